This is an optimization exercise on Yosys and OpenROAD, whose aim is small area, not a production implementation.
RTL that was checked went through simulation tests only; none was proved equivalent to the original.
Runs are listed by start time; runs that overlapped did not see each other's results, and the first one shown may already differ from the original design.
The series may have gaps, and a smaller design here may also do less where the tests do not look.
The RTL of runs 3 to 8 was laid out without a check of its function.
No driver is modelled on the clock port, so clocking that relies on it looks cheaper here than on a real chip.

==> flow/design.v <==
package isotp_rx_pkg;
	localparam logic [1:0] OP_ARM   = 2'd0;
	localparam logic [1:0] OP_FRAME = 2'd1;
	localparam logic [1:0] OP_ABORT = 2'd2;
	localparam logic [1:0] KIND_BYTE  = 2'd0;
	localparam logic [1:0] KIND_FLOW  = 2'd1;
	localparam logic [1:0] KIND_ERROR = 2'd2;
	localparam logic [2:0] ERR_SINGLE = 3'd0;
	localparam logic [2:0] ERR_FIRST  = 3'd1;
	localparam logic [2:0] ERR_SEQ    = 3'd2;
	localparam logic [2:0] ERR_SHORT  = 3'd3;
	localparam logic [2:0] ERR_TYPE   = 3'd4;
endpackage
import isotp_rx_pkg::*;
module isotp_receive_reassembler #(
	parameter int MAX_MESSAGE_BYTES = 64
) (
	input  logic       clk,
	input  logic       arst_n,
	input  logic       in_valid,
	output logic       in_ready,
	input  logic [1:0] op,
	input  logic [3:0] dlc,
	input  logic [7:0] byte_0,
	input  logic [7:0] byte_1,
	input  logic [7:0] byte_2,
	input  logic [7:0] byte_3,
	input  logic [7:0] byte_4,
	input  logic [7:0] byte_5,
	input  logic [7:0] byte_6,
	input  logic [7:0] byte_7,
	output logic       out_valid,
	input  logic       out_ready,
	output logic [1:0] kind,
	output logic [7:0] data_byte,
	output logic [5:0] byte_index,
	output logic [6:0] msg_length,
	output logic [2:0] error_code,
	output logic       last
);
	logic       armed_q;
	logic       multi_q;
	logic       strm_q;
	logic [5:0] w_q;
	logic       ov_q;
	logic [6:0] total_q;
	logic [5:0] rem_q;
	logic [3:0] seq_q;
	logic [1:0] kind_q;
	logic [2:0] code_q;
	logic [7:0] data_q;
	logic [5:0] idx_q;
	logic [7:0] ring [64];
	logic [7:0][7:0] b;
	logic       out_free;
	logic       aligned;
	logic       accept;
	logic [3:0] pci;
	logic [3:0] nib;
	logic [3:0] n;
	logic [11:0] ftot;
	logic [2:0] copy;
	logic       cf_final;
	logic       last_shown;
	logic       emit;
	assign b        = {byte_7, byte_6, byte_5, byte_4, byte_3, byte_2, byte_1, byte_0};
	assign out_free = !ov_q || out_ready;
	assign aligned  = (w_q == 6'd5);
	assign in_ready = !strm_q && aligned && out_free;
	assign accept   = in_valid && in_ready;
	assign pci      = byte_0[7:4];
	assign nib      = byte_0[3:0];
	assign n        = dlc[3] ? 4'd8 : dlc;
	assign ftot     = {nib, byte_1};
	assign copy     = (rem_q[5:3] != 3'd0) ? 3'd7 : rem_q[2:0];
	assign cf_final = (rem_q[5:3] == 3'd0);
	assign last_shown = ((idx_q + 6'd1) == total_q[5:0]);
	assign emit     = strm_q && aligned && out_free && !(ov_q && last_shown);
	logic       wr;         
	logic [2:0] wcnt;       
	logic       start;      
	logic       err;
	logic [2:0] ecode;
	logic       flow;
	always_comb begin
		wr    = 1'b0;
		wcnt  = 3'd7;
		start = 1'b0;
		err   = 1'b0;
		ecode = ERR_TYPE;
		flow  = 1'b0;
		if (op == OP_FRAME && armed_q && dlc != 4'd0) begin
			case (pci)
				4'h0: begin
					if (nib == 4'd0 || nib > 4'd7 || nib >= n) begin
						err   = 1'b1;
						ecode = ERR_SINGLE;
					end else begin
						wr    = 1'b1;
						start = 1'b1;
					end
				end
				4'h1: begin
					if (!dlc[3]) begin
						err = 1'b1;
					end else if (ftot <= 12'd7 || ftot > 12'd64) begin
						err   = 1'b1;
						ecode = ERR_FIRST;
					end else begin
						wr   = 1'b1;
						flow = 1'b1;
					end
				end
				4'h2: begin
					if (!multi_q) begin
						err = 1'b1;
					end else if (nib != seq_q) begin
						err   = 1'b1;
						ecode = ERR_SEQ;
					end else if ({1'b0, copy} >= n) begin
						err   = 1'b1;
						ecode = ERR_SHORT;
					end else begin
						wr    = 1'b1;
						wcnt  = copy;
						start = cf_final;
					end
				end
				default: begin
					err = 1'b1;
				end
			endcase
		end
	end
	always_ff @(posedge clk or negedge arst_n) begin
		if (!arst_n) begin
			armed_q <= 1'b0;
			multi_q <= 1'b0;
			strm_q  <= 1'b0;
			w_q     <= '0;
			ov_q    <= 1'b0;
		end else begin
			if (emit || err && accept) begin
				ov_q <= 1'b1;
			end else if (flow && accept) begin
				ov_q <= 1'b1;
			end else if (out_ready) begin
				ov_q <= 1'b0;
			end
			if (strm_q && ov_q && last_shown && out_ready) begin
				strm_q <= 1'b0;
			end
			if (accept) begin
				case (op)
					OP_ARM: begin
						armed_q <= 1'b1;
						multi_q <= 1'b0;
					end
					OP_ABORT: begin
						armed_q <= 1'b0;
						multi_q <= 1'b0;
					end
					default: begin
					end
				endcase
				if (flow) begin
					multi_q <= 1'b1;
				end
				if (err && ecode == ERR_SEQ) begin
					multi_q <= 1'b0;
				end
				if (start) begin
					armed_q <= 1'b0;
					multi_q <= 1'b0;
					strm_q  <= 1'b1;
				end
			end
			if (accept && wr) begin
				if (start) begin
					w_q <= (pci == 4'h0) ? 6'd6 : (6'd6 + total_q[5:0] - rem_q);
				end else begin
					w_q <= 6'd63;
				end
			end else if (!emit) begin
				w_q <= w_q + 6'd1;
			end
		end
	end
	always_ff @(posedge clk) begin
		if (accept && wr) begin
			if (pci == 4'h0) begin
				total_q <= {3'b0, nib};
			end else if (flow) begin
				total_q <= ftot[6:0];
				rem_q   <= ftot[5:0] - 6'd6;
				seq_q   <= 4'd1;
			end else begin
				rem_q   <= rem_q - 6'd7;
				seq_q   <= seq_q + 4'd1;
			end
		end
	end
	always_ff @(posedge clk) begin
		if (emit) begin
			kind_q <= KIND_BYTE;
			code_q <= 3'd0;
			data_q <= ring[5];
			idx_q  <= idx_q + 6'd1;
		end else if (accept && (err || flow)) begin
			kind_q <= err ? KIND_ERROR : KIND_FLOW;
			code_q <= err ? ecode : 3'd0;
			data_q <= 8'd0;
			idx_q  <= 6'd0;
		end else if (accept && start) begin
			idx_q  <= 6'd63;
		end
	end
	always_ff @(posedge clk) begin
		for (int k = 0; k < 64; k++) begin
			if (k < 7 && accept && wr && k + wcnt >= 7) begin
				ring[k] <= b[(7 - k) % 8];
			end else begin
				ring[k] <= ring[(k + 63) % 64];
			end
		end
	end
	assign out_valid  = ov_q;
	assign kind       = kind_q;
	assign data_byte  = data_q;
	assign byte_index = idx_q;
	assign msg_length = (kind_q == KIND_BYTE) ? total_q : 7'd0;
	assign error_code = code_q;
	assign last       = (kind_q != KIND_BYTE) || last_shown;
endmodule
==> flow/run.sh <==
#!/bin/bash
# synth_recipe.tcl (not shown) runs the flow's synth.tcl, then flattens the netlist and writes it again
# the make line also repeats each setting of config.mk as NAME=value (left out here)
make -C /OpenROAD-flow-scripts/flow DESIGN_CONFIG=/design/flow/config.mk WORK_HOME=/design/flow/orfs CLKGATE_MAP_FILE= SYNTH_SCRIPT=/design/flow/synth_recipe.tcl finish
==> flow/config.mk <==
export PLATFORM = sky130hd
export DESIGN_NAME = isotp_receive_reassembler
export DESIGN_NICKNAME = isotp_receive_reassembler
export VERILOG_FILES = /design/flow/design.v
export SDC_FILE = /design/flow/constraint.sdc
export NUM_CORES = 4
export LEC_CHECK = 0
export CAP_MARGIN = 20
export CORE_MARGIN = 2
export CORE_UTILIZATION = 40
export SLEW_MARGIN = 20
==> flow/constraint.sdc <==
create_clock -name core_clock -period 7.0 [get_ports {clk}]
set_input_delay 1.4000 -clock core_clock [delete_from_list [all_inputs] [get_ports {clk}]]
set_output_delay 1.4000 -clock core_clock [all_outputs]
set_load 0.01 [all_outputs]
==> summary.md, run 1 <==
Setup repair after global routing left no endpoint under its margin. The number of inserted filler cells in the final layout is 2997, and the arrival time of the worst setup path is 4940 ps. Measured along the x axis, the die boundary spans 193 um. Synthesized net count: 1007. The synthesized-area fraction occupied by and/or/nand/nor cells was 5.72%. The cell class contributing the biggest share of worst-path delay is compound AO/OA/AOI/OAI gates. During I/O placement, the number of pins put on the boundary was 103. The worst path required time came out at 7430 ps.

In the post-synthesis netlist, the biggest area contributors are dfxtp_1 (72%), edfxtp_1 (6.5%), mux2_4 (4.2%). The final core utilization is 49.7%, and the gate count of the mapped netlist is 907. Final count of negative-setup-slack endpoints: 0. Dividing the detail-routed via count by the number of cells gives 4.29. Detailed routing inserted a total of 6674 vias. After layout, the minimum clock period comes to 4510 ps. After detailed routing, the number of remaining DRC violations is 0.

Clock skew on the completed layout was measured at 14.7 ps. For the smallest setup slack after layout, the log shows 2490 ps. Highest achievable clock rate: 222 MHz. For the worst flop-to-flop path, the logic depth is 14. The path class of the tightest hold or removal check is reg2reg. Dividing the detail-routed wire length by the instance count gives 14.7 um. CTS saw 558 sinks. Counting flops with a built-in enable in the synthesized netlist gives 31. The Yosys step of the flow raised 51 warnings. The HPWL after detailed placement is 14.8 mm. Dividing the synthesized area by the synthesized cell count gives 15.8 um2.

The die covers 37400 um2. TritonCTS created 49 clock buffers. Initial antenna violation count: 1. The root buffer cell chosen for the clock tree is clkbuf_16. After the first detailed-routing iteration, the DRC count stood at 295. The critical path crosses 14 cells after its start point.

Prior to clock tree synthesis, the placed netlist has a worst setup slack of 1910 ps. The number of standard cells in the layout, taps in and fillers out is 1557, and the maximum fanout count along the critical path is 8. The share of synthesized area in the top cell type comes to 72.1%. The slew at the pin with the worst max-slew slack is 813 ps. In this run, placement finished with an instance count of 1466.

The largest buffer count on any clock path is 3. For hold timing, the worst endpoint is ring[50][3]. The height of the die is 193 um, and the layout overhead on the synthesized area is 22.8%.

For the clock insertion delay at the later pin of the skew report, the log shows 550 ps. Traced cell by cell, the critical path runs through clkdlybuf4s50_1 -> inv_1 -> nand2_1 -> ha_1 -> a21o_1 -> a31oi_1 -> o21a_1 -> nand4_1 -> or2_2 -> ha_1 -> a21oi_1 -> nor2b_1 -> o21ai_4 -> mux2_4. The region available for standard cell placement spans 35500 um2. The run gives 0 as the total count of hold-check failures in the final report. The startpoint of the worst hold path is ring[49][3]. Setup total negative slack on the finished layout was measured at 0 ps. Among all flip-flop cells after synthesis, the most frequent one is dfxtp_1. TritonCTS built the clock tree. In this run the critical register-to-register path is launched from rem_q[4]. After Yosys synthesis, XOR and XNOR cells account for 2.30% of the synthesized area. The logs give 0 for the final count of pins violating max slew and 2 for the number of levels in the clock H-tree.

The critical path is of the in2reg type. The part of the Yosys area used for sequential elements is 80.3%. The worst setup path is captured at a flop.

The delay contributed by the slowest stage of the critical path is 530 ps, and the overall fraction of global-route tracks in use is 12.3%. Cell seen most often among critical-path stages: ha_1. The cell count of the worst hold path is 0.

For this design, the slowest cell found on the critical path is clkdlybuf4s50_1. The worst slew margin relative to its limit was 45.6%. Buffers added to address setup during post-CTS repair amount to 0. For this design, the CTS-stage hold fixing added 0 buffers. The flow ran to the end and the layout has no timing, DRC or antenna violations. Routability-driven placement finished with a final weighted congestion of 0.819. The kind of launch point of the worst setup path is a primary input. The setup slack of the worst register-to-register path was 2710 ps; the fraction of synthesized area in multiplexers was 5.72%. The library cell with the highest instance count after synthesis was dfxtp_1.

Adder and majority cell fraction of the synthesized area: 2.32%. Tracing the worst setup path back leads to its startpoint at dlc[3]. In the synthesized netlist, the cells that appear most often are dfxtp_1 (517), mux2_4 (40), nand2_1 (36), edfxtp_1 (31), ha_1 (25). Global routing finished with a remaining overflow of 0. The final layout contains routed wiring with a total length of 22.9 mm. The most area-hungry cell type in the Yosys netlist is dfxtp_1. The logs give 1156 for the number of nets in the final layout and 0 for the antenna cell count. The initial cell density of the core is 40.5%.

The first detailed-routing pass took 4 iterations. In this run the critical register-to-register path is captured at ring[0][5]. Synthesis instantiated 59 different standard cells from the library. In this run the core area contains 69 standard-cell rows.

The share of the clock period used by the worst path after layout is 64.5%, and the share of flip-flops with an asynchronous set or reset after synthesis is 1.79%. The maximum number of pins on one net before global-route repair is 21, and the number of buffers and inverters on the critical path is 2. The flip-flop and latch count after synthesis came out at 558.

The reported max-cap violation count came out at 0. The number of global-route vias before repair was 6631. The post-cts resize count was 0. The number of buffers added on ports was 102.

The clock input transition at the sequential cells of the worst setup and hold paths is 60 ps, and the share of final-layout standard cells stronger than drive strength 1 is 14.6%. For the antenna violation net count after detailed routing, the log shows 0. The tools report the first-pass GRT wire length as 36.4 mm. After synthesis, the largest family of logic cells by area is simple AND/OR/NAND/NOR gates. Summing the areas of all compound-gate instances in the mapped netlist gives 2.81% of the synthesized area. In this run the cell area of the synthesized design comes to 14400 um2.
## flip-flops by register name, indices dropped and copies added (netlist names)
register  flops
armed_q       1
code_q        3
data_q        8
idx_q         6
kind_q        2
multi_q       1
ov_q          1
rem_q         6
ring        512
seq_q         4
strm_q        1
total_q       7
w_q           6
## stage by stage
stage	hold slack, ps	instance area, um2
final	322	17600
after floorplan	310	14400
after global placement	310	16000
after CTS	324	17600
after detailed placement	312	16000
after global routing	326	17600
## routing by layer
| metal | GRT usage [%] | vias to the layer above | share of wire (%) |
|---|---|---|---|
| li1 | - | 3314 | - |
| met1 | 18.5 | 3156 | 51 |
| met2 | 16.9 | 167 | 40 |
| met3 | 3.47 | 37 | 6.9 |
| met4 | 4.07 | 0 | 2.0 |
| met5 | 0 | - | 0 |
## worst max path at each step
| stage | end | slack [ps] |
|---|---|---|
| floorplan | ring[0][0] | 2990 |
| global placement | ring[0][1] | 1970 |
| detailed placement | ring[0][3] | 1910 |
| CTS | ring[0][5] | 2480 |
| global route | ring[0][5] | 2250 |
| finish | ring[0][5] | 2490 |
## logic make-up after synthesis
logic type                 Yosys count
AOI/OAI and AO/OA                   57
xor gates and xnor gates            33
adders and majority gates           26
buffers and inverters               29
DFF                                558
muxes                               60
and+or+nand+nor                    144
## cell usage in the layout (no fill, tap or decap), types with 10 or more instances in the layout
master / n
clkinv_2: 10
xor2_1: 14
and2_1: 18
nor2_1: 17
edfxtp_1: 31
ha_1: 25
dfxtp_1: 517
clkdlybuf4s50_1: 102
mux2_4: 40
nand2_1: 36
dfrtp_1: 10
o21ai_0: 15
nor3_1: 17
inv_1: 22
xnor2_1: 16
clkbuf_16: 50
a21oi_1: 15
## final cells by class
class	count	area [um2]	area share, %
clock inverter	33	374	2.12
timing repair buffer	105	1040	5.92
tap	461	577	3.27
multi-input combinational	320	2720	15.4
clock buffer	58	1310	7.43
inverter	22	82.6	0.468
sequential	558	11500	65.4
Power of run 1 is not shown: the default activity estimate is doubtful for this run.
==> run 2: changes to the inputs <==
--- a/flow/config.mk
+++ b/flow/config.mk
@@ -8,4 +8,5 @@
 export CAP_MARGIN = 20
 export CORE_MARGIN = 2
 export CORE_UTILIZATION = 40
+export CTS_BUF_LIST = sky130_fd_sc_hd__clkbuf_2 sky130_fd_sc_hd__clkbuf_4 sky130_fd_sc_hd__clkbuf_8
 export SLEW_MARGIN = 20
==> run 2 against run 1 <==
Net effect: still clean; via count up 3.0%; highest routed layer unchanged; worst setup slack better by 32 ps; die area unchanged; hold slack worse by 18 ps; critical path depth unchanged.
==> summary.md, run 2 <==
The first-pass GRT wire length is 37.6 mm (+3.3%). The worst-case setup slack after placement was 1910 ps (unchanged). The total via count in the routed design came out at 6871 (+3.0%).

The tools report the startpoint of the worst hold path as ring[16][3]. Critical path endpoint category: a flop. For this run, the leading register cell type out of synthesis is dfxtp_1. The cell depth of the worst flop-to-flop path is 14 (unchanged). Setup repair after global routing left no endpoint under its margin. Maximum clock skew at final layout: 28.2 ps (+13.5 ps).

The main combinational cell family by area after synthesis is simple AND/OR/NAND/NOR gates. The startpoint identified for the worst register-to-register timing path is rem_q[4]. The antenna cell count is 0 (unchanged).

The largest buffer count on any clock path was 3 (unchanged); the maximum fanout count along the critical path was 8 (unchanged). The number of global-route vias before repair is 7045 (+6.2%), and the number of levels in the clock H-tree is 3 (+1). The cell count of the worst hold path is 0 (unchanged). For the number of inserted filler cells in the final layout, the log shows 3014 (+0.57%). The count of TritonRoute iterations in the first routing pass was 4 (unchanged). The clock insertion delay at the later pin of the skew report came out at 610 ps (+60 ps). Chip width: 193 um (unchanged). The run gives 907 (unchanged) as the gate count of the mapped netlist.

For hold timing, the worst endpoint is ring[17][3]. The library cell with the highest instance count after synthesis is dfxtp_1. The synthesized-area fraction occupied by and/or/nand/nor cells came out at 5.72% (unchanged). For the number of buffers added for setup after CTS, the log shows 0 (unchanged). The layout overhead on the synthesized area came out at 23.9%.

The overall overflow remaining after global route came out at 0 (unchanged). The area of the die came out at 37400 um2 (unchanged). The tools report the hold buffer count at CTS as 0 (unchanged).

The fraction of synthesized area in multiplexers works out to 5.72% (unchanged). The height of the die works out to 193 um (unchanged). The library cell used most frequently in the layout, excluding fill and tap cells, is dfxtp_1. The total clock sinks is 558 (unchanged).

For the half-perimeter wire length after placement, the log shows 14.8 mm (unchanged). The share of the clock period used by the worst path after layout is 64.0% (-0.46 points), and the final instance area is 17800 um2 (+0.91%). The tools report the maximum number of pins on one net before global-route repair as 21 (unchanged). The violation count after the first detailed-route iteration was 254 (-14%); the post-synthesis xor/xnor area fraction was 2.30% (unchanged). Slew at the pin with the worst max-slew slack: 812 ps (-0.617 ps). Classification of the worst setup path: in2reg. The synthesized area divided by synthesized cell count was 15.8 um2 (unchanged). The count of flip-flops with a built-in enable after synthesis came out at 31 (unchanged). By area the synthesized netlist is led by dfxtp_1 (72%), edfxtp_1 (6.5%), mux2_4 (4.2%). The initial cell density of the core is 40.5% (unchanged). The run finished with no timing, DRC or antenna violations.

In the layout the commonest cells are dfxtp_1 (517), clkbuf_8 (103), clkdlybuf4s50_1 (102), mux2_4 (40), nand2_1 (36). The floorplan row count is 69 (unchanged), and the post-detailed-route via-to-cell ratio is 4.25 (-0.75%). The kind of launch point of the worst setup path is a primary input. The run gives 23.5 mm (+2.4%) as the final wirelength. The largest registers in the layout are ring (512), data_q (8), total_q (7).

The arrival time of the worst setup path was 4960 ps (+20 ps); the combined area of all synthesized cells was 14400 um2 (unchanged). The number of buffers added on ports is 102 (unchanged), and the number of flip-flops under the largest register name is 512 (unchanged). For the total count of hold-check failures in the final report, the log shows 0 (unchanged). The post-cts resize count was 0 (unchanged); the share of final-layout standard cells stronger than drive strength 1 was 19.5% (+4.9 points). Synthesized net count: 1007 (unchanged).

The fraction of the mapped netlist area in compound gates was 2.81% (unchanged); the share of flip-flops with an asynchronous set or reset after synthesis was 1.79% (unchanged). The post-detailed-route DRC marker count is 0 (unchanged), and the area of the core is 35500 um2 (unchanged). The reported max-cap violation count came out at 0 (unchanged). The antenna violation net count after detailed routing is 0 (unchanged), and the number of buffers inserted during clock tree synthesis is 82 (+67%). The final critical-path required period is 4480 ps (-32.2 ps). The cell area after placement came out at 16000 um2 (unchanged). The class of the tightest hold or removal check was reg2reg.

For the post-synthesis cell type count, the log shows 59 (unchanged). The number of warnings printed during yosys synthesis was 51 (unchanged). The endpoint identified for the worst register-to-register timing path is ring[0][3].

The largest register by flop count was ring. The adder and majority cell fraction of the synthesized area was 2.32% (unchanged). For the last weighted congestion value of the routability-driven placer, the log shows 0.819 (unchanged). The final setup TNS is 0 ps (unchanged).

The part of the Yosys area used for sequential elements is 80.3% (unchanged). Most area-hungry cell type in the Yosys netlist: dfxtp_1. The average wire per standard cell works out to 14.5 um (-1.3%). The run gives 45.7% (about the same) as the worst slew margin relative to its limit. The run gives 1189 (+2.9%) as the number of nets in the final layout. The setup slack of the worst register-to-register path was 2710 ps (about the same). The initial antenna violation count was 1 (unchanged); the worst path required time was 7480 ps (+50 ps).

Clock input transition at the sequential cells of the worst setup and hold paths: 60 ps (about the same). TritonCTS built the clock tree. The flip-flop and latch count after synthesis was 558 (unchanged); the final count of negative-setup-slack endpoints was 0 (unchanged).

The tools report the overall fraction of global-route tracks in use as 12.8% (+0.48 points). The area share of the largest cell type after synthesis came out at 72.1% (unchanged). The highest achievable clock rate was 223 MHz (+0.72%). The tools report the clock root buffer as clkbuf_8. Smallest setup slack after layout: 2520 ps (+32.2 ps). The worst hold slack after final layout was 305 ps (-17.6 ps); the final count of pins violating max slew was 0 (unchanged). The number of primary I/O pins was 103 (unchanged). Counting instances in the post-synthesis netlist gives the leading cell types as dfxtp_1 (517), mux2_4 (40), nand2_1 (36), edfxtp_1 (31), ha_1 (25).
-- run 2: changes by cell type in the layout (fill, tap and decap cells not counted), sizes merged --
cell	previous run	this run
inv	25	27
clkinvlp	7	3
bufinv	6	4
clkbuf	58	126
clkinv	17	11
-- run 2: cell type report --
cell class | instances | area, um2 | share of cell area [%]
Tap cell | 461 | 577 | 3.24
Clock inverter | 23 | 255 | 1.43
Timing Repair Buffer | 105 | 1040 | 5.86
Inverter | 22 | 82.6 | 0.464
Clock buffer | 126 | 1590 | 8.94
Sequential cell | 558 | 11500 | 64.8
Multi-Input combinational cell | 320 | 2720 | 15.3
-- run 2: worst max path at each step --
stage / endpoint / slack [ps] / from / cells after the start
global route: ring[0][5] / 2310 / dlc[3] / 14
global placement: ring[0][1] / 1970 / dlc[3] / 14
detailed placement: ring[0][3] / 1910 / dlc[3] / 14
CTS: ring[0][3] / 2540 / dlc[3] / 14
floorplan: ring[0][0] / 2990 / dlc[3] / 13
finish: ring[0][3] / 2520 / dlc[3] / 14
-- run 2: layer usage --
layer | track usage (%) | up-vias | part of all wire (%)
li1 | - | 3404 | -
met1 | 18.9 | 3254 | 52
met2 | 17.1 | 168 | 41
met3 | 3.71 | 45 | 5.0
met4 | 6.11 | 0 | 2.0
met5 | 0 | - | 0
-- run 2: metrics by stage --
stage	instances	util, %
global route	1615	50.2
finish	1615	50.2
detailed placement	1466	45.0
floorplan	907	-
global placement	1466	45.0
CTS	1615	50.2
-- run 2: kinds of logic (layout without fill, tap and decap cells) --
group / count (synthesis) / count (layout)
and+or+nand+nor: 144 / 144
DFF: 558 / 558
muxes: 60 / 60
AOI/OAI and AO/OA: 57 / 57
buffers and inverters: 29 / 276
adders and majority gates: 26 / 26
xor gates and xnor gates: 33 / 33
-- run 2: worst max-delay path, stage by stage --
cell,delay [ps]
clkdlybuf4s50_1,530
inv_1,170
nand2_1,110
ha_1,320
a21o_1,180
a31oi_1,230
o21a_1,200
nand4_1,140
or2_2,360
ha_1,290
a21oi_1,150
nor2b_1,90
o21ai_4,450
mux2_4,340
Power of run 2 is not shown: the default activity estimate is doubtful for this run.
==> run 3: changes to the inputs <==
==> flow/design.v (replaced) <==
package isotp_rx_pkg;
	localparam logic [1:0] OP_ARM   = 2'd0;
	localparam logic [1:0] OP_FRAME = 2'd1;
	localparam logic [1:0] OP_ABORT = 2'd2;
	localparam logic [1:0] KIND_BYTE  = 2'd0;
	localparam logic [1:0] KIND_FLOW  = 2'd1;
	localparam logic [1:0] KIND_ERROR = 2'd2;
	localparam logic [2:0] ERR_SINGLE = 3'd0;
	localparam logic [2:0] ERR_FIRST  = 3'd1;
	localparam logic [2:0] ERR_SEQ    = 3'd2;
	localparam logic [2:0] ERR_SHORT  = 3'd3;
	localparam logic [2:0] ERR_TYPE   = 3'd4;
endpackage
import isotp_rx_pkg::*;
module isotp_receive_reassembler #(
	parameter int MAX_MESSAGE_BYTES = 64
) (
	input  logic       clk,
	input  logic       arst_n,
	input  logic       in_valid,
	output logic       in_ready,
	input  logic [1:0] op,
	input  logic [3:0] dlc,
	input  logic [7:0] byte_0,
	input  logic [7:0] byte_1,
	input  logic [7:0] byte_2,
	input  logic [7:0] byte_3,
	input  logic [7:0] byte_4,
	input  logic [7:0] byte_5,
	input  logic [7:0] byte_6,
	input  logic [7:0] byte_7,
	output logic       out_valid,
	input  logic       out_ready,
	output logic [1:0] kind,
	output logic [7:0] data_byte,
	output logic [5:0] byte_index,
	output logic [6:0] msg_length,
	output logic [2:0] error_code,
	output logic       last
);
	localparam logic [1:0] ST_U = 2'b00;
	localparam logic [1:0] ST_A = 2'b01;
	localparam logic [1:0] ST_M = 2'b11;
	localparam logic [1:0] ST_S = 2'b10;
	localparam logic [2:0] C_FLOW = 3'b110;
	logic [1:0] st_q;
	logic [5:0] w_q;
	logic       ov_q;
	logic [5:0] total_q;    
	logic [3:0] seq_q;
	logic [2:0] c_q;
	logic [7:0] data_q;
	logic [5:0] idx_q;
	logic [7:0] ring [64];
	logic [7:0][7:0] b;
	logic       armed;
	logic       multi;
	logic       strm;
	logic       out_free;
	logic       aligned;
	logic       accept;
	logic [3:0] pci;
	logic [3:0] nib;
	logic [3:0] n;
	logic [11:0] ftot;
	logic [6:0] total;
	logic [6:0] thr;        
	logic [5:0] wfin;       
	logic [2:0] copy;
	logic       cf_final;
	logic       last_shown;
	logic       emit;
	assign b        = {byte_7, byte_6, byte_5, byte_4, byte_3, byte_2, byte_1, byte_0};
	assign armed    = st_q[0];
	assign multi    = (st_q == ST_M);
	assign strm     = (st_q == ST_S);
	assign out_free = !ov_q || out_ready;
	assign aligned  = (w_q == 6'd5);
	assign in_ready = !strm && aligned && out_free;
	assign accept   = in_valid && in_ready;
	assign pci      = byte_0[7:4];
	assign nib      = byte_0[3:0];
	assign n        = dlc[3] ? 4'd8 : dlc;
	assign ftot     = {nib, byte_1};
	assign total    = {total_q == 6'd0, total_q};
	assign thr  = {seq_q, 3'b110} - {3'b0, seq_q};
	assign wfin = thr[5:0] - 6'd1;
	assign cf_final   = (total <= thr);
	assign copy       = cf_final ? (total_q[2:0] + seq_q[2:0] + 3'd1) : 3'd7;
	assign last_shown = ((idx_q + 6'd1) == total_q);
	assign emit       = strm && aligned && out_free && !(ov_q && last_shown);
	logic       wr;         
	logic [2:0] wcnt;       
	logic       start;      
	logic       err;
	logic [2:0] ecode;
	logic       flow;
	always_comb begin
		wr    = 1'b0;
		wcnt  = 3'd7;
		start = 1'b0;
		err   = 1'b0;
		ecode = ERR_TYPE;
		flow  = 1'b0;
		if (op == OP_FRAME && armed && dlc != 4'd0) begin
			case (pci)
				4'h0: begin
					if (nib == 4'd0 || nib > 4'd7 || nib >= n) begin
						err   = 1'b1;
						ecode = ERR_SINGLE;
					end else begin
						wr    = 1'b1;
						start = 1'b1;
					end
				end
				4'h1: begin
					if (!dlc[3]) begin
						err = 1'b1;
					end else if (ftot <= 12'd7 || ftot > 12'd64) begin
						err   = 1'b1;
						ecode = ERR_FIRST;
					end else begin
						wr   = 1'b1;
						flow = 1'b1;
					end
				end
				4'h2: begin
					if (!multi) begin
						err = 1'b1;
					end else if (nib != seq_q) begin
						err   = 1'b1;
						ecode = ERR_SEQ;
					end else if ({1'b0, copy} >= n) begin
						err   = 1'b1;
						ecode = ERR_SHORT;
					end else begin
						wr    = 1'b1;
						wcnt  = copy;
						start = cf_final;
					end
				end
				default: begin
					err = 1'b1;
				end
			endcase
		end
	end
	always_ff @(posedge clk or negedge arst_n) begin
		if (!arst_n) begin
			st_q <= ST_U;
			w_q  <= '0;
			ov_q <= 1'b0;
		end else begin
			if (emit || (err || flow) && accept) begin
				ov_q <= 1'b1;
			end else if (out_ready) begin
				ov_q <= 1'b0;
			end
			if (strm && ov_q && last_shown && out_ready) begin
				st_q <= ST_U;
			end
			if (accept) begin
				if (op == OP_ARM) begin
					st_q <= ST_A;
				end else if (op == OP_ABORT) begin
					st_q <= ST_U;
				end else if (start) begin
					st_q <= ST_S;
				end else if (flow) begin
					st_q <= ST_M;
				end else if (err && ecode == ERR_SEQ) begin
					st_q <= ST_A;
				end
			end
			if (accept && wr) begin
				if (start) begin
					w_q <= (pci == 4'h0) ? 6'd6 : wfin;
				end else begin
					w_q <= 6'd63;
				end
			end else if (!emit) begin
				w_q <= w_q + 6'd1;
			end
		end
	end
	always_ff @(posedge clk) begin
		if (accept && wr) begin
			if (pci == 4'h0) begin
				total_q <= {2'b0, nib};
			end else if (flow) begin
				total_q <= ftot[5:0];
				seq_q   <= 4'd1;
			end else begin
				seq_q   <= seq_q + 4'd1;
			end
		end
	end
	always_ff @(posedge clk) begin
		if (accept && (err || flow)) begin
			c_q <= flow ? C_FLOW : ecode;
		end
		if (emit) begin
			data_q <= ring[5];
		end
		if (emit) begin
			idx_q <= idx_q + 6'd1;
		end else if (accept && start) begin
			idx_q <= 6'd63;
		end
	end
	always_ff @(posedge clk) begin
		for (int k = 0; k < 64; k++) begin
			if (k < 7 && accept && wr && k + wcnt >= 7) begin
				ring[k] <= b[(7 - k) % 8];
			end else begin
				ring[k] <= ring[(k + 63) % 64];
			end
		end
	end
	assign out_valid  = ov_q;
	assign kind       = strm ? KIND_BYTE : ((c_q[2:1] == 2'b11) ? KIND_FLOW : KIND_ERROR);
	assign data_byte  = strm ? data_q : 8'd0;
	assign byte_index = strm ? idx_q : 6'd0;
	assign msg_length = strm ? total : 7'd0;
	assign error_code = (strm || c_q[2:1] == 2'b11) ? 3'd0 : c_q;
	assign last       = !strm || last_shown;
endmodule
--- a/flow/config.mk
+++ b/flow/config.mk
@@ -8,5 +8,7 @@
 export CAP_MARGIN = 20
 export CORE_MARGIN = 2
 export CORE_UTILIZATION = 40
-export CTS_BUF_LIST = sky130_fd_sc_hd__clkbuf_2 sky130_fd_sc_hd__clkbuf_4 sky130_fd_sc_hd__clkbuf_8
+export CTS_BUF_LIST = sky130_fd_sc_hd__clkbuf_4
+export CTS_CLUSTER_DIAMETER = 50
+export CTS_CLUSTER_SIZE = 12
 export SLEW_MARGIN = 20
==> run 3 against run 2 <==
Net effect: still clean; synthesized area down 1.9%; via count down 4.0%; global-route usage down 0.94 points; cell area down 9.2%; sequential cell count down 10; worst setup slack worse by 1800 ps; wire length down 7.7%.
==> summary.md, run 3 <==
Post-detailed-route DRC marker count: 0 (unchanged). Count of TritonRoute iterations in the first routing pass: 6 (+2). STA classifies the critical path startpoint as a flop. The signal on the critical path passes through ha_1 -> nor4_1 -> nor2_1 -> ha_1 -> o21a_1 -> o22ai_1 -> a31oi_1 -> buf_4 -> or2_2 -> ha_1 -> a211oi_1 -> o211ai_4 -> or2_1 -> or3_1 -> ha_1 -> or4b_1 -> nor3_1 -> o21a_1 -> mux2_2.

The final setup TNS came out at 0 ps (unchanged). The share of flip-flops with an asynchronous set or reset after synthesis was 1.64% (-0.15 points). The floorplan row count was 68 (-1.4%); the post-synthesis xor/xnor area fraction was 2.09% (-0.21 points). The run gives 6426 (-8.8%) as the number of global-route vias before repair. The average wire per standard cell came out at 14.3 um (-1.4%).

The logs give 2 (+1) for the initial antenna violation count and 11.9% (-0.94 points) for the overall fraction of global-route tracks in use. Compared with the post-synthesis result, the final layout area differs by 14.7%. The worst flop-to-flop path startpoint was seq_q[0]. The gate count of the mapped netlist is 897 (-1.1%). Most frequent standard cell in the layout excluding fill and tap cells: dfxtp_1.

The worst slew margin relative to its limit is 35.3% (-10 points). The share of the clock period used by the worst path after layout is 89.2% (+25 points), and the overall overflow remaining after global route is 0 (unchanged). For the number of nets in the final layout, the log shows 1144 (-3.8%). Largest register by flop count: ring. The half-perimeter wire length after placement came out at 14.7 mm (-0.16%). dfxtp_1 is the most common cell in the netlist.

The tools report the number of inserted filler cells in the final layout as 2994 (-0.66%). Sorting the synthesized cells by area gives the leading types as dfxtp_1 (73%), edfxtp_1 (5.8%), mux2_2 (2.8%). The run gives 710 ps (+100 ps) as the clock insertion delay at the later pin of the skew report. The run gives 0 (unchanged) as the total count of hold-check failures in the final report. The met3 routing resource usage after global routing was 2.91% (-0.81 points); the total via count in the routed design was 6596 (-4.0%). The height of the die is 192 um (-0.96%), and the delay contributed by the slowest stage of the critical path is 570 ps (+40 ps). TritonCTS built the clock tree. The final count of negative-setup-slack endpoints came out at 0 (unchanged). The synthesized area divided by synthesized cell count is 15.7 um2 (-0.85%). In the layout the commonest cells are dfxtp_1 (512), clkdlybuf4s50_1 (102), clkbuf_4 (57), nand2_1 (37), mux2_2 (35).

Standard cell with the maximum stage delay on the critical path: edfxtp_1. The number of primary I/O pins was 103 (unchanged); the global-route met1 utilization was 18.3% (-0.59 points). The most used flip-flop cell after synthesis is dfxtp_1. For the final wirelength, the log shows 21.7 mm (-7.7%).

The maximum fanout count along the critical path is 10 (+2), and the fraction of the mapped netlist area in compound gates is 2.88% (+0.065 points). The clock root buffer is clkbuf_4. Setup repair after global routing left no endpoint under its margin.

The reported max-cap violation count was 0 (unchanged); the final instance area was 16200 um2 (-9.2%). The maximum clock skew at final layout came out at 55.2 ps (+27.0 ps). The worst hold path belongs to the class reg2reg.

The area share of the largest cell type after synthesis was 72.8% (+0.72 points); the number of buffers added on ports was 102 (unchanged). The cell depth of the worst flop-to-flop path was 19 (+5). Cell seen most often among critical-path stages: ha_1.

The flow ran to the end and the layout has no timing, DRC or antenna violations. The count of flip-flops with a built-in enable after synthesis works out to 27 (-13%). Critical path endpoint category: a flop.

The first-pass GRT wire length came out at 34.0 mm (-9.6%). The combined area of all synthesized cells is 14100 um2 (-1.9%), and the fraction of synthesized area in multiplexers is 4.98% (-0.75 points). The cell area after placement was 15600 um2 (-2.0%).

Main combinational cell family by area after synthesis: simple AND/OR/NAND/NOR gates. Part of the Yosys area used for sequential elements: 80.1% (-0.15 points). The most area-hungry cell type in the Yosys netlist was dfxtp_1. For the highest achievable clock rate, the log shows 160 MHz (-28%). The worst hold path begins at ring[37][4]. The post-cts resize count was 0 (unchanged); the number of placed instances, taps included was 1446 (-1.4%).

For the post-synthesis cell type count, the log shows 66 (+12%). For the number of buffers inserted during clock tree synthesis, the log shows 52 (-37%). The number of flip-flops under the largest register name is 512 (unchanged).

The commonest cells after synthesis are dfxtp_1 (512), nand2_1 (37), mux2_2 (35), edfxtp_1 (27), and2_1 (25). The logs give 1512 (-6.4%) for the number of standard cells in the layout, taps in and fillers out and 36700 um2 (-1.9%) for the area of the die. Most heavily used metal layer in global routing: met1.

For the last weighted congestion value of the routability-driven placer, the log shows 0.837 (+2.2%). The cell count of the worst hold path is 0 (unchanged), and the final critical-path required period is 6250 ps (+1770 ps). For the total clock sinks, the log shows 548 (-1.8%). The largest registers in the layout are ring (512), data_q (8). The tools report the antenna violation net count after detailed routing as 0 (unchanged). The maximum number of pins on one net before global-route repair is 26 (+24%). The arrival time of the worst setup path was 6840 ps (+1880 ps).

The flip-flop and latch count after synthesis was 548 (-1.8%). Number of levels in the clock H-tree: 2 (-1). The tools report the final count of pins violating max slew as 0 (unchanged). The logs give 996 (-1.1%) for the synthesized net count and 40.7% (+0.19 points) for the initial cell density of the core. The slew at the pin with the worst max-slew slack works out to 963 ps (+151 ps).

The tools report the start point of the critical path as seq_q[0]. Classification of the worst setup path: reg2reg. The synthesized-area fraction occupied by and/or/nand/nor cells was 6.73% (+1.0 points). The worst path required time was 7590 ps (+110 ps); the number of buffers added for setup after CTS was 0 (unchanged).

For the largest buffer count on any clock path, the log shows 3 (unchanged). Hold buffer count at CTS: 0 (unchanged). The post-detailed-route via-to-cell ratio is 4.36 (+2.5%), and the chip width is 192 um (-0.96%). The share of final-layout standard cells stronger than drive strength 1 is 13.0% (-6.5 points).

The violation count after the first detailed-route iteration is 257 (+1.2%), and the met2 usage is 16.1% (-1.0 points). The area of the core is 34600 um2 (-2.4%). The adder and majority cell fraction of the synthesized area is 2.27% (-0.043 points).

The final core utilization came out at 46.7% (-3.5 points). The clock input transition at the sequential cells of the worst setup and hold paths was 120 ps (+60 ps). For the number of warnings printed during yosys synthesis, the log shows 51 (unchanged).
## run 3: cell types whose count changed after synthesis, sizes merged, moves of 5 or more
| cell | change |
|---|---|
| o21ai | -10 |
| a21oi | -8 |
| and3 | -8 |
| inv | -8 |
| and2 | +6 |
| buf | +5 |
| dfxtp | -5 |
| or3 | +5 |
## run 3: worst paths after layout
check	endpoint	slack, ps
worst min register to register	ring[38][4]	300
max in group asynchronous	w_q[2]	5660
worst max-delay path	ring[2][6]	750
worst min-delay path	ring[38][4]	300
min in group asynchronous	ov_q	1040
worst max register to register	ring[2][6]	750
## run 3: cell families after synthesis
logic type / Yosys count
buf+inv: 25
mux: 57
fa+ha+maj: 25
simple gates: 157
xor+xnor: 32
flops: 548
compound gates: 53
## run 3: layout make-up
cell class | count | area [um2] | area share (%)
multi-input cells | 324 | 2680 | 16.6
flip-flops and latches | 548 | 11300 | 69.9
clock buffers | 57 | 428 | 2.65
repair buffers | 105 | 1040 | 6.46
inverters | 14 | 52.6 | 0.325
well taps | 455 | 569 | 3.52
diodes | 1 | 2.50 | 0.0155
clock inverters | 8 | 92.6 | 0.573
## run 3: stage by stage
stage          hold WS [ps]  setup WS, ps
3_3_place_gp            310           992
2_1_floorplan           310          1490
4_1_cts                 294           828
6_report                301           753
3_5_place_dp            312           818
5_1_grt                 297           451
## run 3: worst max-delay path, delay by kind of cell (launching register included)
kind,cells,cell delay (ps)
mux,1,400
compound gates,6,1680
flops,1,570
buf+inv,1,180
fa+ha+maj,4,1340
simple gates,7,1990
## run 3: layer usage
layer  wire length (um)  share of wire [%]  up-vias
met4                448                2.1        0
met5                  0                  0        -
met2               8170                 38      152
met3               1140                5.3       42
met1              11900                 55     3115
li1                   -                  -     3287
Power of run 3 is not shown: the default activity estimate is doubtful for this run.
==> run 4: changes to the inputs <==
--- a/flow/config.mk
+++ b/flow/config.mk
@@ -8,7 +8,7 @@
 export CAP_MARGIN = 20
 export CORE_MARGIN = 2
 export CORE_UTILIZATION = 40
-export CTS_BUF_LIST = sky130_fd_sc_hd__clkbuf_4
-export CTS_CLUSTER_DIAMETER = 50
-export CTS_CLUSTER_SIZE = 12
+export CTS_BUF_LIST = sky130_fd_sc_hd__clkbuf_8
+export CTS_CLUSTER_DIAMETER = 60
+export CTS_CLUSTER_SIZE = 20
 export SLEW_MARGIN = 20
==> run 4 against run 3 <==
Net effect: worst setup slack worse by 21 ps; synthesized cell count unchanged; synthesized area unchanged; critical path depth did not move; wire length decreased by 1.7%; cell count fell by 1.1%; highest routed layer unchanged; still clean on timing, DRC and antenna; non-clock buffer count is the same; first-iteration DRC count rose by 5.1%; hold slack better by 13 ps.
==> summary.md, run 4 <==
The post-detailed-route via-to-cell ratio is 4.34 (-0.45%), and the first-pass GRT wire length is 33.4 mm (-1.8%). The tools report the initial cell density of the core as 40.7% (unchanged). The run gives 548 (unchanged) as the total clock sinks. The fraction of the mapped netlist area in compound gates works out to 2.88% (unchanged). Post-detailed-route DRC marker count: 0 (unchanged). The largest total area in the synthesized netlist belongs to dfxtp_1. The post-synthesis xor/xnor area fraction came out at 2.09% (unchanged). Ranked by flip-flop count, first place goes to ring. The logs give 0.837 (unchanged) for the last weighted congestion value of the routability-driven placer and 11.7% (-0.18 points) for the overall fraction of global-route tracks in use. For the final count of pins violating max slew, the log shows 0 (unchanged). The fraction of synthesized area in multiplexers was 4.98% (unchanged); the floorplan row count was 68 (unchanged).

The number of levels in the clock H-tree is 2 (unchanged). The flip-flop and latch count after synthesis was 548 (unchanged); the violation count after the first detailed-route iteration was 270 (+5.1%). The logs give 0 ps (unchanged) for the final setup TNS and 46.9% (+0.25 points) for the final core utilization.

The tools report the setup slack of the worst register-to-register path as 730 ps (-20 ps). In this run the worst setup path begins at seq_q[0]. The main combinational cell family by area after synthesis is simple AND/OR/NAND/NOR gates. The run gives 4 (-2) as the count of TritonRoute iterations in the first routing pass.

The total via count in the routed design came out at 6497 (-1.5%). Synthesized area divided by synthesized cell count: 15.7 um2 (unchanged). The run gives 160 MHz (-0.34%) as the highest achievable clock rate. The half-perimeter wire length after placement was 14.7 mm (unchanged); the largest buffer count on any clock path was 3 (unchanged). Area of the core: 34600 um2 (unchanged). STA classifies the critical path endpoint as a flop. Following the worst setup path forward leads to its endpoint at ring[2][0]. In the layout the commonest cells are dfxtp_1 (512), clkdlybuf4s50_1 (102), nand2_1 (37), clkbuf_8 (37), mux2_2 (35).

The final wirelength came out at 21.3 mm (-1.7%). Setup repair after global routing left no endpoint under its margin. The worst register-to-register path begins at seq_q[0]. Among all flip-flop cells after synthesis, the most frequent one is dfxtp_1. The number of flip-flops under the largest register name works out to 512 (unchanged). The final critical-path required period is 6270 ps (+21.4 ps), and the share of the clock period used by the worst path after layout is 89.5% (+0.31 points).

The post-cts resize count is 0 (unchanged), and the maximum clock skew at final layout is 23.0 ps (-32.2 ps). The tools report the worst slew margin relative to its limit as 33.2% (-2.1 points). The setup path with the least slack is of type reg2reg. The final count of negative-setup-slack endpoints was 0 (unchanged); the adder and majority cell fraction of the synthesized area was 2.27% (unchanged). The tools report the number of primary I/O pins as 103 (unchanged). The tools report the combined area of all synthesized cells as 14100 um2 (unchanged). The number of buffers added on ports is 102 (unchanged), and the gate count of the mapped netlist is 897 (unchanged). The average wire per standard cell was 14.2 um (-0.62%); the area share of the largest cell type after synthesis was 72.8% (unchanged). The clock input transition at the sequential cells of the worst setup and hold paths came out at 110 ps (about the same).

Post-synthesis cell type count: 66 (unchanged). Cell count of the worst hold path: 0 (unchanged). The initial antenna violation count was 1 (-1); the synthesized net count was 996 (unchanged). The min-delay analysis places its worst path in the category reg2reg. The flow ran to the end and the layout has no timing, DRC or antenna violations. For the arrival time of the worst setup path, the log shows 6720 ps (-120 ps). The clock insertion delay at the later pin of the skew report is 560 ps (-150 ps), and the synthesized-area fraction occupied by and/or/nand/nor cells is 6.73% (unchanged). The count of flip-flops with a built-in enable after synthesis was 27 (unchanged).

TritonCTS built the clock tree. dfxtp_1 is the most common cell in the netlist. The share of flip-flops with an asynchronous set or reset after synthesis works out to 1.64% (unchanged).

The library cell used most frequently in the layout, excluding fill and tap cells, is dfxtp_1. The chip width works out to 192 um (unchanged). In this run the critical register-to-register path is captured at ring[2][0].

STA classifies the critical path startpoint as a flop. The tools report the number of buffers inserted during clock tree synthesis as 35 (-33%). The height of the die is 192 um (unchanged). The overall overflow remaining after global route is 0 (unchanged), and the maximum fanout count along the critical path is 10 (unchanged). The worst path required time came out at 7450 ps (-140 ps). The number of global-route vias before repair was 6278 (-2.3%); the layout overhead on the synthesized area was 15.3%.

The number of buffers added for setup after CTS came out at 0 (unchanged). The cell depth of the worst flop-to-flop path is 19 (unchanged). The share of final-layout standard cells stronger than drive strength 1 was 11.2% (-1.8 points); the slew at the pin with the worst max-slew slack was 994 ps (+30.6 ps). The logs give 0 (unchanged) for the antenna violation net count after detailed routing and 2975 (-0.63%) for the number of inserted filler cells in the final layout.

The number of warnings printed during yosys synthesis was 51 (unchanged). The largest registers in the layout are ring (512), data_q (8). The hold buffer count at CTS was 0 (unchanged).

Area of the die: 36700 um2 (unchanged). The run gives 1127 (-1.5%) as the number of nets in the final layout. The maximum number of pins on one net before global-route repair came out at 26 (unchanged).

By count the netlist is led by dfxtp_1 (512), nand2_1 (37), mux2_2 (35), edfxtp_1 (27), and2_1 (25). The total count of hold-check failures in the final report is 0 (unchanged). Sorting the synthesized cells by area gives the leading types as dfxtp_1 (73%), edfxtp_1 (5.8%), mux2_2 (2.8%). The reported max-cap violation count is 0 (unchanged). The clock root buffer was clkbuf_8. The part of the Yosys area used for sequential elements was 80.1% (unchanged).
run 4: worst max-delay path, stage by stage (launching register included):
cell	delay, ps
edfxtp_1	560
ha_1	420
nor4_1	350
nor2_1	130
ha_1	330
o21a_1	200
o22ai_1	130
a31oi_1	60
buf_4	180
or2_2	280
ha_1	300
a211oi_1	550
o211ai_4	240
or2_1	300
or3_1	350
ha_1	290
or4b_1	430
nor3_1	150
o21a_1	510
mux2_2	400
run 4: metal layers:
metal,track usage (%),wire [um],share of wire [%]
met1,18.1,11500,54
met2,15.8,7980,37
met3,2.67,1400,6.6
met4,3.91,429,2.0
met5,0,0,0
run 4: layout make-up:
class / count / area [um2] / area share, %
well taps: 455 / 569 / 3.51
clock buffers: 37 / 509 / 3.14
multi-input cells: 324 / 2680 / 16.5
diodes: 2 / 5.00 / 0.0308
inverters: 14 / 52.6 / 0.324
flip-flops and latches: 548 / 11300 / 69.5
clock inverters: 11 / 93.8 / 0.578
repair buffers: 105 / 1040 / 6.43
run 4: worst min-delay path by stage:
stage,from,endpoint,slack [ps]
2_1_floorplan,ring[9][0],ring[10][0],310
3_3_place_gp,ring[13][7],ring[14][7],310
3_5_place_dp,ring[9][6],ring[10][6],310
4_1_cts,ring[6][6],ring[7][6],310
5_1_grt,ring[6][6],ring[7][6],310
6_report,ring[6][6],ring[7][6],310
run 4: stage by stage:
| step | std cells | setup WS [ps] | instance area [um2] | hold WS (ps) |
|---|---|---|---|---|
| after floorplan | 897 | 1490 | 14100 | 310 |
| after global placement | 1446 | 992 | 15600 | 310 |
| after detailed placement | 1446 | 818 | 15600 | 312 |
| after CTS | 1494 | 792 | 16200 | 309 |
| after global routing | 1494 | 417 | 16200 | 314 |
| final | 1496 | 732 | 16200 | 313 |
run 4: logic make-up (layout without fill, tap and decap cells):
family / Yosys count / after routing
flip-flops: 548 / 548
multiplexers: 57 / 57
buffers and inverters: 25 / 167
adder cells (fa/ha/maj): 25 / 25
XOR/XNOR: 32 / 32
other: 0 / 2
AND/OR/NAND/NOR: 157 / 157
AO/OA/AOI/OAI: 53 / 53
Power of run 4 is not shown: the default activity estimate is doubtful for this run.
==> run 5: changes to the inputs <==
--- a/flow/design.v
+++ b/flow/design.v
@@ -47,10 +47,10 @@
 	logic [5:0] w_q;
 	logic       ov_q;
 	logic [5:0] total_q;    
-	logic [3:0] seq_q;
+	logic [5:0] cnt_q;
+	logic [5:0] cnt_inc;
 	logic [2:0] c_q;
 	logic [7:0] data_q;
-	logic [5:0] idx_q;
 	logic [7:0] ring [64];
 	logic [7:0][7:0] b;
 	logic       armed;
@@ -83,11 +83,12 @@
 	assign n        = dlc[3] ? 4'd8 : dlc;
 	assign ftot     = {nib, byte_1};
 	assign total    = {total_q == 6'd0, total_q};
-	assign thr  = {seq_q, 3'b110} - {3'b0, seq_q};
+	assign cnt_inc = cnt_q + 6'd1;
+	assign thr  = {cnt_q[3:0], 3'b110} - {3'b0, cnt_q[3:0]};
 	assign wfin = thr[5:0] - 6'd1;
 	assign cf_final   = (total <= thr);
-	assign copy       = cf_final ? (total_q[2:0] + seq_q[2:0] + 3'd1) : 3'd7;
-	assign last_shown = ((idx_q + 6'd1) == total_q);
+	assign copy       = cf_final ? (total_q[2:0] + cnt_inc[2:0]) : 3'd7;
+	assign last_shown = (cnt_inc == total_q);
 	assign emit       = strm && aligned && out_free && !(ov_q && last_shown);
 	logic       wr;         
 	logic [2:0] wcnt;       
@@ -127,7 +128,7 @@
 				4'h2: begin
 					if (!multi) begin
 						err = 1'b1;
-					end else if (nib != seq_q) begin
+					end else if (nib != cnt_q[3:0]) begin
 						err   = 1'b1;
 						ecode = ERR_SEQ;
 					end else if ({1'b0, copy} >= n) begin
@@ -189,10 +190,14 @@
 				total_q <= {2'b0, nib};
 			end else if (flow) begin
 				total_q <= ftot[5:0];
-				seq_q   <= 4'd1;
-			end else begin
-				seq_q   <= seq_q + 4'd1;
-			end
+			end
+		end
+		if (accept && start) begin
+			cnt_q <= 6'd63;
+		end else if (accept && flow) begin
+			cnt_q <= 6'd1;
+		end else if (accept && wr || emit) begin
+			cnt_q <= cnt_inc;
 		end
 	end
 	always_ff @(posedge clk) begin
@@ -201,11 +206,6 @@
 		end
 		if (emit) begin
 			data_q <= ring[5];
-		end
-		if (emit) begin
-			idx_q <= idx_q + 6'd1;
-		end else if (accept && start) begin
-			idx_q <= 6'd63;
 		end
 	end
 	always_ff @(posedge clk) begin
@@ -220,7 +220,7 @@
 	assign out_valid  = ov_q;
 	assign kind       = strm ? KIND_BYTE : ((c_q[2:1] == 2'b11) ? KIND_FLOW : KIND_ERROR);
 	assign data_byte  = strm ? data_q : 8'd0;
-	assign byte_index = strm ? idx_q : 6'd0;
+	assign byte_index = strm ? cnt_q : 6'd0;
 	assign msg_length = strm ? total : 7'd0;
 	assign error_code = (strm || c_q[2:1] == 2'b11) ? 3'd0 : c_q;
 	assign last       = !strm || last_shown;
==> flow/flow/run.sh (new file) <==
#!/bin/bash
# Standard ORFS layout with smaller port buffers and a lighter clock tree.
set -euo pipefail
here=$(pwd)
export BUFFER_PORTS_ARGS="-buffer_cell sky130_fd_sc_hd__buf_1"
export CTS_ARGS="-sink_clustering_enable -repair_clock_nets -sink_clustering_size 20 -sink_clustering_max_diameter 60 -buf_list sky130_fd_sc_hd__clkbuf_8 -dont_use_dummy_load"
if [[ -f flow/post_cts.tcl ]]; then export POST_CTS_TCL=$here/flow/post_cts.tcl; fi
bash standard.sh > standard.log 2>&1
==> flow/flow/post_cts.tcl (new file) <==
# recover area: downsize cells on paths with slack to spare
repair_timing -recover_power 100 -verbose
==> flow/standard.sh (new file) <==
#!/bin/bash
# synth_recipe.tcl (not shown) runs the flow's synth.tcl, then flattens the netlist and writes it again
# the make line also repeats each setting of config.mk as NAME=value (left out here)
make -C /OpenROAD-flow-scripts/flow DESIGN_CONFIG=/design/flow/config.mk WORK_HOME=/design/flow/orfs CLKGATE_MAP_FILE= SYNTH_SCRIPT=/design/flow/synth_recipe.tcl "${@:-finish}"
--- a/flow/config.mk
+++ b/flow/config.mk
@@ -8,7 +8,4 @@
 export CAP_MARGIN = 20
 export CORE_MARGIN = 2
 export CORE_UTILIZATION = 40
-export CTS_BUF_LIST = sky130_fd_sc_hd__clkbuf_8
-export CTS_CLUSTER_DIAMETER = 60
-export CTS_CLUSTER_SIZE = 20
 export SLEW_MARGIN = 20
removed: flow/run.sh
==> run 5 against run 4 <==
Net effect: first-iteration DRC count up 5.6%; via count up 0.38%; cell count down 1.1%; die area down 1.2%; clock skew up 54 ps; global-route usage up 0.58 points; wire length up 4.0%; register-to-register slack better by 330 ps; still clean on timing, DRC and antenna; sequential cell count down 4; cell area down 6.8%.
==> summary.md, run 5 <==
The run finished with no timing, DRC or antenna violations. The count of TritonRoute iterations in the first routing pass was 4 (unchanged); the share of the clock period used by the worst path after layout was 84.8% (-4.8 points). The largest registers in the layout are ring (512), data_q (8). The number of buffers and inverters on the critical path was 2 (+1); the number of primary I/O pins was 103 (unchanged). The library cells used most frequently in the layout, excluding fill and tap cells, are dfxtp_1 (518), buf_1 (101), mux2_1 (38), nand2_1 (34), clkbuf_8 (34).

The tools report the initial antenna violation count as 1 (unchanged). The library cell used most frequently in the layout, excluding fill and tap cells, is dfxtp_1. The cell class contributing the biggest share of worst-path delay is compound AO/OA/AOI/OAI gates. In the synthesized netlist, the cells that appear most often are dfxtp_1 (518), nand2_1 (32), ha_1 (27), mux2_4 (24), nor2_1 (23).

The count of flip-flops with a built-in enable after synthesis works out to 17 (-37%). The height of the die came out at 190 um (-0.63%). The tools report the number of standard cells in the layout, taps in and fillers out as 1479 (-1.1%).

Counting flops per register, the top entry is ring. Maximum number of pins on one net before global-route repair: 21 (-19%). By area the synthesized netlist is led by dfxtp_1 (75%), edfxtp_1 (3.7%), mux2_4 (2.6%). The cell that appears most often on the critical path is ha_1. The run gives 0 (unchanged) as the reported max-cap violation count. The run gives 560 ps (about the same) as the clock insertion delay at the later pin of the skew report. TritonCTS built the clock tree.

For the post-synthesis cell type count, the log shows 65 (-1.5%). For the final setup TNS, the log shows 0 ps (unchanged). The clock input transition at the sequential cells of the worst setup and hold paths is 110 ps (about the same). The run gives 0 (unchanged) as the antenna violation net count after detailed routing.

Standard cell with the maximum stage delay on the critical path: o311a_1. The tools report the arrival time of the worst setup path as 6340 ps (-380 ps). The most used flip-flop cell after synthesis is dfxtp_1. Walking the worst path, the cells encountered are ha_1 -> nand2_1 -> a21oi_1 -> xnor2_1 -> ha_1 -> nand4_1 -> o221ai_1 -> a211oi_1 -> ha_1 -> nand2b_1 -> a211oi_1 -> clkbuf_1 -> o211a_1 -> o311a_1 -> clkbuf_1 -> nand2_1 -> mux2_1.

The tools report the total via count in the routed design as 6522 (+0.38%). Area share of the largest cell type after synthesis: 74.6% (+1.8 points). The logs give 0 (unchanged) for the post-detailed-route DRC marker count and 285 (+5.6%) for the violation count after the first detailed-route iteration. The chip width is 190 um (-0.63%). The antenna cell count came out at 0 (-2). The worst setup path is launched from a flop. In this run the worst hold path is classified as reg2reg. Number of buffers added on ports: 102 (unchanged). The number of warnings printed during yosys synthesis is 51 (unchanged), and the final critical-path required period is 5930 ps (-334 ps). The tools report the number of placed instances, taps included as 1445 (-0.069%).

The total clock sinks was 544 (-0.73%). The part of the Yosys area used for sequential elements came out at 79.9% (-0.26 points). The worst path required time came out at 7410 ps (-40 ps).

The library cell with the highest instance count after synthesis was dfxtp_1. The run gives 33.4% (+0.14 points) as the worst slew margin relative to its limit. Final count of pins violating max slew: 0 (unchanged).

Setup repair after global routing left no endpoint under its margin. The run gives 76.8 ps (+53.8 ps) as the maximum clock skew at final layout. The number of global-route vias before repair is 6471 (+3.1%).

The tools report the smallest setup slack after layout as 1070 ps (+334 ps). The half-perimeter wire length after placement is 15.3 mm (+4.0%), and the initial cell density of the core is 40.4% (-0.22 points). The setup path with the least slack is of type reg2reg. The slew at the pin with the worst max-slew slack works out to 992 ps (-2.04 ps). The share of final-layout standard cells stronger than drive strength 1 works out to 6.15% (-5.0 points). The last weighted congestion value of the routability-driven placer was 0.854 (+2.0%); the number of flip-flops under the largest register name was 512 (unchanged). The combined area of all synthesized cells is 13900 um2 (-1.3%). Critical path endpoint category: a flop. The share of flip-flops with an asynchronous set or reset after synthesis is 1.65% (+0.012 points), and the area of the die is 36300 um2 (-1.2%). The logs give 34.7 mm (+4.1%) for the first-pass GRT wire length and 12.3% (+0.58 points) for the overall fraction of global-route tracks in use.

For the total count of hold-check failures in the final report, the log shows 0 (unchanged). The tools report the number of nets in the final layout as 1128 (+0.089%). The highest achievable clock rate came out at 169 MHz (+5.6%). For the final count of negative-setup-slack endpoints, the log shows 0 (unchanged). The area of the core is 34400 um2 (-0.74%), and the post-detailed-route via-to-cell ratio is 4.41 (+1.5%). For the gate count of the mapped netlist, the log shows 897 (unchanged). Flip-flop and latch count after synthesis: 544 (-0.73%). The most area-hungry cell type in the Yosys netlist is dfxtp_1.

The synthesized net count is 999 (+0.30%). For the overall overflow remaining after global route, the log shows 0 (unchanged). The synthesized area divided by synthesized cell count works out to 15.5 um2 (-1.3%). For the floorplan row count, the log shows 68 (unchanged). The maximum fanout count along the critical path was 15 (+5); the average wire per standard cell was 15.0 um (+5.2%). The delay contributed by the slowest stage of the critical path works out to 610 ps (+50 ps). The number of inserted filler cells in the final layout was 3187 (+7.1%); the worst-case setup slack after placement was 1250 ps (+430 ps). The area growth from synthesis to layout is 8.86%.

For the final wirelength, the log shows 22.2 mm (+4.0%).
## run 5: cell types whose count changed after synthesis, moves of 6 or more
cell	delta
dfxtp_1	+6
edfxtp_1	-10
mux2_1	+8
mux2_2	-15
mux2_4	+8
nand4_1	+7
nor2_1	+8
o21ai_0	+8
xor2_1	-6
## run 5: final timing paths
| path | from | endpoint | slack, ps | cells past startpoint |
|---|---|---|---|---|
| min | ring[20][5] | ring[21][5] | 300 | 0 |
| min in group asynchronous | arst_n | w_q[4] | 860 | 1 |
| max in group asynchronous | arst_n | w_q[3] | 5760 | 1 |
| min reg2reg | ring[20][5] | ring[21][5] | 300 | 0 |
| max reg2reg | cnt_q[0] | ring[1][0] | 1070 | 17 |
| max | cnt_q[0] | ring[1][0] | 1070 | 17 |
## run 5: cell families (layout without fill, tap and decap cells)
logic type | Yosys count | count (layout) | share of synthesized area, %
adders and majority gates | 28 | 28 | 2.57
xor gates and xnor gates | 24 | 24 | 1.61
muxes | 57 | 57 | 5.27
buffers and inverters | 29 | 156 | 0.900
DFF | 544 | 544 | 79.9
and+or+nand+nor | 146 | 146 | 5.97
AOI/OAI and AO/OA | 69 | 69 | 3.80
## run 5: area by class of cell
class	count	area (um2)	area share [%]
repair buffers	106	398	2.63
well taps	455	569	3.76
multi-input cells	324	2530	16.7
clock buffers	34	468	3.09
flip-flops and latches	544	11100	73.4
inverters	16	61.3	0.405
## run 5: through the flow
| step | hold slack, ps | utilization, % | cell area [um2] |
|---|---|---|---|
| floorplan | 310 | - | 13900 |
| global placement | 310 | 43.1 | 14800 |
| detailed placement | 312 | 43.1 | 14800 |
| global route | 290 | 44.0 | 15100 |
| finish | 295 | 44.0 | 15100 |
## run 5: layer usage
layer / vias up / GRT usage, % / wire (um)
met3: 33 / 2.47 / 1110
met5: - / 0 / 0
met4: 0 / 3.79 / 418
li1: 3227 / - / -
met1: 3116 / 18.6 / 11800
met2: 146 / 17.6 / 8870
Power of run 5 is not shown: the default activity estimate is doubtful for this run.
==> run 6: changes to the inputs <==
removed: flow/flow/post_cts.tcl
==> run 6 against run 5 <==
Net effect: non-clock buffer count stayed put; sequential share of layout area decreased by 0.74 points; clock skew down 1.5 ps; first-iteration DRC count fell by 12%; critical path type unchanged.
==> summary.md, run 6 <==
The run finished with no timing, DRC or antenna violations. The final critical-path required period was 5730 ps (-201 ps). The cell count of the worst hold path was 0 (unchanged); the clock insertion delay at the later pin of the skew report was 550 ps (about the same). For the setup slack of the worst register-to-register path, the log shows 1270 ps (+200 ps).

The area of the core is 34400 um2 (unchanged). Worst flop-to-flop path startpoint: cnt_q[0]. The number of flip-flops under the largest register name came out at 512 (unchanged). The height of the die is 190 um (unchanged).

The most used flip-flop cell after synthesis is dfxtp_1. After synthesis, the most frequently instantiated cells are dfxtp_1 (518), nand2_1 (32), ha_1 (27), mux2_4 (24), nor2_1 (23). The critical path in this run is classified as reg2reg.

The largest registers in the layout are ring (512), data_q (8). The worst hold slack after final layout was 295 ps (-0.00200 ps). The count of flip-flops with a built-in enable after synthesis is 17 (unchanged).

The share of final-layout standard cells stronger than drive strength 1 came out at 9.77% (+3.6 points). TritonCTS built the clock tree. The class of the tightest hold or removal check was reg2reg. Maximum clock skew at final layout: 75.3 ps (-1.52 ps). The first-pass GRT wire length came out at 34.8 mm (+0.14%).

The run gives 0 (unchanged) as the overall overflow remaining after global route. The kind of launch point of the worst setup path was a flop. The tools report the half-perimeter wire length after placement as 15.3 mm (unchanged). The most frequent standard cell in the layout excluding fill and tap cells is dfxtp_1. For the total via count in the routed design, the log shows 6524 (+0.031%).

The maximum fanout count along the critical path was 9 (-6). The flip-flop and latch count after synthesis is 544 (unchanged), and the number of buffers added on ports is 102 (unchanged). The worst setup path is captured at a flop. The run gives 79.9% (unchanged) as the part of the Yosys area used for sequential elements.

The most area-hungry cell type in the Yosys netlist is dfxtp_1. The clock input transition at the sequential cells of the worst setup and hold paths was 110 ps (about the same). The floorplan row count is 68 (unchanged). The run gives 897 (unchanged) as the gate count of the mapped netlist.

The tools report the final setup TNS as 0 ps (unchanged). The total clock sinks was 544 (unchanged); the total count of hold-check failures in the final report was 0 (unchanged). The worst hold path begins at ring[20][5].

For the total met2 wirelength after detailed routing, the log shows 8.82 mm (-0.63%). The logs give 12.3% (+0.024 points) for the overall fraction of global-route tracks in use and 7430 ps (+20 ps) for the worst path required time. The synthesized net count was 999 (unchanged); the number of inserted filler cells in the final layout was 3155 (-1.0%). The number of primary I/O pins came out at 103 (unchanged).

The share of flip-flops with an asynchronous set or reset after synthesis was 1.65% (unchanged). Synthesized area divided by synthesized cell count: 15.5 um2 (unchanged). The area share of the largest cell type after synthesis was 74.6% (unchanged); the post-detailed-route DRC marker count was 0 (unchanged). The post-synthesis cell type count was 65 (unchanged); the worst slew margin relative to its limit was 30.5% (-2.9 points). The worst register-to-register path ends at ring[6][5]. The logs give 2670 um2 (+5.5%) for the multi-input combinational cell area and 11100 um2 (unchanged) for the footprint of the flip-flops and latches. In the layout the commonest cells are dfxtp_1 (518), buf_1 (102), clkbuf_8 (34), nand2_1 (32), ha_1 (27).

Sorting the synthesized cells by area gives the leading types as dfxtp_1 (75%), edfxtp_1 (3.7%), mux2_4 (2.6%). For hold timing, the worst endpoint is ring[21][5]. Largest register by flop count: ring. For the reported max-cap violation count, the log shows 0 (unchanged). The count of TritonRoute iterations in the first routing pass was 4 (unchanged).

The most common cell in the synthesized netlist is dfxtp_1. The share of the clock period used by the worst path after layout works out to 81.9% (-2.9 points). The run gives 2 (+1) as the initial antenna violation count.

The tools report the area of the die as 36300 um2 (unchanged). The final count of negative-setup-slack endpoints is 0 (unchanged). Maximum number of pins on one net before global-route repair: 21 (unchanged). The final count of pins violating max slew was 0 (unchanged); the length of routed wiring on met1 was 11.6 mm (-1.6%). Setup repair after global routing left no endpoint under its margin. Layout overhead on the synthesized area: 9.97%. The highest achievable clock rate was 174 MHz (+3.5%). The average wire per standard cell was 15.0 um (about the same).

For the number of warnings printed during yosys synthesis, the log shows 51 (unchanged). For the number of global-route vias before repair, the log shows 6454 (-0.26%). The length of routed met3 wiring is 1.27 mm (+14%), and the number of nets in the final layout is 1128 (unchanged). The arrival time of the worst setup path was 6160 ps (-180 ps); the initial cell density of the core was 40.4% (unchanged). The antenna cell count is 0 (unchanged).

Top metal layer carrying routed signals: met4. The slew at the pin with the worst max-slew slack came out at 1040 ps (+43.4 ps). The run gives 250 (-12%) as the violation count after the first detailed-route iteration. The logs give 0 (unchanged) for the antenna violation net count after detailed routing and 22.1 mm (about the same) for the final wirelength. The combined area of all synthesized cells was 13900 um2 (unchanged); the chip width was 190 um (unchanged). Post-detailed-route via-to-cell ratio: 4.41 (about the same). The last weighted congestion value of the routability-driven placer is 0.854 (unchanged).

Cell depth of the worst flop-to-flop path: 19 (+2).
==> run 6: cell counts after synthesis <==
Identical to the previous run, type by type.
==> run 6: metal layers <==
metal	track usage (%)	vias up
li1	-	3227
met5	0	-
met3	2.47	35
met2	17.6	164
met4	3.79	0
met1	18.6	3098
==> run 6: worst max path at each step <==
stage          slack [ps]         end  depth (start not counted)      from
6_report             1270  ring[6][5]                         19  cnt_q[0]
5_1_grt               840  ring[6][6]                         19  cnt_q[0]
3_5_place_dp         1250  ring[6][5]                         20  cnt_q[0]
3_3_place_gp         1440  ring[6][2]                         20  cnt_q[0]
2_1_floorplan        1840  ring[6][0]                         20  cnt_q[3]
==> run 6: final cells by class <==
type,instances,share of cell area [%]
Sequential cell,544,72.6
Multi-Input combinational cell,324,17.5
Tap cell,455,3.72
Clock buffer,34,3.06
Timing Repair Buffer,106,2.70
Inverter,16,0.401
==> run 6: per-stage QoR <==
step / instances / worst slack [ps] / instance area, um2 / utilization, %
floorplan: 897 / 1840 / 13900 / -
global placement: 1445 / 1440 / 14800 / 43.1
detailed placement: 1445 / 1250 / 14800 / 43.1
global route: 1479 / 845 / 15300 / 44.5
finish: 1479 / 1270 / 15300 / 44.5
==> run 6: cell families after synthesis <==
family	synth area share (%)
adder cells (fa/ha/maj)	2.57
flip-flops	79.9
multiplexers	5.27
AO/OA/AOI/OAI	3.80
XOR/XNOR	1.61
buffers and inverters	0.900
AND/OR/NAND/NOR	5.97
==> run 6: critical path, cell delays in order, from the launching register on <==
cell and delay [ps]:
dfxtp_1 550, ha_1 360, nand2_1 100, a21oi_1 240
xnor2_1 240, ha_1 320, nand4_1 120, o221ai_1 170
o21ai_0 470, nand2b_1 130, ha_1 300, o21ai_0 580
o211ai_2 210, or3_4 470, clkinv_2 100, ha_1 150
o2111ai_1 100, o41ai_1 490, nand2_4 220, mux2_4 340
Power of run 6 is not shown: the default activity estimate is doubtful for this run.
==> run 7: changes to the inputs <==
==> flow/flow/run.sh (replaced) <==
#!/bin/bash
# Standard ORFS layout with smaller port buffers and a lighter clock tree.
set -euo pipefail
here=$(pwd)
export BUFFER_PORTS_ARGS="-buffer_cell sky130_fd_sc_hd__buf_1"
export CTS_ARGS="-sink_clustering_enable -repair_clock_nets -sink_clustering_size 16 -sink_clustering_max_diameter 45 -buf_list sky130_fd_sc_hd__clkbuf_8 -dont_use_dummy_load"
if [[ -f flow/post_cts.tcl ]]; then export POST_CTS_TCL=$here/flow/post_cts.tcl; fi
bash standard.sh > standard.log 2>&1
==> flow/flow/post_cts.tcl (new file) <==
# recover area: downsize cells on paths with slack to spare
repair_timing -recover_power 100 -verbose
==> run 7 against run 6 <==
Net effect: worst setup slack worse by 260 ps; synthesized area stayed put; critical path type unchanged; cell area is 0.13% lower; sequential share of layout area is 0.095 points higher; critical endpoint is now ring[1][0]; core utilization is 0.058 points lower; global-route usage hardly changed; cell count is 0.68% higher; largest cell class unchanged; clock skew is 14 ps lower; sequential cell count stayed put.
==> summary.md, run 7 <==
The run finished with no timing, DRC or antenna violations. The total via count in the routed design was 6529 (+0.077%); the final count of pins violating max slew was 0 (unchanged). The run gives 68 (unchanged) as the floorplan row count. The antenna cell count came out at 0 (unchanged). The worst-case setup slack after placement came out at 1250 ps (unchanged). Clock input transition at the sequential cells of the worst setup and hold paths: 90 ps (-20 ps). The final wirelength came out at 22.3 mm (+0.60%).

The part of the Yosys area used for sequential elements was 79.9% (unchanged). The run gives 44.4% (-0.058 points) as the final core utilization. The tools report the number of placed instances, taps included as 1445 (unchanged). The worst path required time was 7420 ps (about the same); the maximum clock skew at final layout was 61.0 ps (-14.3 ps). The share of flip-flops with an asynchronous set or reset after synthesis was 1.65% (unchanged); the area of the die was 36300 um2 (unchanged). Average wire per standard cell: 15.0 um (about the same). The share of final-layout standard cells stronger than drive strength 1 was 6.96% (-2.8 points); the arrival time of the worst setup path was 6410 ps (+250 ps).

In the final layout, the registers with the most flip-flops are ring (512), data_q (8). The kind of launch point of the worst setup path is a flop. The reported max-cap violation count is 0 (unchanged).

Last weighted congestion value of the routability-driven placer: 0.854 (unchanged). The number of warnings printed during yosys synthesis is 51 (unchanged), and the flip-flop and latch count after synthesis is 544 (unchanged). Synthesized net count: 999 (unchanged). In the synthesized netlist the dominant register cell turns out to be dfxtp_1.

The library cell with the highest instance count after synthesis is dfxtp_1. Counting stages on the worst path, the most repeated cell is ha_1. The count of flip-flops with a built-in enable after synthesis is 17 (unchanged). Leaving out fill and tap cells, the most frequent cell in the layout is dfxtp_1.

The tools report the initial antenna violation count as 1 (-1). The slew at the pin with the worst max-slew slack came out at 1060 ps (+29.4 ps). The commonest cells after synthesis are dfxtp_1 (518), nand2_1 (32), ha_1 (27), mux2_4 (24), nor2_1 (23). TritonCTS built the clock tree. Among all stages on the critical path, the largest delay is contributed by o311a_1. The number of nets in the final layout was 1138 (+0.89%).

In this run the critical register-to-register path is launched from cnt_q[0]. The chip width was 190 um (unchanged); the final count of negative-setup-slack endpoints was 0 (unchanged). The most area-hungry cell type in the Yosys netlist is dfxtp_1.

The delay contributed by the slowest stage of the critical path is 610 ps (+30 ps). The post-detailed-route via-to-cell ratio came out at 4.38 (-0.60%). The tools report the worst slew margin relative to its limit as 28.5% (-2.0 points).

In this run the critical register-to-register path is captured at ring[1][0]. The run gives 3164 (+0.29%) as the number of inserted filler cells in the final layout. The layout overhead on the synthesized area is 9.83%.

Half-perimeter wire length after placement: 15.3 mm (unchanged). The classification of the worst setup path is reg2reg. The tools report the clock insertion delay at the later pin of the skew report as 570 ps (+20 ps).

The overall fraction of global-route tracks in use is 12.3% (+0.016 points). The number of global-route vias before repair was 6491 (+0.57%); the antenna violation net count after detailed routing was 0 (unchanged). The top cell types in the final layout, fill and taps aside, are dfxtp_1 (518), buf_1 (101), clkbuf_8 (44), mux2_1 (39), nand2_1 (34). The violation count after the first detailed-route iteration came out at 281 (+12%).

The most critical setup path has its endpoint at ring[1][0]. The overall overflow remaining after global route came out at 0 (unchanged). The highest achievable clock rate was 167 MHz (-4.3%); the total clock sinks was 544 (unchanged). The cell depth of the worst flop-to-flop path came out at 17 (-2). The logs give 1010 ps (-260 ps) for the setup slack of the worst register-to-register path and 34400 um2 (unchanged) for the area of the core.

The final critical-path required period was 5990 ps (+260 ps). The total count of hold-check failures in the final report is 0 (unchanged). The tools report the initial cell density of the core as 40.4% (unchanged). The height of the die came out at 190 um (unchanged).

Number of buffers added on ports: 102 (unchanged). Traced cell by cell, the critical path runs through ha_1 -> nand2_1 -> a21oi_1 -> xnor2_1 -> ha_1 -> nand4_1 -> o221ai_1 -> a211oi_1 -> ha_1 -> nand2b_1 -> a211oi_1 -> clkbuf_1 -> o211a_1 -> o311a_1 -> clkbuf_1 -> nand2_1 -> mux2_1. Post-detailed-route DRC marker count: 0 (unchanged). Largest register by flop count: ring. The critical path starts at cnt_q[0].

The smallest setup slack after layout was 1010 ps (-260 ps); the final setup TNS was 0 ps (unchanged). The gate count of the mapped netlist came out at 897 (unchanged). The maximum fanout count along the critical path came out at 15 (+6). For the maximum number of pins on one net before global-route repair, the log shows 21 (unchanged). For the first-pass GRT wire length, the log shows 34.8 mm (+0.18%). The number of flip-flops under the largest register name is 512 (unchanged). Sorting the synthesized cells by area gives the leading types as dfxtp_1 (75%), edfxtp_1 (3.7%), mux2_4 (2.6%).

The class of the tightest hold or removal check was reg2reg. The run gives 13900 um2 (unchanged) as the combined area of all synthesized cells. Post-synthesis cell type count: 65 (unchanged). The number of primary I/O pins is 103 (unchanged).

STA classifies the critical path endpoint as a flop. The count of TritonRoute iterations in the first routing pass is 4 (unchanged). The synthesized area divided by synthesized cell count was 15.5 um2 (unchanged); the area share of the largest cell type after synthesis was 74.6% (unchanged). The number of standard cells in the layout, taps in and fillers out was 1489 (+0.68%).

Setup repair after global routing left no endpoint under its margin. The share of the clock period used by the worst path after layout was 85.6% (+3.7 points).
==> run 7: cell counts after synthesis <==
Identical to the previous run, type by type.
==> run 7: worst min path at each step <==
| stage | startpoint | end | slack (ps) | cells after the start |
|---|---|---|---|---|
| final | ring[22][4] | ring[23][4] | 280 | 0 |
| after global routing | ring[22][4] | ring[23][4] | 260 | 0 |
| after floorplan | ring[9][0] | ring[10][0] | 310 | 0 |
| after global placement | ring[23][3] | ring[24][3] | 310 | 0 |
| after detailed placement | ring[14][5] | ring[15][5] | 310 | 0 |
==> run 7: per-stage QoR <==
step | cell area (um2) | hold WS [ps]
after floorplan | 13900 | 310
after global placement | 14800 | 310
after detailed placement | 14800 | 312
after global routing | 15300 | 264
final | 15300 | 278
==> run 7: worst max-delay path: cells and delay by family, from the launching register on <==
family	cells	cell delay (ps)
XOR/XNOR	1	240
AND/OR/NAND/NOR	4	790
buffers and inverters	2	680
adder cells (fa/ha/maj)	3	1000
AO/OA/AOI/OAI	6	2140
multiplexers	1	460
flip-flops	1	540
==> run 7: area by class of cell <==
class	count	area [um2]	area share [%]
well taps	455	569	3.73
repair buffers	106	398	2.61
flip-flops and latches	544	11100	72.7
multi-input cells	324	2530	16.6
inverters	16	61.3	0.402
clock buffers	44	606	3.97
==> run 7: routing by layer <==
metal | vias up | track usage [%] | part of all wire (%)
met5 | - | 0 | 0
met4 | 0 | 3.85 | 2.0
met3 | 37 | 2.74 | 5.4
met2 | 150 | 17.5 | 40
met1 | 3089 | 18.5 | 53
li1 | 3253 | - | -
==> run 7: cell families (layout without fill, tap and decap cells) <==
kind of cell | count (synthesis) | in the layout | share of synthesized area, %
buffers and inverters | 29 | 166 | 0.900
AOI/OAI and AO/OA | 69 | 69 | 3.80
xor gates and xnor gates | 24 | 24 | 1.61
adders and majority gates | 28 | 28 | 2.57
and+or+nand+nor | 146 | 146 | 5.97
DFF | 544 | 544 | 79.9
muxes | 57 | 57 | 5.27
Power of run 7 is not shown: the default activity estimate is doubtful for this run.
==> run 8: changes to the inputs <==
==> flow/flow/run.sh (replaced) <==
#!/bin/bash
# Standard ORFS layout with smaller port buffers and a lighter clock tree.
set -euo pipefail
here=$(pwd)
export BUFFER_PORTS_ARGS="-buffer_cell sky130_fd_sc_hd__buf_1"
export CTS_ARGS="-sink_clustering_enable -repair_clock_nets -sink_clustering_size 20 -sink_clustering_max_diameter 60 -buf_list sky130_fd_sc_hd__clkbuf_8 -dont_use_dummy_load"
if [[ -f flow/post_cts.tcl ]]; then export POST_CTS_TCL=$here/flow/post_cts.tcl; fi
bash standard.sh > standard.log 2>&1
--- a/flow/config.mk
+++ b/flow/config.mk
@@ -7,5 +7,6 @@
 export LEC_CHECK = 0
 export CAP_MARGIN = 20
 export CORE_MARGIN = 2
-export CORE_UTILIZATION = 40
+export CORE_UTILIZATION = 65
+export PLACE_DENSITY = 0.8
 export SLEW_MARGIN = 20
==> run 8 against run 7 <==
Net effect: non-clock buffer count decreased by 1; cell area is 2.3% lower; first-iteration DRC count increased by 45%; die area down 38%; synthesized cell count unchanged; still clean on timing, DRC and antenna; register-to-register slack worse by 200 ps; critical endpoint is now ring[3][3].
==> summary.md, run 8 <==
The largest registers in the layout are ring (512), data_q (8). The clock input transition at the sequential cells of the worst setup and hold paths is 110 ps (+20 ps). Setup repair after global routing left no endpoint under its margin. Synthesized net count: 999 (unchanged).

The largest individual stage delay along the critical path comes from the cell a211oi_1. Antenna violation net count after detailed routing: 0 (unchanged). The number of buffers added on ports came out at 102 (unchanged).

The critical path endpoint category is a flop. The worst path required time is 7420 ps (about the same), and the final count of pins violating max slew is 0 (unchanged). The tools report the gate count of the mapped netlist as 897 (unchanged).

The initial cell density of the core is 66.1% (+26 points), and the number of global-route vias before repair is 6404 (-1.3%). More flip-flops sit in one register than any other, and that register is ring. Share of flip-flops with an asynchronous set or reset after synthesis: 1.65% (unchanged).

Reported max-cap violation count: 0 (unchanged). The highest achievable clock rate is 161 MHz (-3.3%). The tools report the final wirelength as 21.4 mm (-4.0%).

The height of the die is 150 um (-21%). The number of primary I/O pins was 103 (unchanged); the number of flip-flops under the largest register name was 512 (unchanged). The combined area of all synthesized cells was 13900 um2 (unchanged); the count of flip-flops with a built-in enable after synthesis was 17 (unchanged).

The worst setup path is of the reg2reg kind. By instance count, the cell type seen most on the critical path is ha_1. The total count of hold-check failures in the final report is 0 (unchanged). From synthesis to final layout, the design area changed by 7.33%.

The run gives 64.8 ps (+3.84 ps) as the maximum clock skew at final layout. The run gives 544 (unchanged) as the total clock sinks. The area share of the largest cell type after synthesis is 74.6% (unchanged), and the synthesized-area fraction occupied by and/or/nand/nor cells is 5.97% (unchanged). The last weighted congestion value of the routability-driven placer is 0.910 (+6.6%), and the total via count in the routed design is 6494 (-0.54%). The adder and majority cell fraction of the synthesized area was 2.57% (unchanged).

The most common cell in the synthesized netlist is dfxtp_1. TritonCTS built the clock tree. The final critical-path required period came out at 6200 ps (+204 ps). The most area-hungry cell type in the Yosys netlist was dfxtp_1.

Worst min-delay path endpoint: ring[16][2]. The tools report the overall fraction of global-route tracks in use as 19.5% (+7.2 points). Part of the Yosys area used for sequential elements: 79.9% (unchanged).

Clock insertion delay at the later pin of the skew report: 540 ps (-30 ps). The tools report the number of inserted filler cells in the final layout as 1376 (-57%). For the number of warnings printed during yosys synthesis, the log shows 51 (unchanged). By area the synthesized netlist is led by dfxtp_1 (75%), edfxtp_1 (3.7%), mux2_4 (2.6%). The area of the die is 22600 um2 (-38%). Flip-flop and latch count after synthesis: 544 (unchanged). Leaving out fill and tap cells, the most frequent cells in the layout are dfxtp_1 (518), buf_1 (101), nand2_1 (34), clkbuf_8 (34), mux2_1 (33). The average wire per standard cell is 16.5 um (+10%).

The tools report the antenna cell count as 0 (unchanged). The fraction of synthesized area in multiplexers came out at 5.27% (unchanged). The library cell used most frequently in the layout, excluding fill and tap cells, is dfxtp_1. The logs give 0 (unchanged) for the overall overflow remaining after global route and 1090 ps (-159 ps) for the worst-case setup slack after placement.

Sorting the synthesized cells by how often they occur yields dfxtp_1 (518), nand2_1 (32), ha_1 (27), mux2_4 (24), nor2_1 (23). The violation count after the first detailed-route iteration is 407 (+45%). The most used flip-flop cell after synthesis was dfxtp_1. The post-detailed-route via-to-cell ratio was 5.00 (+14%). The flow ran to the end and the layout has no timing, DRC or antenna violations.

By area, the combinational part of the netlist is dominated by simple AND/OR/NAND/NOR gates. Delay contributed by the slowest stage of the critical path: 660 ps (+50 ps). The share of final-layout standard cells stronger than drive strength 1 came out at 6.74% (-0.22 points). Startpoint of the worst hold path: ring[15][2]. Final setup TNS: 0 ps (unchanged). The fraction of the mapped netlist area in compound gates works out to 3.80% (unchanged).

The cell depth of the worst flop-to-flop path was 15 (-2); the post-detailed-route DRC marker count was 0 (unchanged). The tools report the critical register-to-register path endpoint as ring[3][3]. The post-synthesis xor/xnor area fraction was 1.61% (unchanged); the worst hold slack after final layout was 265 ps (-12.5 ps). Final count of negative-setup-slack endpoints: 0 (unchanged). The tools report the kind of launch point of the worst setup path as a flop. The arrival time of the worst setup path is 6620 ps (+210 ps), and the slew at the pin with the worst max-slew slack is 885 ps (-180 ps). The synthesized area divided by synthesized cell count was 15.5 um2 (unchanged). The worst flop-to-flop path startpoint was cnt_q[3]. The maximum number of pins on one net before global-route repair was 21 (unchanged); the worst slew margin relative to its limit was 40.6% (+12 points). The cell count of the worst hold path was 0 (unchanged); the smallest setup slack after layout was 803 ps (-204 ps). The setup slack of the worst register-to-register path is 800 ps (-200 ps), and the first-pass GRT wire length is 33.6 mm (-3.6%). In this run the worst hold path is classified as reg2reg. The share of the clock period used by the worst path after layout is 88.5% (+2.9 points), and the maximum fanout count along the critical path is 15 (unchanged).

For the area of the core, the log shows 21000 um2 (-39%). The critical path goes through inv_1 -> ha_1 -> xnor2_1 -> ha_1 -> o21ai_0 -> o221ai_1 -> a211oi_1 -> ha_1 -> nand2b_1 -> a211oi_1 -> o211a_1 -> o311a_1 -> clkbuf_1 -> nand2_1 -> mux2_1. The count of TritonRoute iterations in the first routing pass was 5 (+1). The floorplan row count is 53 (-22%).

The post-synthesis cell type count is 65 (unchanged). The chip width was 150 um (-21%); the initial antenna violation count was 0 (-1). The number of nets in the final layout was 1127 (-0.97%); the half-perimeter wire length after placement was 14.0 mm (-8.3%).
## run 8: how the worst max path moves through the flow
stage                     startpoint         end  slack, ps  cells past startpoint
after global placement      cnt_q[0]  ring[6][2]       1250                     19
after global routing        cnt_q[3]  ring[1][4]        510                     16
after detailed placement    cnt_q[3]  ring[6][2]       1090                     19
final                       cnt_q[3]  ring[3][3]        800                     15
after floorplan             cnt_q[3]  ring[6][0]       1840                     20
## run 8: final cells by class
class,instances,area [um2],area share (%)
Inverter,16,61.3,0.411
Sequential cell,544,11100,74.4
Tap cell,275,344,2.31
Clock buffer,34,468,3.14
Timing Repair Buffer,105,394,2.64
Multi-Input combinational cell,324,2550,17.1
## run 8: cells by family after synthesis
group           Yosys count
flops                   544
simple gates            146
compound gates           69
mux                      57
buf+inv                  29
fa+ha+maj                28
xor+xnor                 24
## run 8: per-stage QoR
step                      utilization [%]  instance area (um2)  std cells
after floorplan                         -                13900        897
after global placement               69.4                14600       1264
after detailed placement             69.4                14600       1264
after global routing                 71.0                14900       1298
final                                71.0                14900       1298
## run 8: routing by layer
| metal | share of wire [%] | track usage (%) | up-vias |
|---|---|---|---|
| li1 | - | - | 3227 |
| met1 | 50 | 29.2 | 3052 |
| met2 | 43 | 29.2 | 189 |
| met3 | 6.1 | 3.67 | 26 |
| met4 | 1.5 | 5.71 | 0 |
| met5 | 0 | 0 | - |
## run 8: worst max-delay path: cells and delay by family, from the launching register on
| family | cells | cell delay [ps] |
|---|---|---|
| buffers and inverters | 2 | 570 |
| xor gates and xnor gates | 1 | 390 |
| adders and majority gates | 3 | 1010 |
| DFF | 1 | 500 |
| AOI/OAI and AO/OA | 6 | 2630 |
| muxes | 1 | 460 |
| and+or+nand+nor | 2 | 550 |
Power of run 8 is not shown: the default activity estimate is doubtful for this run.
==> run 9: changes to the inputs <==
--- a/flow/design.v
+++ b/flow/design.v
@@ -64,8 +64,7 @@
 	logic [3:0] n;
 	logic [11:0] ftot;
 	logic [6:0] total;
-	logic [6:0] thr;        
-	logic [5:0] wfin;       
+	logic [5:0] have;       
 	logic [2:0] copy;
 	logic       cf_final;
 	logic       last_shown;
@@ -84,21 +83,20 @@
 	assign ftot     = {nib, byte_1};
 	assign total    = {total_q == 6'd0, total_q};
 	assign cnt_inc = cnt_q + 6'd1;
-	assign thr  = {cnt_q[3:0], 3'b110} - {3'b0, cnt_q[3:0]};
-	assign wfin = thr[5:0] - 6'd1;
-	assign cf_final   = (total <= thr);
-	assign copy       = cf_final ? (total_q[2:0] + cnt_inc[2:0]) : 3'd7;
+	assign have = {cnt_q[2:0], 3'b000} + ~{2'b0, cnt_q[3:0]};
+	assign cf_final   = (total_q[5:3] == 3'd0);
+	assign copy       = cf_final ? total_q[2:0] : 3'd7;
 	assign last_shown = (cnt_inc == total_q);
 	assign emit       = strm && aligned && out_free && !(ov_q && last_shown);
 	logic       wr;         
-	logic [2:0] wcnt;       
+	logic       wlow;       
 	logic       start;      
 	logic       err;
 	logic [2:0] ecode;
 	logic       flow;
 	always_comb begin
 		wr    = 1'b0;
-		wcnt  = 3'd7;
+		wlow  = 1'b1;
 		start = 1'b0;
 		err   = 1'b0;
 		ecode = ERR_TYPE;
@@ -136,7 +134,7 @@
 						ecode = ERR_SHORT;
 					end else begin
 						wr    = 1'b1;
-						wcnt  = copy;
+						wlow  = (cnt_q[3:0] != 4'd9);
 						start = cf_final;
 					end
 				end
@@ -175,7 +173,7 @@
 			end
 			if (accept && wr) begin
 				if (start) begin
-					w_q <= (pci == 4'h0) ? 6'd6 : wfin;
+					w_q <= (pci == 4'h0) ? 6'd6 : (have + 6'd6);
 				end else begin
 					w_q <= 6'd63;
 				end
@@ -189,7 +187,11 @@
 			if (pci == 4'h0) begin
 				total_q <= {2'b0, nib};
 			end else if (flow) begin
-				total_q <= ftot[5:0];
+				total_q <= ftot[5:0] - 6'd6;
+			end else if (start) begin
+				total_q <= total_q + have;
+			end else begin
+				total_q <= total_q - 6'd7;
 			end
 		end
 		if (accept && start) begin
@@ -210,7 +212,7 @@
 	end
 	always_ff @(posedge clk) begin
 		for (int k = 0; k < 64; k++) begin
-			if (k < 7 && accept && wr && k + wcnt >= 7) begin
+			if (k < 7 && accept && wr && (k >= 5 || wlow)) begin
 				ring[k] <= b[(7 - k) % 8];
 			end else begin
 				ring[k] <= ring[(k + 63) % 64];
==> flow/run.sh (new file) <==
#!/bin/bash
# synth_recipe.tcl (not shown) runs the flow's synth.tcl, then flattens the netlist and writes it again
# the make line also repeats each setting of config.mk as NAME=value (left out here)
make -C /OpenROAD-flow-scripts/flow DESIGN_CONFIG=/design/flow/config.mk WORK_HOME=/design/flow/orfs CLKGATE_MAP_FILE= SYNTH_SCRIPT=/design/flow/synth_recipe.tcl finish
--- a/flow/config.mk
+++ b/flow/config.mk
@@ -7,6 +7,8 @@
 export LEC_CHECK = 0
 export CAP_MARGIN = 20
 export CORE_MARGIN = 2
-export CORE_UTILIZATION = 65
-export PLACE_DENSITY = 0.8
+export CORE_UTILIZATION = 40
+export CTS_BUF_LIST = sky130_fd_sc_hd__clkbuf_8
+export CTS_CLUSTER_DIAMETER = 60
+export CTS_CLUSTER_SIZE = 20
 export SLEW_MARGIN = 20
removed: flow/flow/run.sh
removed: flow/flow/post_cts.tcl
removed: flow/standard.sh
==> run 9 against run 8 <==
Net effect: cell area up 5.1%; clock skew decreased by 47 ps; wire length down 3.1%; die area grew 57%; highest routed layer unchanged; non-clock buffer count fell by 1; count of clock-buffer cells in the layout increased by 2; core utilization down 24 points; synthesized cell count down 2.1%; worst setup slack better by 1500 ps; via count fell by 2.9%; synthesized area is 2.3% lower.
==> summary.md, run 9 <==
The synthesized area divided by synthesized cell count was 15.5 um2 (-0.13%). The number of nets in the final layout was 1099 (-2.5%); the post-detailed-route via-to-cell ratio was 4.32 (-14%). The number of clock buffers added by TritonCTS is 34. The run gives 67 (+26%) as the floorplan row count. The count of flip-flops with a built-in enable after synthesis came out at 17 (unchanged). The number of flip-flops under the largest register name was 512 (unchanged); the worst slew margin relative to its limit was 41.4% (+0.81 points).

The critical path is of the in2reg type. The flow ran to the end and the layout has no timing, DRC or antenna violations. The tools report the part of the Yosys area used for sequential elements as 81.7% (+1.8 points). The worst setup path is captured at a flop.

The antenna cell count came out at 0 (unchanged). The flip-flop and latch count after synthesis works out to 544 (unchanged). By area the synthesized netlist is led by dfxtp_1 (76%), mux2_2 (4.7%), edfxtp_1 (3.8%).

The area of the core is 33500 um2 (+60%), and the reported max-cap violation count is 0 (unchanged). The synthesized-area fraction occupied by and/or/nand/nor cells was 5.46% (-0.51 points); the gate count of the mapped netlist was 878 (-2.1%). In the synthesized netlist the dominant register cell turns out to be dfxtp_1. The critical path goes through clkdlybuf4s50_1 -> nor2b_1 -> ha_1 -> nand2b_1 -> a211oi_1 -> o21ai_0 -> o22ai_1 -> nand2_1 -> ha_1 -> a21o_1 -> a21oi_1 -> o21bai_1 -> a21oi_1 -> xor2_1 -> xnor2_1 -> a21oi_1.

STA classifies the critical path startpoint as a primary input. The clock input transition at the sequential cells of the worst setup and hold paths was 110 ps (about the same); the area of the die was 35500 um2 (+57%). The fraction of the mapped netlist area in compound gates came out at 3.17% (-0.63 points). The first-pass GRT wire length was 33.2 mm (-1.2%); the final count of negative-setup-slack endpoints was 0 (unchanged). The fraction of synthesized area in multiplexers works out to 4.87% (-0.39 points). The slew at the pin with the worst max-slew slack was 871 ps (-13.3 ps). The worst path required time is 7290 ps (-130 ps). The overall overflow remaining after global route is 0 (unchanged), and the hold buffer count at CTS is 0. Sorting the synthesized cells by how often they occur yields dfxtp_1 (518), mux2_2 (57), nand2_1 (28), and3_1 (24).

For the number of primary I/O pins, the log shows 103 (unchanged). The initial antenna violation count was 0 (unchanged). Setup repair after global routing left no endpoint under its margin. The logs give 212 MHz (+31%) for the highest achievable clock rate and 0 (unchanged) for the total count of hold-check failures in the final report. The final setup TNS came out at 0 ps (unchanged). The run gives 5020 ps (-1600 ps) as the arrival time of the worst setup path. The logs give 51 (unchanged) for the number of warnings printed during yosys synthesis and 0 (unchanged) for the final count of pins violating max slew.

The post-synthesis xor/xnor area fraction is 1.85% (+0.24 points). The total via count in the routed design was 6306 (-2.9%); the worst hold slack after final layout was 326 ps (+60.1 ps). Maximum clock skew at final layout: 17.8 ps (-47.1 ps). The H-tree was split into 2 levels.

Ranked by flip-flop count, first place goes to ring. Antenna violation net count after detailed routing: 0 (unchanged). The chip width is 188 um (+25%), and the post-synthesis cell type count is 59 (-9.2%). The combined area of all synthesized cells is 13600 um2 (-2.3%). Leaving out fill and tap cells, the most frequent cell in the layout is dfxtp_1. The count of TritonRoute iterations in the first routing pass is 4 (-1), and the delay contributed by the slowest stage of the critical path is 480 ps (-180 ps). By area, the combinational part of the netlist is dominated by simple AND/OR/NAND/NOR gates.

The number of buffers added on ports was 102 (unchanged); the maximum fanout count along the critical path was 5 (-10). The kind of cell with the highest combined delay along the critical path is compound AO/OA/AOI/OAI gates. In the layout the commonest cells are dfxtp_1 (518), clkdlybuf4s50_1 (102), mux2_2 (57), clkbuf_8 (36), nand2_1 (28). The clock insertion delay at the later pin of the skew report was 550 ps (about the same). The largest individual stage delay along the critical path comes from the cell clkdlybuf4s50_1.

The number of setup buffers added after CTS is 0. The share of the clock period used by the worst path after layout was 67.5% (-21 points); the post-cts resize count was 0. The worst hold path belongs to the class reg2reg.

The tools report the maximum number of pins on one net before global-route repair as 29 (+38%). TritonCTS built the clock tree. For the setup slack of the worst register-to-register path, the log shows 2850 ps (+2050 ps).

Cell seen most often among critical-path stages: a21oi_1. The tools report the largest buffer count on any clock path as 3. dfxtp_1 takes more of the synthesized area than any other cell.

The logs give 0.840 (-7.7%) for the last weighted congestion value of the routability-driven placer and 11.7% (-7.8 points) for the overall fraction of global-route tracks in use. The number of buffers and inverters on the critical path came out at 1 (-1). The average wire per standard cell is 14.2 um (-14%). The adder and majority cell fraction of the synthesized area is 2.08% (-0.49 points), and the share of final-layout standard cells stronger than drive strength 1 is 10.7% (+3.9 points). Relative to the synthesized area, the layout overhead comes to 15.4%. The run gives 6298 (-1.7%) as the number of global-route vias before repair.

The run gives 13.8 mm (-1.4%) as the half-perimeter wire length after placement. In this run the clock root is driven by a clkbuf_8. The violation count after the first detailed-route iteration came out at 297 (-27%).

Final critical-path required period: 4730 ps (-1470 ps). The synthesized net count is 974 (-2.5%), and the initial cell density of the core is 40.5% (-26 points). Area share of the largest cell type after synthesis: 76.3% (+1.7 points). Height of the die: 188 um (+25%).

Post-detailed-route DRC marker count: 0 (unchanged). The share of flip-flops with an asynchronous set or reset after synthesis came out at 1.65% (unchanged). The tools report the total clock sinks as 544 (unchanged). The library cell with the highest instance count after synthesis was dfxtp_1.

The run gives 20.7 mm (-3.1%) as the final wirelength. The largest registers in the layout are ring (512), data_q (8).
[run 9: cell count changes in the layout (fill, tap and decap cells not counted), sizes merged, moves of 4 or more]
cell	previous run	this run
and3	5	24
xor2	8	14
nand2	35	29
nand4	9	3
buf	101	2
clkdlybuf4s50	0	102
ha	27	21
a21oi	10	16
and2	20	2
a32oi	4	0
[run 9: cell families (layout without fill, tap and decap cells)]
family	count (synthesis)	count (layout)
flip-flops	544	544
AND/OR/NAND/NOR	134	134
AO/OA/AOI/OAI	66	66
multiplexers	59	59
XOR/XNOR	27	27
buffers and inverters	26	159
adder cells (fa/ha/maj)	22	22
[run 9: worst paths after layout]
path | from | to | cells after the start
setup / recovery | dlc[0] | total_q[5] | 16
max in group asynchronous | arst_n | w_q[1] | 1
hold reg to reg | ring[24][7] | ring[25][7] | 0
hold / removal | ring[24][7] | ring[25][7] | 0
min in group asynchronous | arst_n | w_q[4] | 1
setup reg to reg | total_q[3] | total_q[5] | 15
[run 9: stage by stage]
step	worst slack (ps)	utilization [%]	cells	cell area [um2]
CTS	2330	46.8	1459	15700
global route	1960	46.8	1459	15700
global placement	1830	45.1	1414	15100
finish	2270	46.8	1459	15700
detailed placement	1740	45.1	1415	15100
floorplan	2670	-	878	13600
[run 9: layout make-up]
type	count	area, um2
fillers	2961	17800
flip-flops and latches	544	11100
multi-input cells	308	2370
repair buffers	104	1050
well taps	448	561
clock buffers	36	495
clock inverters	8	63.8
inverters	11	41.3
[run 9: per-layer routing]
layer	vias to the layer above	GRT usage, %	share of wire [%]
met1	2950	18.0	53
met4	0	3.37	1.8
met3	34	2.70	5.8
met2	148	16.5	39
met5	-	0	0
li1	3174	-	-
Power of run 9 is not shown: the default activity estimate is doubtful for this run.
==> run 10: changes to the inputs <==
==> flow/flow/run.sh (new file) <==
#!/bin/bash
# Standard ORFS layout with smaller port buffers and a lighter clock tree.
set -euo pipefail
here=$(pwd)
export BUFFER_PORTS_ARGS="-buffer_cell sky130_fd_sc_hd__buf_1"
export CTS_ARGS="-sink_clustering_enable -repair_clock_nets -sink_clustering_size 20 -sink_clustering_max_diameter 60 -buf_list sky130_fd_sc_hd__clkbuf_8 -dont_use_dummy_load"
if [[ -f flow/post_cts.tcl ]]; then export POST_CTS_TCL=$here/flow/post_cts.tcl; fi
bash standard.sh > standard.log 2>&1
==> flow/flow/post_cts.tcl (new file) <==
# recover area: downsize cells on paths with slack to spare
repair_timing -recover_power 100 -verbose
==> flow/standard.sh (new file) <==
#!/bin/bash
# synth_recipe.tcl (not shown) runs the flow's synth.tcl, then flattens the netlist and writes it again
# the make line also repeats each setting of config.mk as NAME=value (left out here)
make -C /OpenROAD-flow-scripts/flow DESIGN_CONFIG=/design/flow/config.mk WORK_HOME=/design/flow/orfs CLKGATE_MAP_FILE= SYNTH_SCRIPT=/design/flow/synth_recipe.tcl "${@:-finish}"
--- a/flow/config.mk
+++ b/flow/config.mk
@@ -8,7 +8,4 @@
 export CAP_MARGIN = 20
 export CORE_MARGIN = 2
 export CORE_UTILIZATION = 40
-export CTS_BUF_LIST = sky130_fd_sc_hd__clkbuf_8
-export CTS_CLUSTER_DIAMETER = 60
-export CTS_CLUSTER_SIZE = 20
 export SLEW_MARGIN = 20
removed: flow/run.sh
==> run 10 against run 9 <==
Net effect: global-route usage shrank 0.13 points; die area is the same; wire length down 2.5%; via count grew 1.2%; hold slack worse by 32 ps; non-clock buffer count decreased by 1; cell area is 4.8% lower; synthesized area stayed put.
==> summary.md, run 10 <==
The layout overhead on the synthesized area works out to 9.87%. For the last weighted congestion value of the routability-driven placer, the log shows 0.844 (+0.49%). The run gives 2160 ps (+426 ps) as the worst-case setup slack after placement.

The share of final-layout standard cells stronger than drive strength 1 is 9.20% (-1.5 points), and the fraction of the mapped netlist area in compound gates is 3.17% (unchanged). The number of buffers added on ports is 102 (unchanged). The worst register-to-register path ends at total_q[5]. The arrival time of the worst setup path came out at 4690 ps (-330 ps). The startpoint identified for the worst register-to-register timing path is total_q[3]. The area share of the largest cell type after synthesis works out to 76.3% (unchanged). The final critical-path required period is 4450 ps (-283 ps).

ring holds more flip-flops than any other register. The final wirelength was 20.2 mm (-2.5%); the flip-flop and latch count after synthesis was 544 (unchanged). Top metal layer carrying routed signals: met4.

In the post-synthesis netlist, the cell with the most instances is dfxtp_1. The tools report the initial antenna violation count as 1 (+1). The share of the clock period used by the worst path after layout is 63.5% (-4.0 points), and the clock insertion delay at the later pin of the skew report is 550 ps (about the same). In the final layout, the registers with the most flip-flops are ring (512), data_q (8). For the reported max-cap violation count, the log shows 0 (unchanged). The smallest setup slack after layout came out at 2550 ps (+283 ps). The final count of negative-setup-slack endpoints was 0 (unchanged). The library cell used most frequently in the layout, excluding fill and tap cells, is dfxtp_1. The post-detailed-route DRC marker count is 0 (unchanged).

The critical path is of the in2reg type. The post-detailed-route via-to-cell ratio came out at 4.40 (+1.9%). Setup repair after global routing left no endpoint under its margin. The run gives 6204 (-1.5%) as the number of global-route vias before repair. The tools report the number of warnings printed during yosys synthesis as 51 (unchanged).

Counting instances in the post-synthesis netlist gives the leading cell types as dfxtp_1 (518), mux2_2 (57), nand2_1 (28), and3_1 (24). The tools report the post-synthesis cell type count as 59 (unchanged). Length of routed wiring on met1: 10.7 mm (-2.7%). The tools report the number of nets in the final layout as 1098 (-0.091%). The tools report the cell area after placement as 14500 um2 (-4.3%). The flow ran to the end and the layout has no timing, DRC or antenna violations. The number of flip-flops under the largest register name was 512 (unchanged). The count of flip-flops with a built-in enable after synthesis was 17 (unchanged).

For this run, the leading register cell type out of synthesis is dfxtp_1. The post-synthesis xor/xnor area fraction is 1.85% (unchanged), and the floorplan row count is 67 (unchanged). TritonCTS built the clock tree. Average wire per standard cell: 14.0 um (-1.8%). For the final setup TNS, the log shows 0 ps (unchanged). The logs give 57.9 ps (+40.2 ps) for the maximum clock skew at final layout and 7240 ps (-50 ps) for the worst path required time. The worst slew margin relative to its limit is 36.9% (-4.4 points), and the combined area of all synthesized cells is 13600 um2 (unchanged). The antenna violation net count after detailed routing came out at 0 (unchanged). The logs give 0 (unchanged) for the final count of pins violating max slew and 544 (unchanged) for the total clock sinks.

The height of the die works out to 188 um (unchanged). Following the worst setup path forward leads to its endpoint at total_q[5]. By area the synthesized netlist is led by dfxtp_1 (76%), mux2_2 (4.7%), edfxtp_1 (3.8%). The setup slack of the worst register-to-register path is 2740 ps (-110 ps), and the overall overflow remaining after global route is 0 (unchanged). Most area-hungry cell type in the Yosys netlist: dfxtp_1. Fraction of synthesized area in multiplexers: 4.87% (unchanged).

The area of the die is 35500 um2 (unchanged), and the cell depth of the worst flop-to-flop path is 15 (unchanged). For the total met2 wirelength after detailed routing, the log shows 7.76 mm (-4.6%). The area of the core was 33500 um2 (unchanged). Maximum fanout count along the critical path: 5 (unchanged).

The half-perimeter wire length after placement was 13.5 mm (-2.3%); the slew at the pin with the worst max-slew slack was 946 ps (+74.7 ps). The number of inserted filler cells in the final layout was 3094 (+4.5%). The top cell types in the final layout, fill and taps aside, are dfxtp_1 (518), buf_1 (101), mux2_2 (52), clkbuf_8 (34), nand2_1 (28).

The gate count of the mapped netlist is 878 (unchanged). For the first-pass GRT wire length, the log shows 32.7 mm (-1.4%). The run gives 103 (unchanged) as the number of primary I/O pins.

The total via count in the routed design was 6380 (+1.2%). For the overall fraction of global-route tracks in use, the log shows 11.6% (-0.13 points). By area, the combinational part of the netlist is dominated by simple AND/OR/NAND/NOR gates. Start point of the critical path: dlc[0]. The run gives 1.26 mm (+4.7%) as the length of routed met3 wiring. The critical path endpoint category was a flop. The worst setup path is launched from a primary input.

The logs give 40.5% (unchanged) for the initial cell density of the core and 44.5% (-2.3 points) for the final core utilization. The synthesized net count was 974 (unchanged). The share of flip-flops with an asynchronous set or reset after synthesis is 1.65% (unchanged), and the clock input transition at the sequential cells of the worst setup and hold paths is 110 ps (about the same).

Maximum number of pins on one net before global-route repair: 41 (+41%). Synthesized area divided by synthesized cell count: 15.5 um2 (unchanged). The adder and majority cell fraction of the synthesized area was 2.08% (unchanged). The final instance area is 14900 um2 (-4.8%). The worst hold path belongs to the class reg2reg. The count of TritonRoute iterations in the first routing pass was 5 (+1). The total count of hold-check failures in the final report is 0 (unchanged), and the synthesized-area fraction occupied by and/or/nand/nor cells is 5.46% (unchanged). For the highest achievable clock rate, the log shows 225 MHz (+6.4%). The part of the Yosys area used for sequential elements came out at 81.7% (unchanged).

The chip width is 188 um (unchanged). The violation count after the first detailed-route iteration was 302 (+1.7%).
run 10: worst min-delay path by stage:
stage	startpoint	endpoint	slack, ps	cells past startpoint
floorplan	ring[9][0]	ring[10][0]	310	0
global placement	ring[61][4]	ring[62][4]	310	0
detailed placement	ring[14][0]	ring[15][0]	310	0
global route	ring[44][5]	ring[45][5]	290	0
finish	ring[44][5]	ring[45][5]	290	0
run 10: cell type report:
type	count	area [um2]	share of cell area, %
Antenna cell	1	2.50	0.0168
Clock buffer	34	468	3.13
Inverter	11	41.3	0.277
Multi-Input combinational cell	308	2370	15.8
Sequential cell	544	11100	74.4
Tap cell	448	561	3.75
Timing Repair Buffer	103	387	2.59
run 10: critical path, cell delays in order:
cell      delay, ps
buf_1            90
nor2b_1         210
ha_1            260
nand2b_1        140
a211oi_1        350
o21ai_0         290
o22ai_1         470
nand2_1         160
ha_1            250
a21o_1          180
a21oi_1         210
o21bai_1         80
a21oi_1         170
xor2_1          190
xnor2_1         140
a21oi_1          80
run 10: logic make-up (layout without fill, tap and decap cells):
group,Yosys count,in the layout
AOI/OAI and AO/OA,66,66
xor gates and xnor gates,27,27
adders and majority gates,22,22
buffers and inverters,26,148
DFF,544,544
muxes,59,59
other,0,1
and+or+nand+nor,134,134
run 10: through the flow:
stage,hold WS (ps),instances
global route,293,1448
global placement,310,1414
finish,293,1449
detailed placement,312,1414
floorplan,310,878
run 10: metal layers:
metal / global-route usage [%] / up-vias
met1: 17.8 / 3022
met5: 0 / -
li1: - / 3151
met2: 16.0 / 171
met3: 2.72 / 36
met4: 3.85 / 0
Power of run 10 is not shown: the default activity estimate is doubtful for this run.
==> run 11: changes to the inputs <==
==> flow/flow/run.sh (replaced) <==
#!/bin/bash
# Standard ORFS layout with smaller port buffers and a lighter clock tree.
set -euo pipefail
here=$(pwd)
export BUFFER_PORTS_ARGS="-buffer_cell sky130_fd_sc_hd__buf_1"
export CTS_ARGS="-sink_clustering_enable -repair_clock_nets -sink_clustering_size 40 -sink_clustering_max_diameter 80 -buf_list sky130_fd_sc_hd__clkbuf_16 -dont_use_dummy_load"
if [[ -f flow/post_cts.tcl ]]; then export POST_CTS_TCL=$here/flow/post_cts.tcl; fi
bash standard.sh > standard.log 2>&1
==> run 11 against run 10 <==
Net effect: still clean on timing, DRC and antenna; synthesized area stayed put; die area stayed put; wire length is 1.7% lower; register-to-register slack is essentially flat; cell count decreased by 1.2%; non-clock buffer count stayed put; sequential share of layout area is 0.10 points higher; worst setup slack got worse by 15 ps; sequential cell count is the same; clock skew down 2.9 ps; first-iteration DRC count grew 5.6%; critical endpoint unchanged.
==> summary.md, run 11 <==
The final critical-path required period came out at 4460 ps (+14.6 ps). The total clock sinks was 544 (unchanged); the met3 routing resource usage after global routing was 2.09% (-0.63 points). The final count of pins violating max slew came out at 0 (unchanged).

The average wire per standard cell came out at 13.9 um (-0.48%). The area growth from synthesis to layout is 9.72%. The run gives 51 (unchanged) as the number of warnings printed during yosys synthesis. The flip-flop and latch count after synthesis came out at 544 (unchanged).

The largest total area in the synthesized netlist belongs to dfxtp_1. The met2 usage was 16.0% (-0.057 points). The maximum clock skew at final layout is 55.0 ps (-2.89 ps), and the worst path required time is 7230 ps (about the same). For the final instance area, the log shows 14900 um2 (-0.13%). The cell area after placement came out at 14500 um2 (unchanged). Sorting the synthesized cells by area gives the leading types as dfxtp_1 (76%), mux2_2 (4.7%), edfxtp_1 (3.8%). The maximum fanout count along the critical path works out to 5 (unchanged). The antenna cell count came out at 0 (-1). The run gives 224 MHz (-0.33%) as the highest achievable clock rate.

The final count of negative-setup-slack endpoints came out at 0 (unchanged). The initial cell density of the core was 40.5% (unchanged). The floorplan row count was 67 (unchanged); the clock input transition at the sequential cells of the worst setup and hold paths was 130 ps (+20 ps). The worst register-to-register path ends at total_q[5].

The arrival time of the worst setup path was 4690 ps (about the same); the setup slack of the worst register-to-register path was 2750 ps (about the same). The tools report the maximum number of pins on one net before global-route repair as 41 (unchanged). The count of TritonRoute iterations in the first routing pass is 4 (-1), and the total via count in the routed design is 6241 (-2.2%). The cell count of the worst hold path works out to 0 (unchanged).

The run gives 0 (unchanged) as the post-detailed-route DRC marker count. The library cell with the highest instance count after synthesis was dfxtp_1. STA classifies the critical path endpoint as a flop. Number of buffers added on ports: 102 (unchanged).

The cell depth of the worst flop-to-flop path came out at 15 (unchanged). In the layout the commonest cells are dfxtp_1 (518), buf_1 (101), mux2_2 (52), nand2_1 (28), and3_1 (24). The number of primary I/O pins was 103 (unchanged); the combined area of all synthesized cells was 13600 um2 (unchanged). Setup repair after global routing left no endpoint under its margin.

The violation count after the first detailed-route iteration was 319 (+5.6%). The smallest setup slack after layout came out at 2540 ps (-14.6 ps). The part of the Yosys area used for sequential elements came out at 81.7% (unchanged).

The synthesized area divided by synthesized cell count was 15.5 um2 (unchanged); the synthesized net count was 974 (unchanged). The critical path in this run is classified as in2reg. The number of global-route vias before repair was 6002 (-3.3%). The worst min-delay path endpoint is ring[8][5]. For the area of the die, the log shows 35500 um2 (unchanged).

The flow ran to the end and the layout has no timing, DRC or antenna violations. ring holds more flip-flops than any other register. Leaving out fill and tap cells, the most frequent cell in the layout is dfxtp_1. The run gives 0 (unchanged) as the reported max-cap violation count.

The run gives 1 (unchanged) as the initial antenna violation count. The run gives 0.844 (unchanged) as the last weighted congestion value of the routability-driven placer. The gate count of the mapped netlist is 878 (unchanged), and the worst-case setup slack after placement is 2160 ps (unchanged). The tools report the global-route met1 utilization as 17.5% (-0.24 points).

The worst slew margin relative to its limit is 39.2% (+2.3 points). The tools report the post-synthesis cell type count as 59 (unchanged). The clock insertion delay at the later pin of the skew report is 530 ps (-20 ps). TritonCTS built the clock tree.

The slew at the pin with the worst max-slew slack is 912 ps (-34.4 ps), and the area share of the largest cell type after synthesis is 76.3% (unchanged). The post-detailed-route via-to-cell ratio is 4.36 (-1.0%). The tools report the startpoint of the worst hold path as ring[7][5]. The overall overflow remaining after global route came out at 0 (unchanged). For the first-pass GRT wire length, the log shows 31.9 mm (-2.4%).

The chip width was 188 um (unchanged); the share of flip-flops with an asynchronous set or reset after synthesis was 1.65% (unchanged). The startpoint identified for the worst register-to-register timing path is total_q[3]. The run gives 13.5 mm (unchanged) as the half-perimeter wire length after placement. The run gives 3083 (-0.36%) as the number of inserted filler cells in the final layout.

Start point of the critical path: dlc[0]. The final wirelength is 19.9 mm (-1.7%), and the count of flip-flops with a built-in enable after synthesis is 17 (unchanged). The share of the clock period used by the worst path after layout works out to 63.7% (+0.21 points). STA classifies the critical path startpoint as a primary input. The final setup TNS was 0 ps (unchanged); the total count of hold-check failures in the final report was 0 (unchanged). The tools report the antenna violation net count after detailed routing as 0 (unchanged). After global routing, the most crowded layer is met1.

The path class of the tightest hold or removal check is reg2reg. Height of the die: 188 um (unchanged). Area of the core: 33500 um2 (unchanged). The most used flip-flop cell after synthesis is dfxtp_1. The number of nets in the final layout is 1082 (-1.5%). Counting instances in the post-synthesis netlist gives the leading cell types as dfxtp_1 (518), mux2_2 (57), nand2_1 (28), and3_1 (24). For the overall fraction of global-route tracks in use, the log shows 11.2% (-0.40 points). The largest registers in the layout are ring (512), data_q (8). The number of flip-flops under the largest register name came out at 512 (unchanged). The share of final-layout standard cells stronger than drive strength 1 came out at 7.72% (-1.5 points).
## run 11: logic make-up (layout without fill, tap and decap cells)
family,Yosys count,count (layout),synth area share [%]
buf+inv,26,132,0.847
mux,59,59,4.87
simple gates,134,134,5.46
xor+xnor,27,27,1.85
fa+ha+maj,22,22,2.08
compound gates,66,66,3.17
flops,544,544,81.7
## run 11: worst max-delay path by stage
stage / slack [ps] / cells after the start / end
after detailed placement: 2160 / 16 / total_q[5]
after floorplan: 2670 / 15 / total_q[5]
final: 2540 / 16 / total_q[5]
after global routing: 2240 / 16 / total_q[5]
after global placement: 2200 / 16 / total_q[5]
## run 11: metal layers
metal  wire length (um)  share of wire [%]
met3               1070                5.4
met1              10600                 54
met5                  0                  0
met4                420                2.1
met2               7760                 39
## run 11: metrics by stage
step | utilization, % | hold slack [ps] | cells
after floorplan | - | 310 | 878
after global placement | 43.2 | 310 | 1414
after detailed placement | 43.2 | 312 | 1414
after global routing | 44.5 | 279 | 1432
final | 44.5 | 286 | 1432
## run 11: final cells by class
type	count	area [um2]	area share (%)
clock buffers	18	450	3.02
well taps	448	561	3.76
multi-input cells	308	2370	15.9
inverters	11	41.3	0.277
repair buffers	103	387	2.59
flip-flops and latches	544	11100	74.5
## run 11: critical path: stages
cell and delay [ps]:
buf_1 90, nor2b_1 210, ha_1 260, nand2b_1 140, a211oi_1 340, o21ai_0 290, o22ai_1 460, nand2_1 170
ha_1 250, a21o_1 180, a21oi_1 210, o21bai_1 80, a21oi_1 170, xor2_1 190, xnor2_1 140, a21oi_1 80
Power of run 11 is not shown: the default activity estimate is doubtful for this run.
==> run 12: changes to the inputs <==
==> flow/flow/run.sh (replaced) <==
#!/bin/bash
# Standard ORFS layout with smaller port buffers and a lighter clock tree.
set -euo pipefail
here=$(pwd)
export BUFFER_PORTS_ARGS="-buffer_cell sky130_fd_sc_hd__buf_1"
export CTS_ARGS="-sink_clustering_enable -repair_clock_nets -sink_clustering_size 30 -sink_clustering_max_diameter 60 -buf_list {sky130_fd_sc_hd__clkbuf_8 sky130_fd_sc_hd__clkbuf_16} -dont_use_dummy_load"
if [[ -f flow/post_cts.tcl ]]; then export POST_CTS_TCL=$here/flow/post_cts.tcl; fi
bash standard.sh > standard.log 2>&1
==> run 12 against run 11 <==
Net effect: synthesized area stayed put; critical endpoint unchanged; global-route usage grew 0.22 points; sequential cell count is the same; still clean.
==> summary.md, run 12 <==
For the antenna violation net count after detailed routing, the log shows 0 (unchanged). The tightest min-delay check is of the reg2reg type. The number of primary I/O pins is 103 (unchanged), and the floorplan row count is 67 (unchanged). The count of flip-flops with a built-in enable after synthesis is 17 (unchanged), and the initial antenna violation count is 1 (unchanged). The area share of the largest cell type after synthesis was 76.3% (unchanged); the initial cell density of the core was 40.5% (unchanged). The clock input transition at the sequential cells of the worst setup and hold paths is 100 ps (-30 ps), and the average wire per standard cell is 14.0 um (+0.92%). The post-detailed-route DRC marker count is 0 (unchanged), and the maximum fanout count along the critical path is 5 (unchanged). The share of flip-flops with an asynchronous set or reset after synthesis was 1.65% (unchanged).

The tools report the total count of hold-check failures in the final report as 0 (unchanged). For the total via count in the routed design, the log shows 6377 (+2.2%). The number of global-route vias before repair was 6108 (+1.8%); the slew at the pin with the worst max-slew slack was 986 ps (+74.1 ps). The worst path required time is 7250 ps (+20 ps).

The run gives 51 (unchanged) as the number of warnings printed during yosys synthesis. In the final layout, the registers with the most flip-flops are ring (512), data_q (8). The arrival time of the worst setup path is 4710 ps (+20 ps), and the combined area of all synthesized cells is 13600 um2 (unchanged).

For the count of TritonRoute iterations in the first routing pass, the log shows 5 (+1). The clock insertion delay at the later pin of the skew report was 560 ps (+30 ps). Of all cell types, the one taking the most synthesized area is dfxtp_1.

Reported max-cap violation count: 0 (unchanged). The final count of pins violating max slew was 0 (unchanged). The half-perimeter wire length after placement was 13.5 mm (unchanged). Synthesized area divided by synthesized cell count: 15.5 um2 (unchanged).

Overall fraction of global-route tracks in use: 11.4% (+0.22 points). Final count of negative-setup-slack endpoints: 0 (unchanged). The run gives 33500 um2 (unchanged) as the area of the core. The number of nets in the final layout is 1092 (+0.92%), and the chip width is 188 um (unchanged). The final setup TNS was 0 ps (unchanged); the worst slew margin relative to its limit was 34.3% (-4.9 points). The kind of launch point of the worst setup path is a primary input. For the area of the die, the log shows 35500 um2 (unchanged). The number of buffers added on ports works out to 102 (unchanged). The top cell types in the final layout, fill and taps aside, are dfxtp_1 (518), buf_1 (101), mux2_2 (52), nand2_1 (28), clkbuf_16 (28). Yosys instantiated no cell more often than dfxtp_1.

Height of the die: 188 um (unchanged). The post-detailed-route via-to-cell ratio came out at 4.42 (+1.4%). Violation count after the first detailed-route iteration: 290 (-9.1%). The classification of the worst setup path was in2reg. The flow ran to the end and the layout has no timing, DRC or antenna violations.

TritonCTS built the clock tree. The synthesized net count was 974 (unchanged); the maximum clock skew at final layout was 46.1 ps (-8.88 ps). Counting instances in the post-synthesis netlist gives the leading cell types as dfxtp_1 (518), mux2_2 (57), nand2_1 (28), and3_1 (24).

The tools report the final wirelength as 20.2 mm (+1.7%). The part of the Yosys area used for sequential elements was 81.7% (unchanged); the highest achievable clock rate was 224 MHz (about the same). Setup repair after global routing left no endpoint under its margin. The first-pass GRT wire length was 32.4 mm (+1.6%). Leaving out fill and tap cells, the most frequent cell in the layout is dfxtp_1.

Ranked by total cell area, the synthesized netlist is headed by dfxtp_1 (76%), mux2_2 (4.7%), edfxtp_1 (3.8%). Final critical-path required period: 4460 ps (-1.93 ps). The most used flip-flop cell after synthesis is dfxtp_1. For the post-synthesis cell type count, the log shows 59 (unchanged).

The flip-flop and latch count after synthesis came out at 544 (unchanged). More flip-flops sit in one register than any other, and that register is ring. The area growth from synthesis to layout is 11.6%.

The tools report the gate count of the mapped netlist as 878 (unchanged). The share of final-layout standard cells stronger than drive strength 1 was 8.65% (+0.93 points); the share of the clock period used by the worst path after layout was 63.7% (about the same). Number of flip-flops under the largest register name: 512 (unchanged). The overall overflow remaining after global route is 0 (unchanged). Maximum number of pins on one net before global-route repair: 41 (unchanged). The total clock sinks is 544 (unchanged), and the last weighted congestion value of the routability-driven placer is 0.844 (unchanged). The worst setup path is captured at a flop.
run 12: cells by family (layout without fill, tap and decap cells):
| family | count (synthesis) | after routing | share of synthesized area [%] |
|---|---|---|---|
| compound gates | 66 | 66 | 3.17 |
| xor+xnor | 27 | 27 | 1.85 |
| fa+ha+maj | 22 | 22 | 2.08 |
| buf+inv | 26 | 142 | 0.847 |
| flops | 544 | 544 | 81.7 |
| mux | 59 | 59 | 4.87 |
| other cells | 0 | 1 | 0 |
| simple gates | 134 | 134 | 5.46 |
run 12: stage by stage:
stage / hold slack (ps) / instance area, um2 / instances / setup slack (ps) / util (%)
after floorplan: 310 / 13600 / 878 / 2670 / -
after global placement: 310 / 14500 / 1414 / 2200 / 43.2
after detailed placement: 312 / 14500 / 1414 / 2160 / 43.2
after global routing: 297 / 15200 / 1442 / 2260 / 45.2
final: 304 / 15200 / 1443 / 2540 / 45.2
run 12: layout make-up:
cell class / instances / area [um2]
Antenna cell: 1 / 2.50
Timing Repair Buffer: 103 / 387
Clock buffer: 28 / 701
Fill cell: 3067 / 18400
Inverter: 11 / 41.3
Sequential cell: 544 / 11100
Multi-Input combinational cell: 308 / 2370
Tap cell: 448 / 561
run 12: path summary, 6_finish.rpt:
kind,start,end,slack [ps],depth (start not counted)
max in group asynchronous,arst_n,w_q[5],5820,1
worst max register to register,total_q[3],total_q[5],2730,15
min in group asynchronous,arst_n,w_q[2],780,1
worst min-delay path,ring[17][0],ring[18][0],300,0
worst max-delay path,dlc[0],total_q[5],2540,16
worst min register to register,ring[17][0],ring[18][0],300,0
run 12: critical path: stages:
cell	delay [ps]
buf_1	90
nor2b_1	210
ha_1	260
nand2b_1	140
a211oi_1	350
o21ai_0	290
o22ai_1	480
nand2_1	170
ha_1	250
a21o_1	180
a21oi_1	210
o21bai_1	80
a21oi_1	170
xor2_1	190
xnor2_1	140
a21oi_1	80
run 12: metal layers:
| layer | wire [um] | GRT usage (%) |
|---|---|---|
| met4 | 618 | 3.55 |
| met1 | 10700 | 17.5 |
| met5 | 0 | 0 |
| met2 | 7800 | 16.2 |
| met3 | 1130 | 2.25 |
Power of run 12 is not shown: the default activity estimate is doubtful for this run.
==> run 13: changes to the inputs <==
==> flow/flow/run.sh (replaced) <==
#!/bin/bash
# Standard ORFS layout (standard synthesis) with three changes:
#  - after floorplan, the combinational logic is remapped for area (OpenROAD restructure,
#    i.e. ABC with an area target, on a liberty copy without the platform's don't-use cells),
#    then repaired for slew, capacitance and setup;
#  - port buffers are buf_1, and the clock tree uses clkbuf_8 clusters without dummy loads;
#  - after CTS, cells on paths with slack to spare are downsized.
set -euo pipefail
here=$(pwd)
mkdir -p "$here/rmp"
lib=$FLOW_HOME/platforms/sky130hd/lib/sky130_fd_sc_hd__tt_025C_1v80.lib
dont_use=$(sed -n '/^export DONT_USE_CELLS += /,/^#/p' "$FLOW_HOME/platforms/sky130hd/config.mk" | grep -o 'sky130_fd_sc_hd__[a-z0-9_]*' | tr '\n' ' ')
python3 flow/filterlib.py "$lib" "$here/rmp/area.lib" $dont_use > "$here/rmp/filterlib.log" 2>&1
export RMP_LIB="$here/rmp/area.lib"
export RMP_DIR="$here/rmp"
export POST_FLOORPLAN_TCL="$here/flow/post_floorplan.tcl"
export BUFFER_PORTS_ARGS="-buffer_cell sky130_fd_sc_hd__buf_1"
export CTS_ARGS="-sink_clustering_enable -repair_clock_nets -sink_clustering_size 20 -sink_clustering_max_diameter 60 -buf_list sky130_fd_sc_hd__clkbuf_8 -dont_use_dummy_load"
export POST_CTS_TCL="$here/flow/post_cts.tcl"
bash standard.sh > standard.log 2>&1
==> flow/flow/filterlib.py (new file) <==
# usage: filterlib.py IN.lib OUT.lib CELL...   copy of a liberty file without the named cells
import sys, re
src, dst, drop = sys.argv[1], sys.argv[2], set(sys.argv[3:])
out = []
skip = 0
depth = 0
for line in open(src):
    if skip:
        depth += line.count('{') - line.count('}')
        if depth <= 0:
            skip = 0
        continue
    m = re.match(r'\s*cell\s*\(\s*"?([\w]+)"?\s*\)', line)
    if m and m.group(1) in drop:
        depth = line.count('{') - line.count('}')
        skip = 1 if depth > 0 else 0
        continue
    out.append(line)
open(dst, 'w').writelines(out)
==> flow/flow/post_floorplan.tcl (new file) <==
# remap the combinational logic for area, then repair slew, capacitance and setup
restructure -target area -liberty_file $::env(RMP_LIB) \
  -tielo_port sky130_fd_sc_hd__conb_1/LO -tiehi_port sky130_fd_sc_hd__conb_1/HI \
  -work_dir $::env(RMP_DIR) -abc_logfile $::env(RMP_DIR)/abc.log
report_design_area
repair_design
repair_timing -setup -setup_margin 0.2
report_design_area
report_worst_slack
==> run 13 against run 12 <==
Net effect: still clean on timing, DRC and antenna; cell count grew 1.8%; synthesized cell count stayed put; wire length grew 2.8%; non-clock buffer count up 6; die area stayed put; largest cell class unchanged.
==> summary.md, run 13 <==
The flow ran to the end and the layout has no timing, DRC or antenna violations. Setup repair after global routing left no endpoint under its margin. The number of warnings printed during yosys synthesis was 51 (unchanged).

The last weighted congestion value of the routability-driven placer was 0.900 (+6.6%); the count of flip-flops with a built-in enable after synthesis was 17 (unchanged). The average wire per standard cell came out at 14.1 um (+0.96%). The run gives 560 ps (about the same) as the clock insertion delay at the later pin of the skew report. The number of flip-flops under the largest register name is 512 (unchanged), and the initial antenna violation count is 4 (+3).

The synthesized area divided by synthesized cell count is 15.5 um2 (unchanged), and the layout overhead on the synthesized area is 6.87%. The worst setup path is captured at a flop. dfxtp_1 is the most common cell in the netlist.

The run gives 0 (unchanged) as the total count of hold-check failures in the final report. The final count of pins violating max slew is 0 (unchanged), and the chip width is 188 um (unchanged). The run gives 197 MHz (-12%) as the highest achievable clock rate.

Classification of the worst setup path: in2reg. The biggest area contributor in the post-synthesis netlist is dfxtp_1. The tools report the area of the die as 35500 um2 (unchanged). The combined area of all synthesized cells was 13600 um2 (unchanged); the slew at the pin with the worst max-slew slack was 879 ps (-107 ps). The class of the tightest hold or removal check was reg2reg.

The clock input transition at the sequential cells of the worst setup and hold paths was 110 ps (about the same). The arrival time of the worst setup path is 5290 ps (+580 ps). The slowest stage of the critical path is the or4_1 cell. The share of final-layout standard cells stronger than drive strength 1 is 4.41% (-4.2 points), and the total via count in the routed design is 6506 (+2.0%). The part of the Yosys area used for sequential elements came out at 81.7% (unchanged). Ranked by flip-flop count, first place goes to ring. The post-detailed-route via-to-cell ratio works out to 4.43 (+0.22%).

The number of buffers added on ports is 102 (unchanged), and the final critical-path required period is 5070 ps (+609 ps). Synthesized net count: 974 (unchanged). The overall overflow remaining after global route was 0 (unchanged). TritonCTS built the clock tree.

Cell class contributing the biggest share of worst-path delay: compound AO/OA/AOI/OAI gates. The worst setup path is launched from a primary input. The gate count of the mapped netlist was 878 (unchanged); the number of primary I/O pins was 103 (unchanged). The logs give 1096 (+0.37%) for the number of nets in the final layout and 41.0% (+6.7 points) for the worst slew margin relative to its limit. The run gives 40.5% (unchanged) as the initial cell density of the core. Leaving out fill and tap cells, the most frequent cell in the layout is dfxtp_1. Final setup TNS: 0 ps (unchanged). The run gives 7230 ps (-20 ps) as the worst path required time. The flip-flop and latch count after synthesis is 544 (unchanged).

For the overall fraction of global-route tracks in use, the log shows 11.7% (+0.25 points). The number of global-route vias before repair was 6147 (+0.64%); the maximum number of pins on one net before global-route repair was 42 (+2.4%). Delay contributed by the slowest stage of the critical path: 550 ps (+70 ps). The violation count after the first detailed-route iteration came out at 339 (+17%). For the floorplan row count, the log shows 67 (unchanged). For this run, the leading register cell type out of synthesis is dfxtp_1.

Total clock sinks: 544 (unchanged). The largest registers in the layout are ring (512), data_q (8). The share of the clock period used by the worst path after layout was 72.4% (+8.7 points). The run gives 59 (unchanged) as the post-synthesis cell type count.

The run gives 20.8 mm (+2.8%) as the final wirelength. The half-perimeter wire length after placement came out at 13.6 mm (+0.64%). The top cell types in the final layout, fill and taps aside, are dfxtp_1 (518), buf_1 (101), nor2_1 (60), clkinv_1 (53), a22o_1 (49). For the first-pass GRT wire length, the log shows 32.8 mm (+1.3%).

The area of the core is 33500 um2 (unchanged), and the maximum clock skew at final layout is 88.6 ps (+42.5 ps). The run gives 0 (unchanged) as the post-detailed-route DRC marker count. After synthesis, the cell types taking the most area are dfxtp_1 (76%), mux2_2 (4.7%), edfxtp_1 (3.8%). The area share of the largest cell type after synthesis is 76.3% (unchanged), and the final count of negative-setup-slack endpoints is 0 (unchanged).

Reported max-cap violation count: 0 (unchanged). The height of the die was 188 um (unchanged). Ranked by instance count, the synthesized netlist is headed by dfxtp_1 (518), mux2_2 (57), nand2_1 (28), and3_1 (24). The maximum fanout count along the critical path was 11 (+6). The signal on the critical path passes through buf_1 -> clkinv_1 -> o22ai_1 -> or4_1 -> nor2_1 -> nand4b_1 -> o21ai_0 -> clkinv_1 -> nor2_1 -> clkinv_1 -> o22ai_1 -> nor2_1 -> a21oi_1 -> o22ai_1 -> nand2_1 -> o21ai_0 -> a21oi_1 -> a2bb2oi_1 -> a21oi_1 -> o22ai_1 -> nor2_1.

For the count of TritonRoute iterations in the first routing pass, the log shows 4 (-1). Share of flip-flops with an asynchronous set or reset after synthesis: 1.65% (unchanged). The number of buffers and inverters on the critical path is 4 (+3), and the antenna violation net count after detailed routing is 0 (unchanged).
==> run 13: cell counts after synthesis <==
No cell type changed its count.
==> run 13: worst paths after layout <==
check                       startpoint     endpoint  depth (start not counted)  slack (ps)
setup reg to reg            total_q[4]   total_q[5]                         20        2180
setup / recovery             byte_0[1]   total_q[5]                         21        1930
max in group asynchronous       arst_n      st_q[0]                          1        5820
min in group asynchronous       arst_n      st_q[1]                          1         830
hold / removal             ring[23][0]  ring[24][0]                          0         290
hold reg to reg            ring[23][0]  ring[24][0]                          0         290
==> run 13: area by class of cell <==
class / instances / area (um2)
fill: 3056 / 19000
antenna: 1 / 2.50
clock buffer: 37 / 509
inverter: 53 / 199
multi-input combinational: 277 / 1720
tap: 448 / 561
timing repair buffer: 109 / 424
sequential: 544 / 11100
==> run 13: cell families (layout without fill, tap and decap cells) <==
kind of cell	after synthesis	after routing	synth area share, %
mux	59	0	4.87
flops	544	544	81.7
other cells	0	1	0
buf+inv	26	199	0.847
fa+ha+maj	22	0	2.08
compound gates	66	154	3.17
xor+xnor	27	3	1.85
simple gates	134	120	5.46
==> run 13: worst reg2reg max path, delay by kind of cell, from the launching register on <==
kind / cells / cell delay [ps]
and+or+nand+nor: 7 / 1820
AOI/OAI and AO/OA: 11 / 1840
DFF: 1 / 420
buffers and inverters: 2 / 490
==> run 13: stage by stage <==
step	setup slack, ps	hold slack [ps]	area (um2)	utilization [%]	std cells
after floorplan	2670	310	13600	-	878
after global placement	1620	311	14000	41.8	1430
after detailed placement	1520	312	14000	41.8	1431
after global routing	1530	294	14500	43.3	1469
final	1930	291	14500	43.3	1469
==> run 13: metal layers <==
layer	wire length [um]	part of all wire, %	GRT usage [%]
met2	7720	37	15.6
met3	1490	7.2	3.45
met4	837	4.0	4.99
met1	10700	51	17.4
met5	40	0.19	0
Power of run 13 is not shown: the default activity estimate is doubtful for this run.
==> run 14: changes to the inputs <==
--- a/flow/design.v
+++ b/flow/design.v
@@ -49,8 +49,8 @@
 	logic [5:0] total_q;    
 	logic [5:0] cnt_q;
 	logic [5:0] cnt_inc;
+	logic [7:0] data_q;
 	logic [2:0] c_q;
-	logic [7:0] data_q;
 	logic [7:0] ring [64];
 	logic [7:0][7:0] b;
 	logic       armed;
@@ -64,7 +64,8 @@
 	logic [3:0] n;
 	logic [11:0] ftot;
 	logic [6:0] total;
-	logic [5:0] have;       
+	logic [6:0] thr;        
+	logic [5:0] wfin;       
 	logic [2:0] copy;
 	logic       cf_final;
 	logic       last_shown;
@@ -83,9 +84,10 @@
 	assign ftot     = {nib, byte_1};
 	assign total    = {total_q == 6'd0, total_q};
 	assign cnt_inc = cnt_q + 6'd1;
-	assign have = {cnt_q[2:0], 3'b000} + ~{2'b0, cnt_q[3:0]};
-	assign cf_final   = (total_q[5:3] == 3'd0);
-	assign copy       = cf_final ? total_q[2:0] : 3'd7;
+	assign thr  = {cnt_q[3:0], 3'b110} - {3'b0, cnt_q[3:0]};
+	assign wfin = thr[5:0] - 6'd1;
+	assign cf_final   = (total <= thr);
+	assign copy       = cf_final ? (total_q[2:0] + cnt_inc[2:0]) : 3'd7;
 	assign last_shown = (cnt_inc == total_q);
 	assign emit       = strm && aligned && out_free && !(ov_q && last_shown);
 	logic       wr;         
@@ -173,7 +175,7 @@
 			end
 			if (accept && wr) begin
 				if (start) begin
-					w_q <= (pci == 4'h0) ? 6'd6 : (have + 6'd6);
+					w_q <= (pci == 4'h0) ? 6'd6 : wfin;
 				end else begin
 					w_q <= 6'd63;
 				end
@@ -187,11 +189,7 @@
 			if (pci == 4'h0) begin
 				total_q <= {2'b0, nib};
 			end else if (flow) begin
-				total_q <= ftot[5:0] - 6'd6;
-			end else if (start) begin
-				total_q <= total_q + have;
-			end else begin
-				total_q <= total_q - 6'd7;
+				total_q <= ftot[5:0];
 			end
 		end
 		if (accept && start) begin
@@ -204,9 +202,8 @@
 	end
 	always_ff @(posedge clk) begin
 		if (accept && (err || flow)) begin
-			c_q <= flow ? C_FLOW : ecode;
-		end
-		if (emit) begin
+			data_q[2:0] <= flow ? C_FLOW : ecode;
+		end else if (emit) begin
 			data_q <= ring[5];
 		end
 	end
@@ -221,6 +218,7 @@
 	end
 	assign out_valid  = ov_q;
 	assign kind       = strm ? KIND_BYTE : ((c_q[2:1] == 2'b11) ? KIND_FLOW : KIND_ERROR);
+	assign c_q        = data_q[2:0];
 	assign data_byte  = strm ? data_q : 8'd0;
 	assign byte_index = strm ? cnt_q : 6'd0;
 	assign msg_length = strm ? total : 7'd0;
==> run 14 against run 13 <==
Net effect: sequential cell count shrank 3; sequential share of layout area grew 0.39 points; hold slack gained 9.2 ps; critical endpoint is now ring[4][7].
==> summary.md, run 14 <==
The final count of negative-setup-slack endpoints was 0 (unchanged). The run gives 6372 (-2.1%) as the total via count in the routed design. The violation count after the first detailed-route iteration is 350 (+3.2%).

Standard cell with the maximum stage delay on the critical path: clkbuf_1. Leaving out fill and tap cells, the most frequent cell in the layout is dfxtp_1. The highest achievable clock rate is 172 MHz (-13%). The overall fraction of global-route tracks in use came out at 11.7% (about the same). The average wire per standard cell was 14.6 um (+3.0%); the antenna violation net count after detailed routing was 0 (unchanged). The logs give 40.4% (-0.15 points) for the initial cell density of the core and 32.8 mm (-0.25%) for the first-pass GRT wire length.

TritonCTS built the clock tree. Combined area of all synthesized cells: 13800 um2 (+1.9%). For the area of the die, the log shows 36100 um2 (+1.8%). The maximum number of pins on one net before global-route repair was 42 (unchanged).

For the total clock sinks, the log shows 541 (-0.55%). For the post-detailed-route DRC marker count, the log shows 0 (unchanged). The run gives 42.9% (+1.9 points) as the worst slew margin relative to its limit. Overall overflow remaining after global route: 0 (unchanged). The share of final-layout standard cells stronger than drive strength 1 came out at 3.98% (-0.43 points).

The class of the tightest hold or removal check was reg2reg. Clock insertion delay at the later pin of the skew report: 550 ps (about the same). The run gives 79.6% (-2.2 points) as the part of the Yosys area used for sequential elements.

The post-synthesis cell type count came out at 63 (+6.8%). The final critical-path required period is 5800 ps (+733 ps). The run gives 0.878 (-2.4%) as the last weighted congestion value of the routability-driven placer. The tools report the synthesized net count as 1026 (+5.3%). From synthesis to final layout, the design area changed by 3.52%. Cell area after placement: 13900 um2 (-0.92%). The critical path is of the reg2reg type. Flip-flop and latch count after synthesis: 541 (-0.55%).

The final instance area was 14300 um2 (-1.3%). After synthesis, the most frequently instantiated cells are dfxtp_1 (518), nand2_1 (75), mux2_4 (41), ha_1 (25), nor2_1 (24). Setup repair after global routing left no endpoint under its margin. The largest total area in the synthesized netlist belongs to dfxtp_1.

Clock input transition at the sequential cells of the worst setup and hold paths: 110 ps (about the same). Delay contributed by the slowest stage of the critical path: 560 ps (about the same). For the antenna cell count, the log shows 0 (-1). The synthesized area divided by synthesized cell count was 15.0 um2 (-3.4%).

Count of TritonRoute iterations in the first routing pass: 4 (unchanged). For the final setup TNS, the log shows 0 ps (unchanged). The reported max-cap violation count was 0 (unchanged); the total count of hold-check failures in the final report was 0 (unchanged). The number of warnings printed during yosys synthesis came out at 51 (unchanged). The worst setup path is captured at a flop.

The half-perimeter wire length after placement was 14.6 mm (+6.9%). For the worst path required time, the log shows 7490 ps (+260 ps). Number of primary I/O pins: 103 (unchanged).

The maximum fanout count along the critical path was 41 (+30). Leaving out fill and tap cells, the most frequent cells in the layout are dfxtp_1 (518), buf_1 (101), clkinv_1 (64), nor2_1 (57), o22a_1 (56). The tools report the maximum clock skew at final layout as 77.5 ps (-11.1 ps). The register with the most flip-flops in the final layout is ring. The arrival time of the worst setup path came out at 6290 ps (+1000 ps). STA classifies the critical path startpoint as a flop.

The area share of the largest cell type after synthesis is 74.9% (-1.4 points). Slew at the pin with the worst max-slew slack: 854 ps (-24.9 ps). The logs give 926 (+5.5%) for the gate count of the mapped netlist and 34300 um2 (+2.3%) for the area of the core. The share of the clock period used by the worst path after layout was 82.8% (+10 points); the final wirelength was 21.3 mm (+2.4%). Chip width: 190 um (+0.92%). The run finished with no timing, DRC or antenna violations. Cell seen most often among critical-path stages: clkinv_1. The count of flip-flops with a built-in enable after synthesis is 14 (-3). The number of buffers added on ports was 102 (unchanged). The initial antenna violation count was 0 (-4). The floorplan row count came out at 68 (+1.5%).

The number of global-route vias before repair is 6071 (-1.2%). The most common cell in the synthesized netlist is dfxtp_1. The largest registers in the layout are ring (512), data_q (8). The number of inserted filler cells in the final layout is 3203 (+4.8%). The share of flip-flops with an asynchronous set or reset after synthesis was 1.66% (+0.0092 points); the number of flip-flops under the largest register name was 512 (unchanged).

After synthesis, the cell types taking the most area are dfxtp_1 (75%), mux2_4 (4.4%), edfxtp_1 (3.0%). The run gives 300 ps (+9.22 ps) as the worst hold slack after final layout. For the final count of pins violating max slew, the log shows 0 (unchanged).

The post-detailed-route via-to-cell ratio came out at 4.36 (-1.5%). Among all flip-flop cells after synthesis, the most frequent one is dfxtp_1. The height of the die is 190 um (+0.92%). The number of nets in the final layout is 1081 (-1.4%).
run 14: metrics by stage:
step | instances | util [%] | setup slack, ps
3_3_place_gp | 1423 | 40.4 | 1170
6_report | 1460 | 41.8 | 1200
3_5_place_dp | 1425 | 40.5 | 1670
2_1_floorplan | 926 | - | 2810
5_1_grt | 1460 | 41.8 | 605
run 14: cells by family (layout without fill, tap and decap cells):
kind of cell / Yosys count / count (layout) / share of synthesized area, %
xor gates and xnor gates: 23 / 0 / 1.45
DFF: 541 / 541 / 79.6
and+or+nand+nor: 183 / 108 / 6.65
adders and majority gates: 26 / 0 / 2.40
buffers and inverters: 37 / 208 / 1.25
AOI/OAI and AO/OA: 72 / 148 / 3.99
muxes: 44 / 0 / 4.69
run 14: worst paths after layout:
check                           depth (start not counted)   startpoint     endpoint  slack (ps)
worst max-delay path                                   25     cnt_q[2]   ring[4][7]        1200
worst min-delay path                                    0  ring[47][3]  ring[48][3]         300
worst max register to register                         25     cnt_q[2]   ring[4][7]        1200
worst min register to register                          0  ring[47][3]  ring[48][3]         300
max in group asynchronous                               1       arst_n       w_q[2]        5770
min in group asynchronous                               1       arst_n      st_q[0]         820
run 14: critical path, delay by kind of cell, from the launching register on:
family                 cells  cell delay, ps
AOI/OAI and AO/OA         11            2220
buffers and inverters     10            2340
DFF                        1             460
and+or+nand+nor            4             770
run 14: layout make-up:
class                      count  area (um2)  area share (%)
clock buffer                  34         468            3.26
inverter                      64         240            1.68
multi-input combinational    256        1610            11.2
sequential                   541       11000            76.9
tap                          455         569            3.97
timing repair buffer         110         430            3.00
run 14: layer usage:
layer  vias up  share of wire, %  GRT usage, %
li1       3172                 -             -
met1      2988                52          17.6
met2       175                40          16.7
met3        37               5.9          2.38
met4         0               2.1          3.79
met5         -                 0             0
Power of run 14 is not shown: the default activity estimate is doubtful for this run.
==> run 15: changes to the inputs <==
==> flow/flow/post_floorplan.tcl (replaced) <==
# remap the combinational logic for area, then repair slew, capacitance and setup
# (twice: the second pass still finds a little)
foreach pass {1 2} {
  restructure -target area -liberty_file $::env(RMP_LIB) \
    -tielo_port sky130_fd_sc_hd__conb_1/LO -tiehi_port sky130_fd_sc_hd__conb_1/HI \
    -work_dir $::env(RMP_DIR) -abc_logfile $::env(RMP_DIR)/abc_$pass.log
  report_design_area
}
report_design_area
repair_design
repair_timing -setup -setup_margin 0.2
report_design_area
report_worst_slack
==> run 15 against run 14 <==
Net effect: sequential cell count did not move; die area did not move; register-to-register slack got worse by 360 ps; via count decreased by 0.11%; critical path type unchanged; critical endpoint is now ring[2][7].
==> summary.md, run 15 <==
Library cell with the highest instance count after synthesis: dfxtp_1. The run gives 0 (unchanged) as the final count of negative-setup-slack endpoints. The count of flip-flops with a built-in enable after synthesis is 14 (unchanged). In the final layout, the registers with the most flip-flops are ring (512), data_q (8). The clock insertion delay at the later pin of the skew report is 560 ps (about the same). For the half-perimeter wire length after placement, the log shows 13.8 mm (-5.3%).

The fraction of synthesized area in multiplexers is 4.69% (unchanged). The violation count after the first detailed-route iteration came out at 344 (-1.7%). The tools report the overall fraction of global-route tracks in use as 11.3% (-0.38 points). The average wire per standard cell was 14.1 um (-3.1%); the final core utilization was 41.8% (about the same).

Multi-input combinational cell area: 1610 um2 (+0.16%). The logs give 7 (+7) for the initial antenna violation count and 36100 um2 (unchanged) for the area of the die. The arrival time of the worst setup path came out at 6600 ps (+310 ps). The total via count in the routed design was 6365 (-0.11%). In the synthesized netlist the dominant register cell turns out to be dfxtp_1.

The number of buffers added on ports is 102 (unchanged), and the initial cell density of the core is 40.4% (unchanged). The number of primary I/O pins was 103 (unchanged). The final critical-path required period was 6160 ps (+358 ps); the overall overflow remaining after global route was 0 (unchanged). The flip-flop and latch count after synthesis was 541 (unchanged). The final setup TNS is 0 ps (unchanged), and the post-synthesis xor/xnor area fraction is 1.45% (unchanged). The number of flip-flops under the largest register name was 512 (unchanged); the combined area of all synthesized cells was 13800 um2 (unchanged).

The layout overhead on the synthesized area was 3.53% (about the same). For the worst slew margin relative to its limit, the log shows 30.6% (-12 points). The footprint of the flip-flops and latches was 11000 um2 (unchanged). The synthesized area divided by synthesized cell count works out to 15.0 um2 (unchanged). Setup repair after global routing left no endpoint under its margin. The critical path endpoint category was a flop. The first-pass GRT wire length came out at 32.1 mm (-2.1%). The flow ran to the end and the layout has no timing, DRC or antenna violations. Of all cell types, the one taking the most synthesized area is dfxtp_1.

The final count of pins violating max slew is 0 (unchanged), and the total clock sinks is 541 (unchanged). The main combinational cell family by area after synthesis is simple AND/OR/NAND/NOR gates. The tools report the part of the Yosys area used for sequential elements as 79.6% (unchanged).

The post-detailed-route DRC marker count was 0 (unchanged); the cell count of the worst hold path was 0 (unchanged). The area share of the largest cell type after synthesis was 74.9% (unchanged); the slew at the pin with the worst max-slew slack was 1040 ps (+183 ps). TritonCTS built the clock tree. The chip width was 190 um (unchanged); the last weighted congestion value of the routability-driven placer was 0.900 (+2.6%). Height of the die: 190 um (unchanged). Ranked by instance count, the synthesized netlist is headed by dfxtp_1 (518), nand2_1 (75), mux2_4 (41), ha_1 (25), nor2_1 (24). The logs give 20.5 mm (-3.5%) for the final wirelength and 162 MHz (-5.8%) for the highest achievable clock rate.

The maximum clock skew at final layout was 89.6 ps (+12.1 ps). The classification of the worst setup path was reg2reg. Most frequent standard cell in the layout excluding fill and tap cells: dfxtp_1. The post-detailed-route via-to-cell ratio is 4.37 (+0.23%). The tools report the number of inserted filler cells in the final layout as 3142 (-1.9%).

The adder and majority cell fraction of the synthesized area was 2.40% (unchanged). Sorting the synthesized cells by area gives the leading types as dfxtp_1 (75%), mux2_4 (4.4%), edfxtp_1 (3.0%). The gate count of the mapped netlist was 926 (unchanged). The synthesized-area fraction occupied by and/or/nand/nor cells works out to 6.65% (unchanged). The area of the core was 34300 um2 (unchanged); the number of warnings printed during yosys synthesis was 51 (unchanged). The fraction of the mapped netlist area in compound gates is 3.99% (unchanged), and the total count of hold-check failures in the final report is 0 (unchanged). The share of flip-flops with an asynchronous set or reset after synthesis was 1.66% (unchanged). The library cells used most frequently in the layout, excluding fill and tap cells, are dfxtp_1 (518), buf_1 (101), clkinv_1 (61), a22o_1 (53), nor2_1 (51). The clock input transition at the sequential cells of the worst setup and hold paths was 110 ps (about the same). The share of final-layout standard cells stronger than drive strength 1 was 4.01% (+0.028 points).

The share of the clock period used by the worst path after layout was 88.0% (+5.1 points); the synthesized net count was 1026 (unchanged). The reported max-cap violation count is 0 (unchanged). The maximum fanout count along the critical path was 41 (unchanged); the floorplan row count was 68 (unchanged). The maximum number of pins on one net before global-route repair is 42 (unchanged), and the cell depth of the worst flop-to-flop path is 21 (-16%). The run gives 1074 (-0.65%) as the number of nets in the final layout. The number of global-route vias before repair came out at 6101 (+0.49%). The worst path required time was 7440 ps (-50 ps). The worst hold path belongs to the class reg2reg. The logs give 5 (+1) for the count of TritonRoute iterations in the first routing pass and 63 (unchanged) for the post-synthesis cell type count.

The antenna violation net count after detailed routing is 0 (unchanged). The worst setup path is launched from a flop. More flip-flops sit in one register than any other, and that register is ring.
==> run 15: cell count changes in the layout (fill, tap and decap cells not counted), sizes merged, moves of 3 or more <==
cell / previous run / this run
o22a: 56 / 2
a22o: 0 / 53
nor2: 57 / 51
a22oi: 3 / 8
clkinv: 64 / 61
o21ai: 23 / 20
==> run 15: cell type report <==
class | instances | area share (%)
Clock buffer | 36 | 3.46
Timing Repair Buffer | 107 | 2.85
Tap cell | 455 | 3.97
Multi-Input combinational cell | 253 | 11.2
Inverter | 61 | 1.60
Sequential cell | 541 | 76.8
Antenna cell | 2 | 0.0349
==> run 15: per-layer routing <==
layer  vias to the layer above  GRT usage (%)  routed length (um)
met2                       172           14.8                7710
met1                      2961           16.5               10300
li1                       3157              -                   -
met3                        65           4.08                1710
met4                        10           5.04                 755
met5                         -              0                  59
==> run 15: cell families after synthesis <==
kind of cell | count (synthesis)
xor+xnor | 23
compound gates | 72
simple gates | 183
flops | 541
buf+inv | 37
mux | 44
fa+ha+maj | 26
==> run 15: worst max-delay path, stage by stage, from the launching register on <==
cell and delay, ps:
dfxtp_1 470, clkinv_1 330, nor2_1 230, clkinv_1 140, o21ai_0 190, nor2_1 140, nor2_1 110, o21ai_0 90
nor4_1 290, a221oi_1 110, a21oi_1 130, a21oi_1 110, a221oi_1 340, a21oi_1 110, o21ai_0 240, clkinv_1 150
nor2_1 190, clkinv_1 170, o21ai_4 840, clkinv_1 1020, clkbuf_1 390, a22o_1 240
==> run 15: path summary, 6_finish.rpt <==
check                            from  slack (ps)          end
min reg2reg                ring[9][2]         260  ring[10][2]
max                          cnt_q[0]         840   ring[2][7]
min in group asynchronous      arst_n         800       w_q[3]
max in group asynchronous      arst_n        5790         ov_q
max reg2reg                  cnt_q[0]         840   ring[2][7]
min                        ring[9][2]         260  ring[10][2]
==> run 15: stage by stage <==
stage	cell area [um2]	worst slack [ps]	cells	hold WS, ps
final	14300	843	1455	265
after global placement	13800	811	1417	310
after global routing	14300	98.1	1454	256
after detailed placement	13800	814	1417	312
after floorplan	13800	2810	926	310
Power of run 15 is not shown: the default activity estimate is doubtful for this run.
==> run 16: changes to the inputs <==
==> flow/flow/post_floorplan.tcl (replaced) <==
# remap the combinational logic for area, then repair slew, capacitance and setup
restructure -target area -liberty_file $::env(RMP_LIB) \
  -tielo_port sky130_fd_sc_hd__conb_1/LO -tiehi_port sky130_fd_sc_hd__conb_1/HI \
  -work_dir $::env(RMP_DIR) -abc_logfile $::env(RMP_DIR)/abc.log
report_design_area
repair_design
repair_timing -setup -setup_margin 0.2
report_design_area
report_worst_slack
--- a/flow/config.mk
+++ b/flow/config.mk
@@ -7,5 +7,6 @@
 export LEC_CHECK = 0
 export CAP_MARGIN = 20
 export CORE_MARGIN = 2
-export CORE_UTILIZATION = 40
+export CORE_UTILIZATION = 60
+export PLACE_DENSITY = 0.75
 export SLEW_MARGIN = 20
==> run 16 against run 15 <==
Net effect: clock skew is 23 ps lower; synthesized area stayed put; register-to-register slack hardly changed; first-iteration DRC count is 69% higher; sequential cell count stayed put; core utilization is 20 points higher.
==> summary.md, run 16 <==
The flow ran to the end and the layout has no timing, DRC or antenna violations. The number of global-route vias before repair was 6276 (+2.9%); the floorplan row count was 55 (-19%). The register with the most flip-flops in the final layout is ring. Setup repair after global routing left no endpoint under its margin.

The tools report the maximum clock skew at final layout as 66.9 ps (-22.8 ps). The half-perimeter wire length after placement is 13.5 mm (-2.3%). The synthesized design spends more area on one cell type than any other, namely dfxtp_1. The gate count of the mapped netlist came out at 926 (unchanged). For this run, the leading register cell type out of synthesis is dfxtp_1. The tools report the first-pass GRT wire length as 31.8 mm (-0.80%).

By instance count, the leading cell after synthesis is dfxtp_1. TritonCTS built the clock tree. The final count of negative-setup-slack endpoints is 0 (unchanged).

The worst flop-to-flop path startpoint was cnt_q[2]. Last weighted congestion value of the routability-driven placer: 0.926 (+2.9%). The count of flip-flops with a built-in enable after synthesis is 14 (unchanged), and the height of the die is 156 um (-18%).

The setup slack of the worst register-to-register path is 850 ps (about the same), and the total clock sinks is 541 (unchanged). The number of buffers added on ports works out to 102 (unchanged). The slowest stage of the critical path is the clkbuf_1 cell. The run gives 22600 um2 (-34%) as the area of the core. The area share of the largest cell type after synthesis is 74.9% (unchanged).

Post-detailed-route via-to-cell ratio: 5.02 (+15%). The tools report the count of TritonRoute iterations in the first routing pass as 5 (unchanged). The library cell used most frequently in the layout, excluding fill and tap cells, is dfxtp_1.

For the number of primary I/O pins, the log shows 103 (unchanged). The critical path endpoint category is a flop. The total count of hold-check failures in the final report is 0 (unchanged). The worst hold path begins at ring[7][7].

The multi-input combinational cell area came out at 1620 um2 (+0.23%). The logs give 0 (-7) for the initial antenna violation count and 580 (+69%) for the violation count after the first detailed-route iteration. Yosys attributes the largest share of cell area to dfxtp_1 (75%), mux2_4 (4.4%), edfxtp_1 (3.0%). The final critical-path required period was 6150 ps (-8.47 ps); the synthesized net count was 1026 (unchanged). After synthesis, the most frequently instantiated cells are dfxtp_1 (518), nand2_1 (75), mux2_4 (41), ha_1 (25), nor2_1 (24). Maximum number of pins on one net before global-route repair: 42 (unchanged). Critical register-to-register path endpoint: cnt_q[5]. Traced cell by cell, the critical path runs through clkinv_1 -> o21ai_0 -> nand2_1 -> nor2_1 -> clkinv_1 -> o22ai_1 -> clkinv_1 -> a2111oi_0 -> and4b_1 -> o31a_1 -> a21oi_1 -> a211oi_1 -> o22ai_1 -> o21ai_0 -> clkinv_1 -> nor2_1 -> o2111ai_2 -> buf_4 -> clkinv_1 -> clkbuf_1 -> nor2_1 -> clkinv_1 -> nand2_1 -> o311ai_0.

The share of the clock period used by the worst path after layout was 87.8% (-0.12 points); the worst path required time was 7470 ps (+30 ps). The overall overflow remaining after global route is 0 (unchanged). Relative to the synthesized area, the layout overhead comes to 1.69%. The share of flip-flops with an asynchronous set or reset after synthesis came out at 1.66% (unchanged). For the antenna cell count, the log shows 0 (-2). The number of inserted filler cells in the final layout is 1690 (-46%), and the final setup TNS is 0 ps (unchanged).

The run gives 24300 um2 (-33%) as the area of the die. Reported max-cap violation count: 0 (unchanged). Number of warnings printed during yosys synthesis: 51 (unchanged). The cell that appears most often on the critical path is clkinv_1. The number of flip-flops under the largest register name was 512 (unchanged); the highest achievable clock rate was 163 MHz (+0.14%). The worst slew margin relative to its limit was 26.6% (-4.0 points); the combined area of all synthesized cells was 13800 um2 (unchanged). The clock input transition at the sequential cells of the worst setup and hold paths was 110 ps (about the same).

The maximum fanout count along the critical path is 21 (-49%), and the total via count in the routed design is 6447 (+1.3%). The cell count of the worst hold path works out to 0 (unchanged). In the layout the commonest cells are dfxtp_1 (518), buf_1 (101), clkinv_1 (63), nor2_1 (57), o22a_1 (56). Share of final-layout standard cells stronger than drive strength 1: 3.61% (-0.40 points).

The class of the tightest hold or removal check is reg2reg. The run gives 20.2 mm (-1.5%) as the final wirelength. For the footprint of the flip-flops and latches, the log shows 11000 um2 (unchanged). The synthesized area divided by synthesized cell count is 15.0 um2 (unchanged), and the average wire per standard cell is 15.8 um (+12%). The final core utilization was 62.2% (+20 points); the final count of pins violating max slew was 0 (unchanged). The slew at the pin with the worst max-slew slack came out at 1100 ps (+63.3 ps). The path with the worst hold slack has its endpoint at ring[8][7].

For the antenna violation net count after detailed routing, the log shows 0 (unchanged). The clock insertion delay at the later pin of the skew report was 610 ps (+50 ps). In the final layout, the registers with the most flip-flops are ring (512), data_q (8). The chip width is 156 um (-18%). The part of the Yosys area used for sequential elements is 79.6% (unchanged).

The delay contributed by the slowest stage of the critical path was 820 ps (-200 ps). The run gives 0 (unchanged) as the post-detailed-route DRC marker count. For the initial cell density of the core, the log shows 61.2% (+21 points). The classification of the worst setup path was reg2reg.

The arrival time of the worst setup path was 6620 ps (+20 ps). The tools report the post-synthesis cell type count as 63 (unchanged). Overall fraction of global-route tracks in use: 16.7% (+5.4 points). The run gives 1074 (unchanged) as the number of nets in the final layout. The cell depth of the worst flop-to-flop path came out at 24 (+14%). STA classifies the critical path startpoint as a flop.

The flip-flop and latch count after synthesis was 541 (unchanged).
[run 16: changes by cell type in the layout (fill, tap and decap cells not counted), moves of 3 or more]
cell,delta
a22o_1,-53
a22oi_1,-5
clkbuf_8,-5
nor2_1,+6
o21ai_0,+3
o22a_1,+54
[run 16: how the worst max path moves through the flow]
stage	cells past startpoint	start	end
after global placement	20	cnt_q[2]	ring[0][1]
after detailed placement	20	cnt_q[2]	ring[0][2]
after global routing	24	cnt_q[2]	cnt_q[5]
final	24	cnt_q[2]	cnt_q[5]
after floorplan	18	cnt_q[1]	ring[0][0]
[run 16: layer usage]
layer	global-route usage [%]	vias to the layer above	wire (um)
met2	25.1	236	8310
met1	24.5	3006	9870
met3	3.83	51	1580
met5	0	-	0
li1	-	3154	-
met4	4.46	0	473
[run 16: per-stage QoR]
| step | instance area (um2) | instances | hold WS [ps] | setup WS (ps) |
|---|---|---|---|---|
| 3_3_place_gp | 13600 | 1251 | 310 | 763 |
| 5_1_grt | 14100 | 1283 | 278 | 201 |
| 6_report | 14100 | 1283 | 286 | 852 |
| 3_5_place_dp | 13600 | 1251 | 312 | 493 |
| 2_1_floorplan | 13800 | 926 | 310 | 2810 |
[run 16: cell type report]
type                            count  share of cell area (%)
Sequential cell                   541                    78.2
Multi-Input combinational cell    256                    11.5
Clock buffer                       31                    3.03
Timing Repair Buffer              106                    3.02
Tap cell                          285                    2.53
Inverter                           64                    1.71
[run 16: cell families after synthesis]
family | share of synthesized area [%]
AO/OA/AOI/OAI | 3.99
XOR/XNOR | 1.45
adder cells (fa/ha/maj) | 2.40
buffers and inverters | 1.25
flip-flops | 79.6
multiplexers | 4.69
AND/OR/NAND/NOR | 6.65
[run 16: critical path, delay by kind of cell, from the launching register on]
family          cells  cell delay, ps
compound gates     10            2250
buf+inv             8            2120
simple gates        6            1190
flops               1             480
Power of run 16 is not shown: the default activity estimate is doubtful for this run.
==> run 17: changes to the inputs <==
--- a/flow/config.mk
+++ b/flow/config.mk
@@ -7,6 +7,6 @@
 export LEC_CHECK = 0
 export CAP_MARGIN = 20
 export CORE_MARGIN = 2
-export CORE_UTILIZATION = 60
-export PLACE_DENSITY = 0.75
+export CORE_UTILIZATION = 72
+export PLACE_DENSITY = 0.85
 export SLEW_MARGIN = 20
==> run 17 against run 16 <==
Net effect: still clean on timing, DRC and antenna; count of clock-buffer cells in the layout stayed put; largest cell class unchanged; worst setup slack better by 150 ps; clock skew is 28 ps higher; synthesized area stayed put; sequential cell count stayed put.
==> summary.md, run 17 <==
The most area-hungry cell type in the Yosys netlist is dfxtp_1. The tools report the reported max-cap violation count as 0 (unchanged). The synthesized area divided by synthesized cell count is 15.0 um2 (unchanged), and the part of the Yosys area used for sequential elements is 79.6% (unchanged). The worst setup path is launched from a flop. TritonCTS built the clock tree. The logs give 14.1 mm (+4.9%) for the half-perimeter wire length after placement and 103 (unchanged) for the number of primary I/O pins. Critical path endpoint category: a flop. The number of buffers and inverters on the critical path is 8 (unchanged).

For the total count of hold-check failures in the final report, the log shows 0 (unchanged). The floorplan row count is 50 (-9.1%), and the count of flip-flops with a built-in enable after synthesis is 14 (unchanged). The share of the clock period used by the worst path after layout was 85.6% (-2.2 points). Class of the tightest hold or removal check: reg2reg. The number of buffers added on ports is 102 (unchanged). The delay contributed by the slowest stage of the critical path came out at 660 ps (-160 ps). The average wire per standard cell is 17.3 um (+9.4%), and the final count of pins violating max slew is 0 (unchanged). The critical path goes through clkinv_1 -> o21ai_0 -> nand2_1 -> nor2_1 -> clkinv_1 -> o22ai_1 -> clkinv_1 -> a2111oi_0 -> and4b_1 -> o31a_1 -> a21oi_1 -> a211oi_1 -> a21oi_1 -> o21ai_0 -> clkinv_1 -> nor2_1 -> o2111ai_2 -> buf_4 -> clkinv_1 -> clkbuf_2 -> o21ai_4 -> inv_2 -> o22a_1.

The slew at the pin with the worst max-slew slack was 1070 ps (-27.6 ps); the post-detailed-route via-to-cell ratio was 5.26 (+4.6%). The logs give 6500 ps (-120 ps) for the arrival time of the worst setup path and 21.2 mm (+4.9%) for the final wirelength. The tools report the total via count in the routed design as 6471 (+0.37%).

The run gives 13800 um2 (unchanged) as the combined area of all synthesized cells. More flip-flops sit in one register than any other, and that register is ring. The clock insertion delay at the later pin of the skew report was 610 ps (about the same). Counting instances in the post-synthesis netlist gives the leading cell types as dfxtp_1 (518), nand2_1 (75), mux2_4 (41), ha_1 (25), nor2_1 (24).

The run gives 42 (unchanged) as the maximum number of pins on one net before global-route repair. The multi-input combinational cell area came out at 1620 um2 (unchanged). The largest registers in the layout are ring (512), data_q (8).

The height of the die works out to 143 um (-8.5%). The number of inserted filler cells in the final layout is 1138 (-33%). The area of the core was 18800 um2 (-17%); the final setup TNS was 0 ps (unchanged).

The adder and majority cell fraction of the synthesized area works out to 2.40% (unchanged). The run gives 73.8% (+13 points) as the initial cell density of the core. The final count of negative-setup-slack endpoints is 0 (unchanged), and the overall overflow remaining after global route is 0 (unchanged).

The share of final-layout standard cells stronger than drive strength 1 came out at 3.61% (+0.0036 points). The chip width works out to 143 um (-8.5%). The tools report the post-detailed-route DRC marker count as 0 (unchanged). The number of flip-flops under the largest register name works out to 512 (unchanged). Among the stages of the critical path, the cell type that occurs most often is clkinv_1. By area the synthesized netlist is led by dfxtp_1 (75%), mux2_4 (4.4%), edfxtp_1 (3.0%). Most frequent standard cell in the layout excluding fill and tap cells: dfxtp_1. Antenna cell count: 0 (unchanged).

Total clock sinks: 541 (unchanged). Overall fraction of global-route tracks in use: 21.0% (+4.4 points). The first-pass GRT wire length was 33.2 mm (+4.2%). The footprint of the flip-flops and latches was 11000 um2 (unchanged).

In the layout the commonest cells are dfxtp_1 (518), buf_1 (101), clkinv_1 (63), nor2_1 (57), o22a_1 (56). The tools report the number of warnings printed during yosys synthesis as 51 (unchanged). The logs give 94.8 ps (+27.9 ps) for the maximum clock skew at final layout and 0.936 (+1.1%) for the last weighted congestion value of the routability-driven placer. The fraction of synthesized area in multiplexers was 4.69% (unchanged). In the synthesized netlist the dominant register cell turns out to be dfxtp_1.

Fraction of the mapped netlist area in compound gates: 3.99% (unchanged). The area share of the largest cell type after synthesis came out at 74.9% (unchanged). Setup repair after global routing left no endpoint under its margin. The flip-flop and latch count after synthesis was 541 (unchanged); the number of nets in the final layout was 1073 (-0.093%). The final critical-path required period came out at 5990 ps (-155 ps). The classification of the worst setup path is reg2reg. By area, the combinational part of the netlist is dominated by simple AND/OR/NAND/NOR gates. Highest achievable clock rate: 167 MHz (+2.6%). The share of flip-flops with an asynchronous set or reset after synthesis is 1.66% (unchanged). The gate count of the mapped netlist was 926 (unchanged). The synthesized-area fraction occupied by and/or/nand/nor cells came out at 6.65% (unchanged). The area of the die came out at 20400 um2 (-16%).

The slowest stage of the critical path belongs to the cell inv_2. The clock input transition at the sequential cells of the worst setup and hold paths was 120 ps (about the same); the worst slew margin relative to its limit was 28.2% (+1.6 points). The post-synthesis cell type count is 63 (unchanged). The area growth from synthesis to layout is 1.04%. The tools report the count of TritonRoute iterations in the first routing pass as 5 (unchanged). The library cell with the highest instance count after synthesis is dfxtp_1.

The flow ran to the end and the layout has no timing, DRC or antenna violations. The antenna violation net count after detailed routing was 0 (unchanged). The tools report the initial antenna violation count as 0 (unchanged). The maximum fanout count along the critical path was 41 (+95%); the violation count after the first detailed-route iteration was 487 (-16%). Among cell families on the critical path, the largest total delay comes from compound AO/OA/AOI/OAI gates. The tools report the number of global-route vias before repair as 6305 (+0.46%). The synthesized net count was 1026 (unchanged). Post-synthesis xor/xnor area fraction: 1.45% (unchanged).

The run gives 7510 ps (+40 ps) as the worst path required time.
[run 17: changes by cell type in the layout (fill, tap and decap cells not counted)]
cell | previous run | this run
buf_16 | 1 | 0
clkbuf_2 | 0 | 1
clkbuf_1 | 3 | 2
[run 17: cells by family (layout without fill, tap and decap cells)]
logic type,Yosys count,after routing
AND/OR/NAND/NOR,183,108
XOR/XNOR,23,0
buffers and inverters,37,200
flip-flops,541,541
AO/OA/AOI/OAI,72,148
adder cells (fa/ha/maj),26,0
multiplexers,44,0
[run 17: cell type report]
cell class | count | share of cell area (%)
timing repair buffer | 105 | 2.85
tap | 234 | 2.09
clock buffer | 31 | 3.05
multi-input combinational | 256 | 11.5
sequential | 541 | 78.7
inverter | 64 | 1.72
[run 17: path summary, 6_finish.rpt]
path	to	from	cells past startpoint	slack, ps
min in group asynchronous	st_q[1]	arst_n	1	710
hold / removal	ring[7][1]	ring[6][1]	0	230
max in group asynchronous	st_q[0]	arst_n	1	5850
hold reg to reg	ring[7][1]	ring[6][1]	0	230
setup reg to reg	ring[1][1]	cnt_q[2]	23	1010
setup / recovery	ring[1][1]	cnt_q[2]	23	1010
[run 17: through the flow]
| stage | area, um2 | cells | setup WS (ps) | hold slack [ps] | util [%] |
|---|---|---|---|---|---|
| finish | 14000 | 1231 | 1010 | 225 | 74.5 |
| floorplan | 13800 | 926 | 2810 | 310 | - |
| global route | 14000 | 1231 | 399 | 210 | 74.5 |
| detailed placement | 13600 | 1200 | 428 | 312 | 72.3 |
| global placement | 13600 | 1200 | 703 | 310 | 72.3 |
[run 17: per-layer routing]
layer	GRT usage [%]	up-vias	share of wire, %
li1	-	3157	-
met1	30.4	2992	46
met2	32.7	270	44
met3	3.79	52	7.1
met4	6.83	0	2.7
met5	0	-	0
Power of run 17 is not shown: the default activity estimate is doubtful for this run.
==> run 18: changes to the inputs <==
--- a/flow/flow/run.sh
+++ b/flow/flow/run.sh
@@ -15,6 +15,6 @@
 export RMP_DIR="$here/rmp"
 export POST_FLOORPLAN_TCL="$here/flow/post_floorplan.tcl"
 export BUFFER_PORTS_ARGS="-buffer_cell sky130_fd_sc_hd__buf_1"
-export CTS_ARGS="-sink_clustering_enable -repair_clock_nets -sink_clustering_size 20 -sink_clustering_max_diameter 60 -buf_list sky130_fd_sc_hd__clkbuf_8 -dont_use_dummy_load"
+export CTS_ARGS="-sink_clustering_enable -repair_clock_nets -sink_clustering_size 14 -sink_clustering_max_diameter 40 -buf_list {sky130_fd_sc_hd__clkbuf_4 sky130_fd_sc_hd__clkbuf_8} -dont_use_dummy_load"
 export POST_CTS_TCL="$here/flow/post_cts.tcl"
 bash standard.sh > standard.log 2>&1
==> run 18 against run 17 <==
Net effect: still clean; sequential cell count unchanged; cell count increased by 1.2%; worst setup slack improved by 42 ps; synthesized area unchanged; die area unchanged; critical path depth unchanged; non-clock buffer count unchanged; synthesized cell count unchanged; hold slack improved by 41 ps; highest routed layer unchanged.
==> summary.md, run 18 <==
Yosys attributes the largest share of cell area to dfxtp_1 (75%), mux2_4 (4.4%), edfxtp_1 (3.0%). The min-delay analysis places its worst path in the category reg2reg. The library cells used most frequently in the layout, excluding fill and tap cells, are dfxtp_1 (518), buf_1 (101), clkinv_1 (63), nor2_1 (57), o22a_1 (56). The half-perimeter wire length after placement was 14.1 mm (unchanged); the total count of hold-check failures in the final report was 0 (unchanged).

The final critical-path required period works out to 5950 ps (-41.9 ps). The tools report the number of global-route vias before repair as 6560 (+4.0%). The final core utilization is 75.6% (+1.1 points). The run gives 0 ps (unchanged) as the final setup TNS.

In the synthesized netlist the dominant register cell turns out to be dfxtp_1. The share of the clock period used by the worst path after layout was 85.0% (-0.60 points); the arrival time of the worst setup path was 6440 ps (-60 ps). For the antenna violation net count after detailed routing, the log shows 0 (unchanged).

Counting flops per register, the top entry is ring. The logs give 103 (unchanged) for the number of primary I/O pins and 13800 um2 (unchanged) for the combined area of all synthesized cells. Floorplan row count: 50 (unchanged). The overall overflow remaining after global route is 0 (unchanged), and the number of inserted filler cells in the final layout is 1111 (-2.4%). The area of the core was 18800 um2 (unchanged); the average wire per standard cell was 17.4 um (+1.0%). The run gives 7490 ps (-20 ps) as the worst path required time. The number of flip-flops under the largest register name came out at 512 (unchanged). The library cell used most frequently in the layout, excluding fill and tap cells, is dfxtp_1.

The worst slew margin relative to its limit was 29.3% (+1.1 points); the flip-flop and latch count after synthesis was 541 (unchanged). The height of the die works out to 143 um (unchanged). The share of flip-flops with an asynchronous set or reset after synthesis was 1.66% (unchanged). TritonCTS built the clock tree. The post-detailed-route via-to-cell ratio is 5.24 (-0.39%), and the violation count after the first detailed-route iteration is 532 (+9.2%). For the first-pass GRT wire length, the log shows 34.1 mm (+2.7%). The tools report the initial cell density of the core as 73.8% (unchanged). The number of buffers added on ports was 102 (unchanged); the last weighted congestion value of the routability-driven placer was 0.936 (unchanged). The most critical setup path has its endpoint at ring[4][7]. Tracing the worst setup path back leads to its startpoint at cnt_q[2].

The largest registers in the layout are ring (512), data_q (8). The number of nets in the final layout was 1088 (+1.4%); the maximum number of pins on one net before global-route repair was 42 (unchanged). The worst setup path is captured at a flop. The initial antenna violation count is 0 (unchanged). The run gives 168 MHz (+0.70%) as the highest achievable clock rate. The run finished with no timing, DRC or antenna violations.

The synthesized area divided by synthesized cell count came out at 15.0 um2 (unchanged). The setup slack of the worst register-to-register path is 1050 ps (+40 ps). The worst register-to-register path begins at cnt_q[2].

The count of TritonRoute iterations in the first routing pass is 5 (unchanged), and the area share of the largest cell type after synthesis is 74.9% (unchanged). The tools report the reported max-cap violation count as 0 (unchanged). The largest total area in the synthesized netlist belongs to dfxtp_1. The run gives 21.9% (+0.82 points) as the overall fraction of global-route tracks in use. The antenna cell count is 0 (unchanged). The run gives 63 (unchanged) as the post-synthesis cell type count. The clock input transition at the sequential cells of the worst setup and hold paths was 90 ps (-30 ps); the layout overhead on the synthesized area was 2.53%. The part of the Yosys area used for sequential elements was 79.6% (unchanged); the gate count of the mapped netlist was 926 (unchanged). The classification of the worst setup path was reg2reg.

The area of the die is 20400 um2 (unchanged). Setup repair after global routing left no endpoint under its margin. The synthesized net count is 1026 (unchanged). The clock insertion delay at the later pin of the skew report was 570 ps (-40 ps); the final count of negative-setup-slack endpoints was 0 (unchanged). The library cell with the highest instance count after synthesis was dfxtp_1.

The maximum clock skew at final layout is 82.4 ps (-12.3 ps), and the slew at the pin with the worst max-slew slack is 1060 ps (-16.4 ps). The maximum fanout count along the critical path is 41 (unchanged). The endpoint identified for the worst register-to-register timing path is ring[4][7]. For the final count of pins violating max slew, the log shows 0 (unchanged). Share of final-layout standard cells stronger than drive strength 1: 5.04% (+1.4 points). The post-detailed-route DRC marker count came out at 0 (unchanged).

Cell depth of the worst flop-to-flop path: 23 (unchanged). The total clock sinks came out at 541 (unchanged). By count the netlist is led by dfxtp_1 (518), nand2_1 (75), mux2_4 (41), ha_1 (25), nor2_1 (24). The count of flip-flops with a built-in enable after synthesis was 14 (unchanged); the total via count in the routed design was 6524 (+0.82%). Final wirelength: 21.7 mm (+2.3%).

The chip width works out to 143 um (unchanged). The worst setup path is launched from a flop. The number of warnings printed during yosys synthesis came out at 51 (unchanged).
-- run 18: final cells by class --
type                       count  area [um2]  area share (%)
clock buffer                  46         633            4.46
multi-input combinational    256        1620            11.4
timing repair buffer         105         399            2.81
sequential                   541       11000            77.6
tap                          234         293            2.06
inverter                      64         240            1.69
-- run 18: worst min-delay path by stage --
stage / start / endpoint / slack [ps] / cells after the start
6_report: ring[8][1] / ring[9][1] / 270 / 0
2_1_floorplan: ring[9][0] / ring[10][0] / 310 / 0
3_5_place_dp: ring[48][3] / ring[49][3] / 310 / 0
3_3_place_gp: ring[28][4] / ring[29][4] / 310 / 0
5_1_grt: ring[8][1] / ring[9][1] / 260 / 0
-- run 18: logic make-up (layout without fill, tap and decap cells) --
family,count (synthesis),after routing,synth area share (%)
adder cells (fa/ha/maj),26,0,2.40
multiplexers,44,0,4.69
buffers and inverters,37,215,1.25
AO/OA/AOI/OAI,72,148,3.99
flip-flops,541,541,79.6
AND/OR/NAND/NOR,183,108,6.65
XOR/XNOR,23,0,1.45
-- run 18: per-layer routing --
layer / share of wire, % / global-route usage, %
met5: 0 / 0
met4: 3.3 / 9.02
met3: 7.1 / 5.00
met2: 44 / 33.9
met1: 45 / 30.2
-- run 18: metrics by stage --
| step | cells | cell area, um2 | worst slack (ps) | hold slack [ps] |
|---|---|---|---|---|
| 2_1_floorplan | 926 | 13800 | 2810 | 310 |
| 3_3_place_gp | 1200 | 13600 | 703 | 310 |
| 3_5_place_dp | 1200 | 13600 | 428 | 312 |
| 5_1_grt | 1246 | 14200 | 430 | 259 |
| 6_report | 1246 | 14200 | 1050 | 266 |
-- run 18: worst max-delay path, stage by stage (launching register included) --
cell       delay [ps]
dfxtp_1           460
clkinv_1          280
o21ai_0           270
nand2_1           110
nor2_1            200
clkinv_1          110
o22ai_1           220
clkinv_1          150
a2111oi_0         420
and4b_1           250
o31a_1            120
a21oi_1            80
a211oi_1          270
a21oi_1           110
o21ai_0           250
clkinv_1          150
nor2_1            200
o2111ai_2         140
buf_4             280
clkinv_1           60
clkbuf_2          440
o21ai_4           410
inv_2             660
o22a_1            240
Power of run 18 is not shown: the default activity estimate is doubtful for this run.
==> run 19: changes to the inputs <==
--- a/flow/flow/run.sh
+++ b/flow/flow/run.sh
@@ -15,6 +15,6 @@
 export RMP_DIR="$here/rmp"
 export POST_FLOORPLAN_TCL="$here/flow/post_floorplan.tcl"
 export BUFFER_PORTS_ARGS="-buffer_cell sky130_fd_sc_hd__buf_1"
-export CTS_ARGS="-sink_clustering_enable -repair_clock_nets -sink_clustering_size 14 -sink_clustering_max_diameter 40 -buf_list {sky130_fd_sc_hd__clkbuf_4 sky130_fd_sc_hd__clkbuf_8} -dont_use_dummy_load"
+export CTS_ARGS="-sink_clustering_enable -repair_clock_nets -sink_clustering_size 12 -sink_clustering_max_diameter 35 -buf_list sky130_fd_sc_hd__clkbuf_4 -dont_use_dummy_load"
 export POST_CTS_TCL="$here/flow/post_cts.tcl"
 bash standard.sh > standard.log 2>&1
==> run 19 against run 18 <==
Net effect: worst setup slack lost 100 ps; count of clock-buffer cells in the layout is 7 higher; synthesized area did not move; die area did not move; cell area is 1.7% lower; still clean; clock skew shrank 15 ps; via count grew 1.4%.
==> summary.md, run 19 <==
Setup repair after global routing left no endpoint under its margin. The cell count of the worst hold path was 0 (unchanged). After synthesis, the cell types taking the most area are dfxtp_1 (75%), mux2_4 (4.4%), edfxtp_1 (3.0%). The tools report the count of TritonRoute iterations in the first routing pass as 5 (unchanged). The run gives 0 (unchanged) as the overall overflow remaining after global route. The total clock sinks came out at 541 (unchanged).

The reported max-cap violation count was 0 (unchanged); the worst slew margin relative to its limit was 28.6% (-0.65 points). The number of nets in the final layout is 1094 (+0.55%). The share of final-layout standard cells stronger than drive strength 1 works out to 5.60% (+0.56 points). The worst setup path is of the reg2reg kind. The arrival time of the worst setup path is 6610 ps (+170 ps), and the overall fraction of global-route tracks in use is 21.2% (-0.70 points).

The library cell with the highest instance count after synthesis is dfxtp_1. The final setup TNS was 0 ps (unchanged); the violation count after the first detailed-route iteration was 435 (-18%). The most frequent standard cell in the layout excluding fill and tap cells is dfxtp_1.

The post-detailed-route via-to-cell ratio works out to 5.28 (+0.79%). In this run the most critical hold path is launched from ring[6][1]. The worst hold path terminates at ring[7][1]. The height of the die is 143 um (unchanged), and the setup slack of the worst register-to-register path is 950 ps (-100 ps). The combined area of all synthesized cells came out at 13800 um2 (unchanged). The run gives 660 ps (+90 ps) as the clock insertion delay at the later pin of the skew report.

dfxtp_1 takes more of the synthesized area than any other cell. The class of the tightest hold or removal check was reg2reg. The run gives 0 (unchanged) as the antenna violation net count after detailed routing. Clock input transition at the sequential cells of the worst setup and hold paths: 120 ps (+30 ps).

The logs give 1200 (unchanged) for the number of placed instances, taps included and 63 (unchanged) for the post-synthesis cell type count. By count the netlist is led by dfxtp_1 (518), nand2_1 (75), mux2_4 (41), ha_1 (25), nor2_1 (24). The synthesized net count was 1026 (unchanged).

The tools report the floorplan row count as 50 (unchanged). Number of warnings printed during yosys synthesis: 51 (unchanged). Critical path endpoint category: a flop.

The area of the die was 20400 um2 (unchanged); the share of flip-flops with an asynchronous set or reset after synthesis was 1.66% (unchanged). For the half-perimeter wire length after placement, the log shows 14.1 mm (unchanged). The most numerous cell type found on the critical path is clkinv_1.

The part of the Yosys area used for sequential elements is 79.6% (unchanged). In the layout the commonest cells are dfxtp_1 (518), buf_1 (101), clkinv_1 (63), nor2_1 (57), o22a_1 (56). The register with the most flip-flops in the final layout is ring. The maximum clock skew at final layout was 67.5 ps (-14.9 ps); the number of global-route vias before repair was 6511 (-0.75%). Most used flip-flop cell after synthesis: dfxtp_1. Relative to the synthesized area, the layout overhead comes to 0.831%. The chip width was 143 um (unchanged); the final count of negative-setup-slack endpoints was 0 (unchanged). Number of standard cells in the layout, taps in and fillers out: 1254 (+0.64%).

The endpoint identified for the worst register-to-register timing path is ring[4][7]. The maximum fanout count along the critical path was 41 (unchanged); the area share of the largest cell type after synthesis was 74.9% (unchanged). For the post-detailed-route DRC marker count, the log shows 0 (unchanged). The largest registers in the layout are ring (512), data_q (8). The final wirelength came out at 21.1 mm (-3.0%). The average wire per standard cell was 16.8 um (-3.6%); the number of flip-flops under the largest register name was 512 (unchanged). The maximum number of pins on one net before global-route repair was 42 (unchanged); the share of the clock period used by the worst path after layout was 86.5% (+1.4 points).

The slew at the pin with the worst max-slew slack is 1070 ps (+9.77 ps), and the smallest setup slack after layout is 947 ps (-101 ps). The gate count of the mapped netlist was 926 (unchanged); the worst-case setup slack after placement was 428 ps (unchanged). The tools report the worst path required time as 7560 ps (+70 ps).

Walking the worst path, the cells encountered are clkinv_1 -> nor2_1 -> clkinv_1 -> o21ai_0 -> clkinv_1 -> nor2_1 -> clkinv_1 -> o21ai_0 -> a2111oi_0 -> and4b_1 -> o31a_1 -> a21oi_1 -> a211oi_1 -> a21oi_1 -> o21ai_0 -> clkinv_1 -> nor2_1 -> o2111ai_2 -> buf_4 -> clkinv_1 -> o21ai_4 -> inv_2 -> o22a_1. The logs give 6618 (+1.4%) for the total via count in the routed design and 103 (unchanged) for the number of primary I/O pins. The logs give 1 (+1) for the initial antenna violation count and 0 (unchanged) for the total count of hold-check failures in the final report. The highest achievable clock rate was 165 MHz (-1.7%). For the initial cell density of the core, the log shows 73.8% (unchanged).

The last weighted congestion value of the routability-driven placer was 0.936 (unchanged); the synthesized area divided by synthesized cell count was 15.0 um2 (unchanged). The count of flip-flops with a built-in enable after synthesis was 14 (unchanged). Standard cell with the maximum stage delay on the critical path: o21ai_4.

Number of buffers added on ports: 102 (unchanged). The startpoint identified for the worst register-to-register timing path is cnt_q[0]. The cell depth of the worst flop-to-flop path is 23 (unchanged). The flip-flop and latch count after synthesis is 541 (unchanged). The area of the core was 18800 um2 (unchanged); the final critical-path required period was 6050 ps (+101 ps). The run finished with no timing, DRC or antenna violations.

The first-pass GRT wire length is 33.1 mm (-2.8%). TritonCTS built the clock tree. The delay contributed by the slowest stage of the critical path was 670 ps (about the same); the final count of pins violating max slew was 0 (unchanged). STA classifies the critical path startpoint as a flop.
-- run 19: cell counts after synthesis --
No cell type changed its count.
-- run 19: cell type report --
| cell class | count | area, um2 |
|---|---|---|
| flip-flops and latches | 541 | 11000 |
| fillers | 1171 | 4810 |
| multi-input cells | 256 | 1620 |
| clock buffers | 53 | 398 |
| repair buffers | 104 | 394 |
| well taps | 234 | 293 |
| inverters | 64 | 240 |
| diodes | 2 | 5.00 |
-- run 19: kinds of logic after synthesis --
| logic type | after synthesis | synth area share, % |
|---|---|---|
| mux | 44 | 4.69 |
| buf+inv | 37 | 1.25 |
| flops | 541 | 79.6 |
| compound gates | 72 | 3.99 |
| fa+ha+maj | 26 | 2.40 |
| simple gates | 183 | 6.65 |
| xor+xnor | 23 | 1.45 |
-- run 19: worst max path at each step --
stage                  start         end  depth (start not counted)
floorplan           cnt_q[1]  ring[0][0]                         18
global placement    cnt_q[2]  ring[0][2]                         20
detailed placement  cnt_q[2]  ring[4][7]                         20
global route        cnt_q[0]  ring[4][2]                         23
finish              cnt_q[0]  ring[4][7]                         23
-- run 19: stage by stage --
stage / utilization [%] / hold slack, ps / area, um2
floorplan: - / 310 / 13800
global placement: 72.3 / 310 / 13600
detailed placement: 72.3 / 312 / 13600
global route: 74.4 / 240 / 14000
finish: 74.4 / 264 / 14000
-- run 19: critical path, delay by kind of cell (launching register included) --
| kind | cells | cell delay (ps) |
|---|---|---|
| compound gates | 11 | 2560 |
| flops | 1 | 510 |
| simple gates | 4 | 630 |
| buf+inv | 8 | 2220 |
-- run 19: metal layers --
layer | track usage (%) | vias to the layer above | share of wire [%]
li1 | - | 3220 | -
met1 | 29.5 | 3070 | 46
met2 | 32.3 | 281 | 44
met3 | 4.96 | 47 | 7.7
met4 | 8.91 | 0 | 2.8
met5 | 0 | - | 0
Power of run 19 is not shown: the default activity estimate is doubtful for this run.
==> run 20: changes to the inputs <==
--- a/flow/flow/run.sh
+++ b/flow/flow/run.sh
@@ -3,7 +3,8 @@
 #  - after floorplan, the combinational logic is remapped for area (OpenROAD restructure,
 #    i.e. ABC with an area target, on a liberty copy without the platform's don't-use cells),
 #    then repaired for slew, capacitance and setup;
-#  - port buffers are buf_1, and the clock tree uses clkbuf_8 clusters without dummy loads;
+#  - port buffers are buf_1, and the clock tree uses small clusters of clkbuf_4 without
+#    dummy loads;
 #  - after CTS, cells on paths with slack to spare are downsized.
 set -euo pipefail
 here=$(pwd)
==> run 20 against run 19 <==
Net effect: clock skew stayed put; fmax stayed put; worst setup slack is the same; via count unchanged; cell count stayed put; critical path type unchanged; synthesized area unchanged; global-route usage unchanged.
==> summary.md, run 20 <==
The post-synthesis cell type count was 63 (unchanged). The worst slew margin relative to its limit came out at 28.6% (unchanged). The largest register by flop count is ring. The synthesized area divided by synthesized cell count is 15.0 um2 (unchanged). Counting instances in the post-synthesis netlist gives the leading cell types as dfxtp_1 (518), nand2_1 (75), mux2_4 (41), ha_1 (25), nor2_1 (24). The tools report the initial antenna violation count as 1 (unchanged). The average wire per standard cell was 16.8 um (unchanged). The part of the Yosys area used for sequential elements is 79.6% (unchanged), and the final count of negative-setup-slack endpoints is 0 (unchanged). The floorplan row count came out at 50 (unchanged). The tools report the synthesized net count as 1026 (unchanged). The tools report the area of the core as 18800 um2 (unchanged). The arrival time of the worst setup path came out at 6610 ps (about the same). The most used flip-flop cell after synthesis is dfxtp_1. The run gives 264 ps (unchanged) as the worst hold slack after final layout. The flow ran to the end and the layout has no timing, DRC or antenna violations.

The share of flip-flops with an asynchronous set or reset after synthesis came out at 1.66% (unchanged). The class of the tightest hold or removal check was reg2reg. In this design, the critical path's most frequently occurring cell is clkinv_1.

The top cell types in the final layout, fill and taps aside, are dfxtp_1 (518), buf_1 (101), clkinv_1 (63), nor2_1 (57), o22a_1 (56). Chip width: 143 um (unchanged). The number of buffers and inverters on the critical path came out at 8 (unchanged). Setup repair after global routing left no endpoint under its margin. The kind of launch point of the worst setup path is a flop. The total via count in the routed design came out at 6618 (unchanged). Final instance area: 14000 um2 (unchanged). Number of global-route vias before repair: 6511 (unchanged). The violation count after the first detailed-route iteration came out at 435 (unchanged). TritonCTS built the clock tree. Traced cell by cell, the critical path runs through clkinv_1 -> nor2_1 -> clkinv_1 -> o21ai_0 -> clkinv_1 -> nor2_1 -> clkinv_1 -> o21ai_0 -> a2111oi_0 -> and4b_1 -> o31a_1 -> a21oi_1 -> a211oi_1 -> a21oi_1 -> o21ai_0 -> clkinv_1 -> nor2_1 -> o2111ai_2 -> buf_4 -> clkinv_1 -> o21ai_4 -> inv_2 -> o22a_1. On the critical path the largest part of the delay comes from compound AO/OA/AOI/OAI gates.

The count of TritonRoute iterations in the first routing pass came out at 5 (unchanged). Leaving out fill and tap cells, the most frequent cell in the layout is dfxtp_1. The logs give 21.2% (unchanged) for the overall fraction of global-route tracks in use and 14.1 mm (unchanged) for the half-perimeter wire length after placement.

The logs give 21.1 mm (unchanged) for the final wirelength and 67.5 ps (unchanged) for the maximum clock skew at final layout. The post-detailed-route via-to-cell ratio is 5.28 (unchanged), and the clock insertion delay at the later pin of the skew report is 660 ps (about the same). The run gives 1094 (unchanged) as the number of nets in the final layout. The classification of the worst setup path was reg2reg. The tools report the area of the die as 20400 um2 (unchanged). Height of the die: 143 um (unchanged). The logs give 0 ps (unchanged) for the final setup TNS and 51 (unchanged) for the number of warnings printed during yosys synthesis. The flip-flop and latch count after synthesis is 541 (unchanged). Maximum fanout count along the critical path: 41 (unchanged). For the number of inserted filler cells in the final layout, the log shows 1171 (unchanged).

Library cell with the highest instance count after synthesis: dfxtp_1. The initial cell density of the core is 73.8% (unchanged). The tools report the maximum number of pins on one net before global-route repair as 42 (unchanged). The number of buffers added on ports is 102 (unchanged), and the final count of pins violating max slew is 0 (unchanged). The post-detailed-route DRC marker count was 0 (unchanged); the clock input transition at the sequential cells of the worst setup and hold paths was 120 ps (about the same).

Worst path required time: 7560 ps (about the same). The share of the clock period used by the worst path after layout is 86.5% (unchanged), and the cell area after placement is 13600 um2 (unchanged). STA classifies the critical path endpoint as a flop.

The run gives 0 (unchanged) as the reported max-cap violation count. The number of flip-flops under the largest register name was 512 (unchanged). The last weighted congestion value of the routability-driven placer is 0.936 (unchanged), and the number of primary I/O pins is 103 (unchanged). Overall overflow remaining after global route: 0 (unchanged). Yosys attributes the largest share of cell area to dfxtp_1 (75%), mux2_4 (4.4%), edfxtp_1 (3.0%).

The tools report the highest achievable clock rate as 165 MHz (unchanged). The share of final-layout standard cells stronger than drive strength 1 works out to 5.60% (unchanged). The count of flip-flops with a built-in enable after synthesis is 14 (unchanged).

The total clock sinks came out at 541 (unchanged). The largest registers in the layout are ring (512), data_q (8). The area share of the largest cell type after synthesis was 74.9% (unchanged).

On the critical path, the stage with the largest delay is an instance of o21ai_4. The final critical-path required period works out to 6050 ps (unchanged). Layout overhead on the synthesized area: 0.831% (unchanged). Most area-hungry cell type in the Yosys netlist: dfxtp_1.

For the combined area of all synthesized cells, the log shows 13800 um2 (unchanged). The tools report the first-pass GRT wire length as 33.1 mm (unchanged). The total count of hold-check failures in the final report came out at 0 (unchanged).

The delay contributed by the slowest stage of the critical path is 670 ps (about the same). The slew at the pin with the worst max-slew slack is 1070 ps (unchanged). For the antenna violation net count after detailed routing, the log shows 0 (unchanged). The gate count of the mapped netlist came out at 926 (unchanged).
[run 20: cell counts in the layout (fill, tap and decap cells not counted)]
No cell type changed its count.
[run 20: logic make-up after synthesis]
family                   Yosys count  share of synthesized area (%)
AND/OR/NAND/NOR                  183                           6.65
adder cells (fa/ha/maj)           26                           2.40
multiplexers                      44                           4.69
buffers and inverters             37                           1.25
AO/OA/AOI/OAI                     72                           3.99
flip-flops                       541                           79.6
XOR/XNOR                          23                           1.45
[run 20: final cells by class]
class                           count  area, um2  area share [%]
Multi-Input combinational cell    256       1620            11.6
Timing Repair Buffer              104        394            2.82
Tap cell                          234        293            2.10
Sequential cell                   541      11000            78.9
Clock buffer                       53        398            2.85
Antenna cell                        2       5.00          0.0358
Inverter                           64        240            1.72
[run 20: final timing paths]
check                                 from    endpoint  slack, ps  cells past startpoint
worst min register to register  ring[6][1]  ring[7][1]        260                      0
worst max register to register    cnt_q[0]  ring[4][7]        950                     23
max in group asynchronous           arst_n     st_q[0]       5940                      1
worst max-delay path              cnt_q[0]  ring[4][7]        950                     23
min in group asynchronous           arst_n        ov_q        670                      1
worst min-delay path            ring[6][1]  ring[7][1]        260                      0
[run 20: metal layers]
layer / share of wire [%] / track usage, % / vias up
met2: 44 / 32.3 / 281
li1: - / - / 3220
met3: 7.7 / 4.96 / 47
met1: 46 / 29.5 / 3070
met4: 2.8 / 8.91 / 0
met5: 0 / 0 / -
[run 20: per-stage QoR]
stage               util [%]  setup slack, ps  instances
floorplan                  -             2810        926
global placement        72.3              703       1200
detailed placement      72.3              428       1200
global route            74.4              341       1253
finish                  74.4              947       1254
Power of run 20 is not shown: the default activity estimate is doubtful for this run.

[afterwards: timing with drivers on the ports]
The flow's constraints put no driver on any port. The routed layouts listed below were extracted and timed again, unchanged, in two steps.
Step 1 sets driving cells, clkbuf_16 on the clock port and buf_2 on the other inputs (assumed; they add their load-dependent delay and slew).
Step 2 moves the port delays by t, midway between the first and last clock arrival at a register: inputs arrive t later, outputs are due t later. That takes back most of the time a late clock gives input paths.
Three values: no drivers, after step 1, after step 2; two values: the first two.
| run | t, ns | setup slack, ns | clock arrival spread, ns | cell pins on the clock port's net |
|---|---|---|---|---|
| run 1 | 0.595 | 2.487 / 2.510 / 1.915 | 0.016 / 0.016 | 1 |
| run 2 | 0.637 | 2.519 / 2.537 / 1.900 | 0.036 / 0.037 | 1 |
| run 3 | 0.725 | 0.753 / 0.753 / 0.753 | 0.059 / 0.058 | 1 |
| run 4 | 0.593 | 0.732 / 0.732 / 0.732 | 0.027 / 0.027 | 1 |
| run 5 | 0.568 | 1.066 / 1.066 / 1.066 | 0.077 / 0.077 | 1 |
| run 6 | 0.563 | 1.267 / 1.267 / 1.267 | 0.076 / 0.076 | 1 |
| run 7 | 0.585 | 1.007 / 1.007 / 1.007 | 0.063 / 0.063 | 1 |
| run 8 | 0.554 | 0.803 / 0.803 / 0.803 | 0.066 / 0.066 | 1 |
| run 9 | 0.583 | 2.272 / 2.276 / 1.709 | 0.020 / 0.020 | 1 |
| run 10 | 0.571 | 2.555 / 2.578 / 2.007 | 0.061 / 0.060 | 1 |
| run 11 | 0.551 | 2.540 / 2.565 / 2.014 | 0.055 / 0.055 | 1 |
| run 12 | 0.587 | 2.542 / 2.569 / 1.982 | 0.047 / 0.046 | 1 |
| run 13 | 0.560 | 1.934 / 1.953 / 1.392 | 0.089 / 0.089 | 1 |
| run 14 | 0.556 | 1.201 / 1.201 / 0.964 | 0.079 / 0.079 | 1 |
| run 15 | 0.562 | 0.843 / 0.843 / 0.843 | 0.090 / 0.090 | 1 |
| run 16 | 0.613 | 0.852 / 0.852 / 0.852 | 0.068 / 0.069 | 1 |
| run 17 | 0.609 | 1.007 / 1.007 / 1.007 | 0.095 / 0.094 | 1 |
| run 18 | 0.574 | 1.048 / 1.048 / 1.048 | 0.082 / 0.082 | 1 |
| run 19 | 0.671 | 0.947 / 0.947 / 0.947 | 0.070 / 0.070 | 1 |
| run 20 | 0.671 | 0.947 / 0.947 / 0.947 | 0.070 / 0.070 | 1 |
After both steps every run listed still meets setup and hold. The setup slack of run 2, which loses most, moves by +0.018 ns with the drivers and by -0.619 ns with both steps.
